This is an optimization exercise on Yosys and OpenROAD, whose aim is small area, not a production implementation. RTL that was checked went through simulation tests only; none was proved equivalent to the original. Order is by start time. A run may have started before the one above it ended, and the first run may already hold edits. Not every run is shown, and edits may drop behaviour that the tests do not exercise. The RTL of runs 8 to 12 was laid out without a check of its function. No activity file was given, so power comes from the tool's default toggle rates.

<file path="flow/run.sh">
#!/bin/bash
# synth_recipe.tcl (not shown) runs the flow's synth.tcl, then flattens the netlist and writes it again
# the make line also repeats each setting of config.mk as NAME=value (left out here)
make -C /OpenROAD-flow-scripts/flow DESIGN_CONFIG=/design/flow/config.mk WORK_HOME=/design/flow/orfs CLKGATE_MAP_FILE= SYNTH_SCRIPT=/design/flow/synth_recipe.tcl finish
</file>
<file path="flow/config.mk">
export PLATFORM = sky130hd
export DESIGN_NAME = matmul_top
export DESIGN_NICKNAME = matmul_top
export VERILOG_FILES = /design/flow/design.v
export SDC_FILE = /design/flow/constraint.sdc
export NUM_CORES = 4
export LEC_CHECK = 0
export CAP_MARGIN = 20
export CORE_MARGIN = 2
export CORE_UTILIZATION = 40
export SLEW_MARGIN = 20
</file>
<file path="flow/constraint.sdc">
create_clock -name core_clock -period 6.5 [get_ports {clk}]
set_input_delay 1.3000 -clock core_clock [delete_from_list [all_inputs] [get_ports {clk}]]
set_output_delay 1.3000 -clock core_clock [all_outputs]
set_load 0.01 [all_outputs]
</file>
<file path="flow/design.v">
`default_nettype none
package weight_pkg;
    localparam int LANES = 3;
    localparam int LOW_BASE = 5;
    localparam int HIGH_BASE = 7;
    localparam int CODE_LIMIT = HIGH_BASE * HIGH_BASE * LOW_BASE;
    localparam int OP_W = 4;
    typedef logic [7:0] packed_weights_t;
    typedef struct packed {
        logic zero;
        logic negate;
        logic double_it;
        logic halve;
    } weight_op_t;
    typedef logic [LANES*OP_W-1:0] weight_lane_t;
endpackage
`default_nettype wire
`default_nettype none
package array_pkg;
    localparam int SLICES = 3;
    localparam int LANES = 3;
    localparam int ROWS = LANES * SLICES;
    localparam int COLS = SLICES;
    localparam int CELLS = ROWS * COLS;
    localparam int OP_W = 4;
    localparam int ACT_W = 8;
    localparam int ACC_W = 18;
    localparam int RESULT_W = 8;
    localparam int RESULT_SHIFT = 9;
    typedef logic signed [ACT_W-1:0] activation_t;
    typedef logic signed [ACT_W:0] addend_t;
    typedef logic signed [ACC_W-1:0] acc_t;
    typedef logic [RESULT_W-1:0] result_t;
    typedef logic [1:0] slice_count_t;
    typedef logic [ROWS*OP_W-1:0] group_ops_t;
    typedef logic [COLS*ACT_W-1:0] group_acts_t;
    typedef logic [CELLS*ACC_W-1:0] acc_array_t;
endpackage
`default_nettype wire
`default_nettype none
module weight_decoder (
    input  weight_pkg::packed_weights_t code,
    output weight_pkg::weight_lane_t lanes
);
    logic valid;
    logic [7:0] by_low;
    logic [2:0] top_digit;
    logic [2:0] mid_digit;
    logic [2:0] low_digit;
    function automatic weight_pkg::weight_op_t low_digit_op(input logic [2:0] digit);
        logic [2:0] magnitude;
        weight_pkg::weight_op_t op;
        op.negate = digit >= 3'd3;
        magnitude = op.negate ? digit - 3'd2 : digit;
        op.zero = digit == 3'd0;
        op.double_it = magnitude == 3'd2;
        op.halve = 1'b0;
        low_digit_op = op;
    endfunction
    function automatic weight_pkg::weight_op_t high_digit_op(input logic [2:0] digit);
        logic [2:0] magnitude;
        weight_pkg::weight_op_t op;
        op.negate = digit >= 3'd4;
        magnitude = op.negate ? digit - 3'd3 : digit;
        op.zero = digit == 3'd0;
        op.halve = magnitude == 3'd1;
        op.double_it = magnitude == 3'd3;
        high_digit_op = op;
    endfunction
    assign valid = code < 8'(weight_pkg::CODE_LIMIT);
    assign by_low = code / 8'(weight_pkg::LOW_BASE);
    assign low_digit = valid ? 3'(code % 8'(weight_pkg::LOW_BASE)) : 3'd0;
    assign mid_digit = valid ? 3'(by_low % 8'(weight_pkg::HIGH_BASE)) : 3'd0;
    assign top_digit = valid ? 3'(by_low / 8'(weight_pkg::HIGH_BASE)) : 3'd0;
    assign lanes[0*weight_pkg::OP_W +: weight_pkg::OP_W] = high_digit_op(top_digit);
    assign lanes[1*weight_pkg::OP_W +: weight_pkg::OP_W] = high_digit_op(mid_digit);
    assign lanes[2*weight_pkg::OP_W +: weight_pkg::OP_W] = low_digit_op(low_digit);
endmodule
`default_nettype wire
`default_nettype none
module operand_buffer (
    input  logic clk,
    input  logic reset,
    input  logic read_out,
    input  weight_pkg::weight_lane_t lanes,
    input  array_pkg::activation_t activation,
    output array_pkg::group_ops_t group_ops,
    output array_pkg::group_acts_t group_acts,
    output logic group_valid
);
    localparam int LANE_BITS = array_pkg::LANES * array_pkg::OP_W;
    array_pkg::slice_count_t slice_q;
    array_pkg::group_ops_t next_ops_q;
    array_pkg::group_acts_t next_acts_q;
    array_pkg::group_ops_t shifted_ops;
    array_pkg::group_acts_t shifted_acts;
    logic last_slice;
    assign last_slice = slice_q == array_pkg::slice_count_t'(array_pkg::SLICES - 1);
    assign shifted_ops = {lanes, next_ops_q[array_pkg::ROWS*array_pkg::OP_W-1:LANE_BITS]};
    assign shifted_acts = {activation,
                           next_acts_q[array_pkg::COLS*array_pkg::ACT_W-1:array_pkg::ACT_W]};
    always_ff @(posedge clk) begin
        if (reset || read_out) begin
            slice_q <= '0;
        end else if (last_slice) begin
            slice_q <= '0;
        end else begin
            slice_q <= slice_q + 1'b1;
        end
    end
    always_ff @(posedge clk) begin
        if (reset || read_out) begin
            group_valid <= 1'b0;
        end else begin
            group_valid <= last_slice;
        end
    end
    always_ff @(posedge clk) begin
        next_ops_q <= shifted_ops;
        next_acts_q <= shifted_acts;
        if (last_slice) begin
            group_ops <= shifted_ops;
            group_acts <= shifted_acts;
        end
    end
endmodule
`default_nettype wire
`default_nettype none
module mac_array (
    input  logic clk,
    input  logic reset,
    input  logic clear,
    input  array_pkg::group_ops_t group_ops,
    input  array_pkg::group_acts_t group_acts,
    input  logic group_valid,
    output array_pkg::acc_array_t acc_next
);
    array_pkg::acc_array_t acc_q;
    for (genvar r = 0; r < array_pkg::ROWS; r++) begin : g_row
        for (genvar c = 0; c < array_pkg::COLS; c++) begin : g_col
            localparam int IDX = r * array_pkg::COLS + c;
            weight_pkg::weight_op_t op;
            array_pkg::activation_t act;
            array_pkg::addend_t act_ext;
            array_pkg::addend_t addend;
            array_pkg::acc_t acc;
            array_pkg::acc_t sum;
            array_pkg::acc_t diff;
            assign op = group_ops[r*array_pkg::OP_W +: array_pkg::OP_W];
            assign act = group_acts[c*array_pkg::ACT_W +: array_pkg::ACT_W];
            assign acc = acc_q[IDX*array_pkg::ACC_W +: array_pkg::ACC_W];
            assign act_ext = array_pkg::addend_t'(act);
            assign addend = op.double_it ? act_ext <<< 1 :
                            op.halve     ? act_ext >>> 1 :
                                           act_ext;
            assign sum = acc + array_pkg::acc_t'(addend);
            assign diff = acc - array_pkg::acc_t'(addend);
            assign acc_next[IDX*array_pkg::ACC_W +: array_pkg::ACC_W] =
                (!group_valid || op.zero) ? acc :
                op.negate                 ? diff :
                                            sum;
        end
    end
    always_ff @(posedge clk) begin
        if (reset || clear) begin
            acc_q <= '0;
        end else begin
            acc_q <= acc_next;
        end
    end
endmodule
`default_nettype wire
`default_nettype none
module result_queue (
    input  logic clk,
    input  logic reset,
    input  logic load,
    input  array_pkg::acc_array_t acc_next,
    output array_pkg::result_t result
);
    array_pkg::acc_array_t queue_q;
    always_ff @(posedge clk) begin
        if (reset) begin
            queue_q <= '0;
        end else if (load) begin
            queue_q <= acc_next;
        end else begin
            queue_q <= {array_pkg::acc_t'(0),
                        queue_q[array_pkg::CELLS*array_pkg::ACC_W-1:array_pkg::ACC_W]};
        end
    end
    assign result = queue_q[array_pkg::RESULT_W + array_pkg::RESULT_SHIFT - 1:
                            array_pkg::RESULT_SHIFT];
endmodule
`default_nettype wire
`default_nettype none
module matmul_top (
    input  logic clk,
    input  logic reset,
    input  weight_pkg::packed_weights_t weights_in,
    input  array_pkg::activation_t activation_in,
    input  logic read_out,
    output array_pkg::result_t result
);
    weight_pkg::weight_lane_t lanes;
    array_pkg::group_ops_t group_ops;
    array_pkg::group_acts_t group_acts;
    logic group_valid;
    array_pkg::acc_array_t acc_next;
    weight_decoder u_decoder (
        .code  (weights_in),
        .lanes (lanes)
    );
    operand_buffer u_buffer (
        .clk         (clk),
        .reset       (reset),
        .read_out    (read_out),
        .lanes       (lanes),
        .activation  (activation_in),
        .group_ops   (group_ops),
        .group_acts  (group_acts),
        .group_valid (group_valid)
    );
    mac_array u_array (
        .clk         (clk),
        .reset       (reset),
        .clear       (read_out),
        .group_ops   (group_ops),
        .group_acts  (group_acts),
        .group_valid (group_valid),
        .acc_next    (acc_next)
    );
    result_queue u_queue (
        .clk      (clk),
        .reset    (reset),
        .load     (read_out),
        .acc_next (acc_next),
        .result   (result)
    );
endmodule
`default_nettype wire
</file>
==> out/qor.csv, run 1 <==
metric;value;unit
cp_max_fo;11;
track_usage;21.73;%
crit_path_max_incr_delay;0.58;ns
path_delay_family;adder cells;
post_cts_buffers;0;
die-area;0.1442;sq mm
dp.cells;8971;
fin_nets;7739;
yosysWarnings;4;
synthArstFlopShare;0;%
relSlewSlack;23.80;%
worst_hold_slack;0.3488;ns
h-tree-depth;3;
cts_root_buf;clkbuf_16;
finalInstanceArea;0.06242;sq mm
fmax;161.1;MHz
row_count;137;
hold_viol;0;
global_route.overflow_total;0;
avgViaCountPerCell;5.536;
power_leakage;24.72;nW
fp.coreArea;0.1399;sq mm
crit_path_start_kind;primary input;
rsz0062_at_grt;false;
clk_path_buf_depth;3;
drv_slew;0;
grt_pass1_wl;257300;um
cts_tree;built;
wl_per_cell;17.71;um
gp_congestion;0.8823;
yosysTopAreaCellShare;25.38;%
ys_ff_latch;773;
die_height;379.7;um
power;12.72;mW
ioPinCount;27;
synth_top_area_cell;dfxtp_1;
dr.pass1.iters;6;
drc_errors;0;
clock-skew-final;0.03015;ns
required;7.01;ns
finalWirelength;162100;um
setup_viol;0;
grt_max_degree;154;
synthCells;7347;
finalCritPeriodShare;95.47;%
synth_nets;7893;
status;complete, no violations;
syn_area;0.05647;sq mm
synth.distinct_cells;96;
clock_sinks;773;
antenna_left;0;
dp_hpwl;112300;um
end_kind;flop;
cts.clk_slew.worst_paths;0.06;ns
yosysSeqAreaShare;28.41;%
final_cell_count_no_fill;9149;
p_per_area;203.8;mW/mm^2
cts_buffers;92;
ir_drop;0.1916;mV
arrival;6.72;ns
initial_core_util;40.37;%
die_w;379.7;um
area_growth;10.54;%
critical-path-slowest-cell;clkdlybuf4s50_1;
grt_pass1_vias;47920;
setup_tns;0;ns
io_buffers;26;
synth_edf_count;57;
synthTopCellsByCount;nor2_1 (1079), a21oi_1 (916), dfxtp_1 (716);
cp_num_buf_inv;6;
worstMarginPinSlew;1.143;ns
syn_avg_cell_area;7.686;sq um
synth.most_common_cell;nor2_1;
vias;50646;
critical_path_class;primary input to flop;
drive_above_1_share;6.682;%
post-route-min-period;6.205;ns
worst_skew_pair.late_latency;0.71;ns
placed_area;0.05894;sq mm
synth_ff_type;dfxtp_1;
cpMostUsedCell;ha_1;
synth_area_leaders;dfxtp_1 (25%), ha_1 (11%), a21oi_1 (8.1%), nor2_1 (7.2%), mux2i_1 (5.4%);
grt_antenna_before_repair;1;
antenna_cells;0;
hold_path.class;flop to flop;
drt_iter0_markers;3404;
max-cap-violations;0;
worst register-to-register path, cell delays in order (launching register included):
cell	delay [ns]
edfxtp_1	0.57
nor2_1	0.69
nand2_1	0.25
or2_0	0.38
or3_1	0.43
o21ai_0	0.35
nor2_1	0.07
a31oi_1	0.16
o211ai_1	0.15
ha_1	0.39
nand2_1	0.07
o31ai_1	0.31
nor3_1	0.10
or4_1	0.59
a31oi_1	0.21
xnor2_1	0.17
nor2_1	0.09
xnor2_1	0.18
a211oi_1	0.22
report_power, final:
group	switching [mW]	internal (mW)
logic	1.11	0.787
registers	0.116	4.94
clock network	2.23	3.54
total	3.46	9.27
cells by family (layout without fill, tap and decap cells):
kind of cell               count (synthesis)  in the layout  share of synthesized area (%)
xor gates and xnor gates                 471            471                          7.318
and+or+nand+nor                         2427           2427                          19.05
DFF                                      773            773                          28.41
muxes                                    338            338                          6.069
adders and majority gates                527            527                          12.04
AOI/OAI and AO/OA                       2023           2023                          21.75
buffers and inverters                    788            714                          5.364
layout by cell type (no fill, tap or decap), types with 19 or more instances in the layout:
master              n
o41ai_1            35
a211oi_1          245
o21a_1             48
a21o_1             46
nor2_1           1077
a21oi_1           915
and3_1             76
buf_4             179
a2111oi_0          25
o21ai_0           295
a31o_2             27
nor2b_1            49
xnor2_1           296
xor2_1            174
dfxtp_1           716
clkdlybuf4s50_1    22
clkbuf_16          95
nand4_1            32
mux2i_1           305
nand2b_1           58
edfxtp_1           57
nand3b_1           46
o2111ai_1          26
nand2_1           659
nor3_1            127
a311oi_1           19
inv_1             314
nand3_1            73
o22ai_1            31
mux2_2             30
o31ai_1            32
and2_1            102
ha_1              498
o21bai_1           41
fa_1               27
a31oi_1           132
or2_2              29
through the flow:
| step | worst slack (ns) | util (%) |
|---|---|---|
| after floorplan | 0.01488 | - |
| after global placement | -0.4972 | 42.12 |
| after detailed placement | -0.6519 | 42.14 |
| after CTS | 0.08046 | 44.55 |
| after global routing | 0.003105 | 44.63 |
| final | 0.2946 | 44.63 |
layer usage:
layer	global-route usage [%]	up-vias	part of all wire [%]
met5	0	-	0
met4	6.834	0	2.9
met3	2.659	206	4.6
met2	36.70	1073	46
met1	28.76	23833	47
li1	-	25534	-
worst paths after layout:
check	start	end	slack, ns	cells past startpoint
max reg2reg	u_buffer.group_acts[9]$_DFFE_PP_	u_queue.queue_q[466]$_SDFF_PP0_	1.01	18
max	weights_in[7]	u_buffer.group_ops[28]$_DFFE_PP_	0.29	31
min	u_buffer.next_acts_q[23]$_DFF_P_	u_buffer.next_acts_q[15]$_DFF_P_	0.35	0
min reg2reg	u_buffer.next_acts_q[23]$_DFF_P_	u_buffer.next_acts_q[15]$_DFF_P_	0.35	0
cell type report:
type,instances,area [sq um]
clock inverter,52,775.7
clock buffer,122,2599
sequential,773,16050
tap,1876,2347
timing repair buffer,220,1903
inverter,320,1201
fill,14034,77450
multi-input combinational,5786,37550
timing repair:
item                                    in CTS  in global routing
endpoints found under the setup margin       0                  4
hold buffers                                 0                  0
gates resized for setup                      0                 10
==> run 2, diff against run 1 <==
==> flow/design.v (replaced) <==
`default_nettype none
package weight_pkg;
    localparam int LANES = 3;
    localparam int LOW_BASE = 5;
    localparam int HIGH_BASE = 7;
    localparam int CODE_LIMIT = HIGH_BASE * HIGH_BASE * LOW_BASE;
    localparam int OP_W = 3;
    typedef logic [7:0] packed_weights_t;
    typedef logic [LANES*OP_W-1:0] weight_lane_t;
endpackage
`default_nettype wire
`default_nettype none
package array_pkg;
    localparam int SLICES = 3;
    localparam int LANES = 3;
    localparam int ROWS = LANES * SLICES;
    localparam int COLS = SLICES;
    localparam int ACT_W = 8;
    localparam int ACC_W = 17;
    localparam int RESULT_W = 8;
    localparam int RESULT_SHIFT = 9;
    typedef logic signed [ACT_W-1:0] activation_t;
    typedef logic [ACC_W-1:0] acc_t;
    typedef logic [RESULT_W-1:0] result_t;
endpackage
`default_nettype wire
`default_nettype none
module weight_decoder (
    input  weight_pkg::packed_weights_t code,
    output weight_pkg::weight_lane_t lanes
);
    logic valid;
    logic [7:0] by_low;
    logic [2:0] top_digit;
    logic [2:0] mid_digit;
    logic [2:0] low_digit;
    function automatic logic [2:0] low_digit_op(input logic [2:0] digit);
        case (digit)
            3'd1: low_digit_op = 3'b010;
            3'd2: low_digit_op = 3'b011;
            3'd3: low_digit_op = 3'b110;
            3'd4: low_digit_op = 3'b111;
            default: low_digit_op = 3'b000;
        endcase
    endfunction
    function automatic logic [2:0] high_digit_op(input logic [2:0] digit);
        case (digit)
            3'd1: high_digit_op = 3'b001;
            3'd2: high_digit_op = 3'b010;
            3'd3: high_digit_op = 3'b011;
            3'd4: high_digit_op = 3'b101;
            3'd5: high_digit_op = 3'b110;
            3'd6: high_digit_op = 3'b111;
            default: high_digit_op = 3'b000;
        endcase
    endfunction
    assign valid = code < 8'(weight_pkg::CODE_LIMIT);
    assign by_low = code / 8'(weight_pkg::LOW_BASE);
    assign low_digit = valid ? 3'(code % 8'(weight_pkg::LOW_BASE)) : 3'd0;
    assign mid_digit = valid ? 3'(by_low % 8'(weight_pkg::HIGH_BASE)) : 3'd0;
    assign top_digit = valid ? 3'(by_low / 8'(weight_pkg::HIGH_BASE)) : 3'd0;
    assign lanes[0*weight_pkg::OP_W +: weight_pkg::OP_W] = high_digit_op(top_digit);
    assign lanes[1*weight_pkg::OP_W +: weight_pkg::OP_W] = high_digit_op(mid_digit);
    assign lanes[2*weight_pkg::OP_W +: weight_pkg::OP_W] = low_digit_op(low_digit);
endmodule
`default_nettype wire
`default_nettype none
module operand_buffer (
    input  logic clk,
    input  logic reset,
    input  logic read_out,
    input  weight_pkg::weight_lane_t lanes,
    input  array_pkg::activation_t activation,
    output logic [3*weight_pkg::LANES*weight_pkg::OP_W-1:0] hold_ops,
    output array_pkg::activation_t act_d1,
    output array_pkg::activation_t act_d2,
    output array_pkg::activation_t act_d3,
    output logic win0,
    output logic win_any,
    output logic [1:0] slice,
    output logic [2:0] event_d
);
    localparam int LANE_BITS = weight_pkg::LANES * weight_pkg::OP_W;
    logic ev;
    logic last_slice;
    logic win1;
    logic win2;
    weight_pkg::weight_lane_t ops_d1;
    weight_pkg::weight_lane_t ops_d2;
    assign ev = reset | read_out;
    assign last_slice = slice == 2'd2;
    assign win_any = win0 | win1 | win2;
    always_ff @(posedge clk) begin
        if (ev || last_slice) begin
            slice <= 2'd0;
        end else begin
            slice <= slice + 2'd1;
        end
    end
    always_ff @(posedge clk) begin
        win0 <= last_slice & ~ev;
        win1 <= win0;
        win2 <= win1;
        event_d <= {event_d[1:0], ev};
    end
    always_ff @(posedge clk) begin
        ops_d1 <= lanes;
        ops_d2 <= ops_d1;
        act_d1 <= activation;
        act_d2 <= act_d1;
        act_d3 <= act_d2;
        if (last_slice) begin
            hold_ops <= {lanes, ops_d1, ops_d2};
        end
    end
endmodule
`default_nettype wire
`default_nettype none
module mac_array (
    input  logic clk,
    input  logic [3*weight_pkg::LANES*weight_pkg::OP_W-1:0] hold_ops,
    input  array_pkg::activation_t act_d1,
    input  array_pkg::activation_t act_d2,
    input  array_pkg::activation_t act_d3,
    input  logic win0,
    input  logic win_any,
    input  logic ev,
    input  logic [2:0] event_d,
    output logic [3*array_pkg::RESULT_W-1:0] row0_out,
    output logic [8*array_pkg::RESULT_W-1:0] ring_sum
);
    localparam int W = array_pkg::ACC_W;
    localparam int OPW = weight_pkg::OP_W;
    function automatic logic [8:0] scale(input logic [1:0] mag, input logic [7:0] a,
                                         input logic has_half);
        case (mag)
            2'd1: scale = has_half ? {{2{a[7]}}, a[7:1]} : {a[7], a};
            2'd2: scale = {a[7], a};
            2'd3: scale = {a, 1'b0};
            default: scale = 9'd0;
        endcase
    endfunction
    function automatic logic [W-1:0] mac(input logic [W-1:0] acc, input logic [2:0] op,
                                         input logic [7:0] a, input logic has_half);
        logic [8:0] v;
        logic [W-1:0] x;
        v = scale(op[1:0], a, has_half) ^ {9{op[2]}};
        x = {{(W-9){v[8]}}, v};
        mac = acc + x + {{(W-1){1'b0}}, op[2]};
    endfunction
    logic [2:0] row0_op;
    assign row0_op = win0 ? hold_ops[0 +: OPW] : 3'd0;
    for (genvar c = 0; c < 3; c++) begin : g_row0
        array_pkg::acc_t acc_q;
        array_pkg::activation_t a;
        assign a = (c == 0) ? act_d3 : (c == 1) ? act_d2 : act_d1;
        always_ff @(posedge clk) begin
            if (event_d[c]) begin
                acc_q <= '0;
            end else begin
                acc_q <= mac(acc_q, row0_op, a, 1'b1);
            end
        end
        assign row0_out[c*array_pkg::RESULT_W +: array_pkg::RESULT_W] =
            acc_q[array_pkg::RESULT_SHIFT +: array_pkg::RESULT_W];
    end
    logic clear;
    assign clear = ev | event_d[0] | event_d[1];
    for (genvar r = 1; r < array_pkg::ROWS; r++) begin : g_ring
        localparam int SL = r / 3;
        localparam int LN = r % 3;
        array_pkg::acc_t slot0_q;
        array_pkg::acc_t slot1_q;
        array_pkg::acc_t slot2_q;
        logic [2:0] op;
        array_pkg::acc_t sum;
        assign op = win_any ? hold_ops[(SL*3+LN)*OPW +: OPW] : 3'd0;
        assign sum = mac(slot2_q, op, act_d3, LN != 2);
        always_ff @(posedge clk) begin
            slot0_q <= clear ? '0 : sum;
            slot1_q <= slot0_q;
            slot2_q <= slot1_q;
        end
        assign ring_sum[(r-1)*array_pkg::RESULT_W +: array_pkg::RESULT_W] =
            sum[array_pkg::RESULT_SHIFT +: array_pkg::RESULT_W];
    end
endmodule
`default_nettype wire
`default_nettype none
module result_queue (
    input  logic clk,
    input  logic reset,
    input  logic read_out,
    input  logic [1:0] slice,
    input  logic ev,
    input  logic [2:0] event_d,
    input  logic [3*array_pkg::RESULT_W-1:0] row0_out,
    input  logic [8*array_pkg::RESULT_W-1:0] ring_sum,
    output array_pkg::result_t result
);
    localparam int RW = array_pkg::RESULT_W;
    logic capture;
    logic stale;
    logic active_q;
    logic [3:0] row_q;
    logic [1:0] col_q;
    logic [1:0] phase_q;
    assign capture = ev | event_d[0] | event_d[1];
    assign stale = (ev & event_d[0]) | (ev & event_d[1]) | (event_d[0] & event_d[1]);
    logic [8*3*RW-1:0] snap;
    for (genvar r = 0; r < 8; r++) begin : g_snap
        array_pkg::result_t s0_q;
        array_pkg::result_t s1_q;
        array_pkg::result_t s2_q;
        always_ff @(posedge clk) begin
            if (capture) begin
                s0_q <= stale ? '0 : ring_sum[r*RW +: RW];
            end else begin
                s0_q <= s2_q;
            end
            s1_q <= s0_q;
            s2_q <= s1_q;
        end
        assign snap[(3*r+0)*RW +: RW] = s0_q;
        assign snap[(3*r+1)*RW +: RW] = s1_q;
        assign snap[(3*r+2)*RW +: RW] = s2_q;
    end
    always_ff @(posedge clk) begin
        if (reset) begin
            active_q <= 1'b0;
        end else if (read_out) begin
            active_q <= 1'b1;
            row_q <= '0;
            col_q <= '0;
            phase_q <= slice;
        end else if (active_q) begin
            if (col_q == 2'd2) begin
                col_q <= 2'd0;
                row_q <= row_q + 4'd1;
                if (row_q == 4'd8) begin
                    active_q <= 1'b0;
                end
            end else begin
                col_q <= col_q + 2'd1;
            end
        end
    end
    always_comb begin
        result = '0;
        if (active_q) begin
            if (row_q == 4'd0) begin
                result = row0_out[col_q*RW +: RW];
            end else begin
                result = snap[((row_q - 4'd1)*3 + phase_q)*RW +: RW];
            end
        end
    end
endmodule
`default_nettype wire
`default_nettype none
module matmul_top (
    input  logic clk,
    input  logic reset,
    input  weight_pkg::packed_weights_t weights_in,
    input  array_pkg::activation_t activation_in,
    input  logic read_out,
    output array_pkg::result_t result
);
    weight_pkg::weight_lane_t lanes;
    logic [3*weight_pkg::LANES*weight_pkg::OP_W-1:0] hold_ops;
    array_pkg::activation_t act_d1;
    array_pkg::activation_t act_d2;
    array_pkg::activation_t act_d3;
    logic win0;
    logic win_any;
    logic [1:0] slice;
    logic [2:0] event_d;
    logic ev;
    logic [3*array_pkg::RESULT_W-1:0] row0_out;
    logic [8*array_pkg::RESULT_W-1:0] ring_sum;
    assign ev = reset | read_out;
    weight_decoder u_decoder (
        .code  (weights_in),
        .lanes (lanes)
    );
    operand_buffer u_buffer (
        .clk        (clk),
        .reset      (reset),
        .read_out   (read_out),
        .lanes      (lanes),
        .activation (activation_in),
        .hold_ops   (hold_ops),
        .act_d1     (act_d1),
        .act_d2     (act_d2),
        .act_d3     (act_d3),
        .win0       (win0),
        .win_any    (win_any),
        .slice      (slice),
        .event_d    (event_d)
    );
    mac_array u_array (
        .clk      (clk),
        .hold_ops (hold_ops),
        .act_d1   (act_d1),
        .act_d2   (act_d2),
        .act_d3   (act_d3),
        .win0     (win0),
        .win_any  (win_any),
        .ev       (ev),
        .event_d  (event_d),
        .row0_out (row0_out),
        .ring_sum (ring_sum)
    );
    result_queue u_queue (
        .clk      (clk),
        .reset    (reset),
        .read_out (read_out),
        .slice    (slice),
        .ev       (ev),
        .event_d  (event_d),
        .row0_out (row0_out),
        .ring_sum (ring_sum),
        .result   (result)
    );
endmodule
`default_nettype wire
--- a/flow/config.mk
+++ b/flow/config.mk
@@ -5,6 +5,7 @@
 export SDC_FILE = /design/flow/constraint.sdc
 export NUM_CORES = 4
 export LEC_CHECK = 0
+export ABC_AREA = 1
 export CAP_MARGIN = 20
 export CORE_MARGIN = 2
 export CORE_UTILIZATION = 40
==> run 2 against run 1 <==
Via count down 59%; total power fell by 20%; critical path depth shrank 16; final area shrank 47%; combinational power is 45% lower; largest power group is now registers; highest routed layer unchanged.
==> out/qor.csv, run 2 <==
metric;value;unit
status;complete, no violations;
die-area;0.07554;sq mm
die_w;274.9;um
synthMuxAreaShare;0;%
yosys.area_share.simple;12.67;%
power_leakage;13.90;nW
synth.distinct_cells;59;
critical_path_class;flop to primary output;
grt_pass1_wl;101100;um
ir_drop;0.2793;mV
synth_edf_count;35;
finalCritPeriodShare;93.90;%
yosysTopAreaCellShare;47.89;%
synth_nets;3453;
top_regs;u_array.g_ring.slot0_q x136, u_array.g_ring.slot1_q x136, u_array.g_ring.slot2_q x136;
syn_area;0.02934;sq mm
synthCells;3229;
setup_tns;0;ns
die_height;274.9;um
yosysWarnings;4;
synth_top_area_cell;dfxtp_1;
global_route.overflow_total;0;
cts.clk_slew.worst_paths;0.06;ns
p_per_area;305.0;mW/mm^2
grt_antenna_before_repair;0;
synthTopCellsByCount;dfxtp_1 (702), nand2_1 (387), nor2_1 (333);
synthArstFlopShare;0;%
final_common_cell;dfxtp_1;
drive_above_1_share;6.872;%
synth_area_leaders;dfxtp_1 (48%), ha_1 (8.2%), nand2_1 (5.0%), a21oi_1 (4.6%), o21ai_0 (4.3%);
fmax;163.8;MHz
final_cell_count_no_fill;4277;
gp_congestion;0.8130;
syn_avg_cell_area;9.088;sq um
post-route-min-period;6.103;ns
clock-skew-final;0.01929;ns
drt_iter0_markers;1330;
relSlewSlack;29.56;%
drc_errors;0;
end_kind;primary output;
crit_path_start_kind;flop;
synth_ff_type;dfxtp_1;
hold_viol;0;
wl_per_cell;14.38;um
hold_path.class;flop to flop;
h-tree-depth;3;
worst_skew_pair.late_latency;0.62;ns
finalWirelength;61510;um
required;5.20;ns
antenna_left;0;
synthXorXnorAreaFrac;5.253;%
synth_compound_area_share;16.16;%
dr.pass1.iters;7;
io_buffers;26;
antenna_cells;0;
synth.most_common_cell;dfxtp_1;
rsz0062_at_grt;false;
setup_viol;0;
yosysSeqAreaShare;51.47;%
ioPinCount;27;
fin_nets;3484;
cts_resized;0;
clk_path_buf_depth;3;
cp_max_fo;24;
cts_tree;built;
dp.cells;4143;
ys_ff_latch;737;
dp_hpwl;42690;um
synth_comb_area_leader;compound AO/OA/AOI/OAI gates;
final_cell_mix;dfxtp_1 (702), nand2_1 (386), nor2_1 (332), inv_1 (301), a21oi_1 (269);
cts_root_buf;clkbuf_16;
cts_buffers;74;
worstMarginPinSlew;1.053;ns
synth_adder_area_share;9.048;%
hold_buffers;0;
drv_slew;0;
area_growth;13.03;%
row_count;99;
vias;20922;
clock_sinks;737;
arrival;4.80;ns
fp.coreArea;0.07283;sq mm
grt_max_degree;99;
post_cts_buffers;0;
track_usage;16.54;%
grt_pass1_vias;19794;
max-cap-violations;0;
avgViaCountPerCell;4.892;
initial_core_util;40.29;%
run 2: cell types whose count changed in the layout (fill, tap and decap cells not counted), moves of 98 or more:
| cell | change |
|---|---|
| and2_1 | -99 |
| buf_4 | -159 |
| a211oi_1 | -237 |
| nor3_1 | -98 |
| nand2_1 | -273 |
| xnor2_1 | -253 |
| ha_1 | -307 |
| a31oi_1 | -112 |
| nor2_1 | -745 |
| mux2i_1 | -305 |
| a21oi_1 | -646 |
run 2: cell families after synthesis:
kind of cell,Yosys count
buffers and inverters,418
adder cells (fa/ha/maj),205
AO/OA/AOI/OAI,810
flip-flops,737
AND/OR/NAND/NOR,883
XOR/XNOR,176
run 2: path summary, 6_finish.rpt:
path	from	endpoint	slack, ns	cells after the start
min	u_array.g_ring[6].slot0_q[6]$_SDFF_PN0_	u_array.g_ring[6].slot1_q[6]$_DFF_P_	0.31	0
max reg2reg	u_buffer.win0$_DFF_P_	u_queue.g_snap[2].s0_q[7]$_DFF_P_	1.21	38
max	u_queue.row_q[0]$_SDFFCE_PP0P_	result[7]	0.40	15
min reg2reg	u_array.g_ring[6].slot0_q[6]$_SDFF_PN0_	u_array.g_ring[6].slot1_q[6]$_DFF_P_	0.31	0
run 2: final cells by class:
class | instances | area, sq um
fill | 6985 | 39670
clock inverter | 31 | 382.9
inverter | 325 | 1224
timing repair buffer | 48 | 450.4
tap | 959 | 1200
sequential | 737 | 15100
multi-input combinational | 2074 | 12690
clock buffer | 103 | 2122
run 2: critical path: stages, from the launching register on:
cell and delay [ns]:
edfxtp_1 0.47, inv_1 0.18, ha_1 0.28, xnor2_1 0.20, xor2_1 0.15, inv_1 0.06
ha_2 0.19, fa_1 0.43, buf_4 0.23, inv_1 0.56, nand2_1 0.12, a31oi_1 0.30
a32o_1 0.20, a21oi_1 0.07, nor3_1 0.18, clkdlybuf4s50_1 0.57
run 2: per-layer routing:
| metal | up-vias | GRT usage [%] | routed length, um |
|---|---|---|---|
| li1 | 10924 | - | - |
| met1 | 9557 | 23.42 | 31160 |
| met2 | 345 | 25.62 | 26310 |
| met3 | 96 | 3.037 | 2635 |
| met4 | 0 | 5.036 | 1411 |
| met5 | - | 0 | 0 |
run 2: stage by stage:
step	setup WS (ns)	utilization [%]	area, sq um	power (mW)	hold WS, ns
2_1_floorplan	1.474	-	29340	5.577	0.3096
3_3_place_gp	0.5824	42.08	30650	5.866	0.3097
3_5_place_dp	0.4835	42.09	30660	5.878	0.3121
4_1_cts	0.3385	45.53	33160	10.23	0.3173
5_1_grt	0.1146	45.54	33170	10.54	0.3275
6_report	0.3966	45.54	33170	10.12	0.3147
run 2: where the power goes:
part           total (mW)  switching (mW)  internal [mW]
Clock                4.35            1.77           2.58
Sequential           4.73          0.0571           4.68
Combinational        1.04           0.677          0.361
Total                10.1            2.51           7.61
==> run 3, diff against run 2 <==
--- a/flow/design.v
+++ b/flow/design.v
@@ -72,21 +72,20 @@
     input  weight_pkg::weight_lane_t lanes,
     input  array_pkg::activation_t activation,
     output logic [3*weight_pkg::LANES*weight_pkg::OP_W-1:0] hold_ops,
-    output array_pkg::activation_t act_d1,
-    output array_pkg::activation_t act_d2,
     output array_pkg::activation_t act_d3,
-    output logic win0,
     output logic win_any,
     output logic [1:0] slice,
-    output logic [2:0] event_d
+    output logic [5:0] event_d
 );
-    localparam int LANE_BITS = weight_pkg::LANES * weight_pkg::OP_W;
     logic ev;
     logic last_slice;
+    logic win0;
     logic win1;
     logic win2;
     weight_pkg::weight_lane_t ops_d1;
     weight_pkg::weight_lane_t ops_d2;
+    array_pkg::activation_t act_d1;
+    array_pkg::activation_t act_d2;
     assign ev = reset | read_out;
     assign last_slice = slice == 2'd2;
     assign win_any = win0 | win1 | win2;
@@ -101,7 +100,7 @@
         win0 <= last_slice & ~ev;
         win1 <= win0;
         win2 <= win1;
-        event_d <= {event_d[1:0], ev};
+        event_d <= {event_d[4:0], ev};
     end
     always_ff @(posedge clk) begin
         ops_d1 <= lanes;
@@ -119,13 +118,10 @@
 module mac_array (
     input  logic clk,
     input  logic [3*weight_pkg::LANES*weight_pkg::OP_W-1:0] hold_ops,
-    input  array_pkg::activation_t act_d1,
-    input  array_pkg::activation_t act_d2,
     input  array_pkg::activation_t act_d3,
-    input  logic win0,
     input  logic win_any,
     input  logic ev,
-    input  logic [2:0] event_d,
+    input  logic [5:0] event_d,
     output logic [3*array_pkg::RESULT_W-1:0] row0_out,
     output logic [8*array_pkg::RESULT_W-1:0] ring_sum
 );
@@ -144,29 +140,20 @@
                                          input logic [7:0] a, input logic has_half);
         logic [8:0] v;
         logic [W-1:0] x;
+        logic c;
         v = scale(op[1:0], a, has_half) ^ {9{op[2]}};
         x = {{(W-9){v[8]}}, v};
-        mac = acc + x + {{(W-1){1'b0}}, op[2]};
-    endfunction
-    logic [2:0] row0_op;
-    assign row0_op = win0 ? hold_ops[0 +: OPW] : 3'd0;
-    for (genvar c = 0; c < 3; c++) begin : g_row0
-        array_pkg::acc_t acc_q;
-        array_pkg::activation_t a;
-        assign a = (c == 0) ? act_d3 : (c == 1) ? act_d2 : act_d1;
-        always_ff @(posedge clk) begin
-            if (event_d[c]) begin
-                acc_q <= '0;
-            end else begin
-                acc_q <= mac(acc_q, row0_op, a, 1'b1);
-            end
+        c = op[2];
+        for (int i = 0; i < W; i++) begin
+            mac[i] = acc[i] ^ x[i] ^ c;
+            c = (acc[i] & x[i]) | (acc[i] & c) | (x[i] & c);
         end
-        assign row0_out[c*array_pkg::RESULT_W +: array_pkg::RESULT_W] =
-            acc_q[array_pkg::RESULT_SHIFT +: array_pkg::RESULT_W];
-    end
+    endfunction
     logic clear;
     assign clear = ev | event_d[0] | event_d[1];
-    for (genvar r = 1; r < array_pkg::ROWS; r++) begin : g_ring
+    logic clear_row0;
+    assign clear_row0 = event_d[3] | event_d[4] | event_d[5];
+    for (genvar r = 0; r < array_pkg::ROWS; r++) begin : g_ring
         localparam int SL = r / 3;
         localparam int LN = r % 3;
         array_pkg::acc_t slot0_q;
@@ -175,14 +162,26 @@
         logic [2:0] op;
         array_pkg::acc_t sum;
         assign op = win_any ? hold_ops[(SL*3+LN)*OPW +: OPW] : 3'd0;
-        assign sum = mac(slot2_q, op, act_d3, LN != 2);
-        always_ff @(posedge clk) begin
-            slot0_q <= clear ? '0 : sum;
-            slot1_q <= slot0_q;
-            slot2_q <= slot1_q;
+        if (r == 0) begin : g_lazy
+            assign sum = mac(clear_row0 ? '0 : slot2_q, op, act_d3, 1'b1);
+            always_ff @(posedge clk) begin
+                slot0_q <= sum;
+                slot1_q <= slot0_q;
+                slot2_q <= slot1_q;
+            end
+            assign row0_out = {slot2_q[array_pkg::RESULT_SHIFT +: array_pkg::RESULT_W],
+                               slot1_q[array_pkg::RESULT_SHIFT +: array_pkg::RESULT_W],
+                               slot0_q[array_pkg::RESULT_SHIFT +: array_pkg::RESULT_W]};
+        end else begin : g_snap
+            assign sum = mac(slot2_q, op, act_d3, LN != 2);
+            always_ff @(posedge clk) begin
+                slot0_q <= clear ? '0 : sum;
+                slot1_q <= slot0_q;
+                slot2_q <= slot1_q;
+            end
+            assign ring_sum[(r-1)*array_pkg::RESULT_W +: array_pkg::RESULT_W] =
+                sum[array_pkg::RESULT_SHIFT +: array_pkg::RESULT_W];
         end
-        assign ring_sum[(r-1)*array_pkg::RESULT_W +: array_pkg::RESULT_W] =
-            sum[array_pkg::RESULT_SHIFT +: array_pkg::RESULT_W];
     end
 endmodule
 `default_nettype wire
@@ -193,7 +192,7 @@
     input  logic read_out,
     input  logic [1:0] slice,
     input  logic ev,
-    input  logic [2:0] event_d,
+    input  logic [5:0] event_d,
     input  logic [3*array_pkg::RESULT_W-1:0] row0_out,
     input  logic [8*array_pkg::RESULT_W-1:0] ring_sum,
     output array_pkg::result_t result
@@ -202,19 +201,23 @@
     logic capture;
     logic stale;
     logic active_q;
+    logic row0_zero_q;
     logic [3:0] row_q;
     logic [1:0] col_q;
     logic [1:0] phase_q;
     assign capture = ev | event_d[0] | event_d[1];
     assign stale = (ev & event_d[0]) | (ev & event_d[1]) | (event_d[0] & event_d[1]);
-    logic [8*3*RW-1:0] snap;
-    for (genvar r = 0; r < 8; r++) begin : g_snap
+    logic [9*3*RW-1:0] snap;
+    for (genvar s = 0; s < 3; s++) begin : g_row0
+        assign snap[s*RW +: RW] = row0_zero_q ? '0 : row0_out[s*RW +: RW];
+    end
+    for (genvar r = 1; r < 9; r++) begin : g_snap
         array_pkg::result_t s0_q;
         array_pkg::result_t s1_q;
         array_pkg::result_t s2_q;
         always_ff @(posedge clk) begin
             if (capture) begin
-                s0_q <= stale ? '0 : ring_sum[r*RW +: RW];
+                s0_q <= stale ? '0 : ring_sum[(r-1)*RW +: RW];
             end else begin
                 s0_q <= s2_q;
             end
@@ -233,6 +236,7 @@
             row_q <= '0;
             col_q <= '0;
             phase_q <= slice;
+            row0_zero_q <= event_d[0] | event_d[1] | event_d[2];
         end else if (active_q) begin
             if (col_q == 2'd2) begin
                 col_q <= 2'd0;
@@ -247,11 +251,11 @@
     end
     always_comb begin
         result = '0;
-        if (active_q) begin
-            if (row_q == 4'd0) begin
-                result = row0_out[col_q*RW +: RW];
-            end else begin
-                result = snap[((row_q - 4'd1)*3 + phase_q)*RW +: RW];
+        for (int r = 0; r < 9; r++) begin
+            for (int s = 0; s < 3; s++) begin
+                if (active_q && row_q == 4'(r) && phase_q == 2'(s)) begin
+                    result = result | snap[(3*r+s)*RW +: RW];
+                end
             end
         end
     end
@@ -268,13 +272,10 @@
 );
     weight_pkg::weight_lane_t lanes;
     logic [3*weight_pkg::LANES*weight_pkg::OP_W-1:0] hold_ops;
-    array_pkg::activation_t act_d1;
-    array_pkg::activation_t act_d2;
     array_pkg::activation_t act_d3;
-    logic win0;
     logic win_any;
     logic [1:0] slice;
-    logic [2:0] event_d;
+    logic [5:0] event_d;
     logic ev;
     logic [3*array_pkg::RESULT_W-1:0] row0_out;
     logic [8*array_pkg::RESULT_W-1:0] ring_sum;
@@ -290,10 +291,7 @@
         .lanes      (lanes),
         .activation (activation_in),
         .hold_ops   (hold_ops),
-        .act_d1     (act_d1),
-        .act_d2     (act_d2),
         .act_d3     (act_d3),
-        .win0       (win0),
         .win_any    (win_any),
         .slice      (slice),
         .event_d    (event_d)
@@ -301,10 +299,7 @@
     mac_array u_array (
         .clk      (clk),
         .hold_ops (hold_ops),
-        .act_d1   (act_d1),
-        .act_d2   (act_d2),
         .act_d3   (act_d3),
-        .win0     (win0),
         .win_any  (win_any),
         .ev       (ev),
         .event_d  (event_d),
==> run 3 against run 2 <==
Now fails the layout checks on setup timing; sequential power about the same; critical path type is now flop to flop; count of clock-buffer cells in the layout stayed put; final cell count decreased by 22%; highest routed layer unchanged.
==> out/qor.csv, run 3 <==
metric;value;unit
global_route.overflow_total;0;
ys_ff_latch;741;
antenna_left;0;
synth.most_common_cell;dfxtp_1;
p_comb_share;7.1;%
setup_viol;58;
worstMarginPinSlew;1.083;ns
final_cell_mix;dfxtp_1 (702), inv_1 (286), nand2_1 (247), nor2_1 (209), fa_2 (135);
synth_edf_count;36;
fin_nets;2638;
die-area;0.06459;sq mm
top_layer;met4;
track_usage;16.41;%
multi_input_area;0.009296;sq mm
fillCellCount;5444;
yosysSeqAreaShare;60.70;%
cts_buffers;71;
syn_avg_cell_area;11.00;sq um
dp_hpwl;35630;um
antenna_cells;0;
die_height;254.2;um
grt_pass1_wl;83610;um
cts.clk_slew.worst_paths;0.06;ns
yosysWarnings;4;
gp_congestion;0.8659;
clock_sinks;741;
io_buffers;26;
hold_viol;0;
die_w;254.2;um
h-tree-depth;3;
crit_path_start_kind;flop;
hold_path.class;flop to flop;
top_regs;u_array.g_ring.slot0_q x153, u_array.g_ring.slot1_q x153, u_array.g_ring.slot2_q x153;
p_int;7.366;mW
relSlewSlack;25.94;%
synthCells;2276;
fp.coreArea;0.06183;sq mm
so_faults;setup timing;
wl_met3;2187;um
p_sw_share;23.00;%
avgViaCountPerCell;4.665;
cts_tree;built;
drv_slew;0;
synthTopCellsByCount;dfxtp_1 (705), inv_1 (311), nand2_1 (270);
p_clk_share;43.2;%
worst_skew_pair.late_latency;0.61;ns
power_leakage;10.91;nW
drt_iter0_markers;743;
cts_root_buf;clkbuf_16;
max-cap-violations;0;
grt_max_degree;75;
vias;15656;
wl_met2;23280;um
yosysTopAreaCellShare;56.38;%
row_count;91;
end_kind;flop;
rsz0062_at_grt;true;
p_per_area;313.9;mW/mm^2
crit_path_max_incr_delay;0.37;ns
pwr-share-seq;49.8;%
cp_max_fo;9;
area_growth;21.74;%
drive_above_1_share;21.52;%
status;failed layout checks;
grt_pass1_vias;16326;
post-route-min-period;7.461;ns
cpMostUsedCell;fa_2;
fmax;134.0;MHz
syn_area;0.02503;sq mm
finalWorstSetupSlack;-0.9607;ns
critical_path_class;flop to flop;
required;6.96;ns
final_common_cell;dfxtp_1;
initial_core_util;40.49;%
synth.distinct_cells;47;
drc_errors;0;
grt_antenna_before_repair;0;
synth_ff_type;dfxtp_1;
ir_drop;0.2422;mV
synth_area_leaders;dfxtp_1 (56%), fa_1 (11%), inv_1 (4.7%), edfxtp_1 (4.3%), nand2_1 (4.0%);
clock-skew-final;0.02409;ns
dr.pass1.iters;5;
finalCritPeriodShare;114.8;%
finalWirelength;51170;um
seq_area;0.01520;sq mm
synth_top_area_cell;dfxtp_1;
synthArstFlopShare;0;%
pre_cts_slack;-0.9815;ns
p_switching;2.200;mW
hold_buffers;0;
synth_nets;2451;
wl_per_cell;15.25;um
clk_path_buf_depth;3;
ioPinCount;27;
arrival;7.92;ns
fin_util;49.29;%
wl_met1;23690;um
critical-path-slowest-cell;fa_2;
==> run 3: cell families after synthesis <==
family,Yosys count,synth area share [%]
DFF,741,60.70
AOI/OAI and AO/OA,278,7.638
adders and majority gates,156,11.85
buffers and inverters,372,5.578
xor gates and xnor gates,100,3.499
and+or+nand+nor,629,10.74
==> run 3: path summary, 6_finish.rpt <==
kind                                             start                              endpoint  slack [ns]  depth (start not counted)
setup reg to reg                 u_buffer.win0$_DFF_P_     u_queue.g_snap[8].s0_q[7]$_DFF_P_       -0.96                         29
hold reg to reg   u_array.g_ring[4].slot1_q[6]$_DFF_P_  u_array.g_ring[4].slot2_q[6]$_DFF_P_        0.32                          0
setup / recovery                 u_buffer.win0$_DFF_P_     u_queue.g_snap[8].s0_q[7]$_DFF_P_       -0.96                         29
hold / removal    u_array.g_ring[4].slot1_q[6]$_DFF_P_  u_array.g_ring[4].slot2_q[6]$_DFF_P_        0.32                          0
==> run 3: worst max-delay path: cells and delay by family (launching register included) <==
kind	cells	cell delay [ns]
and+or+nand+nor	5	0.47
AOI/OAI and AO/OA	1	0.09
xor gates and xnor gates	2	0.38
buffers and inverters	5	0.40
DFF	1	0.33
adders and majority gates	16	5.63
==> run 3: repair_timing <==
| item | CTS | global route |
|---|---|---|
| setup buffers | 6 | 2 |
| pin swaps | 8 | 4 |
| hold endpoints to repair | 0 | 0 |
| setup endpoints to repair | 65 | 68 |
| resized for setup | 28 | 23 |
==> run 3: cell type report <==
class,count,area share (%)
Sequential cell,741,49.87
Multi-Input combinational cell,1163,30.51
Clock buffer,103,6.799
Timing Repair Buffer,161,4.246
Inverter,325,4.098
Tap cell,837,3.437
Clock inverter,26,1.039
==> run 3: per-stage QoR <==
stage | hold slack, ns | cell area, sq um | power [mW] | setup TNS (ns) | cells
final | 0.3164 | 30470 | 9.566 | -32.96 | 3356
after global routing | 0.3106 | 30470 | 9.964 | -46.73 | 3356
after CTS | 0.3142 | 30350 | 9.678 | -33.95 | 3354
after detailed placement | 0.3121 | 27810 | 5.532 | -32.82 | 3219
after global placement | 0.3099 | 27810 | 5.508 | -32.02 | 3219
after floorplan | 0.3096 | 25660 | 5.344 | -17.75 | 2276
==> run 3: layer usage <==
layer / up-vias / global-route usage [%]
met4: 0 / 7.176
met1: 7566 / 21.59
met2: 305 / 26.32
met3: 121 / 3.327
met5: - / 0
li1: 7664 / -
==> run 3: power by group through the flow <==
stage	clock [mW]	sequential (mW)	combinational, mW
floorplan	0	4.84	0.500
global placement	0	4.86	0.650
detailed placement	0	4.86	0.671
CTS	4.24	4.76	0.679
global route	4.43	4.77	0.769
finish	4.13	4.76	0.677
==> run 4, diff against run 3 <==
--- a/flow/config.mk
+++ b/flow/config.mk
@@ -9,4 +9,5 @@
 export CAP_MARGIN = 20
 export CORE_MARGIN = 2
 export CORE_UTILIZATION = 40
+export CTS_BUF_LIST = sky130_fd_sc_hd__clkbuf_4
 export SLEW_MARGIN = 20
==> run 4 against run 3 <==
Largest power group unchanged; first-iteration DRC count is 6.6% higher; the layout still fails its checks (setup timing); combinational power is 1% higher; non-clock buffer count is 11 higher.
==> out/qor.csv, run 4 <==
metric;value;unit
grt_antenna_before_repair;2;
cts_buffers;174;
initial_core_util;40.49;%
clock-skew-final;0.06223;ns
clk_path_buf_depth;3;
critical-path-slowest-cell;fa_2;
cpMostUsedCell;fa_2;
dp_hpwl;35630;um
synth_top_area_cell;dfxtp_1;
hold_path.class;flop to flop;
io_buffers;26;
synthTopCellsByCount;dfxtp_1 (705), inv_1 (311), nand2_1 (270);
area_growth;21.84;%
drt_iter0_markers;792;
synth_area_leaders;dfxtp_1 (56%), fa_1 (11%), inv_1 (4.7%), edfxtp_1 (4.3%), nand2_1 (4.0%);
setup_viol;59;
synth.most_common_cell;dfxtp_1;
fin_nets;2752;
p_int;6.901;mW
grt_pass1_vias;17309;
h-tree-depth;4;
finalWirelength;52780;um
ys_ff_latch;741;
finalWorstSetupSlack;-1.020;ns
status;failed layout checks;
arrival;8.32;ns
grt_max_degree;75;
fillCellCount;5553;
cts.clk_slew.worst_paths;0.06;ns
relSlewSlack;28.01;%
critical_path_class;flop to flop;
top_regs;u_array.g_ring.slot0_q x153, u_array.g_ring.slot1_q x153, u_array.g_ring.slot2_q x153;
die_height;254.2;um
p_per_area;300.1;mW/mm^2
die_w;254.2;um
synth_nets;2451;
syn_area;0.02503;sq mm
post-route-min-period;7.520;ns
grt_pass1_wl;85660;um
rsz0062_at_grt;true;
vias;16309;
multi_input_area;0.009373;sq mm
power_leakage;11.14;nW
die-area;0.06459;sq mm
gp_congestion;0.8659;
p_switching;2.251;mW
synthArstFlopShare;0;%
pre_cts_slack;-0.9815;ns
finalCritPeriodShare;115.7;%
p_clk_share;40.5;%
synthCells;2276;
global_route.overflow_total;0;
wl_per_cell;14.92;um
synth.distinct_cells;47;
power;9.152;mW
p_sw_share;24.59;%
fp.coreArea;0.06183;sq mm
ir_drop;0.1802;mV
cp_max_fo;9;
synth_ff_type;dfxtp_1;
yosysTopAreaCellShare;56.38;%
drive_above_1_share;27.24;%
synth_edf_count;36;
syn_avg_cell_area;11.00;sq um
worstMarginPinSlew;1.053;ns
so_faults;setup timing;
drc_errors;0;
crit_path_max_incr_delay;0.37;ns
seq_area;0.01520;sq mm
final_cell_count_no_fill;3538;
yosysSeqAreaShare;60.70;%
dp.cells;3219;
max-cap-violations;0;
yosysWarnings;4;
drv_slew;0;
antenna_left;0;
end_kind;flop;
required;7.30;ns
clock_sinks;741;
cts_tree;built;
cts_root_buf;clkbuf_4;
setup_tns;-33.68;ns
fmax;133.0;MHz
dr.pass1.iters;5;
crit_path_start_kind;flop;
worst_skew_pair.late_latency;0.98;ns
final_common_cell;dfxtp_1;
hold_viol;0;
track_usage;16.94;%
pwr-share-seq;52.0;%
hold_buffers;0;
avgViaCountPerCell;4.610;
p_comb_share;7.5;%
ioPinCount;27;
row_count;91;
final_cell_mix;dfxtp_1 (702), inv_1 (278), clkbuf_4 (251), nand2_1 (247), nor2_1 (200);
## run 4: cells by family after synthesis
| kind of cell | Yosys count | share of synthesized area (%) |
|---|---|---|
| AND/OR/NAND/NOR | 629 | 10.74 |
| AO/OA/AOI/OAI | 278 | 7.638 |
| flip-flops | 741 | 60.70 |
| adder cells (fa/ha/maj) | 156 | 11.85 |
| buffers and inverters | 372 | 5.578 |
| XOR/XNOR | 100 | 3.499 |
## run 4: cell type report
cell class,count,share of cell area (%)
inverters,325,4.053
diodes,3,0.02462
multi-input cells,1163,30.73
well taps,837,3.434
repair buffers,172,4.632
clock inverters,46,1.112
flip-flops and latches,741,49.83
clock buffers,251,6.178
## run 4: per-stage QoR
| stage | utilization, % | cell area (sq um) | hold slack, ns |
|---|---|---|---|
| 2_1_floorplan | - | 25660 | 0.3096 |
| 3_3_place_gp | 44.98 | 27810 | 0.3099 |
| 3_5_place_dp | 44.98 | 27810 | 0.3121 |
| 4_1_cts | 48.78 | 30160 | 0.2770 |
| 5_1_grt | 49.33 | 30500 | 0.2764 |
| 6_report | 49.33 | 30500 | 0.2840 |
## run 4: worst paths after layout
kind                                                       startpoint                               endpoint  slack (ns)  cells after the start
worst max-delay path                            u_buffer.win0$_DFF_P_      u_queue.g_snap[8].s0_q[7]$_DFF_P_       -1.02                     29
worst min-delay path            u_array.g_ring[5].slot1_q[10]$_DFF_P_  u_array.g_ring[5].slot2_q[10]$_DFF_P_        0.28                      0
worst max register to register                  u_buffer.win0$_DFF_P_      u_queue.g_snap[8].s0_q[7]$_DFF_P_       -1.02                     29
worst min register to register  u_array.g_ring[5].slot1_q[10]$_DFF_P_  u_array.g_ring[5].slot2_q[10]$_DFF_P_        0.28                      0
## run 4: routing by layer
metal,wire [um],global-route usage [%],up-vias
li1,-,-,7999
met1,24050,21.44,7742
met2,23940,26.35,430
met3,2688,4.348,138
met4,2091,9.748,0
met5,0,0,-
## run 4: critical path: cells and delay by family, from the launching register on
| family | cells | cell delay, ns |
|---|---|---|
| AOI/OAI and AO/OA | 1 | 0.09 |
| xor gates and xnor gates | 2 | 0.37 |
| adders and majority gates | 16 | 5.62 |
| buffers and inverters | 5 | 0.41 |
| DFF | 1 | 0.33 |
| and+or+nand+nor | 5 | 0.49 |
## run 4: power groups by stage
stage               combinational, mW  clock (mW)  sequential (mW)
floorplan                       0.500           0             4.84
global placement                0.650           0             4.86
detailed placement              0.671           0             4.86
CTS                             0.680        3.85             4.76
global route                    0.776        4.09             4.77
finish                          0.687        3.71             4.76
## run 4: what timing repair did
action | CTS | global route
setup buffers | 4 | 14
gates cloned | 0 | 1
endpoints found under the hold margin | 0 | 0
setup endpoints to repair | 65 | 68
pin swaps | 4 | 18
gates resized for setup | 27 | 54
==> run 5, diff against run 4 <==
--- a/flow/design.v
+++ b/flow/design.v
@@ -71,24 +71,23 @@
     input  logic read_out,
     input  weight_pkg::weight_lane_t lanes,
     input  array_pkg::activation_t activation,
-    output logic [3*weight_pkg::LANES*weight_pkg::OP_W-1:0] hold_ops,
+    output logic [3*weight_pkg::LANES*weight_pkg::OP_W-1:0] win_ops,
     output array_pkg::activation_t act_d3,
-    output logic win_any,
     output logic [1:0] slice,
     output logic [5:0] event_d
 );
     logic ev;
     logic last_slice;
+    logic complete;
     logic win0;
     logic win1;
-    logic win2;
     weight_pkg::weight_lane_t ops_d1;
     weight_pkg::weight_lane_t ops_d2;
     array_pkg::activation_t act_d1;
     array_pkg::activation_t act_d2;
     assign ev = reset | read_out;
     assign last_slice = slice == 2'd2;
-    assign win_any = win0 | win1 | win2;
+    assign complete = last_slice & ~ev;
     always_ff @(posedge clk) begin
         if (ev || last_slice) begin
             slice <= 2'd0;
@@ -97,9 +96,8 @@
         end
     end
     always_ff @(posedge clk) begin
-        win0 <= last_slice & ~ev;
+        win0 <= complete;
         win1 <= win0;
-        win2 <= win1;
         event_d <= {event_d[4:0], ev};
     end
     always_ff @(posedge clk) begin
@@ -108,8 +106,10 @@
         act_d1 <= activation;
         act_d2 <= act_d1;
         act_d3 <= act_d2;
-        if (last_slice) begin
-            hold_ops <= {lanes, ops_d1, ops_d2};
+        if (complete) begin
+            win_ops <= {lanes, ops_d1, ops_d2};
+        end else if (!(win0 || win1)) begin
+            win_ops <= '0;
         end
     end
 endmodule
@@ -117,70 +117,109 @@
 `default_nettype none
 module mac_array (
     input  logic clk,
-    input  logic [3*weight_pkg::LANES*weight_pkg::OP_W-1:0] hold_ops,
+    input  logic [3*weight_pkg::LANES*weight_pkg::OP_W-1:0] win_ops,
     input  array_pkg::activation_t act_d3,
-    input  logic win_any,
     input  logic ev,
     input  logic [5:0] event_d,
     output logic [3*array_pkg::RESULT_W-1:0] row0_out,
-    output logic [8*array_pkg::RESULT_W-1:0] ring_sum
+    output logic [8*array_pkg::RESULT_W-1:0] ring_hi
 );
-    localparam int W = array_pkg::ACC_W;
     localparam int OPW = weight_pkg::OP_W;
-    function automatic logic [8:0] scale(input logic [1:0] mag, input logic [7:0] a,
-                                         input logic has_half);
-        case (mag)
-            2'd1: scale = has_half ? {{2{a[7]}}, a[7:1]} : {a[7], a};
-            2'd2: scale = {a[7], a};
-            2'd3: scale = {a, 1'b0};
-            default: scale = 9'd0;
+    localparam int LO = array_pkg::RESULT_SHIFT;
+    localparam int HI = array_pkg::ACC_W - LO;
+    function automatic logic [8:0] addend(input logic [2:0] op, input logic [7:0] a,
+                                          input logic has_half);
+        logic [8:0] v;
+        case (op[1:0])
+            2'd1: v = has_half ? {{2{a[7]}}, a[7:1]} : {a[7], a};
+            2'd2: v = {a[7], a};
+            2'd3: v = {a, 1'b0};
+            default: v = 9'd0;
         endcase
+        addend = v ^ {9{op[2]}};
     endfunction
-    function automatic logic [W-1:0] mac(input logic [W-1:0] acc, input logic [2:0] op,
-                                         input logic [7:0] a, input logic has_half);
-        logic [8:0] v;
-        logic [W-1:0] x;
+    function automatic logic [LO:0] add_lo(input logic [LO-1:0] acc, input logic [LO-1:0] x,
+                                           input logic cin);
         logic c;
-        v = scale(op[1:0], a, has_half) ^ {9{op[2]}};
-        x = {{(W-9){v[8]}}, v};
-        c = op[2];
-        for (int i = 0; i < W; i++) begin
-            mac[i] = acc[i] ^ x[i] ^ c;
+        c = cin;
+        for (int i = 0; i < LO; i++) begin
+            add_lo[i] = acc[i] ^ x[i] ^ c;
             c = (acc[i] & x[i]) | (acc[i] & c) | (x[i] & c);
         end
+        add_lo[LO] = c;
+    endfunction
+    function automatic logic [HI-1:0] add_hi(input logic [HI-1:0] acc, input logic s,
+                                             input logic cin);
+        logic c;
+        c = cin;
+        for (int i = 0; i < HI; i++) begin
+            add_hi[i] = acc[i] ^ s ^ c;
+            c = (acc[i] & s) | (acc[i] & c) | (s & c);
+        end
     endfunction
-    logic clear;
-    assign clear = ev | event_d[0] | event_d[1];
+    logic clear_lo;
+    logic clear_hi;
+    assign clear_lo = ev | event_d[0] | event_d[1];
+    assign clear_hi = event_d[0] | event_d[1] | event_d[2];
     logic clear_row0;
     assign clear_row0 = event_d[3] | event_d[4] | event_d[5];
     for (genvar r = 0; r < array_pkg::ROWS; r++) begin : g_ring
         localparam int SL = r / 3;
         localparam int LN = r % 3;
-        array_pkg::acc_t slot0_q;
-        array_pkg::acc_t slot1_q;
-        array_pkg::acc_t slot2_q;
         logic [2:0] op;
-        array_pkg::acc_t sum;
-        assign op = win_any ? hold_ops[(SL*3+LN)*OPW +: OPW] : 3'd0;
+        logic [8:0] x;
+        assign op = win_ops[(SL*3+LN)*OPW +: OPW];
+        assign x = addend(op, act_d3, LN != 2);
         if (r == 0) begin : g_lazy
-            assign sum = mac(clear_row0 ? '0 : slot2_q, op, act_d3, 1'b1);
+            array_pkg::acc_t slot0_q;
+            array_pkg::acc_t slot1_q;
+            array_pkg::acc_t slot2_q;
+            logic [LO-1:0] lo_in;
+            logic [HI-1:0] hi_in;
+            logic [LO:0] lo_sum;
+            logic [HI-1:0] hi_sum;
+            assign lo_in = clear_row0 ? '0 : slot2_q[LO-1:0];
+            assign hi_in = clear_row0 ? '0 : slot2_q[array_pkg::ACC_W-1:LO];
+            assign lo_sum = add_lo(lo_in, x, op[2]);
+            always_comb begin
+                case ({x[8], lo_sum[LO]})
+                    2'b01: hi_sum = hi_in + 1'b1;
+                    2'b10: hi_sum = hi_in - 1'b1;
+                    default: hi_sum = hi_in;
+                endcase
+            end
             always_ff @(posedge clk) begin
-                slot0_q <= sum;
+                slot0_q <= {hi_sum, lo_sum[LO-1:0]};
                 slot1_q <= slot0_q;
                 slot2_q <= slot1_q;
             end
-            assign row0_out = {slot2_q[array_pkg::RESULT_SHIFT +: array_pkg::RESULT_W],
-                               slot1_q[array_pkg::RESULT_SHIFT +: array_pkg::RESULT_W],
-                               slot0_q[array_pkg::RESULT_SHIFT +: array_pkg::RESULT_W]};
-        end else begin : g_snap
-            assign sum = mac(slot2_q, op, act_d3, LN != 2);
+            assign row0_out = {slot2_q[LO +: array_pkg::RESULT_W],
+                               slot1_q[LO +: array_pkg::RESULT_W],
+                               slot0_q[LO +: array_pkg::RESULT_W]};
+        end else begin : g_split
+            logic [LO-1:0] lo0_q;
+            logic [LO-1:0] lo1_q;
+            logic [LO-1:0] lo2_q;
+            logic [HI-1:0] hi0_q;
+            logic [HI-1:0] hi1_q;
+            logic [HI-1:0] hi2_q;
+            logic carry_q;
+            logic sign_q;
+            logic [LO:0] lo_sum;
+            logic [HI-1:0] hi_sum;
+            assign lo_sum = add_lo(lo2_q, x, op[2]);
+            assign hi_sum = add_hi(hi0_q, sign_q, carry_q);
             always_ff @(posedge clk) begin
-                slot0_q <= clear ? '0 : sum;
-                slot1_q <= slot0_q;
-                slot2_q <= slot1_q;
+                lo0_q <= clear_lo ? '0 : lo_sum[LO-1:0];
+                carry_q <= lo_sum[LO];
+                sign_q <= x[8];
+                hi0_q <= hi2_q;
+                lo1_q <= lo0_q;
+                hi1_q <= clear_hi ? '0 : hi_sum;
+                lo2_q <= lo1_q;
+                hi2_q <= hi1_q;
             end
-            assign ring_sum[(r-1)*array_pkg::RESULT_W +: array_pkg::RESULT_W] =
-                sum[array_pkg::RESULT_SHIFT +: array_pkg::RESULT_W];
+            assign ring_hi[(r-1)*array_pkg::RESULT_W +: array_pkg::RESULT_W] = hi_sum;
         end
     end
 endmodule
@@ -194,7 +233,7 @@
     input  logic ev,
     input  logic [5:0] event_d,
     input  logic [3*array_pkg::RESULT_W-1:0] row0_out,
-    input  logic [8*array_pkg::RESULT_W-1:0] ring_sum,
+    input  logic [8*array_pkg::RESULT_W-1:0] ring_hi,
     output array_pkg::result_t result
 );
     localparam int RW = array_pkg::RESULT_W;
@@ -205,8 +244,9 @@
     logic [3:0] row_q;
     logic [1:0] col_q;
     logic [1:0] phase_q;
-    assign capture = ev | event_d[0] | event_d[1];
-    assign stale = (ev & event_d[0]) | (ev & event_d[1]) | (event_d[0] & event_d[1]);
+    assign capture = event_d[0] | event_d[1] | event_d[2];
+    assign stale = (event_d[0] & event_d[1]) | (event_d[0] & event_d[2]) |
+                   (event_d[1] & event_d[2]);
     logic [9*3*RW-1:0] snap;
     for (genvar s = 0; s < 3; s++) begin : g_row0
         assign snap[s*RW +: RW] = row0_zero_q ? '0 : row0_out[s*RW +: RW];
@@ -217,16 +257,16 @@
         array_pkg::result_t s2_q;
         always_ff @(posedge clk) begin
             if (capture) begin
-                s0_q <= stale ? '0 : ring_sum[(r-1)*RW +: RW];
+                s0_q <= stale ? '0 : ring_hi[(r-1)*RW +: RW];
             end else begin
                 s0_q <= s2_q;
             end
             s1_q <= s0_q;
             s2_q <= s1_q;
         end
-        assign snap[(3*r+0)*RW +: RW] = s0_q;
-        assign snap[(3*r+1)*RW +: RW] = s1_q;
-        assign snap[(3*r+2)*RW +: RW] = s2_q;
+        assign snap[(3*r+1)*RW +: RW] = s0_q;
+        assign snap[(3*r+2)*RW +: RW] = s1_q;
+        assign snap[(3*r+0)*RW +: RW] = s2_q;
     end
     always_ff @(posedge clk) begin
         if (reset) begin
@@ -271,14 +311,13 @@
     output array_pkg::result_t result
 );
     weight_pkg::weight_lane_t lanes;
-    logic [3*weight_pkg::LANES*weight_pkg::OP_W-1:0] hold_ops;
+    logic [3*weight_pkg::LANES*weight_pkg::OP_W-1:0] win_ops;
     array_pkg::activation_t act_d3;
-    logic win_any;
     logic [1:0] slice;
     logic [5:0] event_d;
     logic ev;
     logic [3*array_pkg::RESULT_W-1:0] row0_out;
-    logic [8*array_pkg::RESULT_W-1:0] ring_sum;
+    logic [8*array_pkg::RESULT_W-1:0] ring_hi;
     assign ev = reset | read_out;
     weight_decoder u_decoder (
         .code  (weights_in),
@@ -290,21 +329,19 @@
         .read_out   (read_out),
         .lanes      (lanes),
         .activation (activation_in),
-        .hold_ops   (hold_ops),
+        .win_ops    (win_ops),
         .act_d3     (act_d3),
-        .win_any    (win_any),
         .slice      (slice),
         .event_d    (event_d)
     );
     mac_array u_array (
         .clk      (clk),
-        .hold_ops (hold_ops),
+        .win_ops  (win_ops),
         .act_d3   (act_d3),
-        .win_any  (win_any),
         .ev       (ev),
         .event_d  (event_d),
         .row0_out (row0_out),
-        .ring_sum (ring_sum)
+        .ring_hi  (ring_hi)
     );
     result_queue u_queue (
         .clk      (clk),
@@ -314,7 +351,7 @@
         .ev       (ev),
         .event_d  (event_d),
         .row0_out (row0_out),
-        .ring_sum (ring_sum),
+        .ring_hi  (ring_hi),
         .result   (result)
     );
 endmodule
--- a/flow/config.mk
+++ b/flow/config.mk
@@ -9,5 +9,7 @@
 export CAP_MARGIN = 20
 export CORE_MARGIN = 2
 export CORE_UTILIZATION = 40
-export CTS_BUF_LIST = sky130_fd_sc_hd__clkbuf_4
+export CTS_BUF_LIST = sky130_fd_sc_hd__clkbuf_16
+export CTS_CLUSTER_DIAMETER = 100
+export CTS_CLUSTER_SIZE = 30
 export SLEW_MARGIN = 20
==> run 5 against run 4 <==
Die area rose by 4.4%; register-to-register slack improved by 1.4 ns; synthesized cell count rose by 9.1%; highest routed layer unchanged; sequential power rose by 2%; the run now finishes clean; count of clock-buffer cells in the layout fell by 222.
==> out/qor.csv, run 5 <==
metric;value;unit
cpMostUsedCell;nand2_4;
worstMarginPinSlew;1.060;ns
hold_buffers;0;
final_cell_mix;dfxtp_1 (719), inv_1 (394), nor2_1 (217), buf_4 (146), nand2_1 (139);
crit_path_max_incr_delay;0.26;ns
synthArstFlopShare;0;%
synthCells;2482;
die-area;0.06744;sq mm
p_switching;2.290;mW
clk_path_buf_depth;3;
min_to;u_array.g_ring[2].g_split.lo2_q[1]$_DFF_P_;
global_route.overflow_total;0;
synth_top_area_cell;dfxtp_1;
grt_max_degree;73;
drt_iter0_markers;970;
hold_viol;0;
ys_ff_latch;756;
p_per_area;286.6;mW/mm^2
placed_area;0.02829;sq mm
grt_antenna_before_repair;0;
required;6.87;ns
top_regs;u_array.g_ring.g_split.lo0_q x72, u_array.g_ring.g_split.lo1_q x72, u_array.g_ring.g_split.lo2_q x72;
synth_ff_type;dfxtp_1;
synth_nets;2659;
hold_depth;0;
syn_avg_cell_area;10.54;sq um
critical-path-slowest-cell;o21ai_4;
initial_core_util;40.50;%
avgViaCountPerCell;4.676;
drc_errors;0;
yosysWarnings;4;
critPathLaunch;weights_in[6];
ioPinCount;27;
finalCritPeriodShare;97.91;%
synth.distinct_cells;49;
grt_pass1_wl;85570;um
drv_slew;0;
cts_root_buf;clkbuf_16;
power_leakage;11.41;nW
gp_congestion;0.8252;
cts_tree;built;
synth.most_common_cell;dfxtp_1;
io_buffers;26;
r2r-end;u_array.g_ring[0].g_lazy.slot0_q[16]$_DFF_P_;
fp.coreArea;0.06458;sq mm
worst_skew_pair.late_latency;0.63;ns
vias;16315;
max-cap-violations;0;
setup_viol;0;
ir_drop;0.2023;mV
finalInstanceArea;0.02984;sq mm
synthTopCellsByCount;dfxtp_1 (720), inv_1 (390), nor2_1 (224);
p_comb_share;17.7;%
clock-skew-final;0.03637;ns
post-route-min-period;6.364;ns
final_common_cell;dfxtp_1;
h-tree-depth;1;
pwr-share-seq;56.8;%
antenna_left;0;
die_height;259.7;um
clock_sinks;756;
track_usage;15.35;%
row_count;93;
fillCellCount;5879;
worstReg2RegStart;u_buffer.act_d3[0]$_DFF_P_;
status;complete, no violations;
min_from;u_array.g_ring[2].g_split.lo1_q[1]$_DFF_P_;
drive_above_1_share;14.05;%
dr.pass1.iters;6;
fin_nets;2804;
yosysSeqAreaShare;59.25;%
hold_path.class;flop to flop;
fmax;157.1;MHz
rsz0062_at_grt;true;
p_int;6.263;mW
cts_buffers;29;
power;8.553;mW
wl_per_cell;14.65;um
area_growth;14.11;%
die_w;259.7;um
arrival;6.74;ns
relSlewSlack;28.78;%
finalWirelength;51120;um
end_kind;flop;
r2r_slack;0.34;ns
syn_area;0.02615;sq mm
synth_edf_count;36;
cp_max_fo;5;
dp_hpwl;35730;um
p_clk_share;25.5;%
yosysTopAreaCellShare;55.11;%
critical_path_class;primary input to flop;
grt_pass1_vias;16803;
crit_path_start_kind;primary input;
p_sw_share;26.77;%
r2r_cells;25;
cts.clk_slew.worst_paths;0.11;ns
antenna_cells;0;
synth_area_leaders;dfxtp_1 (55%), fa_1 (9.9%), inv_1 (5.6%), edfxtp_1 (4.1%), nor2_1 (3.2%);
run 5: how the worst max path moves through the flow:
stage                                         end  slack, ns  depth (start not counted)
3_3_place_gp   u_buffer.win_ops[22]$_SDFFCE_PN0P_      -0.76                         50
6_report       u_buffer.win_ops[22]$_SDFFCE_PN0P_       0.14                         54
4_1_cts                                 result[5]      0.001                         29
2_1_floorplan  u_buffer.win_ops[22]$_SDFFCE_PN0P_      -0.33                         53
5_1_grt        u_buffer.win_ops[22]$_SDFFCE_PN0P_      -0.19                         53
3_5_place_dp   u_buffer.win_ops[22]$_SDFFCE_PN0P_      -1.03                         54
run 5: layer usage:
layer / up-vias / share of wire [%] / global-route usage (%)
met4: 0 / 2.7 / 4.023
met2: 262 / 47 / 25.71
met1: 7857 / 47 / 21.00
met3: 85 / 3.1 / 1.969
li1: 8111 / - / -
met5: - / 0 / 0
run 5: worst max-delay path: cells and delay by family:
kind / cells / cell delay, ns
and+or+nand+nor: 38 / 3.26
adders and majority gates: 6 / 0.93
AOI/OAI and AO/OA: 2 / 0.44
xor gates and xnor gates: 2 / 0.40
buffers and inverters: 6 / 0.37
run 5: cell type report:
class,count,area [sq um],area share [%]
Timing Repair Buffer,173,1376,4.612
Sequential cell,756,15500,51.93
Inverter,417,1583,5.304
Tap cell,855,1070,3.585
Clock inverter,9,76.32,0.2558
Clock buffer,29,725.7,2.432
Multi-Input combinational cell,1250,9515,31.89
run 5: power by group through the flow:
| stage | sequential, mW | combinational (mW) | clock [mW] |
|---|---|---|---|
| after global placement | 4.96 | 1.25 | 0 |
| after detailed placement | 4.96 | 1.28 | 0 |
| after CTS | 4.86 | 1.39 | 2.25 |
| final | 4.86 | 1.51 | 2.18 |
| after floorplan | 4.93 | 0.842 | 0 |
| after global routing | 4.87 | 1.68 | 2.41 |
run 5: timing repair:
action,4_1_cts,5_1_grt
pin swaps,40,55
cloned,0,0
endpoints found under the setup margin,21,21
setup buffers,22,12
endpoints found under the hold margin,0,0
gates resized for setup,42,122
run 5: metrics by stage:
step | TNS (ns) | std cells | hold WS [ns] | utilization (%) | setup slack, ns
after global placement | -7.439 | 3418 | 0.3098 | 43.80 | -0.7643
after CTS | 0 | 3478 | 0.3152 | 45.51 | 0.001402
final | 0 | 3489 | 0.3178 | 46.21 | 0.1356
after global routing | -1.218 | 3489 | 0.3048 | 46.21 | -0.1905
after detailed placement | -10.58 | 3418 | 0.3121 | 43.80 | -1.032
after floorplan | -1.819 | 2482 | 0.3096 | - | -0.3255
run 5: cells by family (layout without fill, tap and decap cells):
logic type / Yosys count / after routing / synth area share [%]
and+or+nand+nor: 583 / 583 / 10.30
adders and majority gates: 158 / 158 / 11.26
AOI/OAI and AO/OA: 404 / 404 / 8.836
xor gates and xnor gates: 105 / 105 / 3.516
DFF: 756 / 756 / 59.25
buffers and inverters: 476 / 628 / 6.841
==> run 6, diff against run 5 <==
--- a/flow/design.v
+++ b/flow/design.v
@@ -121,12 +121,13 @@
     input  array_pkg::activation_t act_d3,
     input  logic ev,
     input  logic [5:0] event_d,
-    output logic [3*array_pkg::RESULT_W-1:0] row0_out,
-    output logic [8*array_pkg::RESULT_W-1:0] ring_hi
+    input  logic [array_pkg::ROWS-1:0] stay,
+    output logic [3*array_pkg::ROWS*array_pkg::RESULT_W-1:0] slot_hi
 );
     localparam int OPW = weight_pkg::OP_W;
     localparam int LO = array_pkg::RESULT_SHIFT;
     localparam int HI = array_pkg::ACC_W - LO;
+    localparam int RW = array_pkg::RESULT_W;
     function automatic logic [8:0] addend(input logic [2:0] op, input logic [7:0] a,
                                           input logic has_half);
         logic [8:0] v;
@@ -141,26 +142,33 @@
     function automatic logic [LO:0] add_lo(input logic [LO-1:0] acc, input logic [LO-1:0] x,
                                            input logic cin);
         logic c;
+        logic [1:0] t;
         c = cin;
         for (int i = 0; i < LO; i++) begin
-            add_lo[i] = acc[i] ^ x[i] ^ c;
-            c = (acc[i] & x[i]) | (acc[i] & c) | (x[i] & c);
+            t = {1'b0, acc[i]} + {1'b0, x[i]} + {1'b0, c};
+            add_lo[i] = t[0];
+            c = t[1];
         end
         add_lo[LO] = c;
     endfunction
     function automatic logic [HI-1:0] add_hi(input logic [HI-1:0] acc, input logic s,
                                              input logic cin);
         logic c;
+        logic [1:0] t;
         c = cin;
         for (int i = 0; i < HI; i++) begin
-            add_hi[i] = acc[i] ^ s ^ c;
-            c = (acc[i] & s) | (acc[i] & c) | (s & c);
+            t = {1'b0, acc[i]} + {1'b0, s} + {1'b0, c};
+            add_hi[i] = t[0];
+            c = t[1];
         end
     endfunction
     logic clear_lo;
-    logic clear_hi;
+    logic capture;
+    logic stale;
     assign clear_lo = ev | event_d[0] | event_d[1];
-    assign clear_hi = event_d[0] | event_d[1] | event_d[2];
+    assign capture = event_d[0] | event_d[1] | event_d[2];
+    assign stale = (event_d[0] & event_d[1]) | (event_d[0] & event_d[2]) |
+                   (event_d[1] & event_d[2]);
     logic clear_row0;
     assign clear_row0 = event_d[3] | event_d[4] | event_d[5];
     for (genvar r = 0; r < array_pkg::ROWS; r++) begin : g_ring
@@ -193,33 +201,58 @@
                 slot1_q <= slot0_q;
                 slot2_q <= slot1_q;
             end
-            assign row0_out = {slot2_q[LO +: array_pkg::RESULT_W],
-                               slot1_q[LO +: array_pkg::RESULT_W],
-                               slot0_q[LO +: array_pkg::RESULT_W]};
+            assign slot_hi[0*RW +: RW] = slot0_q[LO +: RW];
+            assign slot_hi[1*RW +: RW] = slot1_q[LO +: RW];
+            assign slot_hi[2*RW +: RW] = slot2_q[LO +: RW];
         end else begin : g_split
+            localparam int E = (r == 1) ? 1 : (r <= 3) ? 2 : (r <= 7) ? 3 : 4;
             logic [LO-1:0] lo0_q;
             logic [LO-1:0] lo1_q;
             logic [LO-1:0] lo2_q;
             logic [HI-1:0] hi0_q;
             logic [HI-1:0] hi1_q;
             logic [HI-1:0] hi2_q;
+            logic [E-1:0] ext0_q;
+            logic [E-1:0] ext1_q;
+            logic [E-1:0] ext2_q;
+            logic frozen0_q;
+            logic frozen1_q;
+            logic frozen2_q;
             logic carry_q;
             logic sign_q;
             logic [LO:0] lo_sum;
+            logic [HI-1:0] hi_in;
             logic [HI-1:0] hi_sum;
+            logic keep;
             assign lo_sum = add_lo(lo2_q, x, op[2]);
-            assign hi_sum = add_hi(hi0_q, sign_q, carry_q);
+            assign hi_in = frozen0_q ? {{(HI-E){ext0_q[E-1]}}, ext0_q} : hi0_q;
+            assign hi_sum = add_hi(hi_in, sign_q, carry_q);
+            assign keep = frozen0_q & stay[r];
             always_ff @(posedge clk) begin
                 lo0_q <= clear_lo ? '0 : lo_sum[LO-1:0];
                 carry_q <= lo_sum[LO];
                 sign_q <= x[8];
                 hi0_q <= hi2_q;
+                ext0_q <= ext2_q;
+                frozen0_q <= frozen2_q;
                 lo1_q <= lo0_q;
-                hi1_q <= clear_hi ? '0 : hi_sum;
+                if (capture) begin
+                    hi1_q <= stale ? '0 : hi_sum;
+                end else if (keep) begin
+                    hi1_q <= hi0_q;
+                end else begin
+                    hi1_q <= hi_sum;
+                end
+                ext1_q <= capture ? '0 : hi_sum[E-1:0];
+                frozen1_q <= capture | keep;
                 lo2_q <= lo1_q;
                 hi2_q <= hi1_q;
+                ext2_q <= ext1_q;
+                frozen2_q <= frozen1_q;
             end
-            assign ring_hi[(r-1)*array_pkg::RESULT_W +: array_pkg::RESULT_W] = hi_sum;
+            assign slot_hi[(3*r+0)*RW +: RW] = hi0_q;
+            assign slot_hi[(3*r+1)*RW +: RW] = hi1_q;
+            assign slot_hi[(3*r+2)*RW +: RW] = hi2_q;
         end
     end
 endmodule
@@ -230,44 +263,19 @@
     input  logic reset,
     input  logic read_out,
     input  logic [1:0] slice,
-    input  logic ev,
     input  logic [5:0] event_d,
-    input  logic [3*array_pkg::RESULT_W-1:0] row0_out,
-    input  logic [8*array_pkg::RESULT_W-1:0] ring_hi,
+    input  logic [3*array_pkg::ROWS*array_pkg::RESULT_W-1:0] slot_hi,
+    output logic [array_pkg::ROWS-1:0] stay,
     output array_pkg::result_t result
 );
     localparam int RW = array_pkg::RESULT_W;
-    logic capture;
-    logic stale;
     logic active_q;
     logic row0_zero_q;
     logic [3:0] row_q;
     logic [1:0] col_q;
     logic [1:0] phase_q;
-    assign capture = event_d[0] | event_d[1] | event_d[2];
-    assign stale = (event_d[0] & event_d[1]) | (event_d[0] & event_d[2]) |
-                   (event_d[1] & event_d[2]);
-    logic [9*3*RW-1:0] snap;
-    for (genvar s = 0; s < 3; s++) begin : g_row0
-        assign snap[s*RW +: RW] = row0_zero_q ? '0 : row0_out[s*RW +: RW];
-    end
-    for (genvar r = 1; r < 9; r++) begin : g_snap
-        array_pkg::result_t s0_q;
-        array_pkg::result_t s1_q;
-        array_pkg::result_t s2_q;
-        always_ff @(posedge clk) begin
-            if (capture) begin
-                s0_q <= stale ? '0 : ring_hi[(r-1)*RW +: RW];
-            end else begin
-                s0_q <= s2_q;
-            end
-            s1_q <= s0_q;
-            s2_q <= s1_q;
-        end
-        assign snap[(3*r+1)*RW +: RW] = s0_q;
-        assign snap[(3*r+2)*RW +: RW] = s1_q;
-        assign snap[(3*r+0)*RW +: RW] = s2_q;
-    end
+    logic [1:0] step_col;
+    logic step_before;
     always_ff @(posedge clk) begin
         if (reset) begin
             active_q <= 1'b0;
@@ -290,11 +298,24 @@
         end
     end
     always_comb begin
+        case (phase_q + col_q)
+            2'd0: step_col = 2'd0;
+            2'd1: step_col = 2'd1;
+            2'd2: step_col = 2'd2;
+            default: step_col = 2'd0;
+        endcase
+    end
+    assign step_before = col_q < step_col;
+    for (genvar r = 0; r < array_pkg::ROWS; r++) begin : g_stay
+        assign stay[r] = active_q & ((row_q < 4'(r)) | ((row_q == 4'(r)) & step_before));
+    end
+    always_comb begin
         result = '0;
-        for (int r = 0; r < 9; r++) begin
+        for (int r = 0; r < array_pkg::ROWS; r++) begin
             for (int s = 0; s < 3; s++) begin
-                if (active_q && row_q == 4'(r) && phase_q == 2'(s)) begin
-                    result = result | snap[(3*r+s)*RW +: RW];
+                if (active_q && row_q == 4'(r) && phase_q == 2'(s) &&
+                    !(r == 0 && row0_zero_q)) begin
+                    result = result | slot_hi[(3*r+s)*RW +: RW];
                 end
             end
         end
@@ -316,8 +337,8 @@
     logic [1:0] slice;
     logic [5:0] event_d;
     logic ev;
-    logic [3*array_pkg::RESULT_W-1:0] row0_out;
-    logic [8*array_pkg::RESULT_W-1:0] ring_hi;
+    logic [array_pkg::ROWS-1:0] stay;
+    logic [3*array_pkg::ROWS*array_pkg::RESULT_W-1:0] slot_hi;
     assign ev = reset | read_out;
     weight_decoder u_decoder (
         .code  (weights_in),
@@ -335,23 +356,22 @@
         .event_d    (event_d)
     );
     mac_array u_array (
-        .clk      (clk),
-        .win_ops  (win_ops),
-        .act_d3   (act_d3),
-        .ev       (ev),
-        .event_d  (event_d),
-        .row0_out (row0_out),
-        .ring_hi  (ring_hi)
+        .clk     (clk),
+        .win_ops (win_ops),
+        .act_d3  (act_d3),
+        .ev      (ev),
+        .event_d (event_d),
+        .stay    (stay),
+        .slot_hi (slot_hi)
     );
     result_queue u_queue (
         .clk      (clk),
         .reset    (reset),
         .read_out (read_out),
         .slice    (slice),
-        .ev       (ev),
         .event_d  (event_d),
-        .row0_out (row0_out),
-        .ring_hi  (ring_hi),
+        .slot_hi  (slot_hi),
+        .stay     (stay),
         .result   (result)
     );
 endmodule
==> run 6 against run 5 <==
Sequential share of layout area fell by 0.77 points; clock skew rose by 0.0011 ns; non-clock buffer count fell by 114; register-to-register slack barely moved; via count fell by 4.2%; fmax rose by 3.5%; final cell count fell by 8.6%; highest routed layer unchanged; critical path depth fell by 27; largest cell class unchanged; setup slack improved by 0.22 ns; sequential power fell by 13%; core utilization fell by 2.0 points; count of clock-buffer cells in the layout fell by 4; still clean.
==> out/qor.csv, run 6 <==
metric;value;unit
status;complete, no violations;
yosysTopAreaCellShare;51.18;%
pwr-share-seq;60.7;%
crit_path_end;u_array.g_ring[0].g_lazy.slot0_q[16]$_DFF_P_;
yosysSeqAreaShare;55.67;%
synth_area_leaders;dfxtp_1 (51%), fa_1 (11%), inv_1 (6.0%), edfxtp_1 (4.5%), nand2_1 (4.1%);
clock_sinks;651;
die-area;0.06212;sq mm
synth.distinct_cells;56;
synth_edf_count;36;
p_comb_share;11.8;%
max-cap-violations;0;
vias;15628;
worstMarginPinSlew;1.053;ns
crit_path_start_kind;flop;
p_sw_share;25.64;%
yosysWarnings;4;
critPathLaunch;u_buffer.win_ops[0]$_SDFFCE_PN0P_;
p_int;5.161;mW
dp_hpwl;38000;um
synthCells;2360;
p_clk_share;27.6;%
synth_top_area_cell;dfxtp_1;
worstReg2RegStart;u_buffer.win_ops[0]$_SDFFCE_PN0P_;
drive_above_1_share;5.919;%
power;6.940;mW
rsz0062_at_grt;false;
syn_area;0.02406;sq mm
synth_nets;2537;
avgViaCountPerCell;4.901;
r2r_cells;27;
power_leakage;9.763;nW
antenna_left;0;
r2r_slack;0.35;ns
cts_tree;built;
grt_pass1_wl;82610;um
final_cell_mix;dfxtp_1 (615), inv_1 (393), nand2_1 (263), nor2_1 (222), fa_1 (122);
end_kind;flop;
fin_nets;2582;
critical_path_class;flop to flop;
arrival;6.65;ns
hold_viol;0;
area_growth;8.837;%
grt_max_degree;73;
grt_antenna_before_repair;1;
synth.most_common_cell;dfxtp_1;
synth_ff_type;dfxtp_1;
syn_avg_cell_area;10.19;sq um
ys_ff_latch;651;
gp_congestion;0.8853;
hold_path.class;flop to flop;
initial_core_util;40.61;%
cts_buffers;25;
synthTopCellsByCount;dfxtp_1 (615), inv_1 (384), nand2_1 (265);
ir_drop;0.1971;mV
fin_util;44.19;%
drc_errors;0;
drv_slew;0;
drt_iter0_markers;929;
synthArstFlopShare;0;%
top_regs;u_array.g_ring.g_split.lo0_q x72, u_array.g_ring.g_split.lo1_q x72, u_array.g_ring.g_split.lo2_q x72;
die_w;249.2;um
p_per_area;265.1;mW/mm^2
io_buffers;26;
fmax;162.7;MHz
grt_pass1_vias;15659;
worst_skew_pair.late_latency;0.61;ns
antenna_cells;0;
dr.pass1.iters;7;
track_usage;16.35;%
finalWirelength;51100;um
cts_root_buf;clkbuf_16;
hold_buffers;0;
row_count;89;
relSlewSlack;27.96;%
p_switching;1.780;mW
h-tree-depth;1;
fp.coreArea;0.05924;sq mm
ioPinCount;27;
clk_path_buf_depth;3;
cp_max_fo;2;
r2r-end;u_array.g_ring[0].g_lazy.slot0_q[16]$_DFF_P_;
wl_per_cell;16.02;um
post-route-min-period;6.147;ns
cts.clk_slew.worst_paths;0.11;ns
finalCritPeriodShare;94.57;%
die_height;249.2;um
clock-skew-final;0.03750;ns
global_route.overflow_total;0;
required;7.00;ns
setup_viol;0;
final_common_cell;dfxtp_1;
==> run 6: power groups by stage <==
| stage | Clock (mW) | Sequential, mW | Combinational, mW |
|---|---|---|---|
| after floorplan | 0 | 4.27 | 0.622 |
| after global placement | 0 | 4.30 | 0.769 |
| after detailed placement | 0 | 4.30 | 0.807 |
| after CTS | 1.98 | 4.21 | 0.812 |
| after global routing | 2.10 | 4.22 | 0.922 |
| final | 1.91 | 4.21 | 0.817 |
==> run 6: how the worst min path moves through the flow <==
stage / slack, ns / to / from / cells past startpoint
2_1_floorplan: 0.31 / u_array.g_ring[0].g_lazy.slot1_q[0]$_DFF_P_ / u_array.g_ring[0].g_lazy.slot0_q[0]$_DFF_P_ / 0
3_3_place_gp: 0.31 / u_array.g_ring[5].g_split.lo1_q[2]$_DFF_P_ / u_array.g_ring[5].g_split.lo0_q[2]$_SDFF_PP0_ / 0
3_5_place_dp: 0.31 / u_array.g_ring[4].g_split.lo2_q[0]$_DFF_P_ / u_array.g_ring[4].g_split.lo1_q[0]$_DFF_P_ / 0
4_1_cts: 0.32 / u_array.g_ring[6].g_split.lo2_q[8]$_DFF_P_ / u_array.g_ring[6].g_split.lo1_q[8]$_DFF_P_ / 0
5_1_grt: 0.34 / u_array.g_ring[0].g_lazy.slot1_q[8]$_DFF_P_ / u_array.g_ring[0].g_lazy.slot0_q[8]$_DFF_P_ / 0
6_report: 0.31 / u_array.g_ring[7].g_split.lo2_q[8]$_DFF_P_ / u_array.g_ring[7].g_split.lo1_q[8]$_DFF_P_ / 0
==> run 6: cells by family after synthesis <==
logic type	after synthesis	share of synthesized area (%)
AOI/OAI and AO/OA	397	10.35
xor gates and xnor gates	106	3.891
adders and majority gates	159	12.29
buffers and inverters	444	6.928
DFF	651	55.67
muxes	1	0.04161
and+or+nand+nor	602	10.83
==> run 6: worst max-delay path, stage by stage (launching register included) <==
cell and delay [ns]:
edfxtp_1 0.40, buf_4 0.15, nand2_1 0.08, o22ai_1 0.08, a21oi_1 0.16, xor2_1 0.22, fa_2 0.22, inv_1 0.05
fa_2 0.39, fa_2 0.40, fa_2 0.39, fa_2 0.41, fa_2 0.41, fa_2 0.40, fa_1 0.43, ha_2 0.19
ha_1 0.30, a31o_2 0.26, a21oi_2 0.16, inv_1 0.06, a21oi_1 0.12, o21ai_1 0.08, and2_1 0.16, o21ai_1 0.11
nand2_1 0.08, a21oi_1 0.12, o21ai_1 0.09, xor2_1 0.14
==> run 6: area by class of cell <==
cell class	count	area (sq um)
inverters	403	1513
well taps	773	967.2
multi-input cells	1265	9071
clock buffers	25	625.6
repair buffers	59	530.5
fillers	5626	33060
flip-flops and latches	651	13390
clock inverters	13	81.33
==> run 6: metal layers <==
metal	global-route usage, %	routed length [um]	up-vias
met5	0	0	-
met4	4.165	1336	0
met3	1.703	2036	87
met2	28.36	24400	361
met1	21.82	23320	7570
li1	-	-	7610
==> run 6: what timing repair did <==
action / in CTS / in global routing
gates resized for setup: 6 / 12
setup buffers: 0 / 1
endpoints found under the setup margin: 1 / 3
pin swaps: 1 / 3
==> run 6: stage by stage <==
step / setup WS, ns / cell area, sq um / cells / hold WS, ns / setup TNS, ns
floorplan: 0.01887 / 24070 / 2360 / 0.3096 / 0
global placement: -0.1331 / 25380 / 3149 / 0.3096 / -0.1331
detailed placement: -0.1984 / 25420 / 3150 / 0.3121 / -0.5073
CTS: 0.05558 / 26140 / 3188 / 0.3247 / 0
global route: 0.005416 / 26180 / 3189 / 0.3381 / 0
finish: 0.3532 / 26180 / 3189 / 0.3105 / 0
==> run 7, diff against run 6 <==
--- a/flow/design.v
+++ b/flow/design.v
@@ -69,20 +69,24 @@
     input  logic clk,
     input  logic reset,
     input  logic read_out,
-    input  weight_pkg::weight_lane_t lanes,
+    input  weight_pkg::packed_weights_t weights_in,
     input  array_pkg::activation_t activation,
+    output weight_pkg::packed_weights_t code_q,
+    input  weight_pkg::weight_lane_t lanes,
     output logic [3*weight_pkg::LANES*weight_pkg::OP_W-1:0] win_ops,
     output array_pkg::activation_t act_d3,
+    output array_pkg::activation_t act_d4,
     output logic [1:0] slice,
     output logic [5:0] event_d
 );
+    localparam int LANE_BITS = weight_pkg::LANES * weight_pkg::OP_W;
     logic ev;
     logic last_slice;
     logic complete;
     logic win0;
     logic win1;
+    logic win2;
     weight_pkg::weight_lane_t ops_d1;
-    weight_pkg::weight_lane_t ops_d2;
     array_pkg::activation_t act_d1;
     array_pkg::activation_t act_d2;
     assign ev = reset | read_out;
@@ -98,18 +102,25 @@
     always_ff @(posedge clk) begin
         win0 <= complete;
         win1 <= win0;
+        win2 <= win1;
         event_d <= {event_d[4:0], ev};
     end
     always_ff @(posedge clk) begin
+        code_q <= weights_in;
         ops_d1 <= lanes;
-        ops_d2 <= ops_d1;
         act_d1 <= activation;
         act_d2 <= act_d1;
         act_d3 <= act_d2;
+        act_d4 <= act_d3;
         if (complete) begin
-            win_ops <= {lanes, ops_d1, ops_d2};
+            win_ops[0 +: 2*LANE_BITS] <= {lanes, ops_d1};
         end else if (!(win0 || win1)) begin
-            win_ops <= '0;
+            win_ops[0 +: 2*LANE_BITS] <= '0;
+        end
+        if (win0) begin
+            win_ops[2*LANE_BITS +: LANE_BITS] <= lanes;
+        end else if (!(win1 || win2)) begin
+            win_ops[2*LANE_BITS +: LANE_BITS] <= '0;
         end
     end
 endmodule
@@ -119,6 +130,7 @@
     input  logic clk,
     input  logic [3*weight_pkg::LANES*weight_pkg::OP_W-1:0] win_ops,
     input  array_pkg::activation_t act_d3,
+    input  array_pkg::activation_t act_d4,
     input  logic ev,
     input  logic [5:0] event_d,
     input  logic [array_pkg::ROWS-1:0] stay,
@@ -162,22 +174,27 @@
             c = t[1];
         end
     endfunction
-    logic clear_lo;
-    logic capture;
-    logic stale;
-    assign clear_lo = ev | event_d[0] | event_d[1];
-    assign capture = event_d[0] | event_d[1] | event_d[2];
-    assign stale = (event_d[0] & event_d[1]) | (event_d[0] & event_d[2]) |
-                   (event_d[1] & event_d[2]);
+    logic [1:0] clear_lo;
+    logic [1:0] capture;
+    logic [1:0] stale;
+    logic [6:0] evs;
+    assign evs = {event_d, ev};
+    for (genvar d = 0; d < 2; d++) begin : g_delay
+        assign clear_lo[d] = evs[d] | evs[d+1] | evs[d+2];
+        assign capture[d] = evs[d+1] | evs[d+2] | evs[d+3];
+        assign stale[d] = (evs[d+1] & evs[d+2]) | (evs[d+1] & evs[d+3]) |
+                          (evs[d+2] & evs[d+3]);
+    end
     logic clear_row0;
     assign clear_row0 = event_d[3] | event_d[4] | event_d[5];
     for (genvar r = 0; r < array_pkg::ROWS; r++) begin : g_ring
         localparam int SL = r / 3;
         localparam int LN = r % 3;
+        localparam int D = (SL == 2) ? 1 : 0;
         logic [2:0] op;
         logic [8:0] x;
         assign op = win_ops[(SL*3+LN)*OPW +: OPW];
-        assign x = addend(op, act_d3, LN != 2);
+        assign x = addend(op, (D == 1) ? act_d4 : act_d3, LN != 2);
         if (r == 0) begin : g_lazy
             array_pkg::acc_t slot0_q;
             array_pkg::acc_t slot1_q;
@@ -229,22 +246,22 @@
             assign hi_sum = add_hi(hi_in, sign_q, carry_q);
             assign keep = frozen0_q & stay[r];
             always_ff @(posedge clk) begin
-                lo0_q <= clear_lo ? '0 : lo_sum[LO-1:0];
+                lo0_q <= clear_lo[D] ? '0 : lo_sum[LO-1:0];
                 carry_q <= lo_sum[LO];
                 sign_q <= x[8];
                 hi0_q <= hi2_q;
                 ext0_q <= ext2_q;
                 frozen0_q <= frozen2_q;
                 lo1_q <= lo0_q;
-                if (capture) begin
-                    hi1_q <= stale ? '0 : hi_sum;
+                if (capture[D]) begin
+                    hi1_q <= stale[D] ? '0 : hi_sum;
                 end else if (keep) begin
                     hi1_q <= hi0_q;
                 end else begin
                     hi1_q <= hi_sum;
                 end
-                ext1_q <= capture ? '0 : hi_sum[E-1:0];
-                frozen1_q <= capture | keep;
+                ext1_q <= capture[D] ? '0 : hi_sum[E-1:0];
+                frozen1_q <= capture[D] | keep;
                 lo2_q <= lo1_q;
                 hi2_q <= hi1_q;
                 ext2_q <= ext1_q;
@@ -274,8 +291,8 @@
     logic [3:0] row_q;
     logic [1:0] col_q;
     logic [1:0] phase_q;
-    logic [1:0] step_col;
-    logic step_before;
+    logic [1:0] step_col [2];
+    logic [1:0] step_before;
     always_ff @(posedge clk) begin
         if (reset) begin
             active_q <= 1'b0;
@@ -297,23 +314,26 @@
             end
         end
     end
-    always_comb begin
-        case (phase_q + col_q)
-            2'd0: step_col = 2'd0;
-            2'd1: step_col = 2'd1;
-            2'd2: step_col = 2'd2;
-            default: step_col = 2'd0;
-        endcase
+    for (genvar d = 0; d < 2; d++) begin : g_step
+        always_comb begin
+            case (3'(phase_q) + 3'(col_q) + 3'(2 * d))
+                3'd1, 3'd4: step_col[d] = 2'd1;
+                3'd2, 3'd5: step_col[d] = 2'd2;
+                default: step_col[d] = 2'd0;
+            endcase
+        end
+        assign step_before[d] = col_q < step_col[d];
     end
-    assign step_before = col_q < step_col;
     for (genvar r = 0; r < array_pkg::ROWS; r++) begin : g_stay
-        assign stay[r] = active_q & ((row_q < 4'(r)) | ((row_q == 4'(r)) & step_before));
+        localparam int D = (r >= 6) ? 1 : 0;
+        assign stay[r] = active_q & ((row_q < 4'(r)) | ((row_q == 4'(r)) & step_before[D]));
     end
     always_comb begin
         result = '0;
         for (int r = 0; r < array_pkg::ROWS; r++) begin
             for (int s = 0; s < 3; s++) begin
-                if (active_q && row_q == 4'(r) && phase_q == 2'(s) &&
+                if (active_q && row_q == 4'(r) &&
+                    phase_q == 2'((r >= 6) ? (s + 1) % 3 : s) &&
                     !(r == 0 && row0_zero_q)) begin
                     result = result | slot_hi[(3*r+s)*RW +: RW];
                 end
@@ -331,9 +351,11 @@
     input  logic read_out,
     output array_pkg::result_t result
 );
+    weight_pkg::packed_weights_t code_q;
     weight_pkg::weight_lane_t lanes;
     logic [3*weight_pkg::LANES*weight_pkg::OP_W-1:0] win_ops;
     array_pkg::activation_t act_d3;
+    array_pkg::activation_t act_d4;
     logic [1:0] slice;
     logic [5:0] event_d;
     logic ev;
@@ -341,17 +363,20 @@
     logic [3*array_pkg::ROWS*array_pkg::RESULT_W-1:0] slot_hi;
     assign ev = reset | read_out;
     weight_decoder u_decoder (
-        .code  (weights_in),
+        .code  (code_q),
         .lanes (lanes)
     );
     operand_buffer u_buffer (
         .clk        (clk),
         .reset      (reset),
         .read_out   (read_out),
+        .weights_in (weights_in),
+        .code_q     (code_q),
         .lanes      (lanes),
         .activation (activation_in),
         .win_ops    (win_ops),
         .act_d3     (act_d3),
+        .act_d4     (act_d4),
         .slice      (slice),
         .event_d    (event_d)
     );
@@ -359,6 +384,7 @@
         .clk     (clk),
         .win_ops (win_ops),
         .act_d3  (act_d3),
+        .act_d4  (act_d4),
         .ev      (ev),
         .event_d (event_d),
         .stay    (stay),
==> run 7 against run 6 <==
Still clean on timing, DRC and antenna; final cell count rose by 0.38%; register-to-register slack improved by 0.02 ns; core utilization fell by 0.53 points; critical path depth did not move; count of clock-buffer cells in the layout did not move; clock skew fell by 0.018 ns; critical path type unchanged; sequential power barely moved; fmax rose by 0.34%; final area barely moved.
==> out/qor.csv, run 7 <==
metric;value;unit
critical-path-slowest-cell;fa_1;
die-area;0.06243;sq mm
die_height;249.9;um
fin_util;43.66;%
ir_drop;0.2067;mV
final_cell_count_no_fill;3201;
initial_core_util;40.28;%
fp.coreArea;0.06002;sq mm
rsz0062_at_grt;false;
clock-skew-final;0.01964;ns
required;6.99;ns
die_w;249.9;um
cts_buffers;25;
crit_path_start_kind;flop;
clock_sinks;659;
synthArstFlopShare;0;%
synth_edf_count;36;
relSlewSlack;36.24;%
arrival;6.61;ns
setup_viol;0;
synth_area_leaders;dfxtp_1 (52%), fa_1 (11%), inv_1 (6.1%), edfxtp_1 (4.5%), nand2_1 (4.0%);
ioPinCount;27;
post-route-min-period;6.126;ns
power_leakage;9.771;nW
power;6.900;mW
gp_congestion;0.8710;
cts_tree;built;
cpMostUsedCell;fa_2;
grt_max_degree;46;
antenna_left;0;
vias;15399;
synth.most_common_cell;dfxtp_1;
p_per_area;263.3;mW/mm^2
synthCells;2365;
drt_iter0_markers;918;
finalCritPeriodShare;94.25;%
cp_max_fo;2;
final_cell_mix;dfxtp_1 (623), inv_1 (399), nand2_1 (258), nor2_1 (218), fa_1 (123);
end_kind;flop;
grt_pass1_wl;80740;um
synthTopCellsByCount;dfxtp_1 (623), inv_1 (391), nand2_1 (259);
global_route.overflow_total;0;
hold_path.class;flop to flop;
critical_path_class;flop to flop;
wl_per_cell;15.32;um
yosysTopAreaCellShare;51.59;%
fmax;163.2;MHz
synth.distinct_cells;52;
cts.clk_slew.worst_paths;0.11;ns
dp_hpwl;36520;um
dp.cells;3166;
yosysWarnings;5;
syn_avg_cell_area;10.22;sq um
grt_pass1_vias;15555;
area_growth;8.389;%
drive_above_1_share;5.128;%
yosysSeqAreaShare;56.06;%
track_usage;15.81;%
post_cts_buffers;0;
drv_slew;0;
syn_area;0.02418;sq mm
synth_nets;2546;
worst_skew_pair.late_latency;0.60;ns
row_count;90;
worstMarginPinSlew;0.9324;ns
hold_viol;0;
grt_antenna_before_repair;1;
drc_errors;0;
status;complete, no violations;
synth_top_area_cell;dfxtp_1;
max-cap-violations;0;
clk_path_buf_depth;3;
avgViaCountPerCell;4.811;
cts_root_buf;clkbuf_16;
fin_nets;2592;
crit_path_max_incr_delay;0.43;ns
h-tree-depth;1;
io_buffers;26;
finalWirelength;49030;um
dr.pass1.iters;7;
top_regs;u_array.g_ring.g_split.lo0_q x72, u_array.g_ring.g_split.lo1_q x72, u_array.g_ring.g_split.lo2_q x72;
synth_ff_type;dfxtp_1;
ys_ff_latch;659;
final_common_cell;dfxtp_1;
run 7: cell types whose count changed after synthesis, moves of 8 or more:
cell      before  now
a22oi_1       10    0
nand2_2       17    9
nand3_1       34   46
a21oi_1       84   94
dfxtp_1      615  623
a221oi_1      20   34
o21ai_1        9    1
run 7: layer usage:
layer | share of wire (%) | up-vias | GRT usage [%]
met5 | 0 | - | 0
met4 | 2.7 | 0 | 4.165
met3 | 3.5 | 75 | 1.846
met2 | 46 | 298 | 26.39
met1 | 48 | 7396 | 21.78
li1 | - | 7630 | -
run 7: worst paths after layout:
check	from	endpoint	cells past startpoint	slack, ns
setup reg to reg	u_buffer.win_ops[0]$_SDFFCE_PN0P_	u_array.g_ring[0].g_lazy.slot0_q[16]$_DFF_P_	27	0.37
hold reg to reg	u_array.g_ring[7].g_split.lo1_q[5]$_DFF_P_	u_array.g_ring[7].g_split.lo2_q[5]$_DFF_P_	0	0.32
hold / removal	u_array.g_ring[7].g_split.lo1_q[5]$_DFF_P_	u_array.g_ring[7].g_split.lo2_q[5]$_DFF_P_	0	0.32
setup / recovery	u_buffer.win_ops[0]$_SDFFCE_PN0P_	u_array.g_ring[0].g_lazy.slot0_q[16]$_DFF_P_	27	0.37
run 7: timing repair:
item,CTS,global route
gates resized for setup,6,11
pin swaps,0,5
hold buffers,0,0
cloned,0,0
endpoints found under the setup margin,1,3
run 7: worst max-delay path, delay by kind of cell (launching register included):
kind	cells	cell delay, ns
flops	1	0.41
simple gates	3	0.30
fa+ha+maj	10	3.54
compound gates	9	1.14
buf+inv	3	0.26
xor+xnor	2	0.37
run 7: kinds of logic after synthesis:
kind of cell               share of synthesized area (%)
and+or+nand+nor                                    10.30
DFF                                                56.06
xor gates and xnor gates                           3.804
adders and majority gates                          12.42
AOI/OAI and AO/OA                                  10.53
buffers and inverters                              6.893
run 7: power breakdown:
part	switching (mW)	internal, mW	total [mW]
logic	0.531	0.269	0.800
clock network	1.17	0.702	1.87
registers	0.0631	4.17	4.23
total	1.76	5.14	6.90
run 7: metrics by stage:
step                hold slack [ns]  setup TNS (ns)  worst slack [ns]  cell area [sq um]
global route                 0.3371               0           0.01609              26200
detailed placement           0.3121         -0.1142           -0.1142              25500
floorplan                    0.3096               0           0.01494              24190
finish                       0.3173               0            0.3739              26210
global placement             0.3099        -0.07021          -0.07021              25500
CTS                          0.3326               0          0.007516              26180
run 7: final cells by class:
type	count	area, sq um
repair buffers	54	470.5
inverters	409	1535
flip-flops and latches	659	13550
clock inverters	9	33.78
fillers	5707	33810
multi-input cells	1262	9006
clock buffers	25	625.6
diodes	1	2.502
well taps	782	978.4
==> run 8, diff against run 7 <==
--- a/flow/design.v
+++ b/flow/design.v
@@ -69,24 +69,20 @@
     input  logic clk,
     input  logic reset,
     input  logic read_out,
-    input  weight_pkg::packed_weights_t weights_in,
-    input  array_pkg::activation_t activation,
-    output weight_pkg::packed_weights_t code_q,
     input  weight_pkg::weight_lane_t lanes,
+    input  array_pkg::activation_t activation,
     output logic [3*weight_pkg::LANES*weight_pkg::OP_W-1:0] win_ops,
     output array_pkg::activation_t act_d3,
-    output array_pkg::activation_t act_d4,
     output logic [1:0] slice,
     output logic [5:0] event_d
 );
-    localparam int LANE_BITS = weight_pkg::LANES * weight_pkg::OP_W;
     logic ev;
     logic last_slice;
     logic complete;
     logic win0;
     logic win1;
-    logic win2;
     weight_pkg::weight_lane_t ops_d1;
+    weight_pkg::weight_lane_t ops_d2;
     array_pkg::activation_t act_d1;
     array_pkg::activation_t act_d2;
     assign ev = reset | read_out;
@@ -102,25 +98,18 @@
     always_ff @(posedge clk) begin
         win0 <= complete;
         win1 <= win0;
-        win2 <= win1;
         event_d <= {event_d[4:0], ev};
     end
     always_ff @(posedge clk) begin
-        code_q <= weights_in;
         ops_d1 <= lanes;
+        ops_d2 <= ops_d1;
         act_d1 <= activation;
         act_d2 <= act_d1;
         act_d3 <= act_d2;
-        act_d4 <= act_d3;
         if (complete) begin
-            win_ops[0 +: 2*LANE_BITS] <= {lanes, ops_d1};
+            win_ops <= {lanes, ops_d1, ops_d2};
         end else if (!(win0 || win1)) begin
-            win_ops[0 +: 2*LANE_BITS] <= '0;
-        end
-        if (win0) begin
-            win_ops[2*LANE_BITS +: LANE_BITS] <= lanes;
-        end else if (!(win1 || win2)) begin
-            win_ops[2*LANE_BITS +: LANE_BITS] <= '0;
+            win_ops <= '0;
         end
     end
 endmodule
@@ -130,7 +119,6 @@
     input  logic clk,
     input  logic [3*weight_pkg::LANES*weight_pkg::OP_W-1:0] win_ops,
     input  array_pkg::activation_t act_d3,
-    input  array_pkg::activation_t act_d4,
     input  logic ev,
     input  logic [5:0] event_d,
     input  logic [array_pkg::ROWS-1:0] stay,
@@ -154,47 +142,42 @@
     function automatic logic [LO:0] add_lo(input logic [LO-1:0] acc, input logic [LO-1:0] x,
                                            input logic cin);
         logic c;
-        logic [1:0] t;
+        logic p;
         c = cin;
         for (int i = 0; i < LO; i++) begin
-            t = {1'b0, acc[i]} + {1'b0, x[i]} + {1'b0, c};
-            add_lo[i] = t[0];
-            c = t[1];
+            p = acc[i] ^ x[i];
+            add_lo[i] = p ^ c;
+            c = (acc[i] & x[i]) | (p & c);
         end
         add_lo[LO] = c;
     endfunction
     function automatic logic [HI-1:0] add_hi(input logic [HI-1:0] acc, input logic s,
                                              input logic cin);
         logic c;
-        logic [1:0] t;
+        logic p;
         c = cin;
         for (int i = 0; i < HI; i++) begin
-            t = {1'b0, acc[i]} + {1'b0, s} + {1'b0, c};
-            add_hi[i] = t[0];
-            c = t[1];
+            p = acc[i] ^ s;
+            add_hi[i] = p ^ c;
+            c = (acc[i] & s) | (p & c);
         end
     endfunction
-    logic [1:0] clear_lo;
-    logic [1:0] capture;
-    logic [1:0] stale;
-    logic [6:0] evs;
-    assign evs = {event_d, ev};
-    for (genvar d = 0; d < 2; d++) begin : g_delay
-        assign clear_lo[d] = evs[d] | evs[d+1] | evs[d+2];
-        assign capture[d] = evs[d+1] | evs[d+2] | evs[d+3];
-        assign stale[d] = (evs[d+1] & evs[d+2]) | (evs[d+1] & evs[d+3]) |
-                          (evs[d+2] & evs[d+3]);
-    end
+    logic clear_lo;
+    logic capture;
+    logic stale;
+    assign clear_lo = ev | event_d[0] | event_d[1];
+    assign capture = event_d[0] | event_d[1] | event_d[2];
+    assign stale = (event_d[0] & event_d[1]) | (event_d[0] & event_d[2]) |
+                   (event_d[1] & event_d[2]);
     logic clear_row0;
     assign clear_row0 = event_d[3] | event_d[4] | event_d[5];
     for (genvar r = 0; r < array_pkg::ROWS; r++) begin : g_ring
         localparam int SL = r / 3;
         localparam int LN = r % 3;
-        localparam int D = (SL == 2) ? 1 : 0;
         logic [2:0] op;
         logic [8:0] x;
         assign op = win_ops[(SL*3+LN)*OPW +: OPW];
-        assign x = addend(op, (D == 1) ? act_d4 : act_d3, LN != 2);
+        assign x = addend(op, act_d3, LN != 2);
         if (r == 0) begin : g_lazy
             array_pkg::acc_t slot0_q;
             array_pkg::acc_t slot1_q;
@@ -246,22 +229,22 @@
             assign hi_sum = add_hi(hi_in, sign_q, carry_q);
             assign keep = frozen0_q & stay[r];
             always_ff @(posedge clk) begin
-                lo0_q <= clear_lo[D] ? '0 : lo_sum[LO-1:0];
+                lo0_q <= clear_lo ? '0 : lo_sum[LO-1:0];
                 carry_q <= lo_sum[LO];
                 sign_q <= x[8];
                 hi0_q <= hi2_q;
                 ext0_q <= ext2_q;
                 frozen0_q <= frozen2_q;
                 lo1_q <= lo0_q;
-                if (capture[D]) begin
-                    hi1_q <= stale[D] ? '0 : hi_sum;
+                if (capture) begin
+                    hi1_q <= stale ? '0 : hi_sum;
                 end else if (keep) begin
                     hi1_q <= hi0_q;
                 end else begin
                     hi1_q <= hi_sum;
                 end
-                ext1_q <= capture[D] ? '0 : hi_sum[E-1:0];
-                frozen1_q <= capture[D] | keep;
+                ext1_q <= capture ? '0 : hi_sum[E-1:0];
+                frozen1_q <= capture | keep;
                 lo2_q <= lo1_q;
                 hi2_q <= hi1_q;
                 ext2_q <= ext1_q;
@@ -291,8 +274,8 @@
     logic [3:0] row_q;
     logic [1:0] col_q;
     logic [1:0] phase_q;
-    logic [1:0] step_col [2];
-    logic [1:0] step_before;
+    logic [1:0] step_col;
+    logic step_before;
     always_ff @(posedge clk) begin
         if (reset) begin
             active_q <= 1'b0;
@@ -314,26 +297,23 @@
             end
         end
     end
-    for (genvar d = 0; d < 2; d++) begin : g_step
-        always_comb begin
-            case (3'(phase_q) + 3'(col_q) + 3'(2 * d))
-                3'd1, 3'd4: step_col[d] = 2'd1;
-                3'd2, 3'd5: step_col[d] = 2'd2;
-                default: step_col[d] = 2'd0;
-            endcase
-        end
-        assign step_before[d] = col_q < step_col[d];
+    always_comb begin
+        case (phase_q + col_q)
+            2'd0: step_col = 2'd0;
+            2'd1: step_col = 2'd1;
+            2'd2: step_col = 2'd2;
+            default: step_col = 2'd0;
+        endcase
     end
+    assign step_before = col_q < step_col;
     for (genvar r = 0; r < array_pkg::ROWS; r++) begin : g_stay
-        localparam int D = (r >= 6) ? 1 : 0;
-        assign stay[r] = active_q & ((row_q < 4'(r)) | ((row_q == 4'(r)) & step_before[D]));
+        assign stay[r] = active_q & ((row_q < 4'(r)) | ((row_q == 4'(r)) & step_before));
     end
     always_comb begin
         result = '0;
         for (int r = 0; r < array_pkg::ROWS; r++) begin
             for (int s = 0; s < 3; s++) begin
-                if (active_q && row_q == 4'(r) &&
-                    phase_q == 2'((r >= 6) ? (s + 1) % 3 : s) &&
+                if (active_q && row_q == 4'(r) && phase_q == 2'(s) &&
                     !(r == 0 && row0_zero_q)) begin
                     result = result | slot_hi[(3*r+s)*RW +: RW];
                 end
@@ -351,11 +331,9 @@
     input  logic read_out,
     output array_pkg::result_t result
 );
-    weight_pkg::packed_weights_t code_q;
     weight_pkg::weight_lane_t lanes;
     logic [3*weight_pkg::LANES*weight_pkg::OP_W-1:0] win_ops;
     array_pkg::activation_t act_d3;
-    array_pkg::activation_t act_d4;
     logic [1:0] slice;
     logic [5:0] event_d;
     logic ev;
@@ -363,20 +341,17 @@
     logic [3*array_pkg::ROWS*array_pkg::RESULT_W-1:0] slot_hi;
     assign ev = reset | read_out;
     weight_decoder u_decoder (
-        .code  (code_q),
+        .code  (weights_in),
         .lanes (lanes)
     );
     operand_buffer u_buffer (
         .clk        (clk),
         .reset      (reset),
         .read_out   (read_out),
-        .weights_in (weights_in),
-        .code_q     (code_q),
         .lanes      (lanes),
         .activation (activation_in),
         .win_ops    (win_ops),
         .act_d3     (act_d3),
-        .act_d4     (act_d4),
         .slice      (slice),
         .event_d    (event_d)
     );
@@ -384,7 +359,6 @@
         .clk     (clk),
         .win_ops (win_ops),
         .act_d3  (act_d3),
-        .act_d4  (act_d4),
         .ev      (ev),
         .event_d (event_d),
         .stay    (stay),
==> run 8 against run 7 <==
Still clean on timing, DRC and antenna; first-iteration DRC count rose by 14%; sequential power barely moved; clock power barely moved; die area fell by 1.1%; via count rose by 0.10%; combinational power fell by about 10%; register-to-register slack improved by 0.03 ns; final cell count fell by 1.1%; critical path depth fell by 1; critical path type unchanged; largest cell class unchanged.
==> out/qor.csv, run 8 <==
metric;value;unit
grt_antenna_before_repair;0;
fin_nets;2563;
clock-skew-final;0.02440;ns
io_buffers;26;
setup_viol;0;
h-tree-depth;1;
drive_above_1_share;4.973;%
cpMostUsedCell;fa_1;
antenna_cells;0;
dp_hpwl;38730;um
clock_sinks;651;
syn_avg_cell_area;10.19;sq um
synth.distinct_cells;50;
synth.most_common_cell;dfxtp_1;
relSlewSlack;30.01;%
top_regs;u_array.g_ring.g_split.lo0_q x72, u_array.g_ring.g_split.lo1_q x72, u_array.g_ring.g_split.lo2_q x72;
initial_core_util;40.52;%
setup_tns;0;ns
synth_compound_area_share;10.44;%
clk_path_buf_depth;3;
post-route-min-period;6.092;ns
p_switching;1.705;mW
track_usage;16.81;%
hold_path.class;flop to flop;
dr.pass1.iters;5;
yosysSeqAreaShare;56.00;%
yosys.area_share.simple;10.78;%
row_count;89;
synth_comb_area_leader;adder cells;
synth_ff_type;dfxtp_1;
cts_resized;0;
power_leakage;9.395;nW
p_per_area;262.3;mW/mm^2
synthCells;2347;
pwr-share-seq;62.0;%
required;7.00;ns
final_common_cell;dfxtp_1;
max-cap-violations;0;
drc_errors;0;
fp.coreArea;0.05902;sq mm
ioPinCount;27;
die_w;248.5;um
grt_max_degree;73;
end_kind;flop;
synthArstFlopShare;0;%
grt_pass1_wl;84280;um
p_sw_share;25.09;%
p_int;5.088;mW
worstMarginPinSlew;1.023;ns
status;complete, no violations;
cts.clk_slew.worst_paths;0.11;ns
r2r_cells;26;
crit_path_start_kind;flop;
synth_edf_count;36;
wl_per_cell;16.50;um
critical_path_class;flop to flop;
finalCritPeriodShare;93.72;%
crit_path_max_incr_delay;0.43;ns
p_comb_share;10.6;%
drv_slew;0;
cp_max_fo;6;
global_route.overflow_total;0;
p_clk_share;27.4;%
final_cell_mix;dfxtp_1 (615), inv_1 (373), nand2_1 (247), nor2_1 (216), fa_1 (126);
area_growth;8.292;%
hold_depth;0;
rsz0062_at_grt;false;
die_height;248.5;um
post_cts_buffers;0;
worst_skew_pair.late_latency;0.60;ns
synthMuxAreaShare;0.08370;%
grt_pass1_vias;15605;
synth_nets;2524;
hold_viol;0;
syn_area;0.02392;sq mm
die-area;0.06176;sq mm
arrival;6.59;ns
cts_root_buf;clkbuf_16;
synthTopCellsByCount;dfxtp_1 (615), inv_1 (368), nand2_1 (249);
cts_tree;built;
avgViaCountPerCell;4.869;
drt_iter0_markers;1047;
vias;15415;
synth_adder_area_share;12.36;%
cts_buffers;25;
ys_ff_latch;651;
placed_area;0.02521;sq mm
fmax;164.2;MHz
critical-path-slowest-cell;fa_1;
gp_congestion;0.9232;
finalInstanceArea;0.02590;sq mm
yosysTopAreaCellShare;51.48;%
synthXorXnorAreaFrac;3.662;%
hold_buffers;0;
finalWirelength;52240;um
antenna_left;0;
synth_top_area_cell;dfxtp_1;
yosysWarnings;4;
ir_drop;0.2060;mV
synth_area_leaders;dfxtp_1 (51%), fa_1 (11%), inv_1 (5.8%), edfxtp_1 (4.5%), nand2_1 (3.9%);
==> run 8: cell count changes in the layout (fill, tap and decap cells not counted), moves of 11 or more <==
cell / before / now
nand2_1: 258 / 247
a221oi_1: 34 / 19
xor2_1: 97 / 84
o21ai_0: 90 / 117
inv_1: 399 / 373
o22ai_1: 103 / 88
==> run 8: cell type report <==
cell class,instances,area [sq um]
clock buffers,25,625.6
clock inverters,9,37.54
fillers,5614,33120
inverters,384,1441
multi-input cells,1270,8965
flip-flops and latches,651,13390
well taps,773,967.2
repair buffers,54,470.5
==> run 8: through the flow <==
| stage | hold slack [ns] | cells | power (mW) | utilization [%] | worst slack [ns] |
|---|---|---|---|---|---|
| floorplan | 0.3096 | 2347 | 4.834 | - | 0.1122 |
| detailed placement | 0.3121 | 3132 | 5.025 | 42.72 | -0.05706 |
| CTS | 0.3295 | 3166 | 6.860 | 43.84 | 0.1236 |
| finish | 0.3224 | 3166 | 6.793 | 43.88 | 0.4083 |
| global placement | 0.3097 | 3132 | 5.000 | 42.71 | 0.2626 |
| global route | 0.3379 | 3166 | 7.110 | 43.88 | 0.01514 |
==> run 8: power groups by stage <==
| stage | logic, mW | clock network [mW] | registers, mW |
|---|---|---|---|
| CTS | 0.721 | 1.92 | 4.22 |
| global route | 0.822 | 2.06 | 4.23 |
| finish | 0.717 | 1.86 | 4.21 |
| detailed placement | 0.717 | 0 | 4.31 |
| global placement | 0.695 | 0 | 4.31 |
| floorplan | 0.560 | 0 | 4.27 |
==> run 8: cells by family after synthesis <==
logic type      count (synthesis)
flops                         651
simple gates                  600
buf+inv                       426
compound gates                409
fa+ha+maj                     159
xor+xnor                      100
mux                             2
==> run 8: routing by layer <==
layer / global-route usage, % / up-vias / wire (um)
met1: 23.05 / 7412 / 24360
li1: - / 7578 / -
met3: 1.602 / 87 / 1708
met5: 0 / - / 0
met2: 28.39 / 338 / 24640
met4: 4.585 / 0 / 1526
==> run 8: path summary, 6_finish.rpt <==
| check | startpoint | end | slack, ns |
|---|---|---|---|
| max reg2reg | u_buffer.win_ops[0]$_SDFFCE_PN0P_ | u_array.g_ring[0].g_lazy.slot0_q[16]$_DFF_P_ | 0.41 |
| min reg2reg | u_array.g_ring[4].g_split.lo0_q[0]$_SDFF_PP0_ | u_array.g_ring[4].g_split.lo1_q[0]$_DFF_P_ | 0.32 |
| max | u_buffer.win_ops[0]$_SDFFCE_PN0P_ | u_array.g_ring[0].g_lazy.slot0_q[16]$_DFF_P_ | 0.41 |
| min | u_array.g_ring[4].g_split.lo0_q[0]$_SDFF_PP0_ | u_array.g_ring[4].g_split.lo1_q[0]$_DFF_P_ | 0.32 |
==> run 8: worst max-delay path, delay by kind of cell, from the launching register on <==
family | cells | cell delay (ns)
adder cells (fa/ha/maj) | 10 | 3.54
flip-flops | 1 | 0.42
buffers and inverters | 3 | 0.32
AO/OA/AOI/OAI | 8 | 1.20
AND/OR/NAND/NOR | 3 | 0.30
XOR/XNOR | 2 | 0.23
==> run 9, diff against run 8 <==
--- a/flow/design.v
+++ b/flow/design.v
@@ -309,14 +309,44 @@
     for (genvar r = 0; r < array_pkg::ROWS; r++) begin : g_stay
         assign stay[r] = active_q & ((row_q < 4'(r)) | ((row_q == 4'(r)) & step_before));
     end
+    logic [1:0] lag;
+    logic [2:0] col_ahead;
+    logic [3:0] row_ahead;
+    array_pkg::result_t pick_q [3];
+    array_pkg::result_t row0_pick;
+    always_comb begin
+        case (phase_q)
+            2'd0: lag = 2'd2;
+            2'd1: lag = 2'd0;
+            default: lag = 2'd1;
+        endcase
+        col_ahead = 3'(col_q) + 3'(lag);
+        row_ahead = (col_ahead >= 3'd3) ? row_q + 4'd1 : row_q;
+        pick_q[0] = '0;
+        for (int r = 1; r < array_pkg::ROWS; r++) begin
+            if (row_ahead == 4'(r)) begin
+                pick_q[0] = slot_hi[(3*r+1)*RW +: RW];
+            end
+        end
+        case (phase_q)
+            2'd0: row0_pick = slot_hi[0*RW +: RW];
+            2'd1: row0_pick = slot_hi[1*RW +: RW];
+            default: row0_pick = slot_hi[2*RW +: RW];
+        endcase
+    end
+    always_ff @(posedge clk) begin
+        pick_q[1] <= pick_q[0];
+        pick_q[2] <= pick_q[1];
+    end
     always_comb begin
         result = '0;
-        for (int r = 0; r < array_pkg::ROWS; r++) begin
-            for (int s = 0; s < 3; s++) begin
-                if (active_q && row_q == 4'(r) && phase_q == 2'(s) &&
-                    !(r == 0 && row0_zero_q)) begin
-                    result = result | slot_hi[(3*r+s)*RW +: RW];
+        if (active_q) begin
+            if (row_q == 4'd0) begin
+                if (!row0_zero_q) begin
+                    result = row0_pick;
                 end
+            end else begin
+                result = pick_q[lag];
             end
         end
     end
==> run 9 against run 8 <==
Sequential power rose by 2%; via count is 3.4% lower; final cell count shrank 0.76%; register-to-register slack got worse by 0.14 ns; setup slack worse by 0.14 ns; clock skew fell by 0.0044 ns; sequential share of layout area grew 1.1 points; count of clock-buffer cells in the layout increased by 2; die area is 0.41% higher; sequential cell count grew 16; still clean on timing, DRC and antenna; critical endpoint unchanged; largest cell class unchanged; combinational power increased by 4.9%; non-clock buffer count fell by 1.
==> out/qor.csv, run 9 <==
metric;value;unit
worstMarginPinSlew;1.015;ns
ioPinCount;27;
io_buffers;26;
vias;14893;
relSlewSlack;32.10;%
yosysSeqAreaShare;57.10;%
area_growth;8.205;%
syn_area;0.02402;sq mm
required;7.00;ns
clock-skew-final;0.01997;ns
gp_congestion;0.9025;
drv_slew;0;
dr.pass1.iters;5;
synth_nets;2522;
grt_antenna_before_repair;0;
final_cell_mix;dfxtp_1 (631), inv_1 (339), nand2_1 (298), nor2_1 (188), fa_1 (130);
hold_buffers;0;
initial_core_util;40.54;%
synth_comb_area_leader;adder cells;
worst_skew_pair.late_latency;0.60;ns
yosys.area_share.simple;10.96;%
die-area;0.06202;sq mm
synthXorXnorAreaFrac;3.720;%
arrival;6.73;ns
synthCells;2343;
avgViaCountPerCell;4.740;
die_w;249.0;um
syn_avg_cell_area;10.25;sq um
pwr-share-seq;61.4;%
synth_compound_area_share;9.221;%
global_route.overflow_total;0;
synth_edf_count;36;
p_comb_share;10.7;%
power;7.018;mW
grt_pass1_wl;77900;um
max-cap-violations;0;
yosysWarnings;5;
synthMuxAreaShare;0.2084;%
rsz0062_at_grt;true;
fp.coreArea;0.05924;sq mm
synthArstFlopShare;0;%
synthTopCellsByCount;dfxtp_1 (631), inv_1 (331), nand2_1 (299);
drt_iter0_markers;867;
critical_path_class;flop to flop;
finalCritPeriodShare;95.94;%
p_sw_share;25.10;%
hold_path.class;flop to flop;
clock_sinks;667;
p_per_area;270.0;mW/mm^2
antenna_left;0;
row_count;89;
top_regs;u_array.g_ring.g_split.lo0_q x72, u_array.g_ring.g_split.lo1_q x72, u_array.g_ring.g_split.lo2_q x72;
setup_viol;0;
final_common_cell;dfxtp_1;
crit_path_start_kind;flop;
track_usage;15.17;%
grt_max_degree;60;
p_clk_share;27.8;%
p_switching;1.762;mW
cts_buffers;26;
clk_path_buf_depth;3;
wl_per_cell;14.86;um
post_cts_buffers;0;
synth_top_area_cell;dfxtp_1;
p_int;5.256;mW
end_kind;flop;
finalWirelength;46680;um
fin_nets;2539;
drc_errors;0;
cts_tree;built;
cp_max_fo;8;
hold_viol;0;
die_height;249.0;um
synth.distinct_cells;51;
antenna_cells;0;
cts.clk_slew.worst_paths;0.11;ns
power_leakage;9.841;nW
synth_adder_area_share;12.44;%
ir_drop;0.1940;mV
ys_ff_latch;667;
status;complete, no violations;
dp_hpwl;33760;um
cts_resized;2;
worst_hold_slack;0.3126;ns
post-route-min-period;6.236;ns
h-tree-depth;1;
grt_pass1_vias;15314;
synth_area_leaders;dfxtp_1 (53%), fa_1 (11%), inv_1 (5.2%), nand2_1 (4.7%), edfxtp_1 (4.5%);
cts_root_buf;clkbuf_16;
synth_ff_type;dfxtp_1;
fmax;160.4;MHz
synth.most_common_cell;dfxtp_1;
drive_above_1_share;5.065;%
yosysTopAreaCellShare;52.60;%
-- run 9: metrics by stage --
stage	TNS (ns)	instance area, sq um	worst slack, ns	util, %	cells
2_1_floorplan	0	24020	0.1823	-	2343
3_3_place_gp	0	25220	0.2568	42.57	3105
3_5_place_dp	0	25220	0.1459	42.57	3105
4_1_cts	0	25960	0.1133	43.82	3142
5_1_grt	-0.1951	25990	-0.1951	43.87	3142
6_report	0	25990	0.2641	43.87	3142
-- run 9: logic make-up after synthesis --
kind of cell / after synthesis
buf+inv: 406
xor+xnor: 102
fa+ha+maj: 161
simple gates: 620
mux: 5
flops: 667
compound gates: 382
-- run 9: power by group through the flow --
stage | clock, mW | combinational [mW] | sequential, mW
floorplan | 0 | 0.572 | 4.37
global placement | 0 | 0.728 | 4.40
detailed placement | 0 | 0.749 | 4.41
CTS | 2.03 | 0.755 | 4.31
global route | 2.16 | 0.861 | 4.33
finish | 1.95 | 0.752 | 4.31
-- run 9: layer usage --
layer / vias up / global-route usage, % / routed length, um
met5: - / 0 / 0
met2: 245 / 25.23 / 21570
met1: 7141 / 20.79 / 22180
met3: 72 / 1.808 / 1587
met4: 0 / 4.596 / 1343
li1: 7435 / - / -
-- run 9: worst paths after layout --
| kind | slack [ns] | startpoint | depth (start not counted) | end |
|---|---|---|---|---|
| setup / recovery | 0.26 | u_buffer.win_ops[1]$_SDFFCE_PN0P_ | 25 | u_array.g_ring[0].g_lazy.slot0_q[16]$_DFF_P_ |
| hold / removal | 0.31 | u_array.g_ring[5].g_split.lo1_q[0]$_DFF_P_ | 0 | u_array.g_ring[5].g_split.lo2_q[0]$_DFF_P_ |
| setup reg to reg | 0.26 | u_buffer.win_ops[1]$_SDFFCE_PN0P_ | 25 | u_array.g_ring[0].g_lazy.slot0_q[16]$_DFF_P_ |
| hold reg to reg | 0.31 | u_array.g_ring[5].g_split.lo1_q[0]$_DFF_P_ | 0 | u_array.g_ring[5].g_split.lo2_q[0]$_DFF_P_ |
-- run 9: layout make-up --
class	instances	area, sq um
tap	773	967.2
clock inverter	10	55.05
timing repair buffer	53	462.9
fill	5650	33250
sequential	667	13710
inverter	342	1284
multi-input combinational	1270	8830
clock buffer	27	675.6
-- run 9: critical path, cell delays in order, from the launching register on --
cell and delay (ns):
edfxtp_1 0.44, nor2_1 0.17, inv_1 0.12, o221ai_1 0.21, xor2_1 0.13, fa_1 0.42, fa_1 0.39, fa_1 0.39
fa_1 0.39, fa_1 0.39, fa_1 0.40, fa_1 0.40, fa_1 0.39, ha_1 0.21, buf_4 0.17, ha_1 0.35
a21oi_2 0.18, inv_1 0.05, a21oi_1 0.12, o21ai_0 0.10, and2_1 0.16, o21ai_0 0.14, nand2_1 0.08, o21ai_0 0.15
a21oi_1 0.07, xnor2_1 0.12
==> run 10, diff against run 9 <==
--- a/flow/design.v
+++ b/flow/design.v
@@ -309,44 +309,14 @@
     for (genvar r = 0; r < array_pkg::ROWS; r++) begin : g_stay
         assign stay[r] = active_q & ((row_q < 4'(r)) | ((row_q == 4'(r)) & step_before));
     end
-    logic [1:0] lag;
-    logic [2:0] col_ahead;
-    logic [3:0] row_ahead;
-    array_pkg::result_t pick_q [3];
-    array_pkg::result_t row0_pick;
-    always_comb begin
-        case (phase_q)
-            2'd0: lag = 2'd2;
-            2'd1: lag = 2'd0;
-            default: lag = 2'd1;
-        endcase
-        col_ahead = 3'(col_q) + 3'(lag);
-        row_ahead = (col_ahead >= 3'd3) ? row_q + 4'd1 : row_q;
-        pick_q[0] = '0;
-        for (int r = 1; r < array_pkg::ROWS; r++) begin
-            if (row_ahead == 4'(r)) begin
-                pick_q[0] = slot_hi[(3*r+1)*RW +: RW];
-            end
-        end
-        case (phase_q)
-            2'd0: row0_pick = slot_hi[0*RW +: RW];
-            2'd1: row0_pick = slot_hi[1*RW +: RW];
-            default: row0_pick = slot_hi[2*RW +: RW];
-        endcase
-    end
-    always_ff @(posedge clk) begin
-        pick_q[1] <= pick_q[0];
-        pick_q[2] <= pick_q[1];
-    end
     always_comb begin
         result = '0;
-        if (active_q) begin
-            if (row_q == 4'd0) begin
-                if (!row0_zero_q) begin
-                    result = row0_pick;
+        for (int r = 0; r < array_pkg::ROWS; r++) begin
+            for (int s = 0; s < 3; s++) begin
+                if (active_q && row_q == 4'(r) && phase_q == 2'(s) &&
+                    !(r == 0 && row0_zero_q)) begin
+                    result = result | slot_hi[(3*r+s)*RW +: RW];
                 end
-            end else begin
-                result = pick_q[lag];
             end
         end
     end
--- a/flow/config.mk
+++ b/flow/config.mk
@@ -8,7 +8,7 @@
 export ABC_AREA = 1
 export CAP_MARGIN = 20
 export CORE_MARGIN = 2
-export CORE_UTILIZATION = 40
+export CORE_UTILIZATION = 75
 export CTS_BUF_LIST = sky130_fd_sc_hd__clkbuf_16
 export CTS_CLUSTER_DIAMETER = 100
 export CTS_CLUSTER_SIZE = 30
==> run 10 against run 9 <==
Largest cell class unchanged; synthesized cell count grew 0.17%; routed wire length grew 12%; worst hold slack gained 0.016 ns; first-iteration DRC count grew 76%; global-route usage grew 17 points.
==> out/qor.csv, run 10 <==
metric;value;unit
cts_root_buf;clkbuf_16;
die_w;182.6;um
syn_area;0.02392;sq mm
die_height;182.6;um
synth.most_common_cell;dfxtp_1;
synthArstFlopShare;0;%
synth_nets;2524;
final_common_cell;dfxtp_1;
p_switching;1.710;mW
fin_nets;2559;
seq_area;0.01339;sq mm
yosysWarnings;4;
antenna_left;0;
dp_hpwl;37860;um
finalCritPeriodShare;96.44;%
worstMarginPinSlew;0.9893;ns
cts_tree;built;
antenna_cells;0;
synth_area_leaders;dfxtp_1 (51%), fa_1 (11%), inv_1 (5.8%), edfxtp_1 (4.5%), nand2_1 (3.9%);
status;complete, no violations;
crit_path_max_incr_delay;0.43;ns
cts.clk_slew.worst_paths;0.11;ns
io_buffers;26;
synth_edf_count;36;
crit_path_start_kind;flop;
wl_per_cell;18.72;um
power_leakage;9.387;nW
global_route.overflow_total;0;
track_usage;32.20;%
hold_viol;0;
clock-skew-final;0.01505;ns
drv_slew;0;
multi_input_area;0.008951;sq mm
hold_path.class;flop to flop;
clk_path_buf_depth;3;
setup_viol;0;
h-tree-depth;1;
synth_ff_type;dfxtp_1;
drt_iter0_markers;1529;
synthTopCellsByCount;dfxtp_1 (615), inv_1 (368), nand2_1 (249);
required;6.96;ns
max-cap-violations;0;
worst_skew_pair.late_latency;0.58;ns
drc_errors;0;
fp.coreArea;0.03147;sq mm
critical-path-slowest-cell;edfxtp_1;
post-route-min-period;6.269;ns
grt_max_degree;61;
top_regs;u_array.g_ring.g_split.lo0_q x72, u_array.g_ring.g_split.lo1_q x72, u_array.g_ring.g_split.lo2_q x72;
yosysSeqAreaShare;56.00;%
ys_ff_latch;651;
cts_buffers;25;
grt_pass1_wl;84490;um
clock_sinks;651;
relSlewSlack;33.88;%
avgViaCountPerCell;5.750;
arrival;6.73;ns
vias;16055;
area_growth;6.199;%
finalWirelength;52260;um
grt_pass1_vias;16478;
synth_top_area_cell;dfxtp_1;
ioPinCount;27;
die-area;0.03333;sq mm
p_int;5.091;mW
p_per_area;267.8;mW/mm^2
dr.pass1.iters;7;
fillCellCount;1981;
grt_antenna_before_repair;0;
drive_above_1_share;4.644;%
cp_max_fo;4;
p_sw_share;25.15;%
critical_path_class;flop to flop;
worst_hold_slack;0.3288;ns
p_comb_share;10.9;%
rsz0062_at_grt;false;
syn_avg_cell_area;10.19;sq um
final_cell_mix;dfxtp_1 (615), inv_1 (377), nand2_1 (247), nor2_1 (216), fa_1 (125);
ir_drop;0.3021;mV
synthCells;2347;
yosysTopAreaCellShare;51.48;%
p_clk_share;27.0;%
power;6.802;mW
row_count;65;
gp_congestion;0.9313;
initial_core_util;75.99;%
end_kind;flop;
pwr-share-seq;62.0;%
synth.distinct_cells;50;
fmax;159.5;MHz
[run 10: cell types whose count changed after synthesis, moves of 9 or more]
| cell | change |
|---|---|
| o2111ai_1 | +10 |
| a21oi_1 | -17 |
| clkbuf_1 | -19 |
| nor2_1 | +26 |
| nand2_1 | -50 |
| dfxtp_1 | -16 |
| inv_1 | +37 |
| a221oi_1 | +14 |
| a32oi_1 | -9 |
| o22ai_1 | +11 |
[run 10: worst paths after layout]
kind	from	to	slack, ns	depth (start not counted)
hold reg to reg	u_array.g_ring[2].g_split.lo1_q[1]$_DFF_P_	u_array.g_ring[2].g_split.lo2_q[1]$_DFF_P_	0.33	0
hold / removal	u_array.g_ring[2].g_split.lo1_q[1]$_DFF_P_	u_array.g_ring[2].g_split.lo2_q[1]$_DFF_P_	0.33	0
setup / recovery	u_buffer.win_ops[0]$_SDFFCE_PN0P_	u_array.g_ring[0].g_lazy.slot0_q[16]$_DFF_P_	0.23	28
setup reg to reg	u_buffer.win_ops[0]$_SDFFCE_PN0P_	u_array.g_ring[0].g_lazy.slot0_q[16]$_DFF_P_	0.23	28
[run 10: final cells by class]
type,count,share of cell area [%]
multi-input combinational,1270,35.24
clock buffer,25,2.463
timing repair buffer,50,1.734
tap,402,1.980
clock inverter,10,0.1773
inverter,384,5.675
sequential,651,52.73
[run 10: metal layers]
layer  share of wire [%]  vias to the layer above  GRT usage, %
met4                 5.5                        0         14.65
met5                   0                        -             0
met1                  40                     7678         41.76
met2                  49                      638         55.25
li1                    -                     7567             -
met3                 5.7                      172         3.113
[run 10: kinds of logic after synthesis]
group | count (synthesis) | synth area share, %
simple gates | 600 | 10.78
mux | 2 | 0.08371
xor+xnor | 100 | 3.662
buf+inv | 426 | 6.686
compound gates | 409 | 10.44
fa+ha+maj | 159 | 12.36
flops | 651 | 56.00
[run 10: repair_timing]
item	CTS	global route
hold buffers	0	0
setup buffers	0	0
endpoints found under the setup margin	0	1
resized for setup	0	7
endpoints found under the hold margin	0	0
[run 10: stage by stage]
step / area (sq um) / util (%) / std cells / setup TNS (ns) / worst slack [ns]
2_1_floorplan: 23920 / - / 2347 / 0 / 0.1122
3_3_place_gp: 24710 / 78.52 / 2757 / 0 / 0.3362
3_5_place_dp: 24710 / 78.52 / 2757 / -0.1003 / -0.03955
4_1_cts: 25380 / 80.65 / 2792 / 0 / 0.04679
5_1_grt: 25400 / 80.70 / 2792 / 0 / 0.01037
6_report: 25400 / 80.70 / 2792 / 0 / 0.2314
[run 10: power groups by stage]
stage | Sequential [mW] | Clock (mW) | Combinational [mW]
2_1_floorplan | 4.27 | 0 | 0.560
6_report | 4.22 | 1.84 | 0.743
5_1_grt | 4.23 | 2.00 | 0.839
3_5_place_dp | 4.31 | 0 | 0.734
4_1_cts | 4.22 | 1.86 | 0.741
3_3_place_gp | 4.30 | 0 | 0.691
[run 10: critical path, delay by kind of cell, from the launching register on]
kind            cells  cell delay (ns)
xor+xnor            1             0.14
buf+inv             3             0.34
fa+ha+maj          10             3.56
compound gates      9             1.23
flops               1             0.43
simple gates        5             0.45
==> run 11, diff against run 10 <==
--- a/flow/config.mk
+++ b/flow/config.mk
@@ -8,7 +8,7 @@
 export ABC_AREA = 1
 export CAP_MARGIN = 20
 export CORE_MARGIN = 2
-export CORE_UTILIZATION = 75
+export CORE_UTILIZATION = 60
 export CTS_BUF_LIST = sky130_fd_sc_hd__clkbuf_16
 export CTS_CLUSTER_DIAMETER = 100
 export CTS_CLUSTER_SIZE = 30
==> run 11 against run 10 <==
Routed wire length decreased by 0.73%; critical path depth down 3; sequential share of layout area down 0.48 points; synthesized cell count stayed put; worst hold slack got worse by 0.0047 ns; final area is 0.92% higher; clock skew rose by 0.012 ns; sequential power is essentially flat; clock power hardly changed; count of clock-buffer cells in the layout unchanged; fmax increased by 2.7%; largest cell class unchanged; highest routed layer unchanged.
==> out/qor.csv, run 11 <==
metric;value;unit
status;complete, no violations;
drive_above_1_share;4.877;%
synthCells;2347;
power_leakage;9.439;nW
hold_path.class;flop to flop;
synthTopCellsByCount;dfxtp_1 (615), inv_1 (368), nand2_1 (249);
p_per_area;266.3;mW/mm^2
synth_top_area_cell;dfxtp_1;
clk_path_buf_depth;3;
wl_per_cell;17.74;um
required;6.99;ns
synthArstFlopShare;0;%
antenna_cells;0;
grt_antenna_before_repair;0;
synth_ff_type;dfxtp_1;
relSlewSlack;21.93;%
finalWirelength;51880;um
fin_nets;2565;
drv_slew;0;
die_w;203.7;um
worst_skew_pair.late_latency;0.60;ns
arrival;6.60;ns
fmax;163.8;MHz
ys_ff_latch;651;
worstReg2RegStart;u_buffer.win_ops[1]$_SDFFCE_PN0P_;
fin_util;64.81;%
dr.pass1.iters;5;
synth_edf_count;36;
global_route.overflow_total;0;
top_regs;u_array.g_ring.g_split.lo0_q x72, u_array.g_ring.g_split.lo1_q x72, u_array.g_ring.g_split.lo2_q x72;
area_growth;7.172;%
ioPinCount;27;
syn_area;0.02392;sq mm
post-route-min-period;6.106;ns
dp_hpwl;38260;um
grt_pass1_wl;82460;um
setup_tns;0;ns
final_common_cell;dfxtp_1;
ir_drop;0.3124;mV
critical_path_class;flop to flop;
synth_nets;2524;
min_from;u_array.g_ring[1].g_split.lo0_q[8]$_SDFF_PP0_;
grt_pass1_vias;15513;
yosysTopAreaCellShare;51.48;%
setup_viol;0;
clock_sinks;651;
crit_path_start_kind;flop;
cp_max_fo;6;
antenna_left;0;
critPathLaunch;u_buffer.win_ops[1]$_SDFFCE_PN0P_;
drt_iter0_markers;1016;
post_cts_buffers;0;
synth_area_leaders;dfxtp_1 (51%), fa_1 (11%), inv_1 (5.8%), edfxtp_1 (4.5%), nand2_1 (3.9%);
cts.clk_slew.worst_paths;0.11;ns
vias;15566;
avgViaCountPerCell;5.324;
syn_avg_cell_area;10.19;sq um
final_cell_mix;dfxtp_1 (615), inv_1 (379), nand2_1 (246), nor2_1 (216), fa_1 (127);
h-tree-depth;1;
gp_congestion;0.9224;
clock-skew-final;0.02667;ns
fp.coreArea;0.03955;sq mm
io_buffers;26;
power;6.825;mW
track_usage;25.48;%
finalCritPeriodShare;93.93;%
yosysWarnings;4;
drc_errors;0;
rsz0062_at_grt;false;
max-cap-violations;0;
end_kind;flop;
die_height;203.7;um
cts_root_buf;clkbuf_16;
synth.most_common_cell;dfxtp_1;
hold_viol;0;
synth.distinct_cells;50;
grt_max_degree;45;
cts_tree;built;
cts_buffers;25;
row_count;73;
yosysSeqAreaShare;56.00;%
die-area;0.04147;sq mm
initial_core_util;60.47;%
worstMarginPinSlew;1.142;ns
## run 11: changes by cell type in the layout (fill, tap and decap cells not counted), sizes merged
cell,before,now
buf,24,30
inv,384,387
## run 11: worst max-delay path, cell delays in order (launching register included)
cell	delay [ns]
edfxtp_1	0.47
nor2_1	0.19
buf_4	0.17
a21oi_1	0.08
xor2_1	0.16
fa_2	0.38
fa_1	0.39
fa_1	0.40
fa_1	0.39
fa_1	0.39
fa_1	0.40
fa_2	0.36
fa_1	0.37
ha_1	0.21
ha_1	0.29
a31o_2	0.25
a21oi_2	0.17
inv_1	0.06
a21oi_1	0.12
o21ai_0	0.10
and2_1	0.16
o21ai_0	0.14
nand2_1	0.09
o21ai_1	0.12
a21oi_1	0.06
xnor2_1	0.12
## run 11: worst paths after layout
path | end | slack [ns] | cells past startpoint
worst max-delay path | u_array.g_ring[0].g_lazy.slot0_q[16]$_DFF_P_ | 0.39 | 25
worst min register to register | u_array.g_ring[1].g_split.lo1_q[8]$_DFF_P_ | 0.32 | 0
worst min-delay path | u_array.g_ring[1].g_split.lo1_q[8]$_DFF_P_ | 0.32 | 0
worst max register to register | u_array.g_ring[0].g_lazy.slot0_q[16]$_DFF_P_ | 0.39 | 25
## run 11: repair_timing
item | CTS | global route
gates resized for setup | 0 | 6
hold buffers | 0 | 0
setup endpoints to repair | 0 | 1
## run 11: routing by layer
layer | part of all wire [%] | GRT usage (%) | wire length, um | vias up
met5 | 0 | 0 | 0 | -
met3 | 3.6 | 2.669 | 1845 | 107
met4 | 4.8 | 10.61 | 2468 | 0
li1 | - | - | - | 7586
met1 | 44 | 33.29 | 22570 | 7539
met2 | 48 | 43.42 | 24990 | 334
## run 11: where the power goes
| group | leakage (nW) | switching, mW | internal [mW] |
|---|---|---|---|
| combinational | 3.67 | 0.495 | 0.240 |
| sequential | 5.39 | 0.0724 | 4.15 |
| clock | 0.377 | 1.16 | 0.711 |
| total | 9.44 | 1.73 | 5.10 |
## run 11: layout make-up
type / count / area (sq um)
inverter: 384 / 1441
clock inverter: 13 / 61.31
tap: 525 / 656.9
timing repair buffer: 56 / 505.5
sequential: 651 / 13390
fill: 3251 / 13920
multi-input combinational: 1270 / 8949
clock buffer: 25 / 625.6
## run 11: logic make-up (layout without fill, tap and decap cells)
group                    count (synthesis)  count (layout)  share of synthesized area, %
adder cells (fa/ha/maj)                159             159                         12.36
AO/OA/AOI/OAI                          409             409                         10.44
XOR/XNOR                               100             100                         3.662
flip-flops                             651             651                         56.00
buffers and inverters                  426             478                         6.686
multiplexers                             2               2                       0.08371
AND/OR/NAND/NOR                        600             600                         10.78
## run 11: stage by stage
stage,cells,instance area [sq um],setup slack (ns),hold slack (ns)
CTS,2924,25620,0.2126,0.3327
finish,2924,25630,0.3943,0.3241
detailed placement,2886,24930,-0.06627,0.3121
floorplan,2347,23920,0.1122,0.3096
global placement,2885,24900,0.2895,0.3096
global route,2924,25630,0.02410,0.3363
==> run 12, diff against run 11 <==
--- a/flow/design.v
+++ b/flow/design.v
@@ -164,11 +164,8 @@
     endfunction
     logic clear_lo;
     logic capture;
-    logic stale;
     assign clear_lo = ev | event_d[0] | event_d[1];
     assign capture = event_d[0] | event_d[1] | event_d[2];
-    assign stale = (event_d[0] & event_d[1]) | (event_d[0] & event_d[2]) |
-                   (event_d[1] & event_d[2]);
     logic clear_row0;
     assign clear_row0 = event_d[3] | event_d[4] | event_d[5];
     for (genvar r = 0; r < array_pkg::ROWS; r++) begin : g_ring
@@ -236,9 +233,7 @@
                 ext0_q <= ext2_q;
                 frozen0_q <= frozen2_q;
                 lo1_q <= lo0_q;
-                if (capture) begin
-                    hi1_q <= stale ? '0 : hi_sum;
-                end else if (keep) begin
+                if (keep && !capture) begin
                     hi1_q <= hi0_q;
                 end else begin
                     hi1_q <= hi_sum;
@@ -270,7 +265,7 @@
 );
     localparam int RW = array_pkg::RESULT_W;
     logic active_q;
-    logic row0_zero_q;
+    logic zero_q;
     logic [3:0] row_q;
     logic [1:0] col_q;
     logic [1:0] phase_q;
@@ -284,7 +279,7 @@
             row_q <= '0;
             col_q <= '0;
             phase_q <= slice;
-            row0_zero_q <= event_d[0] | event_d[1] | event_d[2];
+            zero_q <= event_d[0] | event_d[1] | event_d[2];
         end else if (active_q) begin
             if (col_q == 2'd2) begin
                 col_q <= 2'd0;
@@ -313,8 +308,7 @@
         result = '0;
         for (int r = 0; r < array_pkg::ROWS; r++) begin
             for (int s = 0; s < 3; s++) begin
-                if (active_q && row_q == 4'(r) && phase_q == 2'(s) &&
-                    !(r == 0 && row0_zero_q)) begin
+                if (active_q && !zero_q && row_q == 4'(r) && phase_q == 2'(s)) begin
                     result = result | slot_hi[(3*r+s)*RW +: RW];
                 end
             end
--- a/flow/config.mk
+++ b/flow/config.mk
@@ -8,7 +8,7 @@
 export ABC_AREA = 1
 export CAP_MARGIN = 20
 export CORE_MARGIN = 2
-export CORE_UTILIZATION = 60
+export CORE_UTILIZATION = 40
 export CTS_BUF_LIST = sky130_fd_sc_hd__clkbuf_16
 export CTS_CLUSTER_DIAMETER = 100
 export CTS_CLUSTER_SIZE = 30
==> run 12 against run 11 <==
Synthesized area rose by 0.14%; die area rose by 49%; critical path depth rose by 6; count of clock-buffer cells in the layout rose by 1.
==> out/qor.csv, run 12 <==
metric;value;unit
status;complete, no violations;
finalWirelength;49240;um
vias;15306;
ioPinCount;27;
dp.cells;3141;
hold_buffers;0;
max-cap-violations;0;
h-tree-depth;1;
synth_top_area_cell;dfxtp_1;
top_regs;u_array.g_ring.g_split.lo0_q x72, u_array.g_ring.g_split.lo1_q x72, u_array.g_ring.g_split.lo2_q x72;
setup_viol;0;
die_w;248.7;um
initial_core_util;40.50;%
drt_iter0_markers;1010;
global_route.overflow_total;0;
gp_congestion;0.8429;
synthTopCellsByCount;dfxtp_1 (615), inv_1 (345), nand2_1 (292);
grt_max_degree;68;
cts_tree;built;
synth.most_common_cell;dfxtp_1;
synthCells;2371;
grt_antenna_before_repair;0;
syn_area;0.02395;sq mm
clock_sinks;651;
critPathLaunch;u_buffer.win_ops[0]$_SDFFCE_PN0P_;
end_kind;flop;
synth_area_leaders;dfxtp_1 (51%), fa_1 (11%), inv_1 (5.4%), nand2_1 (4.6%), edfxtp_1 (4.5%);
cts.clk_slew.worst_paths;0.11;ns
final_cell_count_no_fill;3177;
row_count;89;
drv_slew;0;
relSlewSlack;41.18;%
critical_path_class;flop to flop;
drive_above_1_share;5.033;%
antenna_left;0;
synth_edf_count;36;
cp_max_fo;4;
final_common_cell;dfxtp_1;
arrival;6.62;ns
crit_path_start_kind;flop;
worstMarginPinSlew;0.8800;ns
power_leakage;9.834;nW
fmax;162.8;MHz
yosysTopAreaCellShare;51.41;%
hold_viol;0;
synth.distinct_cells;50;
fin_util;43.92;%
min_from;u_array.g_ring[3].g_split.lo0_q[4]$_SDFF_PP0_;
yosysWarnings;4;
grt_pass1_vias;15493;
syn_avg_cell_area;10.10;sq um
dr.pass1.iters;20;
dp_hpwl;36310;um
cts_buffers;26;
met2_usage;26.05;%
cts_root_buf;clkbuf_16;
critical-path-slowest-cell;edfxtp_1;
die_height;248.7;um
ys_ff_latch;651;
synthArstFlopShare;0;%
grt_util_met1;22.57;%
fp.coreArea;0.05913;sq mm
worst_skew_pair.late_latency;0.60;ns
fin_nets;2573;
p_per_area;272.2;mW/mm^2
yosysSeqAreaShare;55.92;%
drc_errors;0;
synth_nets;2548;
crit_path_max_incr_delay;0.43;ns
worstReg2RegStart;u_buffer.win_ops[0]$_SDFFCE_PN0P_;
post-route-min-period;6.143;ns
finalCritPeriodShare;94.50;%
track_usage;16.05;%
final_cell_mix;dfxtp_1 (615), inv_1 (349), nand2_1 (289), nor2_1 (224), o21ai_0 (173);
clk_path_buf_depth;3;
hold_path.class;flop to flop;
setup_tns;0;ns
die-area;0.06185;sq mm
clock-skew-final;0.03327;ns
ir_drop;0.1975;mV
synth_ff_type;dfxtp_1;
grtUsageMet3;1.829;%
avgViaCountPerCell;4.818;
busiest_layer;met2;
grt_pass1_wl;81510;um
io_buffers;26;
wl_per_cell;15.50;um
required;6.98;ns
area_growth;8.427;%
antenna_cells;0;
-- run 12: cell types whose count changed after synthesis, sizes merged, moves of 8 or more --
cell | before | now
a21oi | 101 | 80
a22oi | 8 | 0
a32oi | 3 | 12
clkbuf | 39 | 53
inv | 374 | 352
nand2 | 267 | 311
o21ai | 125 | 180
o22ai | 89 | 42
-- run 12: critical path, delay by kind of cell (launching register included) --
| family | cells | cell delay [ns] |
|---|---|---|
| fa+ha+maj | 10 | 3.52 |
| compound gates | 7 | 1.01 |
| buf+inv | 5 | 0.46 |
| xor+xnor | 1 | 0.13 |
| simple gates | 8 | 0.50 |
| flops | 1 | 0.43 |
-- run 12: final cells by class --
class,instances,area (sq um)
Timing Repair Buffer,52,455.4
Multi-Input combinational cell,1306,9049
Sequential cell,651,13390
Clock buffer,26,650.6
Tap cell,773,967.2
Clock inverter,10,106.4
Inverter,359,1348
Fill cell,5518,33160
-- run 12: where the power goes --
group          internal, mW  switching [mW]  total, mW
logic                 0.270           0.515      0.785
clock network         0.787            1.19       1.97
registers              4.20           0.111       4.31
total                  5.26            1.81       7.07
-- run 12: metrics by stage --
step           cell area [sq um]  total power [mW]  setup slack (ns)  hold WS [ns]
5_1_grt                    25970             7.423          -0.03030        0.3253
3_5_place_dp               25180             5.177           -0.1368        0.3121
3_3_place_gp               25180             5.136            0.1909        0.3097
4_1_cts                    25940             7.144            0.1971        0.3152
6_report                   25970             7.070            0.3573        0.3182
2_1_floorplan              23950             4.961            0.2786        0.3096
-- run 12: what timing repair did --
item,CTS,global route
endpoints found under the setup margin,0,4
resized for setup,0,10
setup buffers,0,0
hold endpoints to repair,0,0
-- run 12: cell families after synthesis --
family	after synthesis	share of synthesized area, %
adder cells (fa/ha/maj)	158	12.30
AND/OR/NAND/NOR	646	11.44
multiplexers	3	0.1254
buffers and inverters	414	6.494
AO/OA/AOI/OAI	395	9.921
flip-flops	651	55.92
XOR/XNOR	104	3.803
-- run 12: final timing paths --
path,cells after the start,slack [ns],endpoint
setup / recovery,31,0.36,u_array.g_ring[0].g_lazy.slot0_q[16]$_DFF_P_
hold / removal,0,0.32,u_array.g_ring[3].g_split.lo1_q[4]$_DFF_P_
setup reg to reg,31,0.36,u_array.g_ring[0].g_lazy.slot0_q[16]$_DFF_P_
hold reg to reg,0,0.32,u_array.g_ring[3].g_split.lo1_q[4]$_DFF_P_
-- run 12: layer usage --
layer,vias to the layer above,share of wire (%)
li1,7586,-
met1,7314,48
met2,333,45
met3,73,3.5
met4,0,3.0
met5,-,0
==> run 13, diff against run 12 <==
--- a/flow/design.v
+++ b/flow/design.v
@@ -34,34 +34,14 @@
     logic [2:0] top_digit;
     logic [2:0] mid_digit;
     logic [2:0] low_digit;
-    function automatic logic [2:0] low_digit_op(input logic [2:0] digit);
-        case (digit)
-            3'd1: low_digit_op = 3'b010;
-            3'd2: low_digit_op = 3'b011;
-            3'd3: low_digit_op = 3'b110;
-            3'd4: low_digit_op = 3'b111;
-            default: low_digit_op = 3'b000;
-        endcase
-    endfunction
-    function automatic logic [2:0] high_digit_op(input logic [2:0] digit);
-        case (digit)
-            3'd1: high_digit_op = 3'b001;
-            3'd2: high_digit_op = 3'b010;
-            3'd3: high_digit_op = 3'b011;
-            3'd4: high_digit_op = 3'b101;
-            3'd5: high_digit_op = 3'b110;
-            3'd6: high_digit_op = 3'b111;
-            default: high_digit_op = 3'b000;
-        endcase
-    endfunction
     assign valid = code < 8'(weight_pkg::CODE_LIMIT);
     assign by_low = code / 8'(weight_pkg::LOW_BASE);
     assign low_digit = valid ? 3'(code % 8'(weight_pkg::LOW_BASE)) : 3'd0;
     assign mid_digit = valid ? 3'(by_low % 8'(weight_pkg::HIGH_BASE)) : 3'd0;
     assign top_digit = valid ? 3'(by_low / 8'(weight_pkg::HIGH_BASE)) : 3'd0;
-    assign lanes[0*weight_pkg::OP_W +: weight_pkg::OP_W] = high_digit_op(top_digit);
-    assign lanes[1*weight_pkg::OP_W +: weight_pkg::OP_W] = high_digit_op(mid_digit);
-    assign lanes[2*weight_pkg::OP_W +: weight_pkg::OP_W] = low_digit_op(low_digit);
+    assign lanes[0*weight_pkg::OP_W +: weight_pkg::OP_W] = top_digit;
+    assign lanes[1*weight_pkg::OP_W +: weight_pkg::OP_W] = mid_digit;
+    assign lanes[2*weight_pkg::OP_W +: weight_pkg::OP_W] = low_digit;
 endmodule
 `default_nettype wire
 `default_nettype none
@@ -128,16 +108,27 @@
     localparam int LO = array_pkg::RESULT_SHIFT;
     localparam int HI = array_pkg::ACC_W - LO;
     localparam int RW = array_pkg::RESULT_W;
-    function automatic logic [8:0] addend(input logic [2:0] op, input logic [7:0] a,
-                                          input logic has_half);
+    function automatic logic [9:0] addend(input logic [2:0] digit, input logic [7:0] a,
+                                          input logic low);
         logic [8:0] v;
-        case (op[1:0])
-            2'd1: v = has_half ? {{2{a[7]}}, a[7:1]} : {a[7], a};
-            2'd2: v = {a[7], a};
-            2'd3: v = {a, 1'b0};
-            default: v = 9'd0;
-        endcase
-        addend = v ^ {9{op[2]}};
+        logic neg;
+        if (low) begin
+            neg = digit >= 3'd3;
+            case (digit)
+                3'd1, 3'd3: v = {a[7], a};
+                3'd2, 3'd4: v = {a, 1'b0};
+                default: v = 9'd0;
+            endcase
+        end else begin
+            neg = digit[2];
+            case (digit)
+                3'd1, 3'd4: v = {{2{a[7]}}, a[7:1]};
+                3'd2, 3'd5: v = {a[7], a};
+                3'd3, 3'd6: v = {a, 1'b0};
+                default: v = 9'd0;
+            endcase
+        end
+        addend = {neg, v ^ {9{neg}}};
     endfunction
     function automatic logic [LO:0] add_lo(input logic [LO-1:0] acc, input logic [LO-1:0] x,
                                            input logic cin);
@@ -172,9 +163,10 @@
         localparam int SL = r / 3;
         localparam int LN = r % 3;
         logic [2:0] op;
+        logic neg;
         logic [8:0] x;
         assign op = win_ops[(SL*3+LN)*OPW +: OPW];
-        assign x = addend(op, act_d3, LN != 2);
+        assign {neg, x} = addend(op, act_d3, LN == 2);
         if (r == 0) begin : g_lazy
             array_pkg::acc_t slot0_q;
             array_pkg::acc_t slot1_q;
@@ -185,7 +177,7 @@
             logic [HI-1:0] hi_sum;
             assign lo_in = clear_row0 ? '0 : slot2_q[LO-1:0];
             assign hi_in = clear_row0 ? '0 : slot2_q[array_pkg::ACC_W-1:LO];
-            assign lo_sum = add_lo(lo_in, x, op[2]);
+            assign lo_sum = add_lo(lo_in, x, neg);
             always_comb begin
                 case ({x[8], lo_sum[LO]})
                     2'b01: hi_sum = hi_in + 1'b1;
@@ -221,7 +213,7 @@
             logic [HI-1:0] hi_in;
             logic [HI-1:0] hi_sum;
             logic keep;
-            assign lo_sum = add_lo(lo2_q, x, op[2]);
+            assign lo_sum = add_lo(lo2_q, x, neg);
             assign hi_in = frozen0_q ? {{(HI-E){ext0_q[E-1]}}, ext0_q} : hi0_q;
             assign hi_sum = add_hi(hi_in, sign_q, carry_q);
             assign keep = frozen0_q & stay[r];
--- a/flow/config.mk
+++ b/flow/config.mk
@@ -9,7 +9,7 @@
 export CAP_MARGIN = 20
 export CORE_MARGIN = 2
 export CORE_UTILIZATION = 40
-export CTS_BUF_LIST = sky130_fd_sc_hd__clkbuf_16
-export CTS_CLUSTER_DIAMETER = 100
-export CTS_CLUSTER_SIZE = 30
+export CTS_BUF_LIST = sky130_fd_sc_hd__clkbuf_8
+export CTS_CLUSTER_DIAMETER = 60
+export CTS_CLUSTER_SIZE = 16
 export SLEW_MARGIN = 20
==> run 13 against run 12 <==
Still clean on timing, DRC and antenna; first-iteration DRC count is 2.4% lower; sequential power is essentially flat; final cell count is 1.4% higher; worst hold slack lost 0.015 ns; die area fell by 0.29%; count of clock-buffer cells in the layout is 30 higher; register-to-register slack lost 0.04 ns; sequential cell count unchanged; synthesized area decreased by 0.30%; clock power increased by 9%.
==> out/qor.csv, run 13 <==
metric;value;unit
status;complete, no violations;
path_delay_family;adder cells;
ir_drop;0.2472;mV
synthTopCellsByCount;dfxtp_1 (615), inv_1 (342), nand2_1 (317);
cts_tree;built;
fin_nets;2594;
finalWirelength;49760;um
cts_root_buf;clkbuf_8;
grt_pass1_vias;15308;
synthCells;2354;
hold_path.class;flop to flop;
avgViaCountPerCell;4.748;
power_leakage;10.01;nW
gp_congestion;0.8598;
synth_top_area_cell;dfxtp_1;
setup_tns;0;ns
final_cell_mix;dfxtp_1 (615), inv_1 (352), nand2_1 (316), nor2_1 (218), o21ai_0 (166);
top_regs;u_array.g_ring.g_split.lo0_q x72, u_array.g_ring.g_split.lo1_q x72, u_array.g_ring.g_split.lo2_q x72;
setup_viol;0;
rsz0062_at_grt;false;
fp.coreArea;0.05902;sq mm
crit_path_max_incr_delay;0.44;ns
finalCritPeriodShare;95.05;%
p_per_area;273.4;mW/mm^2
row_count;89;
required;7.10;ns
wl_per_cell;15.45;um
cpMostUsedCell;fa_2;
die-area;0.06167;sq mm
syn_area;0.02388;sq mm
dr.pass1.iters;5;
area_growth;9.646;%
hold_viol;0;
relSlewSlack;30.96;%
global_route.overflow_total;0;
fillCellCount;5609;
worstMarginPinSlew;1.032;ns
post-route-min-period;6.178;ns
h-tree-depth;2;
yosysWarnings;3;
synth_ff_type;dfxtp_1;
clk_path_buf_depth;3;
finalInstanceArea;0.02618;sq mm
synth_edf_count;36;
dp_hpwl;35280;um
antenna_left;0;
syn_avg_cell_area;10.14;sq um
cts_buffers;50;
cp_max_fo;3;
initial_core_util;40.46;%
io_buffers;26;
fmax;161.9;MHz
crit_path_start_kind;flop;
die_w;248.3;um
ioPinCount;27;
yosysTopAreaCellShare;51.56;%
clock_sinks;651;
grt_pass1_wl;80820;um
grt_max_degree;43;
synthArstFlopShare;0;%
critical-path-slowest-cell;edfxtp_1;
grt_antenna_before_repair;2;
arrival;6.78;ns
drv_slew;0;
synth_area_leaders;dfxtp_1 (52%), fa_1 (11%), inv_1 (5.4%), nand2_1 (5.0%), edfxtp_1 (4.5%);
die_height;248.3;um
drc_errors;0;
worst_skew_pair.late_latency;0.67;ns
final_common_cell;dfxtp_1;
drt_iter0_markers;986;
critical_path_class;flop to flop;
placed_area;0.02520;sq mm
synth.distinct_cells;53;
clock-skew-final;0.04381;ns
drive_above_1_share;7.277;%
vias;15288;
synth_nets;2525;
end_kind;flop;
hold_buffers;0;
cts.clk_slew.worst_paths;0.10;ns
ys_ff_latch;651;
synth.most_common_cell;dfxtp_1;
cp_num_buf_inv;4;
track_usage;16.64;%
max-cap-violations;0;
yosysSeqAreaShare;56.09;%
run 13: layout make-up:
cell class | count | area (sq um) | share of cell area (%)
sequential | 651 | 13390 | 51.15
clock buffer | 56 | 770.7 | 2.944
clock inverter | 19 | 143.9 | 0.5496
tap | 773 | 967.2 | 3.694
multi-input combinational | 1297 | 9020 | 34.45
timing repair buffer | 62 | 530.5 | 2.026
inverter | 361 | 1355 | 5.175
antenna | 1 | 2.502 | 0.009557
run 13: worst register-to-register path: cells and delay by family (launching register included):
kind | cells | cell delay [ns]
flip-flops | 1 | 0.44
adder cells (fa/ha/maj) | 10 | 3.40
AND/OR/NAND/NOR | 5 | 0.54
XOR/XNOR | 2 | 0.30
AO/OA/AOI/OAI | 8 | 1.20
buffers and inverters | 4 | 0.26
run 13: kinds of logic after synthesis:
| kind of cell | count (synthesis) | share of synthesized area (%) |
|---|---|---|
| compound gates | 378 | 9.783 |
| xor+xnor | 104 | 3.814 |
| fa+ha+maj | 152 | 12.02 |
| buf+inv | 406 | 6.382 |
| flops | 651 | 56.09 |
| mux | 3 | 0.1415 |
| simple gates | 660 | 11.77 |
run 13: final timing paths:
path                                            startpoint                                           end  slack, ns  depth (start not counted)
max                      u_buffer.win_ops[2]$_SDFFCE_PN0P_  u_array.g_ring[0].g_lazy.slot0_q[16]$_DFF_P_       0.32                         29
min          u_array.g_ring[3].g_split.lo0_q[3]$_SDFF_PP0_    u_array.g_ring[3].g_split.lo1_q[3]$_DFF_P_       0.30                          0
max reg2reg              u_buffer.win_ops[2]$_SDFFCE_PN0P_  u_array.g_ring[0].g_lazy.slot0_q[16]$_DFF_P_       0.32                         29
min reg2reg  u_array.g_ring[3].g_split.lo0_q[3]$_SDFF_PP0_    u_array.g_ring[3].g_split.lo1_q[3]$_DFF_P_       0.30                          0
run 13: layer usage:
metal	routed length, um	part of all wire [%]	track usage [%]	vias up
met4	1664	3.3	6.338	0
met2	22370	45	26.79	339
met1	23260	47	22.71	7224
li1	-	-	-	7623
met3	2471	5.0	2.381	102
met5	0	0	0	-
run 13: power breakdown:
part / total (mW) / switching [mW] / leakage [nW] / internal, mW
combinational: 0.680 / 0.440 / 4.10 / 0.239
clock: 2.14 / 1.30 / 0.510 / 0.837
sequential: 4.34 / 0.115 / 5.41 / 4.22
run 13: what timing repair did:
item / 4_1_cts / 5_1_grt
setup buffers: 1 / 2
pin swaps: 0 / 5
resized for setup: 2 / 13
setup endpoints to repair: 1 / 3
endpoints found under the hold margin: 0 / 0
run 13: through the flow:
step	worst slack, ns	util, %	total power, mW	hold slack (ns)	std cells
global route	0.01707	44.36	7.506	0.2962	3220
floorplan	0.07350	-	4.912	0.3096	2354
CTS	0.02095	44.27	7.241	0.3061	3217
detailed placement	0.001876	42.69	5.106	0.3121	3141
global placement	0.1025	42.69	5.078	0.3100	3141
finish	0.3218	44.36	7.157	0.3037	3220
==> run 14, diff against run 13 <==
--- a/flow/config.mk
+++ b/flow/config.mk
@@ -9,7 +9,7 @@
 export CAP_MARGIN = 20
 export CORE_MARGIN = 2
 export CORE_UTILIZATION = 40
-export CTS_BUF_LIST = sky130_fd_sc_hd__clkbuf_8
-export CTS_CLUSTER_DIAMETER = 60
-export CTS_CLUSTER_SIZE = 16
+export CTS_BUF_LIST = sky130_fd_sc_hd__clkbuf_16
+export CTS_CLUSTER_DIAMETER = 100
+export CTS_CLUSTER_SIZE = 30
 export SLEW_MARGIN = 20
==> run 14 against run 13 <==
Final area down 0.91%; total power fell by 3.4%; clock skew fell by 0.019 ns; die area stayed put; sequential cell count stayed put; first-iteration DRC count fell by 10%; largest power group unchanged.
==> out/qor.csv, run 14 <==
metric;value;unit
dr.pass1.iters;6;
min_from;u_array.g_ring[5].g_split.lo1_q[4]$_DFF_P_;
r2r-end;u_array.g_ring[0].g_lazy.slot0_q[16]$_DFF_P_;
drv_slew;0;
yosys.area_share.simple;11.77;%
synthXorXnorAreaFrac;3.815;%
rsz0062_at_grt;false;
cts_root_buf;clkbuf_16;
dp_hpwl;35280;um
cp_max_fo;3;
global_route.overflow_total;0;
track_usage;16.23;%
h-tree-depth;1;
io_buffers;26;
hold_path.class;flop to flop;
die_w;248.3;um
ys_ff_latch;651;
dp.cells;3141;
r2r_slack;0.31;ns
synth_adder_area_share;12.02;%
final_cell_count_no_fill;3180;
synth.most_common_cell;dfxtp_1;
row_count;89;
cts.clk_slew.worst_paths;0.12;ns
post-route-min-period;6.188;ns
synth_nets;2525;
synth_ff_type;dfxtp_1;
multi_input_area;0.009020;sq mm
clock-skew-final;0.02505;ns
end_kind;flop;
arrival;6.72;ns
crit_path_start_kind;flop;
syn_area;0.02388;sq mm
synth.distinct_cells;53;
drc_errors;0;
relSlewSlack;26.17;%
setup_viol;0;
power_leakage;9.868;nW
max-cap-violations;0;
finalCritPeriodShare;95.19;%
worstReg2RegStart;u_buffer.win_ops[2]$_SDFFCE_PN0P_;
yosysTopAreaCellShare;51.56;%
synthTopCellsByCount;dfxtp_1 (615), inv_1 (342), nand2_1 (317);
antenna_left;0;
critical_path_class;flop to flop;
p_per_area;266.5;mW/mm^2
die_height;248.3;um
grt_pass1_vias;15029;
r2r_cells;29;
crit_path_max_incr_delay;0.45;ns
hold_depth;0;
fin_nets;2569;
synth_compound_area_share;9.783;%
finalWirelength;48940;um
hold_buffers;0;
antenna_cells;0;
top_regs;u_array.g_ring.g_split.lo0_q x72, u_array.g_ring.g_split.lo1_q x72, u_array.g_ring.g_split.lo2_q x72;
synthArstFlopShare;0;%
synthCells;2354;
avgViaCountPerCell;4.770;
min_to;u_array.g_ring[5].g_split.lo2_q[4]$_DFF_P_;
drive_above_1_share;5.858;%
synth_area_leaders;dfxtp_1 (52%), fa_1 (11%), inv_1 (5.4%), nand2_1 (5.0%), edfxtp_1 (4.5%);
grt_max_degree;43;
yosysSeqAreaShare;56.09;%
status;complete, no violations;
setup_tns;0;ns
critical-path-slowest-cell;edfxtp_1;
fmax;161.6;MHz
area_growth;8.651;%
grt_antenna_before_repair;1;
worst_skew_pair.late_latency;0.61;ns
fp.coreArea;0.05902;sq mm
cpMostUsedCell;fa_2;
worstMarginPinSlew;1.079;ns
required;7.03;ns
synth_comb_area_leader;adder cells;
initial_core_util;40.46;%
grt_pass1_wl;79560;um
ir_drop;0.2164;mV
hold_viol;0;
synthMuxAreaShare;0.1415;%
clk_path_buf_depth;3;
cts_tree;built;
cts_buffers;25;
seq_area;0.01339;sq mm
gp_congestion;0.8598;
final_common_cell;dfxtp_1;
ioPinCount;27;
yosysWarnings;3;
vias;15170;
wl_per_cell;15.39;um
synth_edf_count;36;
final_cell_mix;dfxtp_1 (615), inv_1 (350), nand2_1 (316), nor2_1 (218), o21ai_0 (166);
fillCellCount;5627;
synth_top_area_cell;dfxtp_1;
syn_avg_cell_area;10.14;sq um
clock_sinks;651;
drt_iter0_markers;884;
die-area;0.06167;sq mm
[run 14: cell counts after synthesis]
No cell type changed its count.
[run 14: per-stage QoR]
| step | hold slack [ns] | utilization (%) | area (sq um) | worst slack [ns] | total power [mW] |
|---|---|---|---|---|---|
| after floorplan | 0.3096 | - | 23880 | 0.07350 | 4.912 |
| after global placement | 0.3100 | 42.69 | 25200 | 0.1025 | 5.078 |
| after detailed placement | 0.3121 | 42.69 | 25200 | 0.001876 | 5.106 |
| after CTS | 0.3266 | 43.87 | 25890 | 0.007208 | 6.983 |
| after global routing | 0.3341 | 43.96 | 25940 | 0.01024 | 7.242 |
| final | 0.3202 | 43.96 | 25940 | 0.3124 | 6.915 |
[run 14: area by class of cell]
class | instances | area share (%)
tap | 773 | 3.728
timing repair buffer | 62 | 2.045
multi-input combinational | 1297 | 34.77
inverter | 361 | 5.223
clock buffer | 25 | 2.411
clock inverter | 11 | 0.2074
sequential | 651 | 51.62
[run 14: layer usage]
layer  track usage, %  wire length, um  part of all wire (%)  up-vias
met5                0                0                     0        -
met4            4.359             1139                   2.3        0
met3            2.090             2288                   4.7       57
met2            26.68            22470                    46      304
met1            22.55            23040                    47     7256
li1                 -                -                     -     7553
[run 14: power by group]
group	switching, mW	internal, mW
Sequential	0.115	4.23
Clock	1.19	0.710
Combinational	0.440	0.239
Total	1.74	5.17
[run 14: cell families (layout without fill, tap and decap cells)]
logic type      count (synthesis)  in the layout
compound gates                378            378
xor+xnor                      104            104
fa+ha+maj                     152            152
buf+inv                       406            459
flops                         651            651
mux                             3              3
simple gates                  660            660
[run 14: worst max-delay path by stage]
| stage | startpoint | slack [ns] | end |
|---|---|---|---|
| after global placement | u_buffer.win_ops[2]$_SDFFCE_PN0P_ | 0.10 | u_array.g_ring[0].g_lazy.slot0_q[16]$_DFF_P_ |
| after CTS | u_buffer.win_ops[2]$_SDFFCE_PN0P_ | 0.007 | u_array.g_ring[0].g_lazy.slot0_q[16]$_DFF_P_ |
| after floorplan | u_buffer.win_ops[2]$_SDFFCE_PN0P_ | 0.07 | u_array.g_ring[0].g_lazy.slot0_q[16]$_DFF_P_ |
| after global routing | u_buffer.win_ops[2]$_SDFFCE_PN0P_ | 0.01 | u_array.g_ring[0].g_lazy.slot0_q[16]$_DFF_P_ |
| final | u_buffer.win_ops[2]$_SDFFCE_PN0P_ | 0.31 | u_array.g_ring[0].g_lazy.slot0_q[16]$_DFF_P_ |
| after detailed placement | u_buffer.win_ops[2]$_SDFFCE_PN0P_ | 0.002 | u_array.g_ring[0].g_lazy.slot0_q[16]$_DFF_P_ |
[run 14: worst max-delay path: cells and delay by family, from the launching register on]
| kind | cells | cell delay [ns] |
|---|---|---|
| xor gates and xnor gates | 2 | 0.30 |
| adders and majority gates | 10 | 3.40 |
| DFF | 1 | 0.45 |
| and+or+nand+nor | 5 | 0.55 |
| buffers and inverters | 4 | 0.24 |
| AOI/OAI and AO/OA | 8 | 1.19 |
[run 14: repair_timing]
item	in CTS	in global routing
gates resized for setup	2	14
setup buffers	1	2
setup endpoints to repair	1	3
pin swaps	0	5
==> run 15, diff against run 14 <==
--- a/flow/config.mk
+++ b/flow/config.mk
@@ -6,10 +6,10 @@
 export NUM_CORES = 4
 export LEC_CHECK = 0
 export ABC_AREA = 1
-export CAP_MARGIN = 20
+export CAP_MARGIN = 0
 export CORE_MARGIN = 2
 export CORE_UTILIZATION = 40
 export CTS_BUF_LIST = sky130_fd_sc_hd__clkbuf_16
 export CTS_CLUSTER_DIAMETER = 100
 export CTS_CLUSTER_SIZE = 30
-export SLEW_MARGIN = 20
+export SLEW_MARGIN = 0
==> run 15 against run 14 <==
Still clean; final area unchanged; highest routed layer unchanged; non-clock buffer count unchanged; critical path depth unchanged; register-to-register slack about the same; via count unchanged; die area unchanged; core utilization unchanged; sequential share of layout area unchanged; combinational power about the same; sequential power about the same; clock power about the same.
==> out/qor.csv, run 15 <==
metric;value;unit
status;complete, no violations;
vias;15170;
drt_iter0_markers;884;
syn_avg_cell_area;10.14;sq um
power_leakage;9.868;nW
critical_path_class;flop to flop;
crit_path_end;u_array.g_ring[0].g_lazy.slot0_q[16]$_DFF_P_;
track_usage;16.23;%
fin_nets;2569;
synth_area_leaders;dfxtp_1 (52%), fa_1 (11%), inv_1 (5.4%), nand2_1 (5.0%), edfxtp_1 (4.5%);
setup_tns;0;ns
h-tree-depth;1;
r2r_cells;29;
p_per_area;266.5;mW/mm^2
hold_buffers;0;
grtUsageMet3;2.090;%
fmax;161.6;MHz
finalCritPeriodShare;95.19;%
final_cell_mix;dfxtp_1 (615), inv_1 (350), nand2_1 (316), nor2_1 (218), o21ai_0 (166);
rsz0062_at_grt;false;
max-cap-violations;0;
global_route.overflow_total;0;
arrival;6.72;ns
ir_drop;0.2164;mV
relSlewSlack;26.17;%
crit_path_max_incr_delay;0.45;ns
synth_ff_type;dfxtp_1;
cts.clk_slew.worst_paths;0.12;ns
die-area;0.06167;sq mm
met2_usage;26.68;%
cts_buffers;25;
p_switching;1.740;mW
die_height;248.3;um
worstMarginPinSlew;1.079;ns
dp.cells;3141;
p_int;5.174;mW
synth_nets;2525;
yosysSeqAreaShare;56.09;%
final_cell_count_no_fill;3180;
antenna_cells;0;
synth_edf_count;36;
yosysTopAreaCellShare;51.56;%
r2r-end;u_array.g_ring[0].g_lazy.slot0_q[16]$_DFF_P_;
dr.pass1.iters;6;
clk_path_buf_depth;3;
synth_top_area_cell;dfxtp_1;
r2r_slack;0.31;ns
pwr-share-seq;62.8;%
clock_sinks;651;
avgViaCountPerCell;4.770;
multi_input_area;0.009020;sq mm
fp.coreArea;0.05902;sq mm
cts_root_buf;clkbuf_16;
grt_util_met1;22.55;%
area_growth;8.651;%
finalWirelength;48940;um
drv_slew;0;
hold_path.class;flop to flop;
ioPinCount;27;
end_kind;flop;
synthTopCellsByCount;dfxtp_1 (615), inv_1 (342), nand2_1 (317);
wl_per_cell;15.39;um
yosysWarnings;3;
setup_viol;0;
clock-skew-final;0.02505;ns
drc_errors;0;
seq_area;0.01339;sq mm
post-route-min-period;6.188;ns
synth.most_common_cell;dfxtp_1;
fillCellCount;5627;
grt_antenna_before_repair;1;
critical-path-slowest-cell;edfxtp_1;
synthArstFlopShare;0;%
die_w;248.3;um
hold_viol;0;
io_buffers;26;
cpMostUsedCell;fa_2;
busiest_layer;met2;
row_count;89;
path_delay_family;adder cells;
worst_skew_pair.late_latency;0.61;ns
cts_tree;built;
ys_ff_latch;651;
syn_area;0.02388;sq mm
grt_max_degree;43;
initial_core_util;40.46;%
synthCells;2354;
grt_pass1_wl;79560;um
cp_max_fo;3;
drive_above_1_share;5.858;%
p_comb_share;9.8;%
antenna_left;0;
top_regs;u_array.g_ring.g_split.lo0_q x72, u_array.g_ring.g_split.lo1_q x72, u_array.g_ring.g_split.lo2_q x72;
final_common_cell;dfxtp_1;
dp_hpwl;35280;um
grt_pass1_vias;15029;
p_clk_share;27.4;%
cp_num_buf_inv;4;
critPathLaunch;u_buffer.win_ops[2]$_SDFFCE_PN0P_;
cp.depth;29;
crit_path_start_kind;flop;
p_sw_share;25.17;%
gp_congestion;0.8598;
worstReg2RegStart;u_buffer.win_ops[2]$_SDFFCE_PN0P_;
required;7.03;ns
synth.distinct_cells;53;
## run 15: layout make-up
| class | instances | area share, % |
|---|---|---|
| clock buffers | 25 | 2.411 |
| clock inverters | 11 | 0.2074 |
| inverters | 361 | 5.223 |
| multi-input cells | 1297 | 34.77 |
| flip-flops and latches | 651 | 51.62 |
| well taps | 773 | 3.728 |
| repair buffers | 62 | 2.045 |
## run 15: power groups by stage
stage          registers (mW)  clock network, mW  logic, mW
2_1_floorplan            4.39                  0      0.523
3_3_place_gp             4.43                  0      0.650
3_5_place_dp             4.43                  0      0.674
4_1_cts                  4.34               1.96      0.679
5_1_grt                  4.37               2.10      0.774
6_report                 4.34               1.90      0.679
## run 15: worst min path at each step
stage,start,cells after the start,endpoint
floorplan,u_array.g_ring[0].g_lazy.slot0_q[0]$_DFF_P_,0,u_array.g_ring[0].g_lazy.slot1_q[0]$_DFF_P_
global placement,u_array.g_ring[7].g_split.lo0_q[5]$_SDFF_PP0_,0,u_array.g_ring[7].g_split.lo1_q[5]$_DFF_P_
detailed placement,u_array.g_ring[0].g_lazy.slot0_q[6]$_DFF_P_,0,u_array.g_ring[0].g_lazy.slot1_q[6]$_DFF_P_
CTS,u_array.g_ring[5].g_split.lo1_q[4]$_DFF_P_,0,u_array.g_ring[5].g_split.lo2_q[4]$_DFF_P_
global route,u_array.g_ring[8].g_split.lo0_q[7]$_SDFF_PP0_,0,u_array.g_ring[8].g_split.lo1_q[7]$_DFF_P_
finish,u_array.g_ring[5].g_split.lo1_q[4]$_DFF_P_,0,u_array.g_ring[5].g_split.lo2_q[4]$_DFF_P_
## run 15: logic make-up (layout without fill, tap and decap cells)
kind of cell | after synthesis | after routing | synth area share (%)
fa+ha+maj | 152 | 152 | 12.02
buf+inv | 406 | 459 | 6.382
xor+xnor | 104 | 104 | 3.814
mux | 3 | 3 | 0.1415
compound gates | 378 | 378 | 9.783
flops | 651 | 651 | 56.09
simple gates | 660 | 660 | 11.77
## run 15: per-stage QoR
| stage | setup slack [ns] | instance area, sq um | power (mW) | hold slack, ns | util (%) |
|---|---|---|---|---|---|
| after floorplan | 0.07350 | 23880 | 4.912 | 0.3096 | - |
| after global placement | 0.1025 | 25200 | 5.078 | 0.3100 | 42.69 |
| after detailed placement | 0.001876 | 25200 | 5.106 | 0.3121 | 42.69 |
| after CTS | 0.007208 | 25890 | 6.983 | 0.3266 | 43.87 |
| after global routing | 0.01024 | 25940 | 7.242 | 0.3341 | 43.96 |
| final | 0.3124 | 25940 | 6.915 | 0.3202 | 43.96 |
## run 15: timing repair
item | CTS | global route
resized for setup | 2 | 14
setup buffers | 1 | 2
pin swaps | 0 | 5
setup endpoints to repair | 1 | 3
## run 15: routing by layer
layer | wire length [um] | up-vias | share of wire, %
met1 | 23040 | 7256 | 47
met4 | 1139 | 0 | 2.3
li1 | - | 7553 | -
met5 | 0 | - | 0
met2 | 22470 | 304 | 46
met3 | 2288 | 57 | 4.7
==> run 16, diff against run 15 <==
--- a/flow/design.v
+++ b/flow/design.v
@@ -296,13 +296,42 @@
     for (genvar r = 0; r < array_pkg::ROWS; r++) begin : g_stay
         assign stay[r] = active_q & ((row_q < 4'(r)) | ((row_q == 4'(r)) & step_before));
     end
+    logic [1:0] lag;
+    logic [2:0] col_ahead;
+    logic [3:0] row_ahead;
+    array_pkg::result_t pick_q [3];
+    array_pkg::result_t row0_pick;
+    always_comb begin
+        case (phase_q)
+            2'd0: lag = 2'd2;
+            2'd1: lag = 2'd0;
+            default: lag = 2'd1;
+        endcase
+        col_ahead = 3'(col_q) + 3'(lag);
+        row_ahead = (col_ahead >= 3'd3) ? row_q + 4'd1 : row_q;
+        pick_q[0] = '0;
+        for (int r = 1; r < array_pkg::ROWS; r++) begin
+            if (row_ahead == 4'(r)) begin
+                pick_q[0] = slot_hi[(3*r+1)*RW +: RW];
+            end
+        end
+        case (phase_q)
+            2'd0: row0_pick = slot_hi[0*RW +: RW];
+            2'd1: row0_pick = slot_hi[1*RW +: RW];
+            default: row0_pick = slot_hi[2*RW +: RW];
+        endcase
+    end
+    always_ff @(posedge clk) begin
+        pick_q[1] <= pick_q[0];
+        pick_q[2] <= pick_q[1];
+    end
     always_comb begin
         result = '0;
-        for (int r = 0; r < array_pkg::ROWS; r++) begin
-            for (int s = 0; s < 3; s++) begin
-                if (active_q && !zero_q && row_q == 4'(r) && phase_q == 2'(s)) begin
-                    result = result | slot_hi[(3*r+s)*RW +: RW];
-                end
+        if (active_q && !zero_q) begin
+            if (row_q == 4'd0) begin
+                result = row0_pick;
+            end else begin
+                result = pick_q[lag];
             end
         end
     end
--- a/flow/config.mk
+++ b/flow/config.mk
@@ -6,10 +6,10 @@
 export NUM_CORES = 4
 export LEC_CHECK = 0
 export ABC_AREA = 1
-export CAP_MARGIN = 0
+export CAP_MARGIN = 20
 export CORE_MARGIN = 2
 export CORE_UTILIZATION = 40
 export CTS_BUF_LIST = sky130_fd_sc_hd__clkbuf_16
 export CTS_CLUSTER_DIAMETER = 100
 export CTS_CLUSTER_SIZE = 30
-export SLEW_MARGIN = 0
+export SLEW_MARGIN = 20
==> run 16 against run 15 <==
Still clean on timing, DRC and antenna; die area down 0.62%; sequential cell count up 16; fmax is 0.36% higher; core utilization about the same; final cell count down 3.0%; sequential power grew 2%; highest routed layer unchanged.
==> out/qor.csv, run 16 <==
metric;value;unit
placed_area;0.02504;sq mm
crit_path_start_kind;flop;
wl_per_cell;14.28;um
initial_core_util;40.36;%
setup_viol;0;
hold_depth;0;
drive_above_1_share;6.791;%
synth_edf_count;36;
min_to;u_array.g_ring[2].g_split.lo1_q[2]$_DFF_P_;
rsz0062_at_grt;false;
worst_hold_slack;0.3073;ns
clock-skew-final;0.03643;ns
critical-path-slowest-cell;edfxtp_1;
setup_tns;0;ns
synthArstFlopShare;0;%
worstReg2RegStart;u_buffer.win_ops[2]$_SDFFCE_PN0P_;
required;7.00;ns
grt_pass1_wl;73790;um
syn_avg_cell_area;10.47;sq um
top_regs;u_array.g_ring.g_split.lo0_q x72, u_array.g_ring.g_split.lo1_q x72, u_array.g_ring.g_split.lo2_q x72;
finalCritPeriodShare;94.86;%
ys_ff_latch;667;
global_route.overflow_total;0;
ioPinCount;27;
grt_antenna_before_repair;1;
fp.coreArea;0.05880;sq mm
finalInstanceArea;0.02583;sq mm
finalWirelength;44070;um
synth_top_area_cell;dfxtp_1;
r2r_slack;0.33;ns
hold_viol;0;
yosysTopAreaCellShare;53.23;%
arrival;6.67;ns
end_kind;flop;
cts_root_buf;clkbuf_16;
vias;14244;
relSlewSlack;39.87;%
die-area;0.06129;sq mm
fin_util;43.93;%
cpMostUsedCell;fa_2;
gp_congestion;0.8130;
cp_max_fo;4;
synth.most_common_cell;dfxtp_1;
fmax;162.2;MHz
cts_tree;built;
drc_errors;0;
critical_path_class;flop to flop;
yosysWarnings;4;
clock_sinks;667;
synthTopCellsByCount;dfxtp_1 (631), inv_1 (316), nand2_1 (290);
antenna_left;0;
die_w;247.6;um
max-cap-violations;0;
dr.pass1.iters;7;
yosysSeqAreaShare;57.79;%
synth.distinct_cells;55;
grt_max_degree;40;
final_cell_count_no_fill;3085;
status;complete, no violations;
avgViaCountPerCell;4.617;
p_per_area;274.9;mW/mm^2
crit_path_max_incr_delay;0.46;ns
syn_area;0.02373;sq mm
synth_area_leaders;dfxtp_1 (53%), fa_1 (11%), inv_1 (5.0%), nand2_1 (4.6%), edfxtp_1 (4.6%);
hold_buffers;0;
drv_slew;0;
fillCellCount;5521;
drt_iter0_markers;742;
clk_path_buf_depth;3;
synth_nets;2439;
final_cell_mix;dfxtp_1 (631), inv_1 (320), nand2_1 (288), nor2_1 (200), o21ai_0 (148);
dp.cells;3048;
worst_skew_pair.late_latency;0.61;ns
r2r_cells;30;
die_height;247.6;um
worstMarginPinSlew;0.8986;ns
dp_hpwl;31420;um
antenna_cells;0;
cts.clk_slew.worst_paths;0.11;ns
power_leakage;10.05;nW
final_common_cell;dfxtp_1;
fin_nets;2477;
hold_path.class;flop to flop;
grt_pass1_vias;14471;
synth_ff_type;dfxtp_1;
track_usage;14.81;%
io_buffers;26;
h-tree-depth;1;
multi_input_area;0.008645;sq mm
min_from;u_array.g_ring[2].g_split.lo0_q[2]$_SDFF_PP0_;
post-route-min-period;6.166;ns
area_growth;8.858;%
seq_area;0.01371;sq mm
r2r-end;u_array.g_ring[0].g_lazy.slot0_q[16]$_DFF_P_;
cts_buffers;26;
row_count;89;
ir_drop;0.2316;mV
synthCells;2266;
run 16: cell count changes after synthesis, moves of 9 or more:
cell,before,now
o22ai_1,40,31
a2111oi_0,10,0
a221oi_1,16,6
dfxtp_1,615,631
a21oi_1,54,40
nand3_1,43,55
inv_1,342,316
nor2_1,220,204
nand2_1,317,290
o21ai_0,169,150
run 16: power by group:
group,switching [mW],internal [mW]
registers,0.111,4.33
logic,0.458,0.262
clock network,1.20,0.741
run 16: repair_timing:
item	4_1_cts	5_1_grt
endpoints found under the setup margin	1	10
setup buffers	1	0
resized for setup	1	19
pin swaps	0	1
run 16: worst max path at each step:
stage               cells past startpoint  slack [ns]                                            to                              start
floorplan                              28        0.07  u_array.g_ring[0].g_lazy.slot0_q[16]$_DFF_P_  u_buffer.win_ops[2]$_SDFFCE_PN0P_
global placement                       29        0.15  u_array.g_ring[0].g_lazy.slot0_q[16]$_DFF_P_  u_buffer.win_ops[2]$_SDFFCE_PN0P_
detailed placement                     29       0.007  u_array.g_ring[0].g_lazy.slot0_q[16]$_DFF_P_  u_buffer.win_ops[2]$_SDFFCE_PN0P_
CTS                                    29        0.03  u_array.g_ring[0].g_lazy.slot0_q[16]$_DFF_P_  u_buffer.win_ops[2]$_SDFFCE_PN0P_
global route                           30        0.01  u_array.g_ring[0].g_lazy.slot0_q[16]$_DFF_P_  u_buffer.win_ops[2]$_SDFFCE_PN0P_
finish                                 30        0.33  u_array.g_ring[0].g_lazy.slot0_q[16]$_DFF_P_  u_buffer.win_ops[2]$_SDFFCE_PN0P_
run 16: per-stage QoR:
stage	power [mW]	worst slack (ns)
2_1_floorplan	5.040	0.06890
3_3_place_gp	5.226	0.1484
3_5_place_dp	5.248	0.006663
4_1_cts	7.173	0.03027
5_1_grt	7.433	0.01490
6_report	7.101	0.3344
run 16: cells by family (layout without fill, tap and decap cells):
| kind of cell | Yosys count | count (layout) | share of synthesized area (%) |
|---|---|---|---|
| AND/OR/NAND/NOR | 632 | 632 | 11.56 |
| XOR/XNOR | 103 | 103 | 3.865 |
| flip-flops | 667 | 667 | 57.79 |
| buffers and inverters | 386 | 432 | 6.106 |
| adder cells (fa/ha/maj) | 154 | 154 | 12.23 |
| multiplexers | 9 | 9 | 0.3849 |
| AO/OA/AOI/OAI | 315 | 315 | 8.057 |
run 16: final cells by class:
class	instances	area share [%]
Multi-Input combinational cell	1213	33.47
Timing Repair Buffer	58	2.015
Sequential cell	667	53.09
Clock buffer	26	2.519
Inverter	338	4.912
Clock inverter	10	0.2567
Tap cell	773	3.744
run 16: critical path, delay by kind of cell (launching register included):
family / cells / cell delay, ns
AOI/OAI and AO/OA: 9 / 1.15
and+or+nand+nor: 6 / 0.54
xor gates and xnor gates: 1 / 0.14
DFF: 1 / 0.46
buffers and inverters: 4 / 0.37
adders and majority gates: 10 / 3.43
run 16: routing by layer:
metal	up-vias	GRT usage, %	wire [um]
met5	-	0	0
met4	0	2.624	745
li1	7187	-	-
met1	6788	20.55	21310
met3	44	1.871	1569
met2	225	25.04	20440
==> run 17, diff against run 16 <==
--- a/flow/design.v
+++ b/flow/design.v
@@ -85,11 +85,9 @@
         ops_d2 <= ops_d1;
         act_d1 <= activation;
         act_d2 <= act_d1;
-        act_d3 <= act_d2;
+        act_d3 <= (complete || win0 || win1) ? act_d2 : '0;
         if (complete) begin
             win_ops <= {lanes, ops_d1, ops_d2};
-        end else if (!(win0 || win1)) begin
-            win_ops <= '0;
         end
     end
 endmodule
==> run 17 against run 16 <==
Critical path depth shrank 13; clock skew shrank 0.0088 ns; routed wire length shrank 2.2%; final cell count shrank 1.8%; setup slack gained 0.0077 ns; via count shrank 1.0%; fmax grew 0.12%; critical path type is now flop to primary output; largest power group unchanged.
==> out/qor.csv, run 17 <==
metric;value;unit
antenna_cells;0;
synth_ff_type;dfxtp_1;
cts_root_buf;clkbuf_16;
rsz0062_at_grt;true;
syn_avg_cell_area;10.57;sq um
syn_area;0.02345;sq mm
final_cell_count_no_fill;3029;
cp_max_fo;17;
yosysSeqAreaShare;58.47;%
synth_edf_count;36;
r2r_cells;31;
fmax;162.4;MHz
finalWorstSetupSlack;0.3421;ns
drive_above_1_share;6.007;%
grt_pass1_vias;13979;
r2r_slack;0.35;ns
cts.clk_slew.worst_paths;0.11;ns
setup_viol;0;
dp.cells;2988;
seq_area;0.01371;sq mm
synth_area_leaders;dfxtp_1 (54%), fa_1 (11%), inv_1 (4.8%), nand2_1 (4.7%), edfxtp_1 (4.6%);
finalInstanceArea;0.02554;sq mm
post-route-min-period;6.158;ns
finalWirelength;43080;um
vias;14098;
max-cap-violations;0;
arrival;4.86;ns
relSlewSlack;36.64;%
global_route.overflow_total;0;
min_from;u_array.g_ring[8].g_split.lo0_q[7]$_SDFF_PP0_;
cts_tree;built;
antenna_left;0;
die-area;0.06059;sq mm
top_regs;u_array.g_ring.g_split.lo0_q x72, u_array.g_ring.g_split.lo1_q x72, u_array.g_ring.g_split.lo2_q x72;
synth_nets;2391;
fp.coreArea;0.05781;sq mm
initial_core_util;40.57;%
hold_viol;0;
worstReg2RegStart;u_buffer.win_ops[2]$_DFFE_PP_;
synth.most_common_cell;dfxtp_1;
yosysWarnings;4;
io_buffers;26;
p_per_area;274.8;mW/mm^2
ioPinCount;27;
drv_slew;0;
fillCellCount;5436;
status;complete, no violations;
h-tree-depth;1;
dr.pass1.iters;6;
synthArstFlopShare;0;%
worst_hold_slack;0.3022;ns
drc_errors;0;
ys_ff_latch;667;
fin_util;44.19;%
worst_skew_pair.late_latency;0.59;ns
wl_per_cell;14.22;um
grt_antenna_before_repair;0;
cts_buffers;26;
hold_depth;0;
gp_congestion;0.8269;
crit_path_start_kind;flop;
hold_path.class;flop to flop;
grt_max_degree;51;
synth.distinct_cells;49;
synthCells;2218;
clock-skew-final;0.02768;ns
synth_top_area_cell;dfxtp_1;
min_to;u_array.g_ring[8].g_split.lo1_q[7]$_DFF_P_;
die_w;246.1;um
fin_nets;2426;
power_leakage;10.96;nW
synthTopCellsByCount;dfxtp_1 (631), inv_1 (300), nand2_1 (294);
ir_drop;0.1979;mV
worstMarginPinSlew;0.9431;ns
clock_sinks;667;
row_count;88;
r2r-end;u_array.g_ring[0].g_lazy.slot0_q[16]$_DFF_P_;
end_kind;primary output;
track_usage;14.59;%
multi_input_area;0.008404;sq mm
hold_buffers;0;
dp_hpwl;30520;um
critical_path_class;flop to primary output;
required;5.20;ns
drt_iter0_markers;847;
final_common_cell;dfxtp_1;
area_growth;8.904;%
yosysTopAreaCellShare;53.86;%
pre_cts_slack;0.1514;ns
avgViaCountPerCell;4.654;
clk_path_buf_depth;3;
die_height;246.1;um
grt_pass1_wl;71450;um
placed_area;0.02471;sq mm
finalCritPeriodShare;94.74;%
final_cell_mix;dfxtp_1 (631), inv_1 (310), nand2_1 (293), nor2_1 (180), o21ai_0 (149);
run 17: critical path, cell delays in order (launching register included):
cell	delay, ns
edfxtp_1	0.43
nor2_1	0.15
clkinv_1	0.12
fa_1	0.46
o21ai_1	0.41
o21ai_0	0.26
inv_1	0.17
nor2_4	0.10
nand2_1	0.09
inv_1	0.12
nand2_1	0.09
nand3_1	0.07
a221oi_1	0.43
nand4_1	0.30
or2_2	0.35
a21oi_1	0.15
a211oi_1	0.06
clkdlybuf4s50_1	0.50
run 17: power by group:
part	internal (mW)	switching (mW)
Combinational	0.228	0.403
Clock	0.765	1.18
Sequential	4.35	0.0903
run 17: repair_timing:
item                                    4_1_cts  5_1_grt
setup buffers                                 0        1
gates resized for setup                       0       16
endpoints found under the setup margin        0        9
run 17: cells by family (layout without fill, tap and decap cells):
kind of cell               Yosys count  after routing  synth area share (%)
muxes                                7              7                0.2988
xor gates and xnor gates           102            102                 3.809
buffers and inverters              372            418                 5.964
DFF                                667            667                 58.47
AOI/OAI and AO/OA                  321            321                 8.279
adders and majority gates          154            154                 12.38
and+or+nand+nor                    595            595                 10.80
run 17: per-layer routing:
metal | global-route usage, % | share of wire (%) | wire, um | vias to the layer above
met4 | 4.064 | 2.7 | 1150 | 0
met5 | 0 | 0 | 0 | -
met3 | 2.015 | 4.2 | 1799 | 71
met1 | 20.61 | 48 | 20760 | 6740
li1 | - | - | - | 7036
met2 | 23.39 | 45 | 19360 | 251
run 17: layout make-up:
class / instances / share of cell area [%]
flip-flops and latches: 667 / 53.69
multi-input cells: 1179 / 32.90
inverters: 323 / 4.757
repair buffers: 56 / 1.979
well taps: 765 / 3.747
clock inverters: 12 / 0.2792
clock buffers: 27 / 2.645
run 17: stage by stage:
step	TNS [ns]	power, mW
2_1_floorplan	0	4.955
3_3_place_gp	0	5.132
3_5_place_dp	0	5.156
4_1_cts	0	7.100
5_1_grt	-0.04391	7.350
6_report	0	7.018
run 17: worst max path at each step:
stage	slack, ns	end	startpoint
final	0.34	result[3]	u_queue.phase_q[0]$_DFFE_PP_
after global routing	-0.04	u_array.g_ring[0].g_lazy.slot0_q[16]$_DFF_P_	u_buffer.win_ops[2]$_DFFE_PP_
after CTS	0.09	u_array.g_ring[0].g_lazy.slot0_q[16]$_DFF_P_	u_buffer.win_ops[2]$_DFFE_PP_
after detailed placement	0.15	u_array.g_ring[0].g_lazy.slot0_q[16]$_DFF_P_	u_buffer.win_ops[2]$_DFFE_PP_
after global placement	0.12	u_array.g_ring[0].g_lazy.slot0_q[16]$_DFF_P_	u_buffer.win_ops[2]$_DFFE_PP_
after floorplan	0.13	u_array.g_ring[0].g_lazy.slot0_q[16]$_DFF_P_	u_buffer.win_ops[2]$_DFFE_PP_
==> run 18, diff against run 17 <==
--- a/flow/config.mk
+++ b/flow/config.mk
@@ -11,5 +11,5 @@
 export CORE_UTILIZATION = 40
 export CTS_BUF_LIST = sky130_fd_sc_hd__clkbuf_16
 export CTS_CLUSTER_DIAMETER = 100
-export CTS_CLUSTER_SIZE = 30
+export CTS_CLUSTER_SIZE = 33
 export SLEW_MARGIN = 20
==> run 18 against run 17 <==
Final area shrank 0.27%; fmax down 0.80%; largest cell class unchanged; total power decreased by 1.0%; clock skew rose by 0.011 ns; global-route usage hardly changed; sequential cell count stayed put; via count about the same; die area unchanged; clock power down 4%; register-to-register slack better by 0.02 ns; sequential power hardly changed; core utilization fell by 0.12 points.
==> out/qor.csv, run 18 <==
metric;value;unit
r2r-end;u_array.g_ring[0].g_lazy.slot0_q[16]$_DFF_P_;
syn_area;0.02345;sq mm
gp_congestion;0.8269;
yosysTopAreaCellShare;53.86;%
critPathLaunch;u_queue.phase_q[1]$_DFFE_PP_;
synth_nets;2391;
row_count;88;
r2r_cells;31;
synth_area_leaders;dfxtp_1 (54%), fa_1 (11%), inv_1 (4.8%), nand2_1 (4.7%), edfxtp_1 (4.6%);
synthTopCellsByCount;dfxtp_1 (631), inv_1 (300), nand2_1 (294);
cts_root_buf;clkbuf_16;
die_w;246.1;um
synthCells;2218;
synth_ff_type;dfxtp_1;
setup_viol;0;
ioPinCount;27;
power_leakage;10.91;nW
clock-skew-final;0.03827;ns
status;complete, no violations;
cts_buffers;24;
dr.pass1.iters;7;
end_kind;primary output;
power;6.944;mW
drt_iter0_markers;794;
top_regs;u_array.g_ring.g_split.lo0_q x72, u_array.g_ring.g_split.lo1_q x72, u_array.g_ring.g_split.lo2_q x72;
crit_path_end;result[3];
antenna_cells;0;
drc_errors;0;
max-cap-violations;0;
clock_sinks;667;
fin_nets;2424;
dp_hpwl;30520;um
cp_max_fo;17;
worst_skew_pair.late_latency;0.60;ns
yosysSeqAreaShare;58.47;%
h-tree-depth;1;
area_growth;8.605;%
die-area;0.06059;sq mm
fmax;161.1;MHz
grt_pass1_vias;13917;
hold_path.class;flop to flop;
final_cell_mix;dfxtp_1 (631), inv_1 (307), nand2_1 (293), nor2_1 (180), o21ai_0 (149);
cts.clk_slew.worst_paths;0.12;ns
yosysWarnings;4;
synth_edf_count;36;
p_per_area;272.6;mW/mm^2
ys_ff_latch;667;
finalWirelength;43080;um
relSlewSlack;37.35;%
rsz0062_at_grt;true;
synthArstFlopShare;0;%
wl_per_cell;14.25;um
track_usage;14.56;%
final_common_cell;dfxtp_1;
setup_tns;0;ns
clk_path_buf_depth;3;
drv_slew;0;
r2r_slack;0.37;ns
post-route-min-period;6.208;ns
grt_max_degree;51;
pre_cts_slack;0.1514;ns
arrival;4.91;ns
required;5.20;ns
avgViaCountPerCell;4.666;
grt_pass1_wl;71350;um
syn_avg_cell_area;10.57;sq um
fp.coreArea;0.05781;sq mm
drive_above_1_share;5.932;%
die_height;246.1;um
antenna_left;0;
hold_viol;0;
initial_core_util;40.57;%
crit_path_start_kind;flop;
grt_antenna_before_repair;0;
worstMarginPinSlew;0.9325;ns
global_route.overflow_total;0;
finalWorstSetupSlack;0.2924;ns
cts_tree;built;
vias;14109;
ir_drop;0.2049;mV
synth_top_area_cell;dfxtp_1;
critical_path_class;flop to primary output;
worstReg2RegStart;u_buffer.win_ops[2]$_DFFE_PP_;
synth.distinct_cells;49;
finalCritPeriodShare;95.50;%
synth.most_common_cell;dfxtp_1;
io_buffers;26;
[run 18: cell counts after synthesis]
No cell type changed its count.
[run 18: layer usage]
metal	wire length, um	up-vias	track usage, %
met3	1901	75	1.928
met2	19160	271	23.31
met1	20780	6743	20.59
met5	0	-	0
li1	-	7020	-
met4	1239	0	4.171
[run 18: final cells by class]
cell class / count / area, sq um
Tap cell: 765 / 957.2
Multi-Input combinational cell: 1179 / 8404
Clock buffer: 24 / 600.6
Timing Repair Buffer: 56 / 505.5
Fill cell: 5437 / 32330
Inverter: 323 / 1215
Sequential cell: 667 / 13710
Clock inverter: 10 / 76.32
[run 18: worst min path at each step]
stage / start / to / slack [ns] / depth (start not counted)
floorplan: u_array.g_ring[0].g_lazy.slot0_q[0]$_DFF_P_ / u_array.g_ring[0].g_lazy.slot1_q[0]$_DFF_P_ / 0.31 / 0
global placement: u_array.g_ring[7].g_split.lo1_q[3]$_DFF_P_ / u_array.g_ring[7].g_split.lo2_q[3]$_DFF_P_ / 0.31 / 0
detailed placement: u_array.g_ring[1].g_split.hi2_q[5]$_DFF_P_ / u_array.g_ring[1].g_split.hi0_q[5]$_DFF_P_ / 0.31 / 0
CTS: u_array.g_ring[8].g_split.lo1_q[5]$_DFF_P_ / u_array.g_ring[8].g_split.lo2_q[5]$_DFF_P_ / 0.31 / 0
global route: u_array.g_ring[2].g_split.lo0_q[2]$_SDFF_PP0_ / u_array.g_ring[2].g_split.lo1_q[2]$_DFF_P_ / 0.30 / 0
finish: u_array.g_ring[8].g_split.lo1_q[5]$_DFF_P_ / u_array.g_ring[8].g_split.lo2_q[5]$_DFF_P_ / 0.30 / 0
[run 18: report_power, final]
| group | switching (mW) | leakage (nW) | internal [mW] |
|---|---|---|---|
| Sequential | 0.0904 | 5.53 | 4.35 |
| Combinational | 0.403 | 5.03 | 0.228 |
| Clock | 1.19 | 0.357 | 0.690 |
[run 18: cells by family (layout without fill, tap and decap cells)]
| kind of cell | count (synthesis) | after routing | synth area share [%] |
|---|---|---|---|
| flip-flops | 667 | 667 | 58.47 |
| multiplexers | 7 | 7 | 0.2988 |
| adder cells (fa/ha/maj) | 154 | 154 | 12.38 |
| XOR/XNOR | 102 | 102 | 3.809 |
| AND/OR/NAND/NOR | 595 | 595 | 10.80 |
| AO/OA/AOI/OAI | 321 | 321 | 8.279 |
| buffers and inverters | 372 | 413 | 5.964 |
[run 18: through the flow]
| step | hold WS (ns) | util (%) | cell area, sq um | std cells |
|---|---|---|---|---|
| floorplan | 0.3096 | - | 23450 | 2218 |
| global placement | 0.3097 | 42.74 | 24710 | 2988 |
| detailed placement | 0.3121 | 42.74 | 24710 | 2988 |
| CTS | 0.3057 | 43.91 | 25380 | 3022 |
| global route | 0.3003 | 44.06 | 25470 | 3024 |
| finish | 0.3017 | 44.06 | 25470 | 3024 |
[run 18: worst max-delay path, cell delays in order (launching register included)]
cell and delay (ns):
edfxtp_1 0.43, nor2_1 0.17, clkinv_1 0.13, fa_1 0.46, o21ai_1 0.41, o21ai_0 0.26
inv_1 0.17, nor2_4 0.10, nand2_1 0.09, inv_1 0.11, nand2_1 0.09, nand3_1 0.07
a221oi_1 0.44, nand4_1 0.30, or2_2 0.35, a21oi_1 0.15, a211oi_1 0.06, clkdlybuf4s50_1 0.50
[run 18: what timing repair did]
action                     in CTS  in global routing
gates resized for setup         0                 16
hold buffers                    0                  0
setup endpoints to repair       0                  9
setup buffers                   0                  1

[separate check: timing with driven ports]
The results above use ideal ports. As a check the final layouts listed here were re-extracted and re-timed, cells and wires unchanged. Step 1: set_driving_cell puts a clkbuf_16 on clk and a buf_2 on each other input, an assumption about the parent block. Step 2 moves the port delays by t, midway between the first and last clock arrival at a register: inputs arrive t later, outputs are due t later. That takes back most of the time a late clock gives input paths. Three values: ideal ports, drivers, drivers and shift; two values: the first two.
| run | t, ns | slack for setup (ns) | latest minus earliest clock arrival (ns) | worst slew at a driven data input, ns | cell pins on the clock port's net |
|---|---|---|---|---|---|
| run 1 | 0.762 | 0.295 / 0.337 / -0.426 | 0.031 / 0.031 | 0.11 | 1 |
| run 2 | 0.673 | 0.397 / 0.331 / 0.490 | 0.019 / 0.019 | 0.05 | 1 |
| run 3 | 0.655 | -0.961 / -0.961 / -0.961 | 0.025 / 0.025 | 0.03 | 1 |
| run 4 | 1.004 | -1.020 / -1.020 / -1.020 | 0.069 / 0.069 | 0.03 | 1 |
| run 5 | 0.670 | 0.136 / 0.123 / -0.547 | 0.038 / 0.038 | 0.06 | 1 |
| run 6 | 0.644 | 0.353 / 0.353 / -0.093 | 0.040 / 0.040 | 0.04 | 1 |
| run 7 | 0.639 | 0.374 / 0.374 / 0.374 | 0.020 / 0.021 | 0.03 | 1 |
| run 8 | 0.643 | 0.408 / 0.408 / -0.117 | 0.029 / 0.030 | 0.04 | 1 |
| run 9 | 0.642 | 0.264 / 0.264 / 0.191 | 0.024 / 0.024 | 0.04 | 1 |
| run 10 | 0.622 | 0.231 / 0.231 / -0.147 | 0.024 / 0.024 | 0.04 | 1 |
| run 11 | 0.643 | 0.394 / 0.394 / -0.137 | 0.030 / 0.030 | 0.04 | 1 |
| run 12 | 0.642 | 0.357 / 0.357 / -0.114 | 0.037 / 0.036 | 0.03 | 1 |
| run 13 | 0.707 | 0.322 / 0.322 / 0.322 | 0.051 / 0.051 | 0.04 | 1 |
| run 14 | 0.655 | 0.312 / 0.312 / 0.312 | 0.025 / 0.026 | 0.04 | 1 |
| run 15 | 0.655 | 0.312 / 0.312 / 0.312 | 0.025 / 0.026 | 0.04 | 1 |
| run 16 | 0.647 | 0.334 / 0.334 / -0.011 | 0.040 / 0.041 | 0.04 | 1 |
| run 17 | 0.637 | 0.342 / 0.281 / 0.347 | 0.030 / 0.030 | 0.03 | 1 |
| run 18 | 0.649 | 0.292 / 0.230 / 0.368 | 0.045 / 0.045 | 0.03 | 1 |
Met with ideal ports but missed after step 2: setup timing in 8 of these runs. The setup slack of run 1, which loses most, moves by +0.042 ns with the drivers and by -0.721 ns with both steps.
